From an optimization exercise on the open Yosys and OpenROAD flow, aimed at small area, a short achievable clock period and few clock cycles per item; shortcuts taken in it are not production practice.
At most, simulation tests tie the RTL to the original design; equivalence was not proved.
Runs are listed by start time; runs that overlapped did not see each other's results, and the first one shown may already differ from the original design.
Some runs may be left out. An edit can pass the tests and still lose a function that they never use.
For runs 2 to 7, only the layout was checked, not whether the RTL still works.
Power and IR drop assume default switching activity.

===== flow/config.mk =====
export PLATFORM = sky130hd
export DESIGN_NAME = alu_mc
export DESIGN_NICKNAME = alu_mc
export VERILOG_FILES = /design/flow/design.v
export SDC_FILE = /design/flow/constraint.sdc
export NUM_CORES = 4
export LEC_CHECK = 0
export CAP_MARGIN = 20
export CORE_MARGIN = 2
export CORE_UTILIZATION = 40
export SLEW_MARGIN = 20

===== flow/constraint.sdc =====
create_clock -name core_clock -period 7.5 [get_ports {clk}]
set_input_delay 1.5000 -clock core_clock [delete_from_list [all_inputs] [get_ports {clk}]]
set_output_delay 1.5000 -clock core_clock [all_outputs]
set_load 0.01 [all_outputs]

===== flow/design.v =====
module alu_mc #(
    parameter int WIDTH = 32,
    parameter int SHW   = $clog2(WIDTH)
) (
    input  logic             clk,
    input  logic             reset,
    input  logic             start,
    input  logic             i,
    input  logic [WIDTH-1:0] SrcA,
    input  logic [WIDTH-1:0] SrcB,
    input  logic [3:0]       af,
    output logic             busy,
    output logic             done,
    output logic [WIDTH-1:0] Alures,
    output logic             Zero,
    output logic             Neg,
    output logic             ovfalu
);
    localparam logic [3:0] AF_AND  = 4'b0000;
    localparam logic [3:0] AF_OR   = 4'b0001;
    localparam logic [3:0] AF_ADD  = 4'b0010;
    localparam logic [3:0] AF_SUB  = 4'b0011;
    localparam logic [3:0] AF_XOR  = 4'b0100;
    localparam logic [3:0] AF_NOR  = 4'b0101;
    localparam logic [3:0] AF_SLT  = 4'b0110;
    localparam logic [3:0] AF_SLTU = 4'b0111;
    localparam logic [3:0] AF_SLL  = 4'b1000;
    localparam logic [3:0] AF_SRL  = 4'b1001;
    localparam logic [3:0] AF_MUL  = 4'b1010;
    localparam logic [3:0] AF_MULH = 4'b1011;
    localparam logic [3:0] AF_DIV  = 4'b1100;
    localparam logic [3:0] AF_REM  = 4'b1101;
    localparam logic [3:0] AF_SRA  = 4'b1110;
    localparam logic [SHW-1:0]   CNT_LAST = SHW'(WIDTH - 1);
    localparam logic [WIDTH-1:0] MIN_VAL  = {1'b1, {(WIDTH-1){1'b0}}};
    typedef enum logic [1:0] {S_IDLE, S_RUN, S_FIN} state_t;
    state_t           state_q;
    logic [WIDTH-1:0] a_q, b_q, hi_q, lo_q, res_q;
    logic [3:0]       af_q;
    logic             i_q, busy_q, done_q, ovf_q;
    logic [SHW-1:0]   cnt_q;
    logic             in_multi, in_div;
    logic [WIDTH-1:0] in_a_mag, in_b_mag;
    always_comb begin
        in_multi = (af == AF_MUL) || (af == AF_MULH) || (af == AF_DIV) || (af == AF_REM);
        in_div   = (af == AF_DIV) || (af == AF_REM);
        in_a_mag = (i && SrcA[WIDTH-1]) ? -SrcA : SrcA;
        in_b_mag = (i && SrcB[WIDTH-1]) ? -SrcB : SrcB;
    end
    logic             a_neg, b_neg;
    logic [WIDTH-1:0] a_mag, b_mag;
    assign a_neg = i_q & a_q[WIDTH-1];
    assign b_neg = i_q & b_q[WIDTH-1];
    assign a_mag = a_neg ? -a_q : a_q;
    assign b_mag = b_neg ? -b_q : b_q;
    logic [WIDTH:0]   madd, dshift, dtrial;
    logic [WIDTH-1:0] hi_d, lo_d;
    always_comb begin
        madd   = {1'b0, hi_q} + {1'b0, (lo_q[0] ? a_mag : {WIDTH{1'b0}})};
        dshift = {hi_q, lo_q[WIDTH-1]};
        dtrial = dshift - {1'b0, b_mag};
        hi_d   = madd[WIDTH:1];
        lo_d   = {madd[0], lo_q[WIDTH-1:1]};
        if ((af_q == AF_DIV) || (af_q == AF_REM)) begin
            hi_d = dtrial[WIDTH] ? dshift[WIDTH-1:0] : dtrial[WIDTH-1:0];
            lo_d = {lo_q[WIDTH-2:0], ~dtrial[WIDTH]};
        end
    end
    logic [2*WIDTH-1:0] prod, prod_s;
    logic [WIDTH-1:0]   quo, rem, sum, diff, res_d;
    logic [SHW-1:0]     sh;
    logic               ovf_d, b_zero, div_ovf;
    always_comb begin
        prod    = {hi_q, lo_q};
        prod_s  = (a_neg ^ b_neg) ? -prod : prod;
        quo     = (a_neg ^ b_neg) ? -lo_q : lo_q;
        rem     = a_neg ? -hi_q : hi_q;
        sum     = a_q + b_q;
        diff    = a_q - b_q;
        sh      = b_q[SHW-1:0];
        b_zero  = (b_q == {WIDTH{1'b0}});
        div_ovf = i_q && (a_q == MIN_VAL) && (b_q == {WIDTH{1'b1}});
        res_d   = {WIDTH{1'b0}};
        ovf_d   = 1'b0;
        case (af_q)
            AF_AND:  res_d = a_q & b_q;
            AF_OR:   res_d = a_q | b_q;
            AF_ADD: begin
                res_d = sum;
                ovf_d = (a_q[WIDTH-1] == b_q[WIDTH-1]) && (sum[WIDTH-1] != a_q[WIDTH-1]);
            end
            AF_SUB: begin
                res_d = diff;
                ovf_d = (a_q[WIDTH-1] != b_q[WIDTH-1]) && (diff[WIDTH-1] != a_q[WIDTH-1]);
            end
            AF_XOR:  res_d = a_q ^ b_q;
            AF_NOR:  res_d = ~(a_q | b_q);
            AF_SLT:  res_d = {{(WIDTH-1){1'b0}}, ($signed(a_q) < $signed(b_q))};
            AF_SLTU: res_d = {{(WIDTH-1){1'b0}}, (a_q < b_q)};
            AF_SLL:  res_d = a_q << sh;
            AF_SRL:  res_d = a_q >> sh;
            AF_SRA:  res_d = WIDTH'($signed(a_q) >>> sh);
            AF_MUL: begin
                res_d = prod_s[WIDTH-1:0];
                ovf_d = i_q ? (prod_s[2*WIDTH-1:WIDTH] != {WIDTH{prod_s[WIDTH-1]}})
                            : (prod_s[2*WIDTH-1:WIDTH] != {WIDTH{1'b0}});
            end
            AF_MULH: res_d = prod_s[2*WIDTH-1:WIDTH];
            AF_DIV: begin
                res_d = b_zero ? {WIDTH{1'b1}} : quo;
                ovf_d = b_zero || div_ovf;
            end
            AF_REM: begin
                res_d = b_zero ? a_q : rem;
                ovf_d = b_zero || div_ovf;
            end
            default: begin
                res_d = {WIDTH{1'b0}};
                ovf_d = 1'b0;
            end
        endcase
    end
    always_ff @(posedge clk) begin
        if (reset) begin
            state_q <= S_IDLE;
            a_q     <= '0;
            b_q     <= '0;
            hi_q    <= '0;
            lo_q    <= '0;
            res_q   <= '0;
            af_q    <= '0;
            i_q     <= 1'b0;
            busy_q  <= 1'b0;
            done_q  <= 1'b0;
            ovf_q   <= 1'b0;
            cnt_q   <= '0;
        end else begin
            done_q <= 1'b0;
            case (state_q)
                S_IDLE: begin
                    if (start) begin
                        a_q     <= SrcA;
                        b_q     <= SrcB;
                        af_q    <= af;
                        i_q     <= i;
                        hi_q    <= '0;
                        lo_q    <= in_div ? in_a_mag : in_b_mag;
                        cnt_q   <= '0;
                        busy_q  <= 1'b1;
                        state_q <= in_multi ? S_RUN : S_FIN;
                    end
                end
                S_RUN: begin
                    hi_q  <= hi_d;
                    lo_q  <= lo_d;
                    cnt_q <= cnt_q + 1'b1;
                    if (cnt_q == CNT_LAST) begin
                        cnt_q   <= '0;
                        state_q <= S_FIN;
                    end
                end
                S_FIN: begin
                    res_q   <= res_d;
                    ovf_q   <= ovf_d;
                    done_q  <= 1'b1;
                    busy_q  <= 1'b0;
                    state_q <= S_IDLE;
                end
                default: state_q <= S_IDLE;
            endcase
        end
    end
    assign busy   = busy_q;
    assign done   = done_q;
    assign Alures = res_q;
    assign Zero   = (res_q == {WIDTH{1'b0}});
    assign Neg    = res_q[WIDTH-1];
    assign ovfalu = ovf_q;
endmodule

===== flow/run.sh =====
#!/bin/bash
# synth_recipe.tcl (not shown) runs the flow's synth.tcl, then flattens the netlist and writes it again
# the make line also repeats each setting of config.mk as NAME=value (left out here)
make -C /OpenROAD-flow-scripts/flow DESIGN_CONFIG=/design/flow/config.mk WORK_HOME=/design/flow/orfs CLKGATE_MAP_FILE= SYNTH_SCRIPT=/design/flow/synth_recipe.tcl finish

==> run notes, run 1 <==
- Postcts setup bufs: 0
- FF+latch count, synth: ~180
- Finished Layout Cells: around 4500
- Placed Instances: between 4000 and 5000
- DRC: 0
- Grt total ovfl: 0
- Register area share after synthesis: ~14%
- Largest net degree at the start of global routing: 94
- Critical Path AT: around 6.3 ns
- Vias/cell: 6.83
- Fin. max-slew vios: 0
- Worst setup EP type: flop
- Share of layout cells above drive strength 1: between 7 and 8%
- Worst vdd ir: between 0.15 and 0.2 mV
- Syn_nets: roughly 4000
- Clock skew: ~0.021 ns
- CTS tree: done
- Mapped cell area: 25600 µm²
- Final hold vios: 0
- Routed wire per std cell: 31.8 µm
- Number of synthesized flops with an enable pin: 0
- DRT antenna net count: 0
- Final worst slack: ~1.6 ns
- First-pass GRT wire length: roughly 200 mm
- Slew HR: between 10% and 20%
- Max-cap violations: 0
- # nets final: just under 4000
- Initial antenna violation count: 2
- Post-CTS Hold Fix Bufs: 0
- Synthesized netlist cell count: roughly 3700
- Crit share post-route: 79.0%
- Power after layout: just over 0.004 W
- First drt pass iteration count: 6
- Die Area: about 66000 µm²
- Tmin final: a little under 6 ns
- Die X-Extent: between 200 and 300 µm
- Root Buffer: clkbuf_16
- Vias in the first global route: ~27000
- CTS Buffer Depth: 2
- Ports: between 100 and 150
- CP Max Fanout: between 60 and 70
- Synthesis-to-layout area growth: 9.62%
- WL final: around 140 mm
- TritonCTS Buffers: 17
- Synth warn: 1
- Yosys cell types: 86
- Status: complete, no violations
- PD cells: 144 nW/µm²
- Core area: 63200 µm²
- Die H: roughly 260 µm
- Lkg Pwr: 10.6 nW
- Syn Area/Cell: about 6.9 µm²
- PostCTS Resize Cnt: 0
- Slew @ Worst Pin: 1.19 ns
- Post-DP HPWL: 110 mm
- Max Freq: 0.169 GHz
- Crit path launch type: flop
- Setup Crit Path Kind: reg -> reg
- Clk Latency, worst-skew pair: roughly 0.52 ns
- Top-area cell type share of the netlist area: approximately 14%
- # H-tree levels: 4
- Vias: about 31000
- RSZ-0062 raised after global routing: no
- Initial Util: 40.6%
- Final setup viols: 0
- Global Route Usage Sum: between 40% and 50%
- Row Count: between 90 and 100
- Hold Path Class: reg -> reg
- Ys flop type: dfxtp_1
- Ys async rst share: 0%
- # clock sinks: roughly 180
- Synth area leader: dfxtp_1
- Setup TNS: 0 ns
- DP Worst Slack: around 1.7 ns
- Gp weighted congestion: 1.06
- Ranking of synthesized cells by area: dfxtp_1 14%, ha_1 8.3%, a21oi_1 7.2%, nand2_1 6.6%, xnor2_1 6.2%
- Worst EP required: ~7.9 ns
- DRT iter0 DRCs: roughly 4700
- Port Buf Inserts: between 100 and 150
- Worst-path clk slew: 0.10 ns
placed cells by master (no fill, tap or decap), drive strengths merged, types with 59 or more instances in the layout:
cell type      instances
o21ai                204
xor2                  87
nand2                449
xnor2                182
nor4                  60
nand3                 67
inv                  132
buf                  100
clkdlybuf4s50        107
nor3                 104
a21oi                370
dfxtp                175
ha                   170
mux4                  59
nor2                 408
a211oi                98
cell usage after synthesis, types with 25 or more instances:
library cell / count
inv_1: 123
xor2_1: 87
a211oi_1: 98
nor3_1: 104
nand3_1: 67
nand2_1: 449
nor2_1: 408
dfxtp_1: 175
mux4_2: 59
or3_1: 33
buf_1: 31
nor2b_1: 25
a31oi_1: 55
a21o_1: 48
nand2b_1: 35
clkbuf_1: 262
o21bai_1: 27
ha_1: 170
o31ai_1: 39
nand4_1: 44
mux2i_1: 48
o21ai_0: 202
a311oi_1: 30
xnor2_1: 181
o211ai_1: 51
a22oi_1: 31
a221oi_1: 41
nor4_1: 56
a21oi_1: 370
registers in the layout, summed over array words and instances, names as in the netlist:
| signal | flops |
|---|---|
| ovf_q | 1 |
| i_q | 1 |
| hi_q | 32 |
| a_q | 32 |
| res_q | 32 |
| lo_q | 32 |
| busy_q | 1 |
| af_q | 4 |
| b_q | 32 |
| cnt_q | 5 |
| state_q | 2 |
| done_q | 1 |
metal layers:
layer / routed length (µm) / vias to the layer above / GRT usage [%]
met1: 58100 / 14600 / 57.2
met2: 58600 / 2180 / 59.9
met4: 9400 / 0 / 23.9
met5: 0 / - / 0
met3: 16200 / 370 / 8.33
li1: - / 13500 / -
worst paths after layout:
kind                            slack (ns)       end  cells past startpoint   start
worst max register to register        1.58  hi_q[30]                     20  b_q[1]
worst max-delay path                  1.58  hi_q[30]                     20  b_q[1]
worst min register to register        0.46    busy_q                      2  busy_q
worst min-delay path                  0.46    busy_q                      2  busy_q
through the flow:
stage | util, % | hold WS [ns] | cell area (µm²)
after floorplan | - | 0.454 | 25600
after CTS | 44.5 | 0.462 | 28100
after detailed placement | 43.5 | 0.448 | 27500
after global routing | 44.5 | 0.488 | 28100
after global placement | 43.4 | 0.445 | 27500
final | 44.5 | 0.456 | 28100
power by group:
group,internal [W],switching [W]
Clock,0.000463,0.000570
Combinational,0.000637,0.00126
Sequential,0.000981,0.000140
Total,0.00208,0.00197
worst max-delay path: stages (launching register included):
cell,delay [ns]
dfxtp_4,0.43
clkinv_1,0.29
ha_1,0.23
or3b_2,0.50
nor4b_1,0.28
buf_4,0.21
nand4_1,0.14
nor2_1,0.34
a21oi_1,0.14
xnor2_1,0.15
ha_1,0.38
and3_1,0.19
and2_1,0.17
nand2_1,0.06
a211oi_1,0.51
o21ai_0,0.35
a311oi_4,0.26
buf_4,0.55
o41ai_1,0.15
a221oi_1,0.31
o211ai_1,0.13
area by class of cell:
| cell class | count | area [µm²] |
|---|---|---|
| sequential | 175 | 3510 |
| fill | 6637 | 35100 |
| timing repair buffer | 207 | 1820 |
| inverter | 126 | 473 |
| multi-input combinational | 3093 | 20600 |
| clock buffer | 17 | 425 |
| tap | 846 | 1060 |
| antenna | 2 | 5.00 |
| clock inverter | 15 | 201 |
cell families (layout without fill, tap and decap cells):
| logic type | count (synthesis) | in the layout | share of synthesized area, % |
|---|---|---|---|
| flip-flops | 175 | 175 | 13.7 |
| buffers and inverters | 431 | 365 | 6.44 |
| AND/OR/NAND/NOR | 1338 | 1338 | 24.2 |
| AO/OA/AOI/OAI | 1193 | 1193 | 30.3 |
| multiplexers | 119 | 119 | 7.58 |
| XOR/XNOR | 269 | 269 | 9.22 |
| adder cells (fa/ha/maj) | 174 | 174 | 8.61 |
| other | 0 | 2 | 0 |
Testbench counts, summed over its fixed seeds: cycles 161,024, items 16,000.
==> inputs of run 2 (changes only) <==
==> flow/design.v (replaced) <==
module alu_mc (
    input  logic        clk,
    input  logic        reset,
    input  logic        start,
    input  logic        i,
    input  logic [31:0] SrcA,
    input  logic [31:0] SrcB,
    input  logic [3:0]  af,
    output logic        busy,
    output logic        done,
    output logic [31:0] Alures,
    output logic        Zero,
    output logic        Neg,
    output logic        ovfalu
);
    logic        busy_q, done_q, ovf_q;
    logic [31:0] res_q;
    logic        mul_q;       
    logic        fin_q;       
    logic        hiop_q;      
    logic        sgn_q;       
    logic        qneg_q, rneg_q, dovf_q, bneg_q;
    logic [3:0]  cnt_q;
    logic signed [34:0] m_q;    
    logic [33:0] hi_q;          
    logic [31:0] lo_q;          
    wire accept = start & ~busy_q;
    wire        is_sub = (af != 4'b0010);
    wire [32:0] addr   = {1'b0, SrcA} + {1'b0, SrcB ^ {32{is_sub}}} + {32'd0, is_sub};
    wire [31:0] sum    = addr[31:0];
    wire        add_ovf = (SrcA[31] == (SrcB[31] ^ is_sub)) && (sum[31] != SrcA[31]);
    wire        lt_s   = (SrcA[31] != SrcB[31]) ? SrcA[31] : sum[31];
    wire        lt_u   = ~addr[32];
    wire        sh_left = (af == 4'b1000);
    wire        sh_fill = (af == 4'b1110) & SrcA[31];
    logic [31:0] sh_in, sh_out, sh_res;
    always_comb begin
        for (int k = 0; k < 32; k++) sh_in[k] = sh_left ? SrcA[31-k] : SrcA[k];
        sh_out = 32'($signed({sh_fill, sh_in}) >>> SrcB[4:0]);
        for (int k = 0; k < 32; k++) sh_res[k] = sh_left ? sh_out[31-k] : sh_out[k];
    end
    wire a_neg = i & SrcA[31];
    wire b_neg = i & SrcB[31];
    function automatic logic [5:0] lead_cnt(input logic [31:0] x, input logic v);
        logic [31:0] y;
        logic [1:0]  c2 [16];
        logic [2:0]  c4 [8];
        logic [3:0]  c8 [4];
        logic [4:0]  c16 [2];
        y = x ^ {32{~v}};    
        for (int k = 0; k < 16; k++)
            c2[k] = y[2*k+1] ? (y[2*k] ? 2'd2 : 2'd1) : 2'd0;
        for (int k = 0; k < 8; k++)
            c4[k] = c2[2*k+1][1] ? {1'b0, 2'b10} + {1'b0, c2[2*k]} : {1'b0, c2[2*k+1]};
        for (int k = 0; k < 4; k++)
            c8[k] = c4[2*k+1][2] ? {1'b0, 3'b100} + {1'b0, c4[2*k]} : {1'b0, c4[2*k+1]};
        for (int k = 0; k < 2; k++)
            c16[k] = c8[2*k+1][3] ? {1'b0, 4'b1000} + {1'b0, c8[2*k]} : {1'b0, c8[2*k+1]};
        lead_cnt = c16[1][4] ? {1'b0, 5'b10000} + {1'b0, c16[0]} : {1'b0, c16[1]};
    endfunction
    wire [5:0]  ca = lead_cnt(SrcA, a_neg);
    wire [5:0]  cb = lead_cnt(SrcB, b_neg);
    wire signed [7:0] d = $signed({2'b0, cb}) - $signed({2'b0, ca}) + $signed({7'd0, a_neg});
    wire        b_zero   = (SrcB == 32'd0);
    wire        div_triv = b_zero | d[7];
    wire [3:0]  dm       = (d > 8'sd31) ? 4'd15 : d[4:1];       
    wire [34:0] b_sext   = {{3{b_neg}}, SrcB};
    wire [34:0] d_init   = (b_sext << 1) << {dm, 1'b0};
    wire [31:0] a_mag    = a_neg ? -SrcA : SrcA;
    wire        last   = (cnt_q == 4'd0);
    wire        negtop = sgn_q & last;
    logic [37:0] mx, pp0, pp1, pp2, pp3, hx, s1, c1, s2, c2, s3, c3, mstep;
    always_comb begin
        mx  = {{3{m_q[34]}}, m_q};
        hx  = {{4{hi_q[33]}}, hi_q};
        pp0 = lo_q[0] ? mx : 38'd0;
        pp1 = lo_q[1] ? {mx[36:0], 1'b0} : 38'd0;
        pp2 = lo_q[2] ? {mx[35:0], 2'b0} : 38'd0;
        pp3 = lo_q[3] ? {mx[34:0], 3'b0} : 38'd0;
        if (negtop) pp3 = ~pp3;
        s1 = hx ^ pp0 ^ pp1;
        c1 = {((hx & pp0) | (hx & pp1) | (pp0 & pp1)), 1'b0};
        s2 = s1 ^ c1 ^ pp2;
        c2 = {((s1 & c1) | (s1 & pp2) | (c1 & pp2)), 1'b0};
        s3 = s2 ^ c2 ^ pp3;
        c3 = {((s2 & c2) | (s2 & pp3) | (c2 & pp3)), 1'b0};
        mstep = s3 + c3 + {37'd0, negtop};
    end
    wire [33:0] mhi_d = mstep[37:4];
    wire [31:0] mlo_d = {mstep[3:0], lo_q[31:4]};
    wire        mul_ovf = sgn_q ? (mhi_d[31:0] != {32{mlo_d[31]}}) : (mhi_d[31:0] != 32'd0);
    logic signed [35:0] t1, t2;
    logic [33:0] r1, r2;
    logic        q1, q0;
    always_comb begin
        t1 = $signed({2'b0, hi_q}) + $signed({m_q[34], m_q} ^ {36{~bneg_q}}) + $signed({35'd0, ~bneg_q});
        q1 = ~t1[35];
        r1 = q1 ? t1[33:0] : hi_q;
        t2 = $signed({2'b0, r1}) + $signed({{2{m_q[34]}}, m_q[34:1]} ^ {36{~bneg_q}}) + $signed({35'd0, ~bneg_q});
        q0 = ~t2[35];
        r2 = q0 ? t2[33:0] : r1;
    end
    wire [31:0] fix_in  = hiop_q ? hi_q[31:0] : lo_q;
    wire        fix_neg = hiop_q ? rneg_q : qneg_q;
    wire [31:0] fix_res = fix_neg ? -fix_in : fix_in;
    always_ff @(posedge clk) begin
        if (reset) begin
            busy_q <= 1'b0;
            done_q <= 1'b0;
            ovf_q  <= 1'b0;
            res_q  <= 32'd0;
            fin_q  <= 1'b0;
        end else begin
            done_q <= 1'b0;
            if (accept) begin
                case (af)
                    4'b0000: begin res_q <= SrcA & SrcB;     ovf_q <= 1'b0; done_q <= 1'b1; end
                    4'b0001: begin res_q <= SrcA | SrcB;     ovf_q <= 1'b0; done_q <= 1'b1; end
                    4'b0010,
                    4'b0011: begin res_q <= sum;             ovf_q <= add_ovf; done_q <= 1'b1; end
                    4'b0100: begin res_q <= SrcA ^ SrcB;     ovf_q <= 1'b0; done_q <= 1'b1; end
                    4'b0101: begin res_q <= ~(SrcA | SrcB);  ovf_q <= 1'b0; done_q <= 1'b1; end
                    4'b0110: begin res_q <= {31'd0, lt_s};   ovf_q <= 1'b0; done_q <= 1'b1; end
                    4'b0111: begin res_q <= {31'd0, lt_u};   ovf_q <= 1'b0; done_q <= 1'b1; end
                    4'b1000,
                    4'b1001,
                    4'b1110: begin res_q <= sh_res;          ovf_q <= 1'b0; done_q <= 1'b1; end
                    4'b1010,
                    4'b1011: begin
                        busy_q <= 1'b1;
                        mul_q  <= 1'b1;
                    end
                    4'b1100,
                    4'b1101: begin
                        if (div_triv) begin
                            res_q  <= (af[0] | ~b_zero) ? (af[0] ? SrcA : 32'd0) : 32'hFFFFFFFF;
                            ovf_q  <= b_zero;
                            done_q <= 1'b1;
                        end else begin
                            busy_q <= 1'b1;
                            mul_q  <= 1'b0;
                        end
                    end
                    default: begin res_q <= 32'd0; ovf_q <= 1'b0; done_q <= 1'b1; end
                endcase
            end else if (busy_q) begin
                if (mul_q) begin
                    if (last) begin
                        res_q  <= hiop_q ? mhi_d[31:0] : mlo_d;
                        ovf_q  <= hiop_q ? 1'b0 : mul_ovf;
                        done_q <= 1'b1;
                        busy_q <= 1'b0;
                    end
                end else if (fin_q) begin
                    res_q  <= fix_res;
                    ovf_q  <= dovf_q;
                    done_q <= 1'b1;
                    busy_q <= 1'b0;
                    fin_q  <= 1'b0;
                end else if (last) begin
                    fin_q  <= 1'b1;
                end
            end
        end
    end
    always_ff @(posedge clk) begin
        if (accept) begin
            hiop_q <= af[0];
            sgn_q  <= i;
            qneg_q <= a_neg ^ b_neg;
            rneg_q <= a_neg;
            bneg_q <= b_neg;
            dovf_q <= i & (SrcA == 32'h80000000) & (SrcB == 32'hFFFFFFFF);
            if (af[2]) begin
                m_q   <= $signed(d_init);
                hi_q  <= {2'b0, a_mag};
                lo_q  <= 32'd0;
                cnt_q <= dm;
            end else begin
                m_q   <= $signed({{3{a_neg}}, SrcA});
                hi_q  <= 34'd0;
                lo_q  <= SrcB;
                cnt_q <= 4'd7;
            end
        end else if (busy_q) begin
            if (mul_q) begin
                hi_q  <= mhi_d;
                lo_q  <= mlo_d;
                cnt_q <= cnt_q - 4'd1;
            end else if (!fin_q) begin
                hi_q  <= r2;
                lo_q  <= {lo_q[29:0], q1, q0};
                m_q   <= m_q >>> 2;
                cnt_q <= cnt_q - 4'd1;
            end
        end
    end
    assign busy   = busy_q;
    assign done   = done_q;
    assign Alures = res_q;
    assign Zero   = (res_q == 32'd0);
    assign Neg    = res_q[31];
    assign ovfalu = ovf_q;
endmodule
==> run notes, run 2 <==
- Vias/cell: 6.64
- Fin. max-slew vios: 0
- Gp weighted congestion: roughly 1.1
- Synthesized netlist cell count: just under 4000
- WL final: approximately 150 mm
- First drt pass iteration count: 7
- Yosys cell types: between 100 and 150
- Register area share after synthesis: 13.7%
- # H-tree levels: 4
- CTS Buffer Depth: 2
- Post-DP HPWL: between 100 and 150 mm
- Final hold vios: 0
- Setup Crit Path Kind: reg -> reg
- Crit path launch type: flop
- XOR/XNOR Fraction of Synth Area: 8.49%
- DRC: 0
- Tmin final: approximately 7.1 ns
- TritonCTS Buffers: 17
- Die H: 277 µm
- Critical Path AT: 7.26 ns
- Final setup viols: 0
- Cell with the most instances after synthesis: nand2_1
- Worst-path clk slew: about 0.07 ns
- Mux cell area share after synthesis: under 10%
- RSZ-0062 raised after global routing: no
- Initial Util: between 40 and 50%
- Syn_nets: 4289
- CTS tree: done
- FF+latch count, synth: roughly 150
- Max reg flops: 35
- Synth warn: 9
- Clock skew: ~0.014 ns
- Placement Cell Area: between 30000 and 40000 µm²
- DRT iter0 DRCs: 4717
- Multi-input combinational cell area: around 24000 µm²
- Register area: 4080 µm²
- Port Buf Inserts: between 100 and 150
- Clk Latency, worst-skew pair: roughly 0.47 ns
- Mapped cell area: a little under 30000 µm²
- Largest net degree at the start of global routing: slightly below 60
- Routed wire per std cell: between 30 and 40 µm
- Crit share post-route: between 90% and 100%
- CP Max Fanout: 27
- Top-area cell type share of the netlist area: 11.3%
- Synthesis-to-layout area growth: 13.0%
- Number of synthesized flops with an enable pin: about 110
- Max-cap violations: 0
- N_diodes: 0
- Status: complete, no violations
- Filler cells: 7545
- Max Freq: 0.141 GHz
- Top cells by count, synth: 363 x nand2_1, 323 x a21oi_1, 281 x o21ai_0
- Row Count: 100
- Slew @ Worst Pin: about 1.1 ns
- Ranking of synthesized cells by area: edfxtp_1 11%, ha_1 9.0%, fa_1 7.3%, xnor2_1 6.4%, a21oi_1 5.4%
- Die Area: between 70000 and 80000 µm²
- DRT antenna net count: 0
- Post-synthesis adder-cell area fraction: around 16%
- Setup TNS: 0 ns
- Worst EP required: 7.69 ns
- Fin area: between 30000 and 40000 µm²
- Biggest register: m_q
- Ys async rst share: 0%
- Core area: between 70000 and 80000 µm²
- Compound-Gate Fraction of Synth Area: a little over a quarter
- # nets final: approximately 4400
- Hold Path Class: reg -> reg
- Die X-Extent: roughly 280 µm
- First-pass GRT wire length: about 220 mm
- Biggest regs: m_q: 35 flops, hi_q: 34 flops
- Simple-gate share of the synthesized area: about a fifth
- Post-CTS Hold Fix Bufs: 0
- Synth area leader: edfxtp_1
- Vias in the first global route: 30800
- Root Buffer: clkbuf_16
- Initial antenna violation count: 10
- Share of layout cells above drive strength 1: approximately 9.9%
- Worst setup EP type: flop
- Ys flop type: edfxtp_1
- Vias: 33100
- Most common cell after layout, fill and taps aside: nand2_1
- Syn Area/Cell: about 7.7 µm²
- Ports: ~110
- Grt total ovfl: 0
- # clock sinks: 148
- Slew HR: ~27%
- Commonest cells after routing, fill and taps aside: 363 x nand2_1, 322 x a21oi_1, 279 x o21ai_0
- Largest family of logic cells by synthesized area: compound AO/OA/AOI/OAI gates
- Global Route Usage Sum: a little under two fifths
## run 2: cell count changes in the layout (fill, tap and decap cells not counted), sizes merged, moves of 44 or more
cell	previous run	this run
nor2	408	251
buf	100	254
dfxtp	175	36
inv	132	255
edfxtp	0	112
fa	4	109
mux2i	48	148
o21ai	204	301
nand2	449	366
and2	18	85
a211oi	98	48
a21oi	370	324
ha	170	214
## run 2: path summary, 6_finish.rpt
path	start	endpoint	slack, ns	cells after the start
worst max register to register	bneg_q	hi_q[31]	0.43	20
worst min register to register	res_q[7]	res_q[7]	0.51	2
worst max-delay path	bneg_q	hi_q[31]	0.43	20
worst min-delay path	res_q[7]	res_q[7]	0.51	2
## run 2: through the flow
stage / hold WS [ns] / setup slack, ns / instances / utilization (%)
4_1_cts: 0.507 / 0.550 / 4980 / 45.5
3_3_place_gp: 0.479 / 0.291 / 4948 / 44.6
6_report: 0.508 / 0.429 / 4981 / 45.5
3_5_place_dp: 0.494 / 0.126 / 4948 / 44.6
2_1_floorplan: 0.470 / 0.282 / 3894 / -
5_1_grt: 0.528 / 0.0455 / 4981 / 45.5
## run 2: critical path: stages, from the launching register on
cell	delay (ns)
edfxtp_1	0.41
buf_12	0.20
xnor2_1	0.33
ha_1	0.38
a21oi_1	0.23
o21ai_0	0.11
o22ai_1	0.37
o221ai_1	0.48
a21oi_4	0.36
buf_4	0.39
o21ai_0	0.23
ha_1	0.40
nand2_1	0.13
a211o_1	0.32
nor2_1	0.29
o21ai_0	0.25
o311ai_0	0.78
nand2_1	0.26
o21ai_0	0.43
a311o_1	0.27
o211ai_1	0.12
## run 2: area by class of cell
type | instances | area share, %
Timing Repair Buffer | 361 | 9.15
Clock inverter | 13 | 0.539
Inverter | 261 | 2.92
Sequential cell | 148 | 12.1
Clock buffer | 19 | 1.29
Multi-Input combinational cell | 3210 | 70.4
Tap cell | 969 | 3.60
## run 2: per-layer routing
metal	vias up	global-route usage, %	wire length, µm
li1	14500	-	-
met1	15900	50.6	59600
met2	2185	57.6	63900
met3	489	7.46	16200
met4	10	21.7	10600
met5	-	0	65
## run 2: timing repair
item                       CTS  global route
gates resized for setup      0             1
setup endpoints to repair    0             2
setup buffers                0             0
## run 2: kinds of logic after synthesis
logic type,after synthesis
DFF,148
xor gates and xnor gates,288
buffers and inverters,536
AOI/OAI and AO/OA,1235
muxes,201
adders and majority gates,323
and+or+nand+nor,1163
Power of run 2 is not shown: the default activity estimate is doubtful for this run.
==> inputs of run 3 (changes only) <==
==> flow/design.v (replaced) <==
module alu_simple (
    input  logic [31:0] a,
    input  logic [31:0] b,
    input  logic [3:0]  af,
    output logic [31:0] res,
    output logic        ovf
);
    wire        is_sub  = (af != 4'b0010);
    wire [32:0] addr    = {1'b0, a} + {1'b0, b ^ {32{is_sub}}} + {32'd0, is_sub};
    wire [31:0] sum     = addr[31:0];
    wire        add_ovf = (a[31] == (b[31] ^ is_sub)) && (sum[31] != a[31]);
    wire        lt_s    = (a[31] != b[31]) ? a[31] : sum[31];
    wire        lt_u    = ~addr[32];
    wire        sh_left = (af == 4'b1000);
    wire        sh_fill = (af == 4'b1110) & a[31];
    logic [31:0] sh_in, sh_out, sh_res;
    always_comb begin
        for (int k = 0; k < 32; k++) sh_in[k] = sh_left ? a[31-k] : a[k];
        sh_out = 32'($signed({sh_fill, sh_in}) >>> b[4:0]);
        for (int k = 0; k < 32; k++) sh_res[k] = sh_left ? sh_out[31-k] : sh_out[k];
    end
    always_comb begin
        res = 32'd0;
        ovf = 1'b0;
        case (af)
            4'b0000: res = a & b;
            4'b0001: res = a | b;
            4'b0010,
            4'b0011: begin res = sum; ovf = add_ovf; end
            4'b0100: res = a ^ b;
            4'b0101: res = ~(a | b);
            4'b0110: res = {31'd0, lt_s};
            4'b0111: res = {31'd0, lt_u};
            4'b1000,
            4'b1001,
            4'b1110: res = sh_res;
            default: ;
        endcase
    end
endmodule
module lead_cnt (
    input  logic [31:0] x,
    input  logic        v,
    output logic [5:0]  c
);
    logic [31:0] y;
    logic [1:0]  c2 [16];
    logic [2:0]  c4 [8];
    logic [3:0]  c8 [4];
    logic [4:0]  c16 [2];
    always_comb begin
        y = x ^ {32{~v}};    
        for (int k = 0; k < 16; k++)
            c2[k] = y[2*k+1] ? (y[2*k] ? 2'd2 : 2'd1) : 2'd0;
        for (int k = 0; k < 8; k++)
            c4[k] = c2[2*k+1][1] ? {1'b0, 2'b10} + {1'b0, c2[2*k]} : {1'b0, c2[2*k+1]};
        for (int k = 0; k < 4; k++)
            c8[k] = c4[2*k+1][2] ? {1'b0, 3'b100} + {1'b0, c4[2*k]} : {1'b0, c4[2*k+1]};
        for (int k = 0; k < 2; k++)
            c16[k] = c8[2*k+1][3] ? {1'b0, 4'b1000} + {1'b0, c8[2*k]} : {1'b0, c8[2*k+1]};
        c = c16[1][4] ? {1'b0, 5'b10000} + {1'b0, c16[0]} : {1'b0, c16[1]};
    end
endmodule
module div_setup (
    input  logic [31:0] a,
    input  logic [31:0] b,
    input  logic        a_neg,
    input  logic        b_neg,
    output logic        triv,      
    output logic        b_zero,
    output logic [3:0]  dm,        
    output logic [34:0] d_init,    
    output logic [31:0] a_mag
);
    logic [5:0] ca, cb;
    lead_cnt u_ca (.x(a), .v(a_neg), .c(ca));
    lead_cnt u_cb (.x(b), .v(b_neg), .c(cb));
    wire signed [7:0] d = $signed({2'b0, cb}) - $signed({2'b0, ca}) + $signed({7'd0, a_neg});
    assign b_zero = (b == 32'd0);
    assign triv   = b_zero | d[7];
    assign dm     = (d > 8'sd31) ? 4'd15 : d[4:1];
    wire [34:0] b_sext = {{3{b_neg}}, b};
    assign d_init = (b_sext << 1) << {dm, 1'b0};
    assign a_mag  = a_neg ? -a : a;
endmodule
module mul_step (
    input  logic [33:0] hi,
    input  logic [7:0]  lo,
    input  logic        bprev,
    input  logic [32:0] m,
    input  logic        corr_en,
    output logic [41:0] t
);
    logic [41:0] pp [4];
    logic [41:0] hx, corr, s1, c1, s2, c2, s3, c3, s4, c4;
    logic [8:0]  y;
    always_comb begin
        y  = {lo, bprev};
        hx = {{8{hi[33]}}, hi};
        for (int j = 0; j < 4; j++) begin
            logic one, two, ng;
            logic [33:0] sel;
            ng  = y[2*j+2];
            one = y[2*j+1] ^ y[2*j];
            two = (y[2*j+2] & ~y[2*j+1] & ~y[2*j]) | (~y[2*j+2] & y[2*j+1] & y[2*j]);
            sel = one ? {m[32], m} : (two ? {m, 1'b0} : 34'd0);
            sel = sel ^ {34{ng}};
            pp[j] = ({{8{sel[33]}}, sel}) << (2*j);
            if (j > 0) pp[j][2*j-2] = y[2*j];
        end
        corr = {9'd0, corr_en ? m : 33'd0} << 8;
        corr[6] = y[8];
        s1 = hx ^ pp[0] ^ pp[1];
        c1 = {(hx & pp[0]) | (hx & pp[1]) | (pp[0] & pp[1]), 1'b0};
        s2 = pp[2] ^ pp[3] ^ corr;
        c2 = {(pp[2] & pp[3]) | (pp[2] & corr) | (pp[3] & corr), 1'b0};
        s3 = s1 ^ c1 ^ s2;
        c3 = {(s1 & c1) | (s1 & s2) | (c1 & s2), 1'b0};
        s4 = s3 ^ c3 ^ c2;
        c4 = {(s3 & c3) | (s3 & c2) | (c3 & c2), 1'b0};
        t  = s4 + c4;
    end
endmodule
module div_step (
    input  logic [33:0] hi,
    input  logic [34:0] m,
    input  logic        bneg,
    output logic [33:0] r,
    output logic [1:0]  q
);
    logic [35:0] t1, t2;
    logic [33:0] r1;
    always_comb begin
        t1   = {2'b0, hi} + ({m[34], m} ^ {36{~bneg}}) + {35'd0, ~bneg};
        q[1] = ~t1[35];
        r1   = q[1] ? t1[33:0] : hi;
        t2   = {2'b0, r1} + ({{2{m[34]}}, m[34:1]} ^ {36{~bneg}}) + {35'd0, ~bneg};
        q[0] = ~t2[35];
        r    = q[0] ? t2[33:0] : r1;
    end
endmodule
module neg32 (
    input  logic [31:0] x,
    input  logic        n,
    output logic [31:0] y
);
    assign y = n ? -x : x;
endmodule
module alu_mc (
    input  logic        clk,
    input  logic        reset,
    input  logic        start,
    input  logic        i,
    input  logic [31:0] SrcA,
    input  logic [31:0] SrcB,
    input  logic [3:0]  af,
    output logic        busy,
    output logic        done,
    output logic [31:0] Alures,
    output logic        Zero,
    output logic        Neg,
    output logic        ovfalu
);
    logic        busy_q, done_q, ovf_q;
    logic [31:0] res_q;
    logic        mul_q;       
    logic        fin_q;       
    logic        hiop_q;      
    logic        sgn_q;       
    logic        qneg_q, rneg_q, dovf_q, bneg_q;
    logic        bprev_q;     
    logic [3:0]  cnt_q;
    logic [34:0] m_q;         
    logic [33:0] hi_q;        
    logic [31:0] lo_q;        
    wire accept = start & ~busy_q;
    wire a_neg  = i & SrcA[31];
    wire b_neg  = i & SrcB[31];
    wire last   = (cnt_q == 4'd0);
    logic [31:0] alu_res;
    logic        alu_ovf;
    alu_simple u_alu (.a(SrcA), .b(SrcB), .af(af), .res(alu_res), .ovf(alu_ovf));
    logic        div_triv, b_zero;
    logic [3:0]  dm;
    logic [34:0] d_init;
    logic [31:0] a_mag;
    div_setup u_dset (.a(SrcA), .b(SrcB), .a_neg(a_neg), .b_neg(b_neg), .triv(div_triv),
                      .b_zero(b_zero), .dm(dm), .d_init(d_init), .a_mag(a_mag));
    logic [41:0] mstep;
    mul_step u_mul (.hi(hi_q), .lo(lo_q[7:0]), .bprev(bprev_q), .m(m_q[32:0]),
                    .corr_en(last & ~sgn_q & lo_q[7]), .t(mstep));
    wire [33:0] mhi_d = mstep[41:8];
    wire [31:0] mlo_d = {mstep[7:0], lo_q[31:8]};
    wire        mul_ovf = sgn_q ? (mhi_d[31:0] != {32{mlo_d[31]}}) : (mhi_d[31:0] != 32'd0);
    logic [33:0] r2;
    logic [1:0]  qd;
    div_step u_div (.hi(hi_q), .m(m_q), .bneg(bneg_q), .r(r2), .q(qd));
    logic [31:0] fix_res;
    neg32 u_fix (.x(hiop_q ? hi_q[31:0] : lo_q), .n(hiop_q ? rneg_q : qneg_q), .y(fix_res));
    always_ff @(posedge clk) begin
        if (reset) begin
            busy_q <= 1'b0;
            done_q <= 1'b0;
            ovf_q  <= 1'b0;
            res_q  <= 32'd0;
            fin_q  <= 1'b0;
        end else begin
            done_q <= 1'b0;
            if (accept) begin
                if (af[3] & (af[2] ^ af[1])) begin
                    if (af[2] & div_triv) begin
                        res_q  <= (af[0] | ~b_zero) ? (af[0] ? SrcA : 32'd0) : 32'hFFFFFFFF;
                        ovf_q  <= b_zero;
                        done_q <= 1'b1;
                    end else begin
                        busy_q <= 1'b1;
                        mul_q  <= ~af[2];
                    end
                end else begin
                    res_q  <= alu_res;
                    ovf_q  <= alu_ovf;
                    done_q <= 1'b1;
                end
            end else if (busy_q) begin
                if (mul_q) begin
                    if (last) begin
                        res_q  <= hiop_q ? mhi_d[31:0] : mlo_d;
                        ovf_q  <= hiop_q ? 1'b0 : mul_ovf;
                        done_q <= 1'b1;
                        busy_q <= 1'b0;
                    end
                end else if (fin_q) begin
                    res_q  <= fix_res;
                    ovf_q  <= dovf_q;
                    done_q <= 1'b1;
                    busy_q <= 1'b0;
                    fin_q  <= 1'b0;
                end else if (last) begin
                    fin_q  <= 1'b1;
                end
            end
        end
    end
    always_ff @(posedge clk) begin
        if (accept) begin
            hiop_q  <= af[0];
            sgn_q   <= i;
            qneg_q  <= a_neg ^ b_neg;
            rneg_q  <= a_neg;
            bneg_q  <= b_neg;
            dovf_q  <= i & (SrcA == 32'h80000000) & (SrcB == 32'hFFFFFFFF);
            bprev_q <= 1'b0;
            if (af[2]) begin
                m_q   <= d_init;
                hi_q  <= {2'b0, a_mag};
                lo_q  <= 32'd0;
                cnt_q <= dm;
            end else begin
                m_q   <= {{3{a_neg}}, SrcA};
                hi_q  <= 34'd0;
                lo_q  <= SrcB;
                cnt_q <= 4'd3;
            end
        end else if (busy_q) begin
            if (mul_q) begin
                hi_q    <= mhi_d;
                lo_q    <= mlo_d;
                bprev_q <= lo_q[7];
                cnt_q   <= cnt_q - 4'd1;
            end else if (!fin_q) begin
                hi_q  <= r2;
                lo_q  <= {lo_q[29:0], qd};
                m_q   <= {{2{m_q[34]}}, m_q[34:2]};
                cnt_q <= cnt_q - 4'd1;
            end
        end
    end
    assign busy   = busy_q;
    assign done   = done_q;
    assign Alures = res_q;
    assign Zero   = (res_q == 32'd0);
    assign Neg    = res_q[31];
    assign ovfalu = ovf_q;
endmodule
==> run notes, run 3 <==
- Ys flop type: edfxtp_1
- Vias: 40700
- WL final: about 190 mm
- Synth area leader: edfxtp_1
- # H-tree levels: 4
- Initial antenna violation count: 12
- Most common cell after layout, fill and taps aside: buf_4
- Top-area cell type share of the netlist area: 9.56%
- Reg-to-reg endpoint: ovf_q
- Clock skew: 0.0210 ns
- Setup Crit Path Kind: reg -> reg
- DRT antenna net count: 0
- Worst EP required: slightly below 8 ns
- Vias in the first global route: around 38000
- Postcts setup bufs: 0
- Grt total ovfl: 0
- Cell with the most instances after synthesis: a21oi_1
- Crit share post-route: a little over nine tenths
- Vias/cell: around 6.6
- Largest net degree at the start of global routing: 117
- Clk Latency, worst-skew pair: between 0.5 and 0.6 ns
- # clock sinks: 149
- Synth warn: 10
- Core area: between 80000 and 90000 µm²
- Ys async rst share: 0%
- First drt pass iteration count: 8
- Yosys cell types: 91
- Gp weighted congestion: 1.06
- Max reg flops: 35
- DRT iter0 DRCs: 5107
- DRC: 0
- Syn_nets: roughly 5300
- Ports: ~110
- Die X-Extent: around 300 µm
- Port Buf Inserts: between 100 and 150
- Root Buffer: clkbuf_16
- CTS tree: done
- Initial Util: 40.4%
- Worst-path clk slew: ~0.09 ns
- Biggest regs: m_q: 35 flops, hi_q: 34 flops
- FF+latch count, synth: between 100 and 150
- Die H: between 300 and 400 µm
- Fin. max-slew vios: 0
- RSZ-0062 raised after global routing: no
- First-pass GRT wire length: approximately 270 mm
- Hold endpoint: res_q[4]
- Slew HR: a little over a fifth
- Commonest cells after routing, fill and taps aside: 482 x buf_4, 465 x a21oi_1, 418 x nand2_1
- Final hold vios: 0
- Worst setup EP type: flop
- Synthesis-to-layout area growth: 15.7%
- Crit Reg-Reg Startpoint: cnt_q[0]
- Post-DP HPWL: ~150 mm
- Fin area: 40700 µm²
- Critical Path AT: approximately 7.6 ns
- CP Max Fanout: 33
- TritonCTS Buffers: 17
- Crit. Startpoint: cnt_q[0]
- Slew @ Worst Pin: roughly 1.2 ns
- Number of synthesized flops with an enable pin: about 110
- Worst hold slack: roughly 0.48 ns
- Row Count: approximately 110
- Routed wire per std cell: a little over 30 µm
- Mapped cell area: approximately 35000 µm²
- Tmin final: approximately 7.2 ns
- CTS Buffer Depth: 2
- Hold Path Depth: 2
- Synthesized netlist cell count: a little under 5000
- Share of layout cells above drive strength 1: around an eighth
- Global Route Usage Sum: 41.1%
- Max Freq: approximately 0.14 GHz
- Crit path launch type: flop
- Filler cells: between 9000 and 10000
- Register area share after synthesis: around an eighth
- Max-cap violations: 0
- Reg2reg setup slack: 0.30 ns
- # nets final: 5426
- R2r worst-path depth: 25
- Biggest register: m_q
- Ranking of synthesized cells by area: edfxtp_1 9.6%, fa_1 8.2%, ha_1 7.9%, a21oi_1 6.6%, mux2i_1 5.0%
- Die Area: between 90000 and 100000 µm²
- Syn Area/Cell: between 7 and 8 µm²
- Status: complete, no violations
- Final setup viols: 0
- HP Start: res_q[4]
- Hold Path Class: reg -> reg
- Setup TNS: 0 ns
- Top cells by count, synth: 466 x a21oi_1, 419 x nand2_1, 364 x clkbuf_1
- Placement Cell Area: about 40000 µm²
[run 3: cell count changes in the layout (fill, tap and decap cells not counted), moves of 49 or more]
cell,previous run,this run
a211oi_1,47,111
nand2_1,363,418
a21oi_1,322,465
nor2_1,248,348
o311a_1,3,52
maj3_1,0,59
o22ai_1,17,128
nor2b_1,36,85
buf_4,244,482
[run 3: layout make-up]
class                      instances  area (µm²)  area share [%]
multi-input combinational       3933       28400            69.7
antenna                            7        17.5          0.0430
timing repair buffer             611        5110            12.5
inverter                         274        1030            2.53
tap                             1155        1450            3.55
sequential                       149        4110            10.1
clock buffer                      19         475            1.17
clock inverter                    13         146           0.360
[run 3: how the worst max path moves through the flow]
stage | end | cells after the start | slack, ns
3_3_place_gp | m_q[34] | 30 | 0.1
2_1_floorplan | m_q[23] | 28 | 0.36
3_5_place_dp | m_q[34] | 27 | 0.08
4_1_cts | hi_q[31] | 25 | 0.32
5_1_grt | hi_q[31] | 26 | 0.007
6_report | ovf_q | 25 | 0.30
[run 3: cell families (layout without fill, tap and decap cells)]
kind of cell | after synthesis | in the layout | share of synthesized area [%]
xor gates and xnor gates | 268 | 268 | 6.69
and+or+nand+nor | 1339 | 1339 | 17.8
AOI/OAI and AO/OA | 1683 | 1683 | 30.9
adders and majority gates | 427 | 427 | 17.9
buffers and inverters | 730 | 917 | 7.95
muxes | 216 | 216 | 7.06
DFF | 149 | 149 | 11.7
other | 0 | 7 | 0
[run 3: per-layer routing]
layer  part of all wire (%)  up-vias  track usage [%]
met5                  0.036        -                0
met4                    8.8       10             30.7
met3                    8.3      642             6.62
met2                     45     2298             65.6
met1                     38    19700             49.9
li1                       -    18000                -
[run 3: stage by stage]
stage | std cells | worst slack, ns | util (%)
after global placement | 6122 | 0.0970 | 46.0
after global routing | 6155 | 0.00745 | 46.8
after detailed placement | 6122 | 0.0759 | 46.0
after floorplan | 4812 | 0.364 | -
final | 6161 | 0.302 | 46.8
after CTS | 6154 | 0.320 | 46.7
[run 3: worst max-delay path: stages (launching register included)]
cell and delay, ns:
edfxtp_1 0.45, inv_1 0.11, ha_1 0.14, nand2_1 0.35, nor3b_2 0.39, buf_12 0.24, nand2_1 0.11, fa_1 0.56
fa_1 0.57, inv_1 0.05, fa_1 0.45, ha_1 0.34, nand4_1 0.13, or2_0 0.23, a311oi_1 0.38, buf_4 0.19
o21ai_0 0.09, buf_4 0.18, o21ai_0 0.40, a31oi_1 0.18, xnor2_1 0.47, nand4_1 0.16, nor3_1 0.18, nand4b_1 0.15
a2111oi_0 0.43, a21oi_1 0.12
[run 3: timing repair]
item                                    CTS  global route
hold buffers                              0             0
endpoints found under the hold margin     0             0
resized for setup                         0             4
endpoints found under the setup margin    0            29
Power of run 3 is not shown: default switching activity piles up to over one toggle a cycle in this logic, so the estimate is an artifact.
==> inputs of run 4 (changes only) <==
--- a/flow/config.mk
+++ b/flow/config.mk
@@ -7,5 +7,7 @@
 export LEC_CHECK = 0
+export ABC_CLOCK_PERIOD_IN_PS = 4500
 export CAP_MARGIN = 20
 export CORE_MARGIN = 2
-export CORE_UTILIZATION = 40
+export CORE_UTILIZATION = 60
+export SETUP_SLACK_MARGIN = 2.5
 export SLEW_MARGIN = 20
==> run notes, run 4 <==
- Cell with the most instances after synthesis: a21oi_1
- Row Count: 88
- Initial Util: around 61%
- Top cells by count, synth: 466 x a21oi_1, 419 x nand2_1, 364 x clkbuf_1
- Mapped cell area: 35200 µm²
- Gp weighted congestion: ~1.1
- Post-CTS Hold Fix Bufs: 0
- Post-DP HPWL: approximately 130 mm
- Synthesized netlist cell count: 4812
- # H-tree levels: 4
- Ys flop type: edfxtp_1
- Ranking of synthesized cells by area: edfxtp_1 9.6%, fa_1 8.2%, ha_1 7.9%, a21oi_1 6.6%, mux2i_1 5.0%
- Number of synthesized flops with an enable pin: 112
- Yosys cell types: 91
- Syn Area/Cell: roughly 7.3 µm²
- CTS Buffer Depth: 2
- Worst-path endpoint after global-route repair_timing: ovf_q$_SDFFE_PP0P_/D
- Synth area leader: edfxtp_1
- Die X-Extent: between 200 and 250 µm
- TritonCTS Buffers: 17
- Synth warn: 10
- Global Route Usage Sum: 80.7%
- Error: [ERROR GRT-0232] Routing congestion too high. Check the congestion heatmap in the GUI.
- Grt total ovfl: 130
- Failing step: 5_1_grt
- Port Buf Inserts: between 100 and 150
- Top-area cell type share of the netlist area: around a tenth
- Die H: 246 µm
- Status: aborted with a tool error
- FF+latch count, synth: between 100 and 150
- Register area share after synthesis: a little under an eighth
- Ports: 109
- Largest net degree at the start of global routing: 76
- Ys async rst share: 0%
- # clock sinks: 149
- Root Buffer: clkbuf_16
- Syn_nets: about 5300
- Worst endpoint pin kind: sequential cell input
## run 4: cell counts after synthesis
Identical to the previous run, type by type.
## run 4: layer usage
layer  global-route usage, %  overflow
met5                    33.9         0
met4                    78.6        61
met3                    69.4         2
met2                    94.4        64
met1                    81.1         3
## run 4: worst min-delay path by stage
stage,from,to,cells after the start
4_1_cts,res_q[28],res_q[28],2
3_5_place_dp,res_q[28],res_q[28],2
3_3_place_gp,res_q[4],res_q[4],2
2_1_floorplan,res_q[27],res_q[27],2
## run 4: cells by family after synthesis
family	synth area share (%)
AOI/OAI and AO/OA	30.9
and+or+nand+nor	17.8
buffers and inverters	7.95
adders and majority gates	17.9
xor gates and xnor gates	6.69
muxes	7.06
DFF	11.7
## run 4: timing repair
action,in CTS
gates resized for setup,876
endpoints found under the setup margin,109
pin swaps,240
cloned,23
setup buffers,265
## run 4: per-stage QoR
step	setup slack, ns	instances	instance area, µm²	utilization, %
floorplan	1.36	4812	36700	-
global placement	0.107	5509	38700	66.9
detailed placement	-0.0629	5509	38700	66.9
CTS	1.43	5829	45800	79.2
==> inputs of run 5 (changes only) <==
--- a/flow/design.v
+++ b/flow/design.v
@@ -7,3 +7,3 @@
 );
-    wire        is_sub  = (af != 4'b0010);
+    wire        is_sub  = af[2] | af[0];    
     wire [32:0] addr    = {1'b0, a} + {1'b0, b ^ {32{is_sub}}} + {32'd0, is_sub};
@@ -71,3 +71,2 @@
     output logic [3:0]  dm,        
-    output logic [34:0] d_init,    
     output logic [31:0] a_mag
@@ -81,4 +80,2 @@
     assign dm     = (d > 8'sd31) ? 4'd15 : d[4:1];
-    wire [34:0] b_sext = {{3{b_neg}}, b};
-    assign d_init = (b_sext << 1) << {dm, 1'b0};
     assign a_mag  = a_neg ? -a : a;
@@ -133,6 +130,6 @@
     always_comb begin
-        t1   = {2'b0, hi} + ({m[34], m} ^ {36{~bneg}}) + {35'd0, ~bneg};
+        t1   = {2'b0, hi} + {m[34], m} + {35'd0, ~bneg};
         q[1] = ~t1[35];
         r1   = q[1] ? t1[33:0] : hi;
-        t2   = {2'b0, r1} + ({{2{m[34]}}, m[34:1]} ^ {36{~bneg}}) + {35'd0, ~bneg};
+        t2   = {2'b0, r1} + {{2{m[34]}}, m[34:1]} + {35'd0, ~bneg};
         q[0] = ~t2[35];
@@ -166,2 +163,3 @@
     logic        mul_q;       
+    logic        prep_q;      
     logic        fin_q;       
@@ -172,2 +170,3 @@
     logic [3:0]  cnt_q;
+    logic        last_q;      
     logic [34:0] m_q;         
@@ -178,3 +177,3 @@
     wire b_neg  = i & SrcB[31];
-    wire last   = (cnt_q == 4'd0);
+    wire last   = last_q;
     logic [31:0] alu_res;
@@ -184,6 +183,5 @@
     logic [3:0]  dm;
-    logic [34:0] d_init;
     logic [31:0] a_mag;
     div_setup u_dset (.a(SrcA), .b(SrcB), .a_neg(a_neg), .b_neg(b_neg), .triv(div_triv),
-                      .b_zero(b_zero), .dm(dm), .d_init(d_init), .a_mag(a_mag));
+                      .b_zero(b_zero), .dm(dm), .a_mag(a_mag));
     logic [41:0] mstep;
@@ -197,4 +195,6 @@
     div_step u_div (.hi(hi_q), .m(m_q), .bneg(bneg_q), .r(r2), .q(qd));
+    wire  [31:0] quo_d = {lo_q[29:0], qd};
+    wire         fix_need = hiop_q ? rneg_q : qneg_q;
     logic [31:0] fix_res;
-    neg32 u_fix (.x(hiop_q ? hi_q[31:0] : lo_q), .n(hiop_q ? rneg_q : qneg_q), .y(fix_res));
+    neg32 u_fix (.x(hiop_q ? hi_q[31:0] : lo_q), .n(1'b1), .y(fix_res));
     always_ff @(posedge clk) begin
@@ -206,2 +206,3 @@
             fin_q  <= 1'b0;
+            prep_q <= 1'b0;
         end else begin
@@ -217,2 +218,3 @@
                         mul_q  <= ~af[2];
+                        prep_q <= af[2];
                     end
@@ -231,2 +233,4 @@
                     end
+                end else if (prep_q) begin
+                    prep_q <= 1'b0;
                 end else if (fin_q) begin
@@ -238,3 +242,10 @@
                 end else if (last) begin
-                    fin_q  <= 1'b1;
+                    if (fix_need) begin
+                        fin_q  <= 1'b1;
+                    end else begin
+                        res_q  <= hiop_q ? r2[31:0] : quo_d;
+                        ovf_q  <= dovf_q;
+                        done_q <= 1'b1;
+                        busy_q <= 1'b0;
+                    end
                 end
@@ -251,26 +262,35 @@
             dovf_q  <= i & (SrcA == 32'h80000000) & (SrcB == 32'hFFFFFFFF);
+            cnt_q   <= af[2] ? dm : 4'd3;
+            last_q  <= af[2] & (dm == 4'd0);
+        end else if (busy_q & ~prep_q) begin
+            cnt_q   <= cnt_q - 4'd1;
+            last_q  <= (cnt_q == 4'd1);
+        end
+    end
+    always_ff @(posedge clk) begin
+        if (accept) begin
             bprev_q <= 1'b0;
             if (af[2]) begin
-                m_q   <= d_init;
-                hi_q  <= {2'b0, a_mag};
-                lo_q  <= 32'd0;
-                cnt_q <= dm;
+                hi_q <= {2'b0, a_mag};
+                lo_q <= 32'd0;
             end else begin
-                m_q   <= {{3{a_neg}}, SrcA};
-                hi_q  <= 34'd0;
-                lo_q  <= SrcB;
-                cnt_q <= 4'd3;
+                hi_q <= 34'd0;
+                lo_q <= SrcB;
             end
-        end else if (busy_q) begin
-            if (mul_q) begin
-                hi_q    <= mhi_d;
-                lo_q    <= mlo_d;
-                bprev_q <= lo_q[7];
-                cnt_q   <= cnt_q - 4'd1;
-            end else if (!fin_q) begin
-                hi_q  <= r2;
-                lo_q  <= {lo_q[29:0], qd};
-                m_q   <= {{2{m_q[34]}}, m_q[34:2]};
-                cnt_q <= cnt_q - 4'd1;
-            end
+        end else if (mul_q) begin
+            hi_q    <= mhi_d;
+            lo_q    <= mlo_d;
+            bprev_q <= lo_q[7];
+        end else if (!prep_q) begin
+            hi_q <= r2;
+            lo_q <= quo_d;
+        end
+    end
+    always_ff @(posedge clk) begin
+        if (accept) begin
+            m_q <= af[2] ? ({{3{b_neg}}, SrcB} ^ {35{~b_neg}}) : {{3{a_neg}}, SrcA};
+        end else if (busy_q & ~mul_q) begin
+            if (prep_q) m_q <= ((m_q << 1) << {cnt_q, 1'b0}) |
+                               ({35{~bneg_q}} & ~((35'h7ffffffff << 1) << {cnt_q, 1'b0}));
+            else        m_q <= {{2{m_q[34]}}, m_q[34:2]};
         end
--- a/flow/config.mk
+++ b/flow/config.mk
@@ -7,7 +7,6 @@
 export LEC_CHECK = 0
-export ABC_CLOCK_PERIOD_IN_PS = 4500
 export CAP_MARGIN = 20
 export CORE_MARGIN = 2
-export CORE_UTILIZATION = 60
-export SETUP_SLACK_MARGIN = 2.5
+export CORE_UTILIZATION = 45
+export SETUP_SLACK_MARGIN = 2.0
 export SLEW_MARGIN = 20
==> run notes, run 5 <==
- Clock skew: around 0.020 ns
- Mapped cell area: around 36000 µm²
- Layout Utilization: between 50% and 60%
- Hold Path Class: reg -> reg
- Syn Area/Cell: 7.19 µm²
- Placed Instances: slightly above 6000
- Worst hold slack: 0.484 ns
- Synthesis-to-layout area growth: 29.3%
- Initial antenna violation count: 10
- Final hold vios: 0
- # H-tree levels: 4
- Slew HR: between 10% and 20%
- Tmin final: around 6.6 ns
- Worst-path clk slew: roughly 0.080 ns
- Biggest register: m_q
- Synthesized netlist cell count: between 5000 and 6000
- # clock sinks: 151
- Yosys cell types: between 90 and 100
- Ys flop type: edfxtp_1
- Cell with the most instances after synthesis: nand2_1
- Synth warn: 10
- RSZ-0062 raised after global routing: yes
- Register area share after synthesis: between 10% and 20%
- Ports: 109
- Routed wire per std cell: ~34 µm
- Mux cell area share after synthesis: approximately 8.0%
- Register area: slightly above 4000 µm²
- Vias/cell: approximately 7
- Ranking of synthesized cells by area: edfxtp_1 9.4%, fa_1 8.2%, ha_1 7.9%, a21oi_1 7.1%, o21ai_0 6.2%
- Number of synthesized flops with an enable pin: 113
- Worst EP required: around 7.9 ns
- DRT iter0 DRCs: 6065
- First-pass GRT wire length: around 300 mm
- Status: complete, no violations
- Core area: between 70000 and 80000 µm²
- Filler cells: roughly 7200
- Syn_nets: between 5000 and 6000
- Vias in the first global route: just over 40000
- CP Max Fanout: 8
- Setup Crit Path Kind: reg -> reg
- Commonest cells after routing, fill and taps aside: 532 x nand2_1, 462 x buf_4, 442 x a21oi_1
- Root Buffer: clkbuf_16
- Crit share post-route: around nine tenths
- Fin area: roughly 47000 µm²
- WL final: 214 mm
- Global Route Usage Sum: between 40% and 50%
- Share of layout cells above drive strength 1: 24.8%
- Placement Cell Area: 39400 µm²
- Port Buf Inserts: ~110
- Top cells by count, synth: 557 x nand2_1, 507 x a21oi_1, 444 x o21ai_0
- Final setup viols: 0
- Die H: around 290 µm
- Gp weighted congestion: around 1.1
- Most common cell after layout, fill and taps aside: nand2_1
- Finished Layout Cells: around 6400
- Max Freq: around 0.15 GHz
- Compound-Gate Fraction of Synth Area: between 30% and 40%
- Max-cap violations: 0
- Critical Path AT: 6.99 ns
- FF+latch count, synth: roughly 150
- Slew @ Worst Pin: approximately 1.3 ns
- Row Count: around 100
- Max reg flops: 35
- CTS tree: done
- Multi-input combinational cell area: between 30000 and 40000 µm²
- Ys async rst share: 0%
- Simple-gate share of the synthesized area: between 15 and 20%
- CP max stage delay: 0.67 ns
- DRC: 0
- Largest family of logic cells by synthesized area: compound AO/OA/AOI/OAI gates
- Die X-Extent: 287 µm
- XOR/XNOR Fraction of Synth Area: between 6 and 7%
- Post-synthesis adder-cell area fraction: 16.9%
- DRT antenna net count: 0
- Initial Util: between 40% and 50%
- Crit path launch type: flop
- TritonCTS Buffers: 17
- Post-DP HPWL: 159 mm
- Vias: 44000
- First drt pass iteration count: 6
- Synth area leader: edfxtp_1
- # nets final: roughly 5700
- Largest net degree at the start of global routing: between 100 and 150
- Worst-path cell with the longest stage delay: fa_2
- Biggest regs: m_q: 35 flops, hi_q: 34 flops
- Clk Latency, worst-skew pair: 0.50 ns
- Die Area: ~80000 µm²
- CTS Buffer Depth: 2
- Top-area cell type share of the netlist area: around a tenth
- Fin. max-slew vios: 0
- Worst setup EP type: flop
- Grt total ovfl: 0
## run 5: changes by cell type after synthesis, moves of 41 or more
cell / before / now
nand2_1: 419 / 557
o21ai_0: 328 / 444
o22ai_1: 128 / 59
nor2b_1: 85 / 37
o311a_1: 52 / 6
a21oi_1: 466 / 507
## run 5: path summary, 6_finish.rpt
kind / slack, ns / cells past startpoint / end / start
min: 0.48 / 2 / res_q[20] / res_q[20]
max reg2reg: 0.88 / 26 / ovf_q / lo_q[1]
max: 0.88 / 26 / ovf_q / lo_q[1]
min reg2reg: 0.48 / 2 / res_q[20] / res_q[20]
## run 5: kinds of logic (layout without fill, tap and decap cells)
| group | Yosys count | after routing |
|---|---|---|
| AOI/OAI and AO/OA | 1771 | 1771 |
| xor gates and xnor gates | 249 | 249 |
| adders and majority gates | 403 | 403 |
| buffers and inverters | 754 | 1044 |
| DFF | 151 | 151 |
| muxes | 245 | 245 |
| other | 0 | 6 |
| and+or+nand+nor | 1430 | 1432 |
## run 5: worst max-delay path: cells and delay by family (launching register included)
kind / cells / cell delay, ns
compound gates: 9 / 1.53
buf+inv: 6 / 0.87
simple gates: 7 / 1.63
flops: 1 / 0.49
fa+ha+maj: 4 / 1.95
## run 5: timing repair
action,in CTS,in global routing
gates resized for setup,773,318
cloned,15,4
hold buffers,0,0
endpoints found under the setup margin,77,74
setup buffers,194,65
pin swaps,190,127
hold endpoints to repair,0,0
## run 5: cell type report
| class | instances | share of cell area, % |
|---|---|---|
| clock inverter | 15 | 0.250 |
| timing repair buffer | 728 | 14.8 |
| antenna | 6 | 0.0323 |
| inverter | 284 | 2.40 |
| tap | 1050 | 2.82 |
| multi-input combinational | 4100 | 69.9 |
| sequential | 151 | 8.94 |
| clock buffer | 17 | 0.915 |
## run 5: stage by stage
stage | worst slack [ns] | TNS, ns
3_3_place_gp | -0.214 | -0.282
4_1_cts | 1.16 | 0
3_5_place_dp | -0.249 | -0.317
2_1_floorplan | 1.80 | 0
6_report | 0.883 | 0
5_1_grt | 0.789 | 0
## run 5: metal layers
metal	share of wire, %	global-route usage (%)
met4	12	48.5
met3	11	10.8
met2	43	76.8
met5	0.022	0
met1	34	57.2
Power of run 5 is left out for the same reason.
==> inputs of run 6 (changes only) <==
--- a/flow/design.v
+++ b/flow/design.v
@@ -70,12 +70,14 @@
     output logic        b_zero,
-    output logic [3:0]  dm,        
     output logic [31:0] a_mag
 );
-    logic [5:0] ca, cb;
-    lead_cnt u_ca (.x(a), .v(a_neg), .c(ca));
-    lead_cnt u_cb (.x(b), .v(b_neg), .c(cb));
-    wire signed [7:0] d = $signed({2'b0, cb}) - $signed({2'b0, ca}) + $signed({7'd0, a_neg});
     assign b_zero = (b == 32'd0);
-    assign triv   = b_zero | d[7];
-    assign dm     = (d > 8'sd31) ? 4'd15 : d[4:1];
+    logic [31:0] ta, bs;
+    always_comb begin
+        ta = a ^ {32{a_neg}};
+        for (int l = 1; l < 32; l = 2 * l)
+            ta = ta | (ta >> l);               
+        bs = b ^ {32{b_neg}};
+        if (a_neg) bs = bs >> 1;
+    end
+    assign triv   = b_zero | (|(bs & ~ta));
     assign a_mag  = a_neg ? -a : a;
@@ -182,6 +184,10 @@
     logic        div_triv, b_zero;
-    logic [3:0]  dm;
     logic [31:0] a_mag;
     div_setup u_dset (.a(SrcA), .b(SrcB), .a_neg(a_neg), .b_neg(b_neg), .triv(div_triv),
-                      .b_zero(b_zero), .dm(dm), .a_mag(a_mag));
+                      .b_zero(b_zero), .a_mag(a_mag));
+    logic [5:0]  ca, cb;
+    lead_cnt u_ca (.x(hi_q[31:0]), .v(1'b0), .c(ca));
+    lead_cnt u_cb (.x(m_q[31:0]),  .v(1'b1), .c(cb));
+    wire signed [7:0] d  = $signed({2'b0, cb}) - $signed({2'b0, ca});
+    wire        [3:0] dm = d[7] ? 4'd0 : (d > 8'sd31) ? 4'd15 : d[4:1];    
     logic [41:0] mstep;
@@ -262,5 +268,8 @@
             dovf_q  <= i & (SrcA == 32'h80000000) & (SrcB == 32'hFFFFFFFF);
-            cnt_q   <= af[2] ? dm : 4'd3;
-            last_q  <= af[2] & (dm == 4'd0);
-        end else if (busy_q & ~prep_q) begin
+            cnt_q   <= 4'd3;
+            last_q  <= 1'b0;
+        end else if (prep_q) begin
+            cnt_q   <= dm;
+            last_q  <= (dm == 4'd0);
+        end else if (busy_q) begin
             cnt_q   <= cnt_q - 4'd1;
@@ -292,4 +301,4 @@
         end else if (busy_q & ~mul_q) begin
-            if (prep_q) m_q <= ((m_q << 1) << {cnt_q, 1'b0}) |
-                               ({35{~bneg_q}} & ~((35'h7ffffffff << 1) << {cnt_q, 1'b0}));
+            if (prep_q) m_q <= ((m_q << 1) << {dm, 1'b0}) |
+                               ({35{~bneg_q}} & ~((35'h7ffffffff << 1) << {dm, 1'b0}));
             else        m_q <= {{2{m_q[34]}}, m_q[34:2]};
--- a/flow/config.mk
+++ b/flow/config.mk
@@ -10,3 +10,2 @@
 export CORE_UTILIZATION = 45
-export SETUP_SLACK_MARGIN = 2.0
 export SLEW_MARGIN = 20
==> run notes, run 6 <==
- Max-cap violations: 0
- CP Cell Sequence: ha_1, nor2b_1, o31a_1, o31a_1, a221o_1, nand3_2, a211o_1, nand2_1, o21ai_0, fa_1, fa_1, nor2b_1, o31a_1, o221a_2, o31ai_1, buf_4, nand4_1, a31oi_1, o21ai_0, xnor2_1, o32ai_1, a211oi_1, o22ai_1
- Synth warn: 11
- Vias/cell: ~7.1
- Syn_nets: approximately 5500
- CTS Buffer Depth: 2
- Hold Path Class: reg -> reg
- Die Area: about 84000 µm²
- CP Max Fanout: 7
- FF+latch count, synth: 151
- Max Freq: roughly 0.14 GHz
- Row Count: about 100
- Die H: about 290 µm
- Worst EP required: roughly 8 ns
- Syn Area/Cell: around 7.3 µm²
- CP max stage delay: between 0.7 and 0.8 ns
- Max reg flops: 35
- DRT iter0 DRCs: between 5000 and 6000
- Fin. max-slew vios: 0
- Register area share after synthesis: roughly 11%
- Most common cell after layout, fill and taps aside: nand2_1
- Port Buf Inserts: between 100 and 150
- Share of layout cells above drive strength 1: around 9%
- # H-tree levels: 4
- Slew HR: around a tenth
- Initial Util: a little under half
- Ys async rst share: 0%
- Grt total ovfl: 0
- Top cells by count, synth: 496 x nand2_1, 438 x a21oi_1, 415 x o21ai_0
- CTS tree: done
- Commonest cells after routing, fill and taps aside: 495 x nand2_1, 438 x a21oi_1, 415 x o21ai_0
- Synth area leader: edfxtp_1
- Final worst slack: 0.201 ns
- Die X-Extent: just under 300 µm
- WL final: 204 mm
- Routed wire per std cell: roughly 34 µm
- RSZ-0062 raised after global routing: no
- Final hold vios: 0
- Tmin final: between 7 and 8 ns
- Post-DP HPWL: 156 mm
- # clock sinks: between 150 and 200
- Most frequent cell on the critical path: o31a_1
- Ys flop type: edfxtp_1
- Worst setup EP type: flop
- Clk Latency, worst-skew pair: approximately 0.49 ns
- Global Route Usage Sum: a little under half
- Clock skew: 0.0238 ns
- Crit path launch type: flop
- Critical Path AT: roughly 7.6 ns
- Status: complete, no violations
- Crit share post-route: a little over nine tenths
- Ports: 109
- Final setup viols: 0
- Largest net degree at the start of global routing: between 100 and 150
- Worst-path cell with the longest stage delay: o21ai_0
- Synthesized netlist cell count: 5047
- Biggest register: m_q
- Setup TNS: 0 ns
- Biggest regs: m_q: 35 flops, hi_q: 34 flops
- Number of synthesized flops with an enable pin: ~110
- Filler cells: about 8300
- Vias: about 43000
- Worst-path clk slew: ~0.070 ns
- Setup Crit Path Kind: reg -> reg
- Core area: approximately 81000 µm²
- Worst Path Buf+Inv: 1
- Yosys cell types: just over 100
- DRC: 0
- First-pass GRT wire length: about 290 mm
- TritonCTS Buffers: 17
- DRT antenna net count: 0
- Root Buffer: clkbuf_16
- DP Worst Slack: about 0.27 ns
- Critical path's top delay family: compound AO/OA/AOI/OAI gates
- First drt pass iteration count: 8
- Top-area cell type share of the netlist area: 8.83%
- # nets final: 5414
- Gp weighted congestion: about 1.1
- Mapped cell area: ~37000 µm²
- Vias in the first global route: slightly below 40000
- Cell with the most instances after synthesis: nand2_1
- Ranking of synthesized cells by area: edfxtp_1 8.8%, fa_1 8.0%, ha_1 7.5%, a21oi_1 6.0%, o21ai_0 5.7%
- Synthesis-to-layout area growth: 9.61%
- Slew @ Worst Pin: 1.35 ns
- Initial antenna violation count: 6
## run 6: cell families (layout without fill, tap and decap cells)
group	count (synthesis)	in the layout	synth area share (%)
other	0	3	0
muxes	248	248	8.13
buffers and inverters	764	704	8.07
and+or+nand+nor	1439	1439	18.3
DFF	151	151	11.2
xor gates and xnor gates	245	245	5.84
adders and majority gates	391	391	16.2
AOI/OAI and AO/OA	1809	1809	32.3
## run 6: layer usage
metal,GRT usage [%],up-vias,share of wire (%)
li1,-,18500,-
met1,58.3,20300,37
met2,71.2,3122,42
met3,10.7,758,11
met4,38.7,2,9.8
met5,0,-,0.0039
## run 6: cell type report
| class | count | area, µm² | share of cell area [%] |
|---|---|---|---|
| Antenna cell | 3 | 7.51 | 0.0187 |
| Clock buffer | 18 | 450 | 1.12 |
| Clock inverter | 14 | 186 | 0.463 |
| Inverter | 286 | 1080 | 2.67 |
| Multi-Input combinational cell | 4132 | 29800 | 74.1 |
| Sequential cell | 151 | 4110 | 10.2 |
| Tap cell | 1060 | 1330 | 3.30 |
| Timing Repair Buffer | 386 | 3280 | 8.16 |
## run 6: worst reg2reg max path, stage by stage (launching register included)
cell	delay [ns]
edfxtp_1	0.52
ha_1	0.32
nor2b_1	0.13
o31a_1	0.27
o31a_1	0.31
a221o_1	0.54
nand3_2	0.22
a211o_1	0.19
nand2_1	0.21
o21ai_0	0.73
fa_1	0.39
fa_1	0.23
nor2b_1	0.07
o31a_1	0.28
o221a_2	0.31
o31ai_1	0.29
buf_4	0.19
nand4_1	0.19
a31oi_1	0.33
o21ai_0	0.28
xnor2_1	0.39
o32ai_1	0.16
a211oi_1	0.46
o22ai_1	0.17
## run 6: per-stage QoR
stage	cell area, µm²	hold WS, ns	util, %	std cells
global placement	39500	0.483	49.0	6013
global route	40200	0.529	49.9	6047
floorplan	36700	0.469	-	5047
CTS	40200	0.505	49.8	6045
detailed placement	39500	0.479	49.0	6013
finish	40200	0.510	49.9	6050
## run 6: worst paths after layout
kind	start	endpoint	slack (ns)	cells past startpoint
max	hi_q[1]	res_q[28]	0.20	23
min	res_q[29]	res_q[29]	0.51	2
max reg2reg	hi_q[1]	res_q[28]	0.20	23
min reg2reg	res_q[29]	res_q[29]	0.51	2
## run 6: repair_timing
item                                    CTS  global route
gates resized for setup                   0             3
hold buffers                              0             0
setup buffers                             0             2
endpoints found under the setup margin    0             3
Power of run 6 is left out for the same reason.
==> inputs of run 7 (changes only) <==
--- a/flow/design.v
+++ b/flow/design.v
@@ -70,4 +70,10 @@
     output logic        b_zero,
+    output logic [3:0]  dm,        
+    output logic [34:0] d_init,    
     output logic [31:0] a_mag
 );
+    logic [5:0] ca, cb;
+    lead_cnt u_ca (.x(a), .v(a_neg), .c(ca));
+    lead_cnt u_cb (.x(b), .v(b_neg), .c(cb));
+    wire signed [7:0] d = $signed({2'b0, cb}) - $signed({2'b0, ca}) + $signed({7'd0, a_neg});
     assign b_zero = (b == 32'd0);
@@ -82,2 +88,5 @@
     assign triv   = b_zero | (|(bs & ~ta));
+    assign dm     = (d > 8'sd31) ? 4'd15 : d[4:1];
+    wire [34:0] bx = {{3{b_neg}}, b} ^ {35{~b_neg}};
+    assign d_init = ((bx << 1) << {dm, 1'b0}) | ({35{~b_neg}} & ~((35'h7ffffffff << 1) << {dm, 1'b0}));
     assign a_mag  = a_neg ? -a : a;
@@ -165,3 +174,2 @@
     logic        mul_q;       
-    logic        prep_q;      
     logic        fin_q;       
@@ -184,10 +192,7 @@
     logic        div_triv, b_zero;
+    logic [3:0]  dm;
+    logic [34:0] d_init;
     logic [31:0] a_mag;
     div_setup u_dset (.a(SrcA), .b(SrcB), .a_neg(a_neg), .b_neg(b_neg), .triv(div_triv),
-                      .b_zero(b_zero), .a_mag(a_mag));
-    logic [5:0]  ca, cb;
-    lead_cnt u_ca (.x(hi_q[31:0]), .v(1'b0), .c(ca));
-    lead_cnt u_cb (.x(m_q[31:0]),  .v(1'b1), .c(cb));
-    wire signed [7:0] d  = $signed({2'b0, cb}) - $signed({2'b0, ca});
-    wire        [3:0] dm = d[7] ? 4'd0 : (d > 8'sd31) ? 4'd15 : d[4:1];    
+                      .b_zero(b_zero), .dm(dm), .d_init(d_init), .a_mag(a_mag));
     logic [41:0] mstep;
@@ -212,3 +217,2 @@
             fin_q  <= 1'b0;
-            prep_q <= 1'b0;
         end else begin
@@ -224,3 +228,2 @@
                         mul_q  <= ~af[2];
-                        prep_q <= af[2];
                     end
@@ -239,4 +242,2 @@
                     end
-                end else if (prep_q) begin
-                    prep_q <= 1'b0;
                 end else if (fin_q) begin
@@ -268,7 +269,4 @@
             dovf_q  <= i & (SrcA == 32'h80000000) & (SrcB == 32'hFFFFFFFF);
-            cnt_q   <= 4'd3;
-            last_q  <= 1'b0;
-        end else if (prep_q) begin
-            cnt_q   <= dm;
-            last_q  <= (dm == 4'd0);
+            cnt_q   <= af[2] ? dm : 4'd3;
+            last_q  <= af[2] & (dm == 4'd0);
         end else if (busy_q) begin
@@ -292,3 +290,3 @@
             bprev_q <= lo_q[7];
-        end else if (!prep_q) begin
+        end else begin
             hi_q <= r2;
@@ -299,7 +297,5 @@
         if (accept) begin
-            m_q <= af[2] ? ({{3{b_neg}}, SrcB} ^ {35{~b_neg}}) : {{3{a_neg}}, SrcA};
+            m_q <= af[2] ? d_init : {{3{a_neg}}, SrcA};
         end else if (busy_q & ~mul_q) begin
-            if (prep_q) m_q <= ((m_q << 1) << {dm, 1'b0}) |
-                               ({35{~bneg_q}} & ~((35'h7ffffffff << 1) << {dm, 1'b0}));
-            else        m_q <= {{2{m_q[34]}}, m_q[34:2]};
+            m_q <= {{2{m_q[34]}}, m_q[34:2]};
         end
--- a/flow/config.mk
+++ b/flow/config.mk
@@ -7,3 +7,4 @@
 export LEC_CHECK = 0
-export CAP_MARGIN = 20
+export ABC_AREA = 1
+export CAP_MARGIN = 40
 export CORE_MARGIN = 2
==> run notes, run 7 <==
- FF+latch count, synth: 150
- Die X-Extent: about 290 µm
- Worst EP required: 7.70 ns
- Critical Path AT: about 7.2 ns
- Largest net degree at the start of global routing: 67
- Yosys cell types: 65
- Fin area: between 30000 and 40000 µm²
- Postcts setup bufs: 0
- Ports: between 100 and 150
- Filler cells: between 8000 and 9000
- Vias/cell: between 6 and 7
- Port Buf Inserts: 108
- Fin. max-slew vios: 0
- Post-DP HPWL: about 170 mm
- Synth warn: 11
- Register area share after synthesis: under 10%
- Multi-input combinational cell area: 28000 µm²
- DRT antenna net count: 0
- Initial antenna violation count: 16
- Initial Util: about 45%
- Worst hold slack: approximately 0.47 ns
- # nets final: ~6700
- Register area: between 3000 and 4000 µm²
- Max reg flops: 35
- Tmin final: 7.03 ns
- Synth area leader: nand2_1
- Syn Area/Cell: slightly below 6 µm²
- Final hold vios: 0
- Crit path launch type: primary input
- Setup TNS: 0 ns
- Top cells by count, synth: 1762 x nand2_1, 791 x inv_1, 508 x nor2_1
- Vias in the first global route: 42500
- Crit share post-route: ~94%
- WL final: about 200 mm
- Share of layout cells above drive strength 1: approximately 5.5%
- Commonest cells after routing, fill and taps aside: 1762 x nand2_1, 789 x inv_1, 500 x nor2_1
- Die H: 285 µm
- Gp weighted congestion: roughly 1.1
- Global Route Usage Sum: between 40% and 50%
- Core area: a little under 80000 µm²
- CTS Buffer Depth: 2
- CP Max Fanout: 27
- Vias: 45400
- Layout Utilization: 50.2%
- Synthesized netlist cell count: roughly 6000
- Max Freq: 0.142 GHz
- Biggest regs: m_q: 35 flops, hi_q: 34 flops
- RSZ-0062 raised after global routing: no
- Post-CTS Hold Fix Bufs: 0
- Biggest register: m_q
- Worst-path clk slew: about 0.07 ns
- Cell with the most instances after synthesis: nand2_1
- CTS tree: done
- Status: complete, no violations
- Slew @ Worst Pin: ~1.2 ns
- # H-tree levels: 4
- PostCTS Resize Cnt: 0
- Ys flop type: dfxtp_1
- Root Buffer: clkbuf_16
- First-pass GRT wire length: 288 mm
- Placement Cell Area: 38800 µm²
- Worst setup EP type: flop
- # clock sinks: 150
- Ranking of synthesized cells by area: nand2_1 19%, inv_1 8.4%, fa_1 8.3%, ha_1 7.8%, nand3_1 7.0%
- Final setup viols: 0
- First drt pass iteration count: 9
- Syn_nets: between 6000 and 7000
- Clk Latency, worst-skew pair: 0.47 ns
- Setup Crit Path Kind: in -> reg
- DRC: 0
- Clock skew: about 0.015 ns
- Row Count: 103
- Hold Path Class: reg -> reg
- Top-area cell type share of the netlist area: between 10% and 20%
- Most common cell after layout, fill and taps aside: nand2_1
- Ys async rst share: 0%
- Number of synthesized flops with an enable pin: 47
- Grt total ovfl: 0
- DRT iter0 DRCs: 6682
- Synthesis-to-layout area growth: 10.9%
- TritonCTS Buffers: 17
- Max-cap violations: 0
- Mapped cell area: ~36000 µm²
- Die Area: slightly above 80000 µm²
- Slew HR: a little under a quarter
- Routed wire per std cell: roughly 28 µm
-- run 7: cell count changes after synthesis, sizes merged, moves of 103 or more --
cell	delta
nor2	+154
nand3	+379
nand2	+1274
inv	+531
a211oi	-103
a22oi	-114
xor2	+181
xnor2	-140
clkbuf	-204
mux2i	-176
-- run 7: layer usage --
| layer | GRT usage (%) | up-vias | share of wire [%] |
|---|---|---|---|
| met4 | 42.3 | 14 | 11 |
| met3 | 11.7 | 890 | 11 |
| met1 | 56.8 | 20900 | 36 |
| met2 | 73.7 | 3160 | 42 |
| met5 | 0 | - | 0.043 |
| li1 | - | 20400 | - |
-- run 7: kinds of logic (layout without fill, tap and decap cells) --
kind of cell               Yosys count  after routing  share of synthesized area (%)
AOI/OAI and AO/OA                 1254           1254                           19.6
xor gates and xnor gates           286            286                           7.17
adders and majority gates          370            370                           16.1
buffers and inverters             1072           1191                           11.7
DFF                                150            150                           9.77
muxes                                2              2                         0.0563
other                                0              5                              0
and+or+nand+nor                   3021           3021                           35.5
-- run 7: final cells by class --
class	count	share of cell area (%)
diodes	5	0.0317
clock buffers	18	1.11
clock inverters	14	0.355
inverters	812	7.75
multi-input cells	4933	70.9
flip-flops and latches	150	8.81
well taps	1050	3.33
repair buffers	347	7.71
-- run 7: worst paths after layout --
path,depth (start not counted),end,startpoint,slack [ns]
worst min register to register,2,lo_q[13],lo_q[21],0.47
worst min-delay path,2,lo_q[13],lo_q[21],0.47
worst max-delay path,27,m_q[11],SrcA[31],0.47
worst max register to register,30,ovf_q,lo_q[5],0.51
-- run 7: critical path, stage by stage --
cell and delay (ns):
clkdlybuf4s50_1 0.83, nand2_8 0.27, xor2_1 0.52, nand2_1 0.23, nor2_2 0.24, a32o_1 0.20
a22oi_1 0.08, nor2_1 0.15, o211ai_1 0.10, o21ai_0 0.23, buf_4 0.20, ha_1 0.18
fa_1 0.42, inv_1 0.08, nand2_1 0.06, nor2_1 0.10, nand2_1 0.07, nor2_1 0.15
nand3_1 0.09, nand2_1 0.16, nand3_1 0.31, nor2_1 0.23, inv_1 0.17, nand2_1 0.12
o21ai_0 0.11, o21ai_0 0.33, nand2_1 0.09
-- run 7: through the flow --
step	cells	worst slack, ns
4_1_cts	7321	0.683
2_1_floorplan	6155	1.67
3_3_place_gp	7282	0.245
5_1_grt	7325	0.145
6_report	7329	0.473
3_5_place_dp	7289	0.222
Power of run 7 is left out for the same reason.
==> inputs of run 8 (changes only) <==
--- a/flow/design.v
+++ b/flow/design.v
@@ -1 +1,31 @@
+module add_bk #(
+    parameter int W = 32
+) (
+    input  logic [W-1:0] a,
+    input  logic [W-1:0] b,
+    input  logic         ci,
+    output logic [W-1:0] y,
+    output logic         co
+);
+    logic [W-1:0] g, p, gg, pp;
+    always_comb begin
+        p  = a ^ b;
+        g  = a & b;
+        g[0] = g[0] | (p[0] & ci);
+        gg = g;
+        pp = p;
+        for (int l = 1; l < W; l = 2 * l)
+            for (int k = 2 * l - 1; k < W; k += 2 * l) begin
+                gg[k] = gg[k] | (pp[k] & gg[k-l]);
+                pp[k] = pp[k] & pp[k-l];
+            end
+        for (int l = W / 2; l >= 1; l = l / 2)
+            for (int k = 3 * l - 1; k < W; k += 2 * l) begin
+                gg[k] = gg[k] | (pp[k] & gg[k-l]);
+                pp[k] = pp[k] & pp[k-l];
+            end
+        y  = p ^ {gg[W-2:0], ci};
+        co = gg[W-1];
+    end
+endmodule
 module alu_simple (
@@ -8,3 +38,4 @@
     wire        is_sub  = af[2] | af[0];    
-    wire [32:0] addr    = {1'b0, a} + {1'b0, b ^ {32{is_sub}}} + {32'd0, is_sub};
+    logic [32:0] addr;
+    add_bk #(.W(32)) u_add (.a(a), .b(b ^ {32{is_sub}}), .ci(is_sub), .y(addr[31:0]), .co(addr[32]));
     wire [31:0] sum     = addr[31:0];
@@ -91,3 +122,3 @@
     assign d_init = ((bx << 1) << {dm, 1'b0}) | ({35{~b_neg}} & ~((35'h7ffffffff << 1) << {dm, 1'b0}));
-    assign a_mag  = a_neg ? -a : a;
+    add_bk #(.W(32)) u_neg (.a(a ^ {32{a_neg}}), .b(32'd0), .ci(a_neg), .y(a_mag), .co());
 endmodule
@@ -154,3 +185,3 @@
 );
-    assign y = n ? -x : x;
+    add_bk #(.W(32)) u_neg (.a(x ^ {32{n}}), .b(32'd0), .ci(n), .y(y), .co());
 endmodule
--- a/flow/config.mk
+++ b/flow/config.mk
@@ -11,2 +11,3 @@
 export CORE_UTILIZATION = 45
+export SETUP_SLACK_MARGIN = 1.0
 export SLEW_MARGIN = 20
==> run notes, run 8 <==
- Status: complete, no violations
- Crit path launch type: flop
- Final worst slack: around 1.2 ns
- # nets final: roughly 6500
- FF+latch count, synth: 150
- Number of synthesized flops with an enable pin: 47
- Ranking of synthesized cells by area: nand2_1 17%, fa_1 9.3%, ha_1 9.0%, inv_1 8.3%, nand3_1 6.4%
- Share of layout cells above drive strength 1: under 10%
- Mux cell area share after synthesis: 0.143%
- Fin area: slightly below 40000 µm²
- Most frequent cell on the critical path: nand2_1
- Most common cell after layout, fill and taps aside: nand2_1
- DP Worst Slack: -0.0137 ns
- Synth area leader: nand2_1
- Ys flop type: dfxtp_1
- Compound-Gate Fraction of Synth Area: roughly a fifth
- Largest family of logic cells by synthesized area: simple AND/OR/NAND/NOR gates
- Max reg flops: 35
- Crit share post-route: between 80 and 90%
- Syn_nets: about 6300
- Die H: 283 µm
- Routed wire per std cell: around 27 µm
- Max Freq: about 0.16 GHz
- Syn Area/Cell: roughly 6.0 µm²
- WL final: ~190 mm
- Worst-path cell with the longest stage delay: dfxtp_1
- Register area share after synthesis: roughly 9.9%
- CP Max Fanout: 14
- Final setup viols: 0
- Hold Path Class: reg -> reg
- TritonCTS Buffers: 17
- Ys async rst share: 0%
- Final hold vios: 0
- Synth warn: 12
- Root Buffer: clkbuf_16
- Top-area cell type share of the netlist area: about 17%
- RSZ-0062 raised after global routing: no
- Vias: ~43000
- Largest net degree at the start of global routing: between 90 and 100
- Initial Util: 45.4%
- Vias/cell: 6.15
- Mapped cell area: about 35000 µm²
- Core area: roughly 77000 µm²
- Global Route Usage Sum: a little under half
- Vias in the first global route: 39900
- Clock skew: roughly 0.016 ns
- CP max stage delay: a little under 0.5 ns
- Cell with the most instances after synthesis: nand2_1
- Biggest register: m_q
- Biggest regs: m_q: 35 flops, hi_q: 34 flops
- Die Area: ~80000 µm²
- CTS tree: done
- # H-tree levels: 4
- First drt pass iteration count: 7
- CTS Buffer Depth: 2
- Synthesized netlist cell count: between 5000 and 6000
- Gp weighted congestion: approximately 1.1
- Yosys cell types: ~70
- Commonest cells after routing, fill and taps aside: 1613 x nand2_1, 767 x inv_1, 442 x nand3_1
- Layout Utilization: between 50 and 60%
- Grt total ovfl: 0
- DRT iter0 DRCs: roughly 6000
- Post-synthesis adder-cell area fraction: between 10% and 20%
- Worst hold slack: approximately 0.47 ns
- Setup Crit Path Kind: reg -> reg
- Tmin final: around 6.3 ns
- Worst-path clk slew: 0.07 ns
- Post-DP HPWL: roughly 160 mm
- # clock sinks: 150
- Critical Path AT: 6.62 ns
- First-pass GRT wire length: 271 mm
- Die X-Extent: between 200 and 300 µm
- DRC: 0
- Synthesis-to-layout area growth: 12.7%
- Top cells by count, synth: 1623 x nand2_1, 779 x inv_1, 450 x nand3_1
- Max-cap violations: 0
- Slew @ Worst Pin: about 0.98 ns
- Initial antenna violation count: 13
- Placement Cell Area: 38100 µm²
- Slew HR: roughly a third
- Worst setup EP type: flop
- R2r worst-path depth: 30
- XOR/XNOR Fraction of Synth Area: 7.26%
- Worst EP required: slightly below 8 ns
- DRT antenna net count: 0
- Clk Latency, worst-skew pair: ~0.46 ns
- Simple-gate share of the synthesized area: between 30 and 40%
- Fin. max-slew vios: 0
- Row Count: around 100
- Port Buf Inserts: roughly 110
- Ports: ~110
- Hold Path Depth: 2
[run 8: cell types whose count changed in the layout (fill, tap and decap cells not counted), moves of 27 or more]
cell | previous run | this run
nor2_1 | 500 | 410
nand2_1 | 1762 | 1613
ha_1 | 223 | 250
o21ai_0 | 489 | 428
nand3_1 | 494 | 442
a21oi_1 | 408 | 354
[run 8: path summary, 6_finish.rpt]
check	startpoint	end	slack, ns
max	lo_q[2]	ovf_q	1.18
min	ovf_q	ovf_q	0.47
max reg2reg	lo_q[2]	ovf_q	1.18
min reg2reg	ovf_q	ovf_q	0.47
[run 8: final cells by class]
| cell class | count | area (µm²) |
|---|---|---|
| fill | 8382 | 37700 |
| multi-input combinational | 4628 | 27800 |
| sequential | 150 | 3480 |
| timing repair buffer | 366 | 3240 |
| inverter | 809 | 3090 |
| tap | 1040 | 1300 |
| clock buffer | 22 | 455 |
| clock inverter | 10 | 146 |
| antenna | 7 | 17.5 |
[run 8: metal layers]
metal	part of all wire, %	GRT usage [%]
met1	37	56.5
met2	42	70.0
met3	11	9.45
met4	9.3	34.3
met5	0.037	0
[run 8: kinds of logic (layout without fill, tap and decap cells)]
family | Yosys count | count (layout)
buf+inv | 1064 | 1207
simple gates | 2747 | 2749
other cells | 0 | 7
fa+ha+maj | 415 | 415
compound gates | 1180 | 1180
mux | 5 | 5
flops | 150 | 150
xor+xnor | 279 | 279
[run 8: per-stage QoR]
step                setup TNS, ns  std cells
floorplan                       0       5840
global placement                0       6953
detailed placement        -0.0140       6958
CTS                             0       6996
global route                    0       7025
finish                          0       7032
[run 8: timing repair]
action,in CTS,in global routing
setup buffers,4,19
endpoints found under the setup margin,50,75
resized for setup,32,101
hold buffers,0,0
cloned,2,2
pin swaps,2,9
[run 8: critical path: cells and delay by family (launching register included)]
kind / cells / cell delay (ns)
buffers and inverters: 4 / 0.83
adders and majority gates: 5 / 1.78
xor gates and xnor gates: 1 / 0.26
AOI/OAI and AO/OA: 3 / 0.46
and+or+nand+nor: 17 / 2.32
DFF: 1 / 0.49
Testbench counts for the RTL of run 8, summed over its fixed seeds: cycles 30,282, items 16,000.
Power of run 8 is left out for the same reason.
==> inputs of run 9 (changes only) <==
--- a/flow/config.mk
+++ b/flow/config.mk
@@ -11,3 +11,2 @@
 export CORE_UTILIZATION = 45
-export SETUP_SLACK_MARGIN = 1.0
 export SLEW_MARGIN = 20
==> run notes, run 9 <==
- Status: complete, no violations
- CP Max Fanout: 23
- Worst-path clk slew: about 0.07 ns
- # clock sinks: 150
- Crit path launch type: primary input
- Slew @ Worst Pin: 0.959 ns
- Synth warn: 12
- Ys flop type: dfxtp_1
- R2r worst-path depth: 30
- Share of layout cells above drive strength 1: between 5 and 6%
- First-pass GRT wire length: approximately 270 mm
- DRC: 0
- DRT iter0 DRCs: slightly above 6000
- Ys async rst share: 0%
- Critical Path AT: ~7.2 ns
- Grt total ovfl: 0
- DRT antenna net count: 0
- Synthesized netlist cell count: about 5800
- Yosys cell types: slightly below 70
- Slew HR: between 30% and 40%
- Vias: approximately 43000
- Ranking of synthesized cells by area: nand2_1 17%, fa_1 9.3%, ha_1 9.0%, inv_1 8.3%, nand3_1 6.4%
- Die X-Extent: between 200 and 300 µm
- Largest net degree at the start of global routing: 93
- FF+latch count, synth: 150
- Setup Crit Path Kind: in -> reg
- Max reg flops: 35
- Syn Area/Cell: ~6.0 µm²
- Most common cell after layout, fill and taps aside: nand2_1
- CTS Buffer Depth: 2
- Ports: between 100 and 150
- Multi-input combinational cell area: around 27000 µm²
- Max Freq: around 0.14 GHz
- Top cells by count, synth: 1623 x nand2_1, 779 x inv_1, 450 x nand3_1
- Register area: between 3000 and 4000 µm²
- Placed Instances: 6958
- Die H: about 280 µm
- Initial antenna violation count: 8
- Vias in the first global route: about 40000
- Clock skew: approximately 0.017 ns
- Max-cap violations: 0
- Top-area cell type share of the netlist area: between 10% and 20%
- Mapped cell area: approximately 35000 µm²
- Routed wire per std cell: ~27 µm
- Row Count: ~100
- CTS tree: done
- Register area share after synthesis: around a tenth
- Hold Path Depth: 2
- Postcts setup bufs: 0
- Root Buffer: clkbuf_16
- Post-CTS Hold Fix Bufs: 0
- Initial Util: a little under half
- Post-DP HPWL: around 160 mm
- Gp weighted congestion: ~1.1
- Worst setup EP type: flop
- Cell with the most instances after synthesis: nand2_1
- # H-tree levels: 4
- Final worst slack: slightly below 0.5 ns
- Final setup viols: 0
- Clk Latency, worst-skew pair: 0.46 ns
- PostCTS Resize Cnt: 0
- First drt pass iteration count: 7
- Commonest cells after routing, fill and taps aside: 1623 x nand2_1, 777 x inv_1, 449 x nand3_1
- Vias/cell: between 6 and 7
- Synth area leader: nand2_1
- Number of synthesized flops with an enable pin: 47
- Port Buf Inserts: 108
- Biggest register: m_q
- # nets final: around 6400
- RSZ-0062 raised after global routing: no
- Filler cells: ~8400
- Worst EP required: a little under 8 ns
- Tmin final: 7.02 ns
- Biggest regs: m_q: 35 flops, hi_q: 34 flops
- Global Route Usage Sum: 45.5%
- Syn_nets: about 6300
- Die Area: 80100 µm²
- TritonCTS Buffers: 17
- Final hold vios: 0
- Worst hold slack: 0.469 ns
- Crit share post-route: slightly above 90%
- DP Worst Slack: -0.0137 ns
- Core area: ~77000 µm²
- Finished Layout Cells: about 7000
- WL final: approximately 190 mm
- Fin. max-slew vios: 0
- Synthesis-to-layout area growth: 10.7%
- Hold Path Class: reg -> reg
==> run 9: per-stage QoR <==
step                      TNS (ns)  cell area (µm²)  utilization, %
after floorplan                  0            35000               -
after global placement           0            38000            49.3
after detailed placement   -0.0140            38100            49.4
after CTS                        0            38700            50.1
after global routing             0            38800            50.2
final                            0            38800            50.3
==> run 9: per-layer routing <==
metal  vias to the layer above  routed length [µm]  global-route usage [%]
li1                      19500                   -                       -
met1                     20000               71600                    56.6
met2                      2816               80200                    69.9
met3                       741               20100                    8.94
met4                         6               17500                    33.5
met5                         -                  37                       0
==> run 9: path summary, 6_finish.rpt <==
kind                            startpoint       end  slack (ns)
worst max-delay path              SrcB[31]   m_q[18]        0.48
worst min-delay path                 ovf_q     ovf_q        0.47
worst max register to register      m_q[0]  res_q[9]        0.59
worst min register to register       ovf_q     ovf_q        0.47
==> run 9: logic make-up (layout without fill, tap and decap cells) <==
| logic type | after synthesis | count (layout) | synth area share [%] |
|---|---|---|---|
| and+or+nand+nor | 2747 | 2748 | 33.2 |
| AOI/OAI and AO/OA | 1180 | 1180 | 19.3 |
| buffers and inverters | 1064 | 1180 | 11.9 |
| adders and majority gates | 415 | 415 | 18.3 |
| xor gates and xnor gates | 279 | 279 | 7.26 |
| DFF | 150 | 150 | 9.91 |
| muxes | 5 | 5 | 0.143 |
| other | 0 | 5 | 0 |
==> run 9: critical path, cell delays in order <==
cell	delay [ns]
clkdlybuf4s50_1	0.68
nand2_8	0.21
inv_2	0.23
buf_4	0.20
nand2_1	0.06
nand2_1	0.24
nand3_1	0.15
nor2_1	0.19
inv_1	0.07
nor2_1	0.20
nand3_1	0.13
a31oi_1	0.16
a211oi_1	0.06
ha_1	0.24
fa_1	0.45
nand3b_1	0.19
nand3b_1	0.09
nand2_1	0.10
nor3b_2	0.29
nand3_1	0.13
o211ai_2	0.24
nand3_2	0.20
nor2_2	0.41
inv_1	0.17
o21ai_1	0.24
nand2_1	0.09
o21ai_1	0.19
nand2_1	0.06
==> run 9: final cells by class <==
cell class | count | share of cell area [%]
Inverter | 809 | 7.85
Sequential cell | 150 | 8.95
Clock inverter | 10 | 0.377
Clock buffer | 22 | 1.17
Multi-Input combinational cell | 4627 | 70.8
Tap cell | 1040 | 3.35
Timing Repair Buffer | 339 | 7.49
Antenna cell | 5 | 0.0322
Power of run 9 is left out for the same reason.
==> inputs of run 10 (changes only) <==
--- a/flow/config.mk
+++ b/flow/config.mk
@@ -11,2 +11,3 @@
 export CORE_UTILIZATION = 45
+export SETUP_SLACK_MARGIN = 1.8
 export SLEW_MARGIN = 20
==> run notes, run 10 <==
- Crit share post-route: 77.1%
- Worst setup EP type: flop
- # clock sinks: 150
- Die X-Extent: approximately 280 µm
- Crit Reg-Reg Startpoint: lo_q[1]
- Status: complete, no violations
- Layout Utilization: around 56%
- Global Route Usage Sum: around 46%
- Final setup viols: 0
- Ports: ~110
- Vias/cell: between 6 and 7
- CTS tree: done
- Slew HR: 40.2%
- Syn Area/Cell: roughly 6 µm²
- Max reg flops: 35
- Gp weighted congestion: roughly 1.1
- Tmin final: just under 6 ns
- Vias in the first global route: 40500
- Critical path's top delay family: buffers and inverters
- Top-area cell type share of the netlist area: between 10% and 20%
- Slew @ Worst Pin: around 0.9 ns
- Clock skew: between 0.01 and 0.015 ns
- # H-tree levels: 4
- RSZ-0062 raised after global routing: yes
- Die H: 283 µm
- Syn_nets: between 6000 and 7000
- WL final: between 150 and 200 mm
- Synth area leader: nand2_1
- Worst Path Buf+Inv: 31
- Initial antenna violation count: 13
- DP Worst Slack: between 0.2 and 0.3 ns
- Vias: ~44000
- Hold endpoint: lo_q[10]
- Hold Path Class: reg -> reg
- Die Area: roughly 80000 µm²
- Root Buffer: clkbuf_16
- Synthesized netlist cell count: a little under 6000
- Number of synthesized flops with an enable pin: 47
- DRT iter0 DRCs: ~6400
- Most frequent cell on the critical path: buf_4
- Hold Path Depth: 2
- Final worst slack: around 1.7 ns
- Ys async rst share: 0%
- Crit path launch type: primary input
- CTS Buffer Depth: 2
- Initial Util: 45.4%
- Critical Path AT: ~6.1 ns
- Grt total ovfl: 0
- Setup TNS: 0 ns
- Worst-path cell with the longest stage delay: xor2_4
- Core area: about 77000 µm²
- Synthesis-to-layout area growth: 23.3%
- Top cells by count, synth: 1623 x nand2_1, 779 x inv_1, 450 x nand3_1
- HP Start: lo_q[18]
- Share of layout cells above drive strength 1: 16.6%
- FF+latch count, synth: 150
- Post-DP HPWL: between 150 and 200 mm
- Final hold vios: 0
- Max-cap violations: 0
- Reg-to-reg endpoint: ovf_q
- Ys flop type: dfxtp_1
- TritonCTS Buffers: 17
- Fin. max-slew vios: 0
- Max Freq: approximately 0.17 GHz
- First drt pass iteration count: 9
- Clk Latency, worst-skew pair: ~0.47 ns
- DRT antenna net count: 0
- Most common cell after layout, fill and taps aside: nand2_1
- Largest net degree at the start of global routing: 93
- Biggest regs: m_q: 35 flops, hi_q: 34 flops
- DRC: 0
- Register area share after synthesis: roughly a tenth
- Setup Crit Path Kind: in -> reg
- Routed wire per std cell: approximately 27 µm
- First-pass GRT wire length: roughly 270 mm
- Worst-path clk slew: about 0.070 ns
- Commonest cells after routing, fill and taps aside: 1503 x nand2_1, 726 x inv_1, 403 x o21ai_0
- Biggest register: m_q
- Cell with the most instances after synthesis: nand2_1
- Row Count: just over 100
- Mapped cell area: about 35000 µm²
- # nets final: around 6600
- Port Buf Inserts: 108
- Synth warn: 12
- Worst EP required: 7.84 ns
- CP Max Fanout: 8
- R2r worst-path depth: 30
- Yosys cell types: slightly below 70
- Ranking of synthesized cells by area: nand2_1 17%, fa_1 9.3%, ha_1 9.0%, inv_1 8.3%, nand3_1 6.4%
- Reg2reg setup slack: between 1.5 and 2 ns
- CP max stage delay: 0.21 ns
-- run 10: cell counts after synthesis --
Identical to the previous run, type by type.
-- run 10: layer usage --
layer | track usage (%) | part of all wire, %
met1 | 56.6 | 37
met3 | 8.57 | 10
met5 | 0 | 0.051
met4 | 33.4 | 9.5
met2 | 72.1 | 43
-- run 10: cell families after synthesis --
group / share of synthesized area [%]
fa+ha+maj: 18.3
simple gates: 33.2
compound gates: 19.3
flops: 9.91
xor+xnor: 7.26
buf+inv: 11.9
mux: 0.143
-- run 10: worst max-delay path by stage --
stage                     startpoint       to  slack, ns  cells past startpoint
after detailed placement           i  m_q[10]       0.25                     29
after CTS                    lo_q[4]    ovf_q       1.59                     30
after floorplan                    i  m_q[22]       1.75                     32
final                              i  m_q[30]       1.72                     41
after global placement             i  m_q[10]       0.29                     29
after global routing               i  m_q[29]       1.56                     32
-- run 10: stage by stage --
step,hold slack (ns),area [µm²],cells
2_1_floorplan,0.442,35200,5840
3_3_place_gp,0.459,38100,6946
3_5_place_dp,0.462,38200,6952
4_1_cts,0.478,40500,7090
5_1_grt,0.502,43200,7212
6_report,0.480,43200,7218
-- run 10: tightest hold or removal path: cells and delay by family (launching register included) --
kind            cells  cell delay (ns)
compound gates      2             0.12
flops               1             0.33
-- run 10: cell type report --
type                            instances  area [µm²]
Sequential cell                       150        3490
Clock inverter                         15         143
Multi-Input combinational cell       4629       29600
Antenna cell                            6        15.0
Fill cell                            7916       34000
Tap cell                             1040        1300
Clock buffer                           17         425
Timing Repair Buffer                  549        5070
Inverter                              809        3170
Timing Repair inverter                  3        20.0
-- run 10: timing repair --
action / in CTS / in global routing
hold buffers: 0 / 0
endpoints found under the setup margin: 107 / 100
gates resized for setup: 308 / 440
gates cloned: 7 / 11
setup buffers: 99 / 109
pin swaps: 40 / 100
Power of run 10 is left out for the same reason.
==> inputs of run 11 (changes only) <==
--- a/flow/config.mk
+++ b/flow/config.mk
@@ -10,4 +10,4 @@
 export CORE_MARGIN = 2
-export CORE_UTILIZATION = 45
-export SETUP_SLACK_MARGIN = 1.8
+export CORE_UTILIZATION = 50
+export SETUP_SLACK_MARGIN = 1.3
 export SLEW_MARGIN = 20
==> run notes, run 11 <==
- Status: complete, no violations
- Worst setup EP type: flop
- Top-area cell type share of the netlist area: between 15 and 20%
- Max Freq: between 0.15 and 0.2 GHz
- Synth warn: 12
- RSZ-0062 raised after global routing: yes
- Post-DP HPWL: about 150 mm
- Simple-gate share of the synthesized area: 33.2%
- Synthesized netlist cell count: 5840
- Critical Path AT: approximately 6.5 ns
- Die H: between 200 and 300 µm
- Fin. max-slew vios: 0
- Crit share post-route: between 80% and 90%
- Ys async rst share: 0%
- CTS Buffer Depth: 2
- Post-CTS Hold Fix Bufs: 0
- Max reg flops: 35
- Port Buf Inserts: 108
- Most common cell after layout, fill and taps aside: nand2_1
- Final worst slack: roughly 1.3 ns
- TritonCTS Buffers: 17
- Ys flop type: dfxtp_1
- CTS tree: done
- DP Worst Slack: roughly 0.24 ns
- Yosys cell types: 69
- Row Count: 97
- Top cells by count, synth: 1623 x nand2_1, 779 x inv_1, 450 x nand3_1
- Die X-Extent: between 200 and 300 µm
- Die Area: between 70000 and 80000 µm²
- Root Buffer: clkbuf_16
- Share of layout cells above drive strength 1: roughly 9.1%
- Register area share after synthesis: under 10%
- DRC: 0
- Initial Util: between 50% and 60%
- Post-synthesis adder-cell area fraction: 18.3%
- HP Start: lo_q[18]
- WL final: between 150 and 200 mm
- Slew HR: between 30% and 40%
- # nets final: around 6500
- First-pass GRT wire length: ~270 mm
- XOR/XNOR Fraction of Synth Area: 7.26%
- DRT iter0 DRCs: 7360
- Ranking of synthesized cells by area: nand2_1 17%, fa_1 9.3%, ha_1 9.0%, inv_1 8.3%, nand3_1 6.4%
- Worst EP required: 7.82 ns
- Vias in the first global route: 40700
- Number of synthesized flops with an enable pin: 47
- Worst hold slack: ~0.47 ns
- First drt pass iteration count: 14
- Clk Latency, worst-skew pair: 0.46 ns
- Setup TNS: 0 ns
- Compound-Gate Fraction of Synth Area: ~19%
- Syn Area/Cell: 6.00 µm²
- Grt total ovfl: 0
- DRT antenna net count: 0
- # H-tree levels: 4
- Synthesis-to-layout area growth: 14.3%
- Routed wire per std cell: about 27 µm
- Crit Reg-Reg Startpoint: lo_q[1]
- Largest net degree at the start of global routing: just under 80
- Biggest register: m_q
- Slew @ Worst Pin: about 0.9 ns
- Ports: around 110
- Crit path launch type: flop
- Tmin final: between 6 and 7 ns
- Gp weighted congestion: between 1 and 1.5
- Fin area: around 40000 µm²
- Crit. Startpoint: lo_q[1]
- Synth area leader: nand2_1
- Biggest regs: m_q: 35 flops, hi_q: 34 flops
- Commonest cells after routing, fill and taps aside: 1605 x nand2_1, 752 x inv_1, 439 x nand3_1
- Mapped cell area: ~35000 µm²
- Core area: between 60000 and 70000 µm²
- Hold Path Class: reg -> reg
- Setup Crit Path Kind: reg -> reg
- Vias/cell: roughly 6.4
- Mux cell area share after synthesis: less than 1%
- Global Route Usage Sum: approximately 50%
- FF+latch count, synth: 150
- Syn_nets: approximately 6300
- Vias: roughly 44000
- Cell with the most instances after synthesis: nand2_1
- Final setup viols: 0
- Largest family of logic cells by synthesized area: simple AND/OR/NAND/NOR gates
- # clock sinks: 150
- Initial antenna violation count: 11
- CP Max Fanout: 12
- Worst-path clk slew: around 0.070 ns
- Placement Cell Area: about 38000 µm²
- Clock skew: 0.00930 ns
- Final hold vios: 0
- Max-cap violations: 0
## run 11: per-layer routing
layer,wire (µm),up-vias,share of wire [%],GRT usage [%]
li1,-,19600,-,-
met1,67100,20400,35,61.0
met2,78300,3498,41,76.6
met3,25300,1037,13,15.7
met5,138,-,0.073,0
met4,19000,10,10,41.0
## run 11: final timing paths
| check | to | slack (ns) | depth (start not counted) |
|---|---|---|---|
| worst max-delay path | ovf_q | 1.34 | 27 |
| worst min-delay path | lo_q[10] | 0.47 | 2 |
| worst max register to register | ovf_q | 1.34 | 27 |
| worst min register to register | lo_q[10] | 0.47 | 2 |
## run 11: layout make-up
class                   count  area (µm²)
fillers                  7161       29600
multi-input cells        4628       27900
repair buffers            411        3660
flip-flops and latches    150        3490
inverters                 809        3140
well taps                 940        1180
clock buffers              18         429
clock inverters            14         198
diodes                     12        30.0
repair inverters            1        7.51
## run 11: kinds of logic after synthesis
logic type | after synthesis
xor gates and xnor gates | 279
and+or+nand+nor | 2747
AOI/OAI and AO/OA | 1180
muxes | 5
DFF | 150
adders and majority gates | 415
buffers and inverters | 1064
## run 11: repair_timing
action                     4_1_cts  5_1_grt
setup endpoints to repair       78       82
setup buffers                   14       36
resized for setup               68      181
pin swaps                        5        9
gates cloned                     3        2
## run 11: stage by stage
stage,util [%],std cells
finish,57.5,6983
CTS,56.1,6925
global placement,54.6,6869
detailed placement,54.8,6876
global route,57.5,6971
floorplan,-,5840
## run 11: worst max-delay path, stage by stage, from the launching register on
cell and delay [ns]:
dfxtp_2 0.44, nor2_1 0.14, nor2_4 0.23, clkinvlp_4 0.25
buf_4 0.20, buf_4 0.17, o22ai_1 0.22, xor2_1 0.28
fa_1 0.48, fa_1 0.46, fa_2 0.62, inv_1 0.07
ha_1 0.40, nand2_1 0.13, nor2_1 0.14, inv_1 0.09
nor2_1 0.14, nand2_1 0.10, nand3b_1 0.10, nand2_1 0.28
nor2_1 0.18, nand4_1 0.16, o21ai_0 0.24, nand3_1 0.12
nand2_1 0.14, nand2_1 0.07, nand2_1 0.08, a21oi_1 0.06
Power of run 11 is left out for the same reason.
==> inputs of run 12 (changes only) <==
--- a/flow/config.mk
+++ b/flow/config.mk
@@ -10,4 +10,5 @@
 export CORE_MARGIN = 2
-export CORE_UTILIZATION = 50
-export SETUP_SLACK_MARGIN = 1.3
+export CORE_UTILIZATION = 45
+export SETUP_SLACK_MARGIN = 1.8
 export SLEW_MARGIN = 20
+export TNS_END_PERCENT = 5
==> run notes, run 12 <==
- Status: complete, no violations
- Synthesized netlist cell count: 5840
- Post-CTS Hold Fix Bufs: 0
- Cell with the most instances after synthesis: nand2_1
- XOR/XNOR Fraction of Synth Area: ~7.3%
- Root Buffer: clkbuf_16
- Commonest cells after routing, fill and taps aside: 1539 x nand2_1, 714 x inv_1, 420 x nand3_1
- CTS tree: done
- Row Count: a little over 100
- Share of layout cells above drive strength 1: 15.8%
- Mapped cell area: between 30000 and 40000 µm²
- Syn_nets: ~6300
- CP max stage delay: roughly 0.5 ns
- Initial Util: 45.4%
- Ys async rst share: 0%
- Top-area cell type share of the netlist area: roughly 17%
- Synthesis-to-layout area growth: 21.9%
- Setup TNS: 0 ns
- # nets final: 6618
- Max-cap violations: 0
- Ys flop type: dfxtp_1
- Slew HR: between 40% and 50%
- Vias: approximately 44000
- Worst EP required: approximately 8 ns
- Core area: a little under 80000 µm²
- Final hold vios: 0
- First drt pass iteration count: 7
- Fin. max-slew vios: 0
- Hold Path Class: reg -> reg
- Vias in the first global route: between 40000 and 50000
- Biggest register: m_q
- Die Area: 80100 µm²
- RSZ-0062 raised after global routing: yes
- CP Max Fanout: 34
- Clk Latency, worst-skew pair: roughly 0.46 ns
- First-pass GRT wire length: 276 mm
- Ports: between 100 and 150
- Layout Utilization: 55.3%
- Die H: ~280 µm
- Post-synthesis adder-cell area fraction: between 10% and 20%
- Die X-Extent: 283 µm
- Ranking of synthesized cells by area: nand2_1 17%, fa_1 9.3%, ha_1 9.0%, inv_1 8.3%, nand3_1 6.4%
- Most common cell after layout, fill and taps aside: nand2_1
- Filler cells: around 8000
- DRT antenna net count: 0
- Max Freq: approximately 0.18 GHz
- Worst hold slack: between 0.4 and 0.5 ns
- Worst-path clk slew: roughly 0.070 ns
- Compound-Gate Fraction of Synth Area: roughly a fifth
- Biggest regs: m_q: 35 flops, hi_q: 34 flops
- Slew @ Worst Pin: approximately 0.85 ns
- Critical path's top delay family: simple AND/OR/NAND/NOR gates
- DRC: 0
- Critical Path AT: ~6 ns
- Top cells by count, synth: 1623 x nand2_1, 779 x inv_1, 450 x nand3_1
- Mux cell area share after synthesis: 0.143%
- WL final: slightly below 200 mm
- Tmin final: between 5 and 6 ns
- Simple-gate share of the synthesized area: approximately a third
- TritonCTS Buffers: 17
- Synth area leader: nand2_1
- Largest family of logic cells by synthesized area: simple AND/OR/NAND/NOR gates
- Synth warn: 12
- Global Route Usage Sum: ~46%
- Routed wire per std cell: 27.0 µm
- Worst-path cell with the longest stage delay: fa_1
- # H-tree levels: 4
- FF+latch count, synth: 150
- Final setup viols: 0
- Gp weighted congestion: roughly 1.1
- Number of synthesized flops with an enable pin: between 40 and 50
- CTS Buffer Depth: 2
- Register area share after synthesis: under 10%
- Vias/cell: ~6.2
- Post-DP HPWL: ~160 mm
- Grt total ovfl: 0
- DRT iter0 DRCs: 5930
- Crit path launch type: flop
- Yosys cell types: 69
- Worst Path Buf+Inv: 4
- Crit share post-route: between 70% and 80%
- Clock skew: approximately 0.018 ns
- Port Buf Inserts: between 100 and 150
- Most frequent cell on the critical path: nand2_1
- Syn Area/Cell: about 6.0 µm²
- Initial antenna violation count: 17
- Largest net degree at the start of global routing: between 90 and 100
- Setup Crit Path Kind: reg -> reg
- Worst setup EP type: flop
- # clock sinks: 150
- Max reg flops: 35
[run 12: cell counts after synthesis]
No cell type changed its count.
[run 12: layer usage]
| layer | up-vias | wire length [µm] | GRT usage (%) |
|---|---|---|---|
| li1 | 19800 | - | - |
| met1 | 20600 | 71400 | 57.0 |
| met2 | 2979 | 82600 | 71.5 |
| met3 | 848 | 21300 | 9.32 |
| met4 | 20 | 18400 | 35.0 |
| met5 | - | 145 | 0 |
[run 12: layout make-up]
class	count	area, µm²	share of cell area, %
sequential	150	3500	8.18
clock inverter	12	141	0.331
antenna	6	15.0	0.0351
timing repair inverter	1	5.00	0.0117
inverter	809	3220	7.53
timing repair buffer	523	4650	10.9
multi-input combinational	4629	29400	68.9
clock buffer	20	459	1.07
tap	1040	1300	3.05
[run 12: worst register-to-register path: cells and delay by family (launching register included)]
kind / cells / cell delay, ns
and+or+nand+nor: 19 / 2.24
DFF: 1 / 0.37
AOI/OAI and AO/OA: 2 / 0.34
xor gates and xnor gates: 1 / 0.25
adders and majority gates: 4 / 1.82
buffers and inverters: 4 / 0.56
[run 12: what timing repair did]
action | 4_1_cts | 5_1_grt
endpoints found under the setup margin | 107 | 96
resized for setup | 381 | 397
gates cloned | 4 | 5
endpoints found under the hold margin | 0 | 0
setup buffers | 78 | 97
pin swaps | 38 | 96
[run 12: logic make-up (layout without fill, tap and decap cells)]
family | after synthesis | in the layout
buf+inv | 1064 | 1365
xor+xnor | 279 | 279
simple gates | 2747 | 2750
fa+ha+maj | 415 | 415
compound gates | 1180 | 1180
mux | 5 | 5
flops | 150 | 150
other cells | 0 | 6
[run 12: stage by stage]
stage	area, µm²	cells	setup slack (ns)
after floorplan	35200	5840	1.75
after global placement	38200	6959	0.166
after detailed placement	38300	6966	0.181
after CTS	40700	7080	1.74
after global routing	42700	7184	1.66
final	42700	7190	1.79
[run 12: path summary, 6_finish.rpt]
path,from,to,slack (ns),cells after the start
setup / recovery,lo_q[0],ovf_q,1.79,30
hold / removal,ovf_q,ovf_q,0.47,2
setup reg to reg,lo_q[0],ovf_q,1.79,30
hold reg to reg,ovf_q,ovf_q,0.47,2
Power of run 12 is left out for the same reason.
==> inputs of run 13 (changes only) <==
--- a/flow/config.mk
+++ b/flow/config.mk
@@ -10,3 +10,3 @@
 export CORE_MARGIN = 2
-export CORE_UTILIZATION = 45
+export CORE_UTILIZATION = 55
 export SETUP_SLACK_MARGIN = 1.8
==> run notes, run 13 <==
- Simple-gate share of the synthesized area: roughly a third
- # nets final: 6568
- DRT iter0 DRCs: 7689
- Die Area: 65700 µm²
- Port Buf Inserts: between 100 and 150
- Most common cell after layout, fill and taps aside: nand2_1
- Mux cell area share after synthesis: less than 1%
- Core area: 63100 µm²
- Slew @ Worst Pin: between 0.9 and 1 ns
- First-pass GRT wire length: roughly 260 mm
- Die X-Extent: about 260 µm
- Largest family of logic cells by synthesized area: simple AND/OR/NAND/NOR gates
- Fin area: between 40000 and 50000 µm²
- Global Route Usage Sum: between 50 and 60%
- Final setup viols: 0
- Top-area cell type share of the netlist area: between 15 and 20%
- Placed Instances: around 6700
- Crit Reg-Reg Startpoint: m_q[0]
- Slew HR: between 30% and 40%
- Worst setup EP type: flop
- Vias in the first global route: between 40000 and 50000
- Row Count: 92
- Met3 Use GR: between 10% and 20%
- Critical Path AT: 6.16 ns
- Syn Area/Cell: ~6 µm²
- Post-CTS Hold Fix Bufs: 0
- Filler cells: a little under 6000
- Placement Cell Area: ~38000 µm²
- Biggest regs: m_q: 35 flops, hi_q: 34 flops
- Biggest register: m_q
- Compound-Gate Fraction of Synth Area: 19.3%
- Grt total ovfl: 0
- Crit path launch type: flop
- Tmin final: between 5 and 6 ns
- Gp weighted congestion: about 1.2
- Clk Latency, worst-skew pair: between 0.4 and 0.5 ns
- Max-cap violations: 0
- RSZ-0062 raised after global routing: yes
- Vias: around 46000
- XOR/XNOR Fraction of Synth Area: between 7 and 8%
- Finished Layout Cells: 6950
- Max Freq: ~0.17 GHz
- Max reg flops: 35
- Initial antenna violation count: 19
- Yosys cell types: 69
- Largest net degree at the start of global routing: between 90 and 100
- Ports: roughly 110
- Final hold vios: 0
- Worst-path clk slew: about 0.08 ns
- Clock skew: around 0.020 ns
- # H-tree levels: 4
- DRT antenna net count: 0
- Fin. max-slew vios: 0
- Worst EP required: between 7 and 8 ns
- Ranking of synthesized cells by area: nand2_1 17%, fa_1 9.3%, ha_1 9.0%, inv_1 8.3%, nand3_1 6.4%
- Synth area leader: nand2_1
- Synthesized netlist cell count: approximately 5800
- Post-synthesis adder-cell area fraction: 18.3%
- Synthesis-to-layout area growth: 21.0%
- Ys async rst share: 0%
- CP Max Fanout: 34
- Syn_nets: between 6000 and 7000
- DRC: 0
- Initial Util: a little under three fifths
- TritonCTS Buffers: 17
- Die H: 256 µm
- Mapped cell area: roughly 35000 µm²
- Register area share after synthesis: between 9 and 10%
- Status: complete, no violations
- CTS Buffer Depth: 2
- Met1 usage: 59.8%
- Post-DP HPWL: approximately 140 mm
- Crit. Startpoint: m_q[0]
- Synth warn: 12
- Global routing usage on met2: about four fifths
- First drt pass iteration count: 10
- Crit share post-route: about four fifths
- Layout Utilization: 67.2%
- FF+latch count, synth: 150
- Routed wire per std cell: ~27 µm
- Setup Crit Path Kind: reg -> reg
- Setup TNS: 0 ns
- Top cells by count, synth: 1623 x nand2_1, 779 x inv_1, 450 x nand3_1
- WL final: roughly 180 mm
- # clock sinks: 150
- HP Start: lo_q[18]
- Ys flop type: dfxtp_1
- Hold Path Class: reg -> reg
- Commonest cells after routing, fill and taps aside: 1521 x nand2_1, 719 x inv_1, 410 x nand3_1
- CTS tree: done
- Number of synthesized flops with an enable pin: 47
- Root Buffer: clkbuf_16
- Share of layout cells above drive strength 1: between 15 and 20%
- Cell with the most instances after synthesis: nand2_1
- Global routing's busiest layer: met2
- Vias/cell: around 6.6
run 13: logic make-up after synthesis:
kind of cell,Yosys count
compound gates,1180
xor+xnor,279
fa+ha+maj,415
buf+inv,1064
flops,150
mux,5
simple gates,2747
run 13: timing repair:
item	4_1_cts	5_1_grt
resized for setup	228	574
endpoints found under the setup margin	107	103
pin swaps	24	113
gates cloned	2	8
setup buffers	47	108
run 13: layer usage:
metal  vias up  wire, µm
met4        22     22400
li1      19700         -
met1     20800     60500
met3      1361     26100
met5         -       141
met2      3999     75500
run 13: metrics by stage:
stage               hold slack (ns)  setup WS [ns]
finish                        0.476           1.62
global route                  0.498           1.31
detailed placement            0.466          0.185
CTS                           0.477           1.71
floorplan                     0.442           1.75
global placement              0.458          0.225
run 13: worst paths after layout:
| path | to | cells after the start | slack [ns] |
|---|---|---|---|
| worst min-delay path | lo_q[10] | 2 | 0.48 |
| worst max-delay path | hi_q[9] | 26 | 1.62 |
| worst max register to register | hi_q[9] | 26 | 1.62 |
| worst min register to register | lo_q[10] | 2 | 0.48 |
run 13: worst max-delay path, stage by stage (launching register included):
cell and delay [ns]:
edfxtp_1 0.50, inv_4 0.10, fa_2 0.40, fa_2 0.39, o21ai_4 0.18, nand4_1 0.18, nand3_4 0.16, a21oi_1 0.12
xor2_1 0.25, nand2_1 0.10, nand2_2 0.18, inv_1 0.07, ha_1 0.37, a21oi_2 0.20, o21ai_0 0.16, a21oi_1 0.22
nor2_1 0.06, nor2_1 0.17, nand2_1 0.10, nand2_2 0.13, nand2_4 0.08, buf_4 0.18, buf_12 0.18, nand2_1 0.09
nand2_2 0.15, o211ai_1 0.81, o31ai_1 0.16
run 13: final cells by class:
cell class / count / area [µm²] / share of cell area, %
well taps: 846 / 1060 / 2.50
clock inverters: 14 / 170 / 0.401
repair buffers: 477 / 4380 / 10.3
clock buffers: 18 / 450 / 1.06
multi-input cells: 4626 / 29600 / 69.9
flip-flops and latches: 150 / 3500 / 8.25
diodes: 10 / 25.0 / 0.0590
inverters: 809 / 3190 / 7.53
Power of run 13 is left out for the same reason.
==> inputs of run 14 (changes only) <==
--- a/flow/design.v
+++ b/flow/design.v
@@ -212,2 +212,3 @@
     logic        last_q;      
+    logic        short_q;     
     logic [34:0] m_q;         
@@ -234,2 +235,9 @@
     wire        mul_ovf = sgn_q ? (mhi_d[31:0] != {32{mlo_d[31]}}) : (mhi_d[31:0] != 32'd0);
+    wire        short_a = (SrcA[31:7] == 25'd0) | (i & (SrcA[31:7] == {25{1'b1}}));
+    wire        short_b = (SrcB[31:7] == 25'd0) | (i & (SrcB[31:7] == {25{1'b1}}));
+    wire        m_short = short_a | short_b;
+    wire        m_swap  = short_a & ~short_b;
+    wire [31:0] s_res   = hiop_q ? {{22{hi_q[33]}}, hi_q[33:24]} : {hi_q[23:0], lo_q[31:24]};
+    wire        s_ovf   = sgn_q ? ~((hi_q[33:23] == 11'd0) | (hi_q[33:23] == {11{1'b1}}))
+                                : (hi_q[33:24] != 10'd0);
     logic [33:0] r2;
@@ -267,7 +275,17 @@
                 if (mul_q) begin
-                    if (last) begin
-                        res_q  <= hiop_q ? mhi_d[31:0] : mlo_d;
-                        ovf_q  <= hiop_q ? 1'b0 : mul_ovf;
+                    if (fin_q) begin
+                        res_q  <= s_res;
+                        ovf_q  <= hiop_q ? 1'b0 : s_ovf;
                         done_q <= 1'b1;
                         busy_q <= 1'b0;
+                        fin_q  <= 1'b0;
+                    end else if (last) begin
+                        if (short_q) begin
+                            fin_q  <= 1'b1;
+                        end else begin
+                            res_q  <= hiop_q ? mhi_d[31:0] : mlo_d;
+                            ovf_q  <= hiop_q ? 1'b0 : mul_ovf;
+                            done_q <= 1'b1;
+                            busy_q <= 1'b0;
+                        end
                     end
@@ -300,4 +318,5 @@
             dovf_q  <= i & (SrcA == 32'h80000000) & (SrcB == 32'hFFFFFFFF);
-            cnt_q   <= af[2] ? dm : 4'd3;
-            last_q  <= af[2] & (dm == 4'd0);
+            cnt_q   <= af[2] ? dm : (m_short ? 4'd0 : 4'd3);
+            last_q  <= af[2] ? (dm == 4'd0) : m_short;
+            short_q <= m_short;
         end else if (busy_q) begin
@@ -315,3 +334,3 @@
                 hi_q <= 34'd0;
-                lo_q <= SrcB;
+                lo_q <= m_swap ? SrcA : SrcB;
             end
@@ -328,3 +347,3 @@
         if (accept) begin
-            m_q <= af[2] ? d_init : {{3{a_neg}}, SrcA};
+            m_q <= af[2] ? d_init : (m_swap ? {{3{b_neg}}, SrcB} : {{3{a_neg}}, SrcA});
         end else if (busy_q & ~mul_q) begin
--- a/flow/config.mk
+++ b/flow/config.mk
@@ -10,3 +10,3 @@
 export CORE_MARGIN = 2
-export CORE_UTILIZATION = 55
+export CORE_UTILIZATION = 45
 export SETUP_SLACK_MARGIN = 1.8
==> run notes, run 14 <==
- Final worst slack: roughly 1.6 ns
- Final hold vios: 0
- Clock skew: roughly 0.024 ns
- Setup Crit Path Kind: reg -> reg
- FF+latch count, synth: 151
- Commonest cells after routing, fill and taps aside: 1344 x nand2_1, 700 x inv_1, 544 x o21ai_0
- Most frequent cell on the critical path: nand2_1
- Crit path launch type: flop
- WL final: approximately 200 mm
- TritonCTS Buffers: 17
- DRC: 0
- CP max stage delay: about 0.73 ns
- CP Max Fanout: 40
- Register area share after synthesis: about a tenth
- Vias: between 40000 and 50000
- Grt total ovfl: 0
- Port Buf Inserts: around 110
- Row Count: just over 100
- Biggest register: m_q
- Syn Area/Cell: 6.06 µm²
- Mapped cell area: ~35000 µm²
- Hold Path Class: reg -> reg
- DRT antenna net count: 0
- Ys async rst share: 0%
- Biggest regs: m_q: 35 flops, hi_q: 34 flops
- Worst-path cell with the longest stage delay: o21ai_1
- Max reg flops: 35
- Status: complete, no violations
- CTS Buffer Depth: 2
- Critical Path AT: 6.33 ns
- DP Worst Slack: 0.118 ns
- Crit Reg-Reg Startpoint: m_q[0]
- Post-DP HPWL: between 150 and 200 mm
- Core area: between 70000 and 80000 µm²
- Max Freq: roughly 0.17 GHz
- First drt pass iteration count: 9
- Syn_nets: around 6300
- Ranking of synthesized cells by area: nand2_1 16%, fa_1 9.2%, o21ai_0 9.0%, ha_1 8.9%, inv_1 8.2%
- Root Buffer: clkbuf_16
- Most common cell after layout, fill and taps aside: nand2_1
- Final setup viols: 0
- Top cells by count, synth: 1505 x nand2_1, 773 x inv_1, 635 x o21ai_0
- Clk Latency, worst-skew pair: 0.47 ns
- Hold Path Depth: 2
- CTS tree: done
- Setup TNS: 0 ns
- # H-tree levels: 4
- Synthesized netlist cell count: roughly 5800
- Initial antenna violation count: 10
- Die X-Extent: about 280 µm
- Gp weighted congestion: between 1 and 1.5
- DRT iter0 DRCs: between 6000 and 7000
- Slew @ Worst Pin: roughly 1.1 ns
- HP Start: res_q[1]
- Synth area leader: nand2_1
- Routed wire per std cell: roughly 28 µm
- Ports: 109
- Die Area: roughly 81000 µm²
- Worst setup EP type: flop
- Global Route Usage Sum: between 40 and 50%
- # nets final: around 6700
- Vias/cell: around 6.2
- Max-cap violations: 0
- Number of synthesized flops with an enable pin: 48
- Top-area cell type share of the netlist area: 16.0%
- Ys flop type: dfxtp_1
- # clock sinks: 151
- Fin. max-slew vios: 0
- Crit. Startpoint: m_q[0]
- Slew HR: 29.9%
- R2r worst-path depth: 32
- Yosys cell types: slightly below 70
- First-pass GRT wire length: approximately 280 mm
- RSZ-0062 raised after global routing: yes
- Largest net degree at the start of global routing: 75
- Die H: between 200 and 300 µm
- Worst-path clk slew: approximately 0.070 ns
- Share of layout cells above drive strength 1: between 15 and 20%
- Initial Util: 45.6%
- Cell with the most instances after synthesis: nand2_1
- Crit share post-route: about four fifths
- Synthesis-to-layout area growth: 27.7%
- Vias in the first global route: about 42000
- Worst EP required: roughly 7.9 ns
- Tmin final: between 5 and 6 ns
- Synth warn: 12
==> run 14: cell count changes after synthesis, sizes merged, moves of 13 or more <==
cell    previous run  this run
o21ai            473       650
nor2             439       462
or2                5        21
nand4            130        91
clkbuf           165       183
a21o              28        15
nand2           1635      1520
nand3            457       306
o211ai            40        54
a21oi            359       378
xor2             235       293
==> run 14: worst paths after layout <==
check | end | slack [ns]
setup reg to reg | res_q[1] | 1.57
setup / recovery | res_q[1] | 1.57
hold / removal | res_q[1] | 0.47
hold reg to reg | res_q[1] | 0.47
==> run 14: cell families (layout without fill, tap and decap cells) <==
kind of cell,after synthesis,after routing,share of synthesized area [%]
AOI/OAI and AO/OA,1369,1369,21.6
xor gates and xnor gates,338,338,8.93
adders and majority gates,415,415,18.1
buffers and inverters,1071,1447,11.8
DFF,151,151,9.90
muxes,11,11,0.311
other,0,5,0
and+or+nand+nor,2486,2491,29.4
==> run 14: cell type report <==
cell class	count	area [µm²]
Clock inverter	9	109
Timing Repair Buffer	614	5800
Tap cell	1040	1300
Timing Repair inverter	2	15.0
Antenna cell	5	12.5
Inverter	799	3150
Fill cell	7877	32400
Sequential cell	151	3530
Clock buffer	23	522
Multi-Input combinational cell	4624	30800
==> run 14: through the flow <==
step | utilization, % | hold WS, ns | cells | instance area, µm²
6_report | 58.2 | 0.472 | 7267 | 45200
5_1_grt | 58.2 | 0.493 | 7262 | 45200
4_1_cts | 53.4 | 0.473 | 7103 | 41500
3_5_place_dp | 49.8 | 0.462 | 6947 | 38700
3_3_place_gp | 49.7 | 0.461 | 6942 | 38600
2_1_floorplan | - | 0.442 | 5841 | 35500
==> run 14: timing repair <==
item                       CTS  global route
hold buffers                 0             0
pin swaps                   52           171
hold endpoints to repair     0             0
gates resized for setup    332           601
setup buffers              112           135
setup endpoints to repair  107            92
gates cloned                12            19
==> run 14: layer usage <==
| layer | GRT usage [%] | routed length [µm] | vias up | part of all wire, % |
|---|---|---|---|---|
| met4 | 39.6 | 22500 | 12 | 11 |
| met1 | 57.2 | 72800 | 21100 | 36 |
| met5 | 0 | 63 | - | 0.031 |
| met3 | 9.57 | 23600 | 1046 | 12 |
| met2 | 72.2 | 85900 | 3362 | 42 |
| li1 | - | - | 19900 | - |
==> run 14: critical path: cells and delay by family, from the launching register on <==
family                     cells  cell delay, ns
and+or+nand+nor               14            1.40
buffers and inverters          5            0.76
AOI/OAI and AO/OA             10            2.08
DFF                            1            0.55
adders and majority gates      3            1.02
Testbench counts for the RTL of run 14, summed over its fixed seeds: cycles 29,380, items 16,000.
Power of run 14 is left out for the same reason.
==> inputs of run 15 (changes only) <==
--- a/flow/design.v
+++ b/flow/design.v
@@ -52,2 +52,13 @@
     end
+    logic [3:0]  tt;
+    logic [31:0] lg;
+    always_comb begin
+        case (af[2:0])
+            3'b000:  tt = 4'b1000;    
+            3'b001:  tt = 4'b1110;    
+            3'b100:  tt = 4'b0110;    
+            default: tt = 4'b0001;    
+        endcase
+        for (int k = 0; k < 32; k++) lg[k] = tt[{a[k], b[k]}];
+    end
     always_comb begin
@@ -56,8 +67,8 @@
         case (af)
-            4'b0000: res = a & b;
-            4'b0001: res = a | b;
+            4'b0000,
+            4'b0001,
+            4'b0100,
+            4'b0101: res = lg;
             4'b0010,
             4'b0011: begin res = sum; ovf = add_ovf; end
-            4'b0100: res = a ^ b;
-            4'b0101: res = ~(a | b);
             4'b0110: res = {31'd0, lt_s};
==> run notes, run 15 <==
- Top-area cell type share of the netlist area: between 15 and 20%
- Worst-path clk slew: roughly 0.07 ns
- TritonCTS Buffers: 17
- Synthesis-to-layout area growth: 28.3%
- Setup TNS: 0 ns
- Gp weighted congestion: 1.14
- FF+latch count, synth: around 150
- Initial antenna violation count: 6
- Row Count: just over 100
- Ys async rst share: 0%
- Max Freq: between 0.15 and 0.2 GHz
- CP max stage delay: 0.56 ns
- Cell with the most instances after synthesis: nand2_1
- Synth warn: 12
- Ranking of synthesized cells by area: nand2_1 16%, o21ai_0 9.9%, fa_1 9.5%, inv_1 7.8%, ha_1 6.9%
- Worst EP required: 7.88 ns
- Ports: ~110
- # nets final: between 6000 and 7000
- Die Area: a little under 80000 µm²
- First-pass GRT wire length: around 270 mm
- Crit share post-route: between 70% and 80%
- Post-CTS Hold Fix Bufs: 0
- Global Route Usage Sum: a little under half
- DRC: 0
- WL final: between 150 and 200 mm
- R2r worst-path depth: 26
- Slew @ Worst Pin: approximately 1.0 ns
- Hold Path Depth: 2
- Slew HR: between 20 and 30%
- Worst Path Buf+Inv: 5
- Fin. max-slew vios: 0
- Register area share after synthesis: about a tenth
- # H-tree levels: 4
- Initial Util: 45.3%
- Max-cap violations: 0
- Top cells by count, synth: 1431 x nand2_1, 715 x inv_1, 676 x o21ai_0
- DRT iter0 DRCs: between 5000 and 6000
- Crit path launch type: flop
- Routed wire per std cell: roughly 28 µm
- Worst-path cell with the longest stage delay: o21ai_0
- WP depth: 26
- CTS Buffer Depth: 2
- Synth area leader: nand2_1
- Biggest register: m_q
- First drt pass iteration count: 9
- Vias: between 40000 and 50000
- Final hold vios: 0
- CP Max Fanout: 24
- Most common cell after layout, fill and taps aside: nand2_1
- Clock skew: between 0.015 and 0.02 ns
- Core area: approximately 76000 µm²
- Share of layout cells above drive strength 1: roughly a fifth
- Setup Crit Path Kind: reg -> reg
- Grt total ovfl: 0
- Mapped cell area: about 34000 µm²
- Tmin final: approximately 5.7 ns
- Number of synthesized flops with an enable pin: 48
- Yosys cell types: 65
- Global routing usage on met2: between 70% and 80%
- Ys flop type: dfxtp_1
- Global routing's busiest layer: met2
- Commonest cells after routing, fill and taps aside: 1297 x nand2_1, 636 x inv_1, 582 x o21ai_0
- Max reg flops: 35
- Root Buffer: clkbuf_16
- Critical Path AT: approximately 6.1 ns
- CTS tree: done
- Final setup viols: 0
- Clk Latency, worst-skew pair: 0.46 ns
- DRT antenna net count: 0
- Largest net degree at the start of global routing: between 100 and 150
- Biggest regs: m_q: 35 flops, hi_q: 34 flops
- Die H: 280 µm
- Met1 usage: between 50% and 60%
- Syn Area/Cell: between 5 and 6 µm²
- Port Buf Inserts: about 110
- Worst setup EP type: flop
- Die X-Extent: about 280 µm
- # clock sinks: between 150 and 200
- Vias/cell: about 6.3
- Vias in the first global route: 40000
- Status: complete, no violations
- Met3 Use GR: between 10% and 20%
- Hold Path Class: reg -> reg
- Critical path's top delay family: simple AND/OR/NAND/NOR gates
- RSZ-0062 raised after global routing: yes
- Most frequent cell on the critical path: nand2_1
- Syn_nets: slightly above 6000
- Post-DP HPWL: about 150 mm
- Synthesized netlist cell count: 5730
==> run 15: tightest hold or removal path, cell delays in order, from the launching register on <==
cell and delay, ns:
dfxtp_1 0.32, o21ai_0 0.06, o21ai_0 0.06
==> run 15: per-stage QoR <==
| stage | worst slack [ns] | cells | area, µm² | hold slack [ns] | util [%] |
|---|---|---|---|---|---|
| 2_1_floorplan | 1.74 | 5730 | 34300 | 0.442 | - |
| 3_3_place_gp | 0.289 | 6776 | 37500 | 0.459 | 49.5 |
| 3_5_place_dp | 0.304 | 6786 | 37700 | 0.457 | 49.9 |
| 4_1_cts | 1.74 | 6925 | 40300 | 0.472 | 53.2 |
| 5_1_grt | 1.63 | 7070 | 44000 | 0.518 | 58.1 |
| 6_report | 1.79 | 7072 | 44000 | 0.477 | 58.1 |
==> run 15: worst paths after layout <==
check                               from       end  slack (ns)
worst min register to register  lo_q[20]  lo_q[12]        0.48
worst max-delay path             m_q[24]  res_q[1]        1.79
worst min-delay path            lo_q[20]  lo_q[12]        0.48
worst max register to register   m_q[24]  res_q[1]        1.79
==> run 15: cell families (layout without fill, tap and decap cells) <==
family	count (synthesis)	count (layout)	share of synthesized area (%)
compound gates	1473	1473	23.6
xor+xnor	339	339	9.19
fa+ha+maj	351	351	16.4
buf+inv	1038	1396	11.7
flops	151	151	10.2
mux	10	10	0.292
other cells	0	2	0
simple gates	2368	2372	28.6
==> run 15: layer usage <==
metal	routed length (µm)	part of all wire (%)	up-vias
met3	21700	11	972
li1	-	-	19600
met2	83000	42	3100
met4	21800	11	10
met1	70700	36	20500
met5	69	0.035	-
==> run 15: layout make-up <==
type | instances | area (µm²)
Antenna cell | 2 | 5.00
Clock buffer | 18 | 429
Clock inverter | 14 | 125
Fill cell | 7539 | 31700
Inverter | 751 | 2940
Multi-Input combinational cell | 4545 | 29700
Sequential cell | 151 | 3530
Tap cell | 978 | 1220
Timing Repair Buffer | 613 | 5990
==> run 15: what timing repair did <==
item | in CTS | in global routing
cloned | 11 | 15
pin swaps | 39 | 166
resized for setup | 278 | 654
setup endpoints to repair | 106 | 96
setup buffers | 96 | 126
Testbench counts for the RTL of run 15, summed over its fixed seeds: cycles 29,380, items 16,000.
Power of run 15 is left out for the same reason.
==> inputs of run 16 (changes only) <==
--- a/flow/design.v
+++ b/flow/design.v
@@ -223,3 +223,2 @@
     logic        last_q;      
-    logic        short_q;     
     logic [34:0] m_q;         
@@ -246,9 +245,2 @@
     wire        mul_ovf = sgn_q ? (mhi_d[31:0] != {32{mlo_d[31]}}) : (mhi_d[31:0] != 32'd0);
-    wire        short_a = (SrcA[31:7] == 25'd0) | (i & (SrcA[31:7] == {25{1'b1}}));
-    wire        short_b = (SrcB[31:7] == 25'd0) | (i & (SrcB[31:7] == {25{1'b1}}));
-    wire        m_short = short_a | short_b;
-    wire        m_swap  = short_a & ~short_b;
-    wire [31:0] s_res   = hiop_q ? {{22{hi_q[33]}}, hi_q[33:24]} : {hi_q[23:0], lo_q[31:24]};
-    wire        s_ovf   = sgn_q ? ~((hi_q[33:23] == 11'd0) | (hi_q[33:23] == {11{1'b1}}))
-                                : (hi_q[33:24] != 10'd0);
     logic [33:0] r2;
@@ -286,17 +278,7 @@
                 if (mul_q) begin
-                    if (fin_q) begin
-                        res_q  <= s_res;
-                        ovf_q  <= hiop_q ? 1'b0 : s_ovf;
+                    if (last) begin
+                        res_q  <= hiop_q ? mhi_d[31:0] : mlo_d;
+                        ovf_q  <= hiop_q ? 1'b0 : mul_ovf;
                         done_q <= 1'b1;
                         busy_q <= 1'b0;
-                        fin_q  <= 1'b0;
-                    end else if (last) begin
-                        if (short_q) begin
-                            fin_q  <= 1'b1;
-                        end else begin
-                            res_q  <= hiop_q ? mhi_d[31:0] : mlo_d;
-                            ovf_q  <= hiop_q ? 1'b0 : mul_ovf;
-                            done_q <= 1'b1;
-                            busy_q <= 1'b0;
-                        end
                     end
@@ -329,5 +311,4 @@
             dovf_q  <= i & (SrcA == 32'h80000000) & (SrcB == 32'hFFFFFFFF);
-            cnt_q   <= af[2] ? dm : (m_short ? 4'd0 : 4'd3);
-            last_q  <= af[2] ? (dm == 4'd0) : m_short;
-            short_q <= m_short;
+            cnt_q   <= af[2] ? dm : 4'd3;
+            last_q  <= af[2] & (dm == 4'd0);
         end else if (busy_q) begin
@@ -345,3 +326,3 @@
                 hi_q <= 34'd0;
-                lo_q <= m_swap ? SrcA : SrcB;
+                lo_q <= SrcB;
             end
@@ -358,3 +339,3 @@
         if (accept) begin
-            m_q <= af[2] ? d_init : (m_swap ? {{3{b_neg}}, SrcB} : {{3{a_neg}}, SrcA});
+            m_q <= af[2] ? d_init : {{3{a_neg}}, SrcA};
         end else if (busy_q & ~mul_q) begin
--- a/flow/config.mk
+++ b/flow/config.mk
@@ -11,3 +11,3 @@
 export CORE_UTILIZATION = 45
-export SETUP_SLACK_MARGIN = 1.8
+export SETUP_SLACK_MARGIN = 1.4
 export SLEW_MARGIN = 20
==> run notes, run 16 <==
- Status: complete, no violations
- Multi-input combinational cell area: ~28000 µm²
- Synth area leader: nand2_1
- Register area share after synthesis: about a tenth
- Grt total ovfl: 0
- Vias/cell: 6.10
- Max reg flops: 35
- DRC: 0
- Synthesis-to-layout area growth: 15.8%
- Finished Layout Cells: between 7000 and 8000
- Placement Cell Area: roughly 38000 µm²
- Largest net degree at the start of global routing: slightly below 90
- # nets final: between 6000 and 7000
- Worst setup EP type: flop
- Mapped cell area: ~35000 µm²
- Post-DP HPWL: around 150 mm
- WL final: between 150 and 200 mm
- Worst-path clk slew: roughly 0.08 ns
- Synthesized netlist cell count: between 5000 and 6000
- Worst EP required: 7.68 ns
- Hold Path Class: reg -> reg
- Most frequent cell on the critical path: nand2_1
- Register area: approximately 3500 µm²
- Yosys cell types: 64
- RSZ-0062 raised after global routing: yes
- Crit share post-route: between 80% and 90%
- Top-area cell type share of the netlist area: between 10% and 20%
- Slew HR: approximately 40%
- Met1 usage: 56.4%
- Gp weighted congestion: between 1 and 1.5
- Initial antenna violation count: 11
- Ys async rst share: 0%
- Global routing usage on met2: between 70% and 80%
- Setup TNS: 0 ns
- # clock sinks: 150
- First drt pass iteration count: 8
- Routed wire per std cell: roughly 27 µm
- Met3 Use GR: roughly 8.4%
- Ranking of synthesized cells by area: nand2_1 17%, fa_1 9.3%, inv_1 8.7%, o21ai_0 8.3%, ha_1 6.8%
- Vias: between 40000 and 50000
- FF+latch count, synth: 150
- Clock skew: between 0.015 and 0.02 ns
- Crit path launch type: primary input
- Post-CTS Hold Fix Bufs: 0
- DRT iter0 DRCs: ~6500
- Critical Path AT: approximately 6.2 ns
- Clk Latency, worst-skew pair: between 0.4 and 0.5 ns
- First-pass GRT wire length: around 270 mm
- DP Worst Slack: roughly 0.28 ns
- TritonCTS Buffers: 17
- Fin area: just over 40000 µm²
- Biggest register: m_q
- Top cells by count, synth: 1584 x nand2_1, 812 x inv_1, 580 x o21ai_0
- Final setup viols: 0
- Vias in the first global route: 40500
- Syn_nets: roughly 6400
- Max-cap violations: 0
- Max Freq: between 0.15 and 0.2 GHz
- Synth warn: 12
- Die X-Extent: about 280 µm
- # H-tree levels: 4
- Row Count: between 100 and 150
- CTS Buffer Depth: 2
- Initial Util: between 40% and 50%
- Syn Area/Cell: roughly 5.9 µm²
- Fin. max-slew vios: 0
- Commonest cells after routing, fill and taps aside: 1537 x nand2_1, 779 x inv_1, 559 x o21ai_0
- Final worst slack: between 1 and 1.5 ns
- Ports: about 110
- Share of layout cells above drive strength 1: a little over 10%
- Biggest regs: m_q: 35 flops, hi_q: 34 flops
- Cell with the most instances after synthesis: nand2_1
- Global routing's busiest layer: met2
- Most common cell after layout, fill and taps aside: nand2_1
- Root Buffer: clkbuf_16
- Die H: roughly 280 µm
- Placed Instances: between 7000 and 8000
- Setup Crit Path Kind: in -> reg
- CTS tree: done
- DRT antenna net count: 0
- Tmin final: ~6 ns
- Global Route Usage Sum: a little under half
- Port Buf Inserts: between 100 and 150
- Final hold vios: 0
- CP max stage delay: 0.72 ns
- Worst-path cell with the longest stage delay: clkdlybuf4s50_1
- Slew @ Worst Pin: approximately 0.89 ns
- Die Area: between 80000 and 90000 µm²
- Number of synthesized flops with an enable pin: 47
- Core area: 77200 µm²
- Ys flop type: dfxtp_1
- Filler cells: 8230
- CP Max Fanout: 7
[run 16: changes by cell type in the layout (fill, tap and decap cells not counted), moves of 24 or more]
| cell | before | now |
|---|---|---|
| a211oi_1 | 31 | 2 |
| a21oi_2 | 55 | 9 |
| buf_12 | 34 | 10 |
| buf_4 | 414 | 219 |
| inv_1 | 636 | 779 |
| inv_2 | 67 | 26 |
| nand2_1 | 1297 | 1537 |
| nand2_2 | 109 | 54 |
| nand3_1 | 231 | 454 |
| nand4_1 | 86 | 120 |
| o211ai_1 | 32 | 116 |
| o21ai_2 | 37 | 6 |
| o22ai_1 | 132 | 34 |
[run 16: cell families (layout without fill, tap and decap cells)]
| family | Yosys count | count (layout) | share of synthesized area, % |
|---|---|---|---|
| and+or+nand+nor | 2771 | 2772 | 33.7 |
| AOI/OAI and AO/OA | 1299 | 1299 | 20.5 |
| buffers and inverters | 1111 | 1245 | 12.3 |
| adders and majority gates | 351 | 351 | 16.0 |
| xor gates and xnor gates | 285 | 285 | 7.40 |
| DFF | 150 | 150 | 9.92 |
| muxes | 4 | 4 | 0.114 |
| other | 0 | 6 | 0 |
[run 16: worst paths after layout]
path | startpoint | end | slack, ns | depth (start not counted)
worst max-delay path | SrcB[23] | m_q[23] | 1.44 | 31
worst max register to register | m_q[0] | hi_q[11] | 1.44 | 28
worst min-delay path | ovf_q | ovf_q | 0.49 | 2
worst min register to register | ovf_q | ovf_q | 0.49 | 2
[run 16: per-layer routing]
layer	share of wire [%]	routed length [µm]
met1	38	72200
met2	43	82000
met3	10	19700
met4	9.0	17100
met5	0.054	104
[run 16: layout make-up]
class / instances / share of cell area, %
well taps: 1040 / 3.21
repair inverters: 3 / 0.0586
flip-flops and latches: 150 / 8.60
repair buffers: 372 / 8.88
multi-input cells: 4711 / 69.8
clock buffers: 17 / 1.05
clock inverters: 15 / 0.401
inverters: 838 / 8.00
diodes: 6 / 0.0370
[run 16: critical path, delay by kind of cell]
family | cells | cell delay, ns
fa+ha+maj | 1 | 0.40
compound gates | 3 | 0.80
simple gates | 18 | 1.87
buf+inv | 9 | 1.66
[run 16: through the flow]
stage / hold WS [ns] / utilization [%]
after floorplan: 0.442 / -
after global placement: 0.456 / 48.8
after detailed placement: 0.471 / 49.0
after CTS: 0.486 / 50.5
after global routing: 0.501 / 52.5
final: 0.489 / 52.5
[run 16: repair_timing]
action	CTS	global route
setup endpoints to repair	85	83
gates resized for setup	119	282
gates cloned	3	12
setup buffers	19	43
pin swaps	8	27
Testbench counts for the RTL of run 16, summed over its fixed seeds: cycles 30,282, items 16,000.
Power of run 16 is left out for the same reason.
==> inputs of run 17 (changes only) <==
--- a/flow/config.mk
+++ b/flow/config.mk
@@ -11,3 +11,3 @@
 export CORE_UTILIZATION = 45
-export SETUP_SLACK_MARGIN = 1.4
+export SETUP_SLACK_MARGIN = 1.8
 export SLEW_MARGIN = 20
==> run notes, run 17 <==
- Final setup viols: 0
- Root Buffer: clkbuf_16
- Most frequent cell on the critical path: nand2_1
- CTS Buffer Depth: 2
- Register area share after synthesis: under 10%
- Simple-gate share of the synthesized area: between 30% and 40%
- Routed wire per std cell: 27.2 µm
- Initial antenna violation count: 13
- Reg-to-reg endpoint: res_q[20]
- Placed Instances: 7048
- Slew HR: 35.5%
- Worst-path cell with the longest stage delay: or2_2
- Filler cells: 8047
- Gp weighted congestion: roughly 1.1
- Vias: 45300
- Setup Crit Path Kind: in -> reg
- Share of layout cells above drive strength 1: 16.2%
- Multi-input combinational cell area: 29600 µm²
- Crit Reg-Reg Startpoint: lo_q[5]
- # clock sinks: 150
- HP Start: lo_q[20]
- Max-cap violations: 0
- FF+latch count, synth: 150
- Ranking of synthesized cells by area: nand2_1 17%, fa_1 9.3%, inv_1 8.7%, o21ai_0 8.3%, ha_1 6.8%
- Critical Path AT: 6.06 ns
- Yosys cell types: 64
- Grt total ovfl: 0
- XOR/XNOR Fraction of Synth Area: under 10%
- Biggest register: m_q
- # nets final: around 6600
- Hold Path Depth: 2
- TritonCTS Buffers: 17
- First drt pass iteration count: 9
- Most common cell after layout, fill and taps aside: nand2_1
- DRT antenna net count: 0
- Hold endpoint: lo_q[12]
- Synth warn: 12
- Biggest regs: m_q: 35 flops, hi_q: 34 flops
- Syn Area/Cell: 5.87 µm²
- Synth area leader: nand2_1
- Number of synthesized flops with an enable pin: 47
- Max Freq: 0.171 GHz
- WL final: ~200 mm
- Finished Layout Cells: between 7000 and 8000
- WP depth: 34
- Status: complete, no violations
- Reg2reg setup slack: about 1.9 ns
- Row Count: approximately 100
- Crit path launch type: primary input
- Worst EP required: slightly below 8 ns
- Synthesis-to-layout area growth: 22.8%
- Worst setup EP type: flop
- Top-area cell type share of the netlist area: 17.0%
- Global Route Usage Sum: between 40 and 50%
- CTS tree: done
- Worst Path Buf+Inv: 6
- Compound-Gate Fraction of Synth Area: 20.5%
- Mux cell area share after synthesis: less than 1%
- Crit share post-route: 77.8%
- Synthesized netlist cell count: ~6000
- CP Max Fanout: 21
- Die H: 283 µm
- Ports: 109
- Setup TNS: 0 ns
- RSZ-0062 raised after global routing: yes
- Critical path's top delay family: simple AND/OR/NAND/NOR gates
- Commonest cells after routing, fill and taps aside: 1462 x nand2_1, 747 x inv_1, 516 x o21ai_0
- Post-CTS Hold Fix Bufs: 0
- R2r worst-path depth: 33
- Largest family of logic cells by synthesized area: simple AND/OR/NAND/NOR gates
- Mapped cell area: roughly 35000 µm²
- Die X-Extent: between 200 and 300 µm
- Syn_nets: 6394
- Post-synthesis adder-cell area fraction: between 15 and 20%
- # H-tree levels: 4
- DRC: 0
- Worst-path clk slew: 0.08 ns
- Top cells by count, synth: 1584 x nand2_1, 812 x inv_1, 580 x o21ai_0
- Die Area: ~80000 µm²
- Ys async rst share: 0%
- Core area: slightly below 80000 µm²
- Clock skew: just over 0.02 ns
- Slew @ Worst Pin: just under 1 ns
- Vias/cell: 6.23
- Initial Util: approximately 45%
- Tmin final: between 5 and 6 ns
- Layout Utilization: approximately 56%
- Hold Path Class: reg -> reg
- Largest net degree at the start of global routing: between 90 and 100
- Post-DP HPWL: approximately 160 mm
- Clk Latency, worst-skew pair: ~0.47 ns
- DRT iter0 DRCs: 6761
- Max reg flops: 35
- Register area: 3490 µm²
- Ys flop type: dfxtp_1
- Cell with the most instances after synthesis: nand2_1
- Final hold vios: 0
- Fin. max-slew vios: 0
- First-pass GRT wire length: approximately 280 mm
- Port Buf Inserts: 108
- Vias in the first global route: around 41000
- CP max stage delay: about 0.3 ns
==> run 17: per-layer routing <==
metal	routed length [µm]	vias to the layer above	global-route usage [%]
met5	62	-	0
li1	-	20100	-
met4	19800	10	35.6
met2	84700	3134	72.2
met1	72200	21100	57.3
met3	21100	883	7.83
==> run 17: final cells by class <==
| class | count | share of cell area, % |
|---|---|---|
| Multi-Input combinational cell | 4712 | 68.9 |
| Timing Repair Buffer | 488 | 11.0 |
| Clock inverter | 12 | 0.247 |
| Tap cell | 1040 | 3.02 |
| Inverter | 838 | 7.61 |
| Clock buffer | 20 | 1.09 |
| Antenna cell | 8 | 0.0465 |
| Sequential cell | 150 | 8.12 |
==> run 17: worst max path at each step <==
stage / start / slack (ns) / endpoint
6_report: SrcA[31] / 1.67 / m_q[28]
2_1_floorplan: i / 1.79 / m_q[6]
3_5_place_dp: i / 0.27 / m_q[32]
4_1_cts: m_q[0] / 1.64 / res_q[5]
5_1_grt: i / 1.51 / m_q[8]
3_3_place_gp: i / 0.31 / m_q[26]
==> run 17: kinds of logic after synthesis <==
logic type / count (synthesis)
AND/OR/NAND/NOR: 2771
flip-flops: 150
adder cells (fa/ha/maj): 351
XOR/XNOR: 285
buffers and inverters: 1111
AO/OA/AOI/OAI: 1299
multiplexers: 4
==> run 17: per-stage QoR <==
step	worst slack, ns	instance area [µm²]	hold WS (ns)
after CTS	1.64	40200	0.480
after detailed placement	0.273	37900	0.466
after global placement	0.307	37900	0.454
after global routing	1.51	43000	0.503
after floorplan	1.79	35100	0.442
final	1.67	43000	0.480
==> run 17: worst reg2reg max path: cells and delay by family (launching register included) <==
kind	cells	cell delay, ns
adders and majority gates	4	1.93
and+or+nand+nor	14	1.54
buffers and inverters	8	0.76
AOI/OAI and AO/OA	6	0.61
DFF	1	0.40
xor gates and xnor gates	1	0.22
==> run 17: what timing repair did <==
| item | in CTS | in global routing |
|---|---|---|
| endpoints found under the setup margin | 107 | 105 |
| setup buffers | 57 | 101 |
| pin swaps | 22 | 144 |
| resized for setup | 319 | 524 |
| gates cloned | 11 | 9 |
Power of run 17 is left out for the same reason.

[what the ideal ports hide]
The results above use ideal ports. As a check the final layouts listed here were re-extracted and re-timed, cells and wires unchanged.
Step 1: set_driving_cell puts a clkbuf_16 on clk and a buf_2 on each other input, an assumption about the parent block.
Step 2 times the ports against the registers' clock, not the clock port: input delays grow and output delays shrink by t, the midpoint of the rising clock arrivals with the driver on.
Three values: no drivers, after step 1, after step 2; two values: the first two.
run	t, ns	slack for setup (ns)	latest minus earliest clock arrival (ns)	slew at the worst register clock pin (ns)	worst data-port slew with drivers (ns)
run 1	0.575	1.576 / 1.576 / 1.576	0.021 / 0.022	0.10 / 0.10	0.05
run 2	0.522	0.429 / 0.429 / 0.030	0.014 / 0.014	0.08 / 0.08	0.08
run 3	0.553	0.302 / 0.302 / 0.010	0.021 / 0.021	0.09 / 0.09	0.07
run 5	0.551	0.883 / 0.883 / 0.883	0.020 / 0.020	0.09 / 0.09	0.08
run 6	0.537	0.201 / 0.201 / 0.201	0.024 / 0.024	0.09 / 0.09	0.06
run 7	0.518	0.473 / 0.501 / -0.017	0.015 / 0.015	0.08 / 0.08	0.10
run 8	0.526	1.184 / 1.184 / 0.736	0.016 / 0.017	0.08 / 0.08	0.06
run 9	0.524	0.485 / 0.525 / 0.001	0.016 / 0.017	0.08 / 0.08	0.05
run 10	0.526	1.721 / 1.737 / 1.211	0.014 / 0.014	0.08 / 0.08	0.07
run 11	0.526	1.344 / 1.344 / 0.974	0.009 / 0.009	0.07 / 0.07	0.05
run 12	0.528	1.794 / 1.764 / 1.236	0.019 / 0.019	0.08 / 0.08	0.20
run 13	0.504	1.624 / 1.624 / 1.139	0.020 / 0.021	0.08 / 0.08	0.17
run 14	0.524	1.568 / 1.568 / 1.253	0.024 / 0.024	0.08 / 0.08	0.06
run 15	0.513	1.791 / 1.791 / 1.323	0.016 / 0.016	0.07 / 0.07	0.06
run 16	0.510	1.442 / 1.445 / 0.966	0.019 / 0.019	0.08 / 0.08	0.07
run 17	0.514	1.668 / 1.701 / 1.186	0.020 / 0.021	0.08 / 0.08	0.07
With both steps, setup timing fails in run 7, where it was met with ideal ports. The setup slack of run 12, which loses most, moves by -0.030 ns with the drivers and by -0.558 ns with both steps.
